This is an optimization exercise on Yosys and OpenROAD, whose aim is small area and a short achievable clock period, not a production implementation. The RTL was checked by simulation tests, not by an equivalence proof against the original design. Order is by start time. A run may have started before the one above it ended, and the first run may already hold edits. Not every run is shown, and edits may drop behaviour that the tests do not exercise. Power figures rest on the tool's default switching activity, not on a simulated workload.

### design/flow/run.sh
#!/bin/bash
# synth_recipe.tcl (not shown) runs the flow's synth.tcl, then flattens the netlist and writes it again
# the make line also repeats each setting of config.mk as NAME=value (left out here)
make -C /OpenROAD-flow-scripts/flow DESIGN_CONFIG=/design/flow/config.mk WORK_HOME=/design/flow/orfs CLKGATE_MAP_FILE= SYNTH_SCRIPT=/design/flow/synth_recipe.tcl finish
### design/flow/design.v
`default_nettype none
package conv_pkg;
    typedef logic signed [8-1:0] pixel_t;
    typedef pixel_t [2-1:0] pixel_vec_t;   
    typedef logic signed [8-1:0] coeff_t;
    typedef logic signed [8+8-1:0] prod_t;
    typedef logic signed [24-1:0] acc_t;
    typedef acc_t [2-1:0] acc_vec_t;   
    typedef logic [$clog2(25+1)-1:0] tap_idx_t;
    typedef logic [$clog2(2)-1:0] chan_idx_t;
    typedef logic [$clog2(8)-1:0] coord_t;
endpackage
`default_nettype wire
`timescale 1ns/10ps
`default_nettype none
module conv_line_buffer (
    input  logic                 clk,
    input  logic                 rst_n,
    input  logic                 shift_en,
    input  logic [2-1:0][8-1:0] din,
    output logic [2-1:0][8-1:0] dout
);
    logic [8-1:0][2-1:0][8-1:0] taps;   
    always_ff @(posedge clk or negedge rst_n) begin
        if (!rst_n) begin
            for (int i = 0; i < 8; i++) begin
                taps[i] <= '0;
            end
        end else if (shift_en) begin
            taps[0] <= din;
            for (int i = 1; i < 8; i++) begin
                taps[i] <= taps[i-1];
            end
        end
    end
    assign dout = taps[8-1];
endmodule
`default_nettype wire
`timescale 1ns/10ps
`default_nettype none
module conv_window (
    input  logic                 clk,
    input  logic                 rst_n,
    input  logic                 in_valid,
    input  logic [2-1:0][8-1:0] in_data,
    output logic [25-1:0][2-1:0][8-1:0] window
);
    logic [5-1:0][2-1:0][8-1:0] row_tap;
    assign row_tap[5-1] = in_data;
    genvar k;
    generate
        for (k = 0; k < 5 - 1; k++) begin : g_line
            conv_line_buffer line_i (
                .clk      (clk),
                .rst_n    (rst_n),
                .shift_en (in_valid),
                .din      (row_tap[5-1-k]),
                .dout     (row_tap[5-2-k])
            );
        end
    endgenerate
    always_ff @(posedge clk or negedge rst_n) begin
        if (!rst_n) begin
            for (int t = 0; t < 25; t++) begin
                window[t] <= '0;
            end
        end else if (in_valid) begin
            for (int r = 0; r < 5; r++) begin
                for (int c = 0; c < 5 - 1; c++) begin
                    window[r*5+c] <= window[r*5+c+1];
                end
                window[r*5+5-1] <= row_tap[r];   
            end
        end
    end
endmodule
`default_nettype wire
`timescale 1ns/10ps
`default_nettype none
module conv_position_ctrl (
    input  logic clk,
    input  logic rst_n,
    input  logic in_valid,
    output logic win_valid
);
    localparam conv_pkg::coord_t LAST_POS = conv_pkg::coord_t'(8 - 1);
    localparam conv_pkg::coord_t FIRST_WIN = conv_pkg::coord_t'(5 - 1);
    conv_pkg::coord_t col;   
    conv_pkg::coord_t row;   
    logic             row_end;
    logic             win_done;
    assign row_end = (col == LAST_POS);
    assign win_done = (row >= FIRST_WIN) && (col >= FIRST_WIN);
    always_ff @(posedge clk or negedge rst_n) begin
        if (!rst_n) begin
            col <= '0;
            row <= '0;
        end else if (in_valid) begin
            if (row_end) begin
                col <= '0;
                row <= (row == LAST_POS) ? '0 : row + 1'b1;   
            end else begin
                col <= col + 1'b1;
            end
        end
    end
    always_ff @(posedge clk or negedge rst_n) begin
        if (!rst_n) begin
            win_valid <= 1'b0;
        end else begin
            win_valid <= in_valid && win_done;
        end
    end
endmodule
`default_nettype wire
`timescale 1ns/10ps
`default_nettype none
module conv_coeff_ram (
    input  logic                clk,
    input  logic                rst_n,
    input  logic                coef_wr,
    input  conv_pkg::chan_idx_t coef_chan,
    input  conv_pkg::tap_idx_t  coef_addr,
    input  conv_pkg::coeff_t    coef_data,
    output logic [2-1:0][25-1:0][8-1:0] coeffs,
    output logic [2-1:0][24-1:0] biases
);
    localparam conv_pkg::tap_idx_t BIAS_ADDR = conv_pkg::tap_idx_t'(25);
    localparam int EXT_BITS = 24 - 8;
    conv_pkg::acc_t bias_ext;
    assign bias_ext = {{EXT_BITS{coef_data[8-1]}}, coef_data};
    always_ff @(posedge clk or negedge rst_n) begin
        if (!rst_n) begin
            for (int c = 0; c < 2; c++) begin
                biases[c] <= '0;
                for (int t = 0; t < 25; t++) begin
                    coeffs[c][t] <= '0;
                end
            end
        end else if (coef_wr) begin
            if (coef_addr < BIAS_ADDR) begin
                coeffs[coef_chan][coef_addr] <= coef_data;
            end else if (coef_addr == BIAS_ADDR) begin
                biases[coef_chan] <= bias_ext;
            end
        end
    end
endmodule
`default_nettype wire
`timescale 1ns/10ps
`default_nettype none
module conv_mac (
    input  logic                 clk,
    input  logic                 rst_n,
    input  logic                 win_valid,
    input  logic [25-1:0][2-1:0][8-1:0] window,
    input  logic [2-1:0][25-1:0][8-1:0] coeffs,
    input  logic [2-1:0][24-1:0] biases,
    output logic                 out_valid,
    output logic [2-1:0][24-1:0] out_data
);
    logic [2-1:0][25-1:0][8+8-1:0] prod_q;
    logic            prod_valid;
    logic [2-1:0][24-1:0] sum;
    always_ff @(posedge clk) begin
        for (int c = 0; c < 2; c++) begin
            for (int t = 0; t < 25; t++) begin
                prod_q[c][t] <= $signed(window[t][c]) * $signed(coeffs[c][t]);
            end
        end
    end
    always_ff @(posedge clk or negedge rst_n) begin
        if (!rst_n) begin
            prod_valid <= 1'b0;
        end else begin
            prod_valid <= win_valid;
        end
    end
    genvar g;
    generate
        for (g = 0; g < 2; g++) begin : g_sum
            conv_pkg::acc_t acc_tmp;
            always_comb begin
                acc_tmp = biases[g];
                for (int t = 0; t < 25; t++) begin
                    acc_tmp = acc_tmp + conv_pkg::acc_t'($signed(prod_q[g][t]));   
                end
            end
            assign sum[g] = acc_tmp;
        end
    endgenerate
    always_ff @(posedge clk) begin
        if (prod_valid) begin
            out_data <= sum;
        end
    end
    always_ff @(posedge clk or negedge rst_n) begin
        if (!rst_n) begin
            out_valid <= 1'b0;
        end else begin
            out_valid <= prod_valid;
        end
    end
endmodule
`default_nettype wire
`timescale 1ns/10ps
`default_nettype none
module conv_top (
    input  logic                 clk,
    input  logic                 rst_n,
    input  logic                 in_valid,
    input  logic [2-1:0][8-1:0] in_data,
    input  logic                 coef_wr,
    input  conv_pkg::chan_idx_t  coef_chan,
    input  conv_pkg::tap_idx_t   coef_addr,
    input  conv_pkg::coeff_t     coef_data,
    output logic                 out_valid,
    output logic [2-1:0][24-1:0] out_data
);
    logic                 win_valid;                              
    logic [25-1:0][2-1:0][8-1:0] window;
    logic [2-1:0][25-1:0][8-1:0] coeffs;
    logic [2-1:0][24-1:0] biases;
    conv_position_ctrl pos_ctrl_i (
        .clk       (clk),
        .rst_n     (rst_n),
        .in_valid  (in_valid),
        .win_valid (win_valid)
    );
    conv_window window_i (
        .clk      (clk),
        .rst_n    (rst_n),
        .in_valid (in_valid),
        .in_data  (in_data),
        .window   (window)
    );
    conv_coeff_ram coeff_ram_i (
        .clk       (clk),
        .rst_n     (rst_n),
        .coef_wr   (coef_wr),
        .coef_chan (coef_chan),
        .coef_addr (coef_addr),
        .coef_data (coef_data),
        .coeffs    (coeffs),
        .biases    (biases)
    );
    conv_mac mac_i (
        .clk       (clk),
        .rst_n     (rst_n),
        .win_valid (win_valid),
        .window    (window),
        .coeffs    (coeffs),
        .biases    (biases),
        .out_valid (out_valid),
        .out_data  (out_data)
    );
endmodule
`default_nettype wire
### design/flow/config.mk
export PLATFORM = sky130hd
export DESIGN_NAME = conv_top
export DESIGN_NICKNAME = conv_top
export VERILOG_FILES = /design/flow/design.v
export SDC_FILE = /design/flow/constraint.sdc
export NUM_CORES = 4
export LEC_CHECK = 0
export CAP_MARGIN = 20
export CORE_MARGIN = 2
export CORE_UTILIZATION = 40
export SLEW_MARGIN = 20
### design/flow/constraint.sdc
create_clock -name core_clock -period 7.5 [get_ports {clk}]
set_input_delay 1.5000 -clock core_clock [delete_from_list [all_inputs] [get_ports {clk}]]
set_output_delay 1.5000 -clock core_clock [all_outputs]
set_load 0.01 [all_outputs]
==> reports/qor.yml, run 1 <==
final_layout:
  fillers: 47600
  nNetsFinal: 24100
  layout-drive-gt1-share: 0.0819
  final_cells: 25900
  area_delta_synth_final_pct: 8.03
die:
  fp.dieH_um: 714
  core_mm2: 0.502
  ios: 83
  die-area_mm2: 0.510
  die_x_um: 714
  rows: 260
  start_util: 0.402
clock_network:
  post_cts_resized: 0
  cts_buffer_depth: 4
  hold_buffers: 0
  cts-root-buf: "clkbuf_16"
  h-tree-depth: 4
  clkTransAtPathRegs_ns: 0.06
  numCtsBuffers: 225
  postCtsSetupBuffers: 0
  clock_latency_ns: 0.95
  clock-sinks: 1865
  cts_tree: "done"
timing:
  rsz0062_at_grt: "no"
  setup_viol_count_final: 0
  fmax_ghz: 0.152
  slew_headroom: 0.281
  finalCritPeriodShare: 0.876
  hold_viol: 0
  finalMaxSlewViolations: 0
  fin_crit_ns: 6.57
  fin_skew_ns: 0.0239
  tightestPinTransition_ns: 1.08
  final.setup.tns_ns: 0
logic_synthesis:
  syn_area_mm2: 0.202
  synthSimpleGateAreaFrac: 0.118
  synth.distinct_cells: 76
  synth-compound-area-share: 0.0375
  synth-adder-area-share: 0.450
  ys_seq_area_frac: 0.213
  synth_nets: 24200
  yosys.area.top_type: "fa_1"
  synth_cells: 19000
  synthMuxAreaShare: 0.0581
  synth_ff_type: "dfrtp_1"
  synth_edf_count: 48
  synthTopCellsByArea: "fa_1 35%, dfrtp_1 13%, ha_1 9.5%, inv_1 8.1%, dfxtp_1 7.9%"
  synth_warnings: 5
  synth_seq_cells: 1865
  syn_area_per_cell_um2: 10.6
  synth_xor_area_frac: 0.0359
  synth_top_area_frac: 0.355
  synth_comb_area_leader: "adder cells"
  synthArstFlopShare: 0.545
detailed_routing:
  wl_per_cell_um: 19.5
  drc: 0
  antenna_left: 0
  first_iter_violations: 7188
  drt_wl_total_um: 504000
  vias: 127000
  viasPerCell: 4.90
  first_pass_iters: 6
setup_path:
  path_max_fanout: 9
  critPathCaptureType: "register"
  critPathKind: "reg -> reg"
  crit_arrival_ns: 7.27
  cp.required_ns: 8.20
  start_kind: "register"
place:
  dp_cells: 25500
  globalplace.congestion: 0.900
  portBuffers: 82
  dp_hpwl_um: 405000
grt:
  grt_pass1_wl_um: 810000
  first_global_vias: 136000
  grt_max_degree: 149
  track_usage: 0.204
  grt.overflow.total: 0
  antenna_found_initial: 39
status:
  status: "finished clean"
hold_path:
  hold_class: "reg -> reg"
job:
  drv_cap: 0
## worst paths after layout
| kind | start | to | slack (ns) | cells after the start |
|---|---|---|---|---|
| worst max-delay path | register | mac_i.out_data[23] | 0.93 | 15 |
| worst min-delay path | pos_ctrl_i.win_valid | mac_i.prod_valid | 0.35 | 0 |
| worst min register to register | pos_ctrl_i.win_valid | mac_i.prod_valid | 0.35 | 0 |
| min in group asynchronous | rst_n | asynchronous set/reset pin | 0.56 | 1 |
| max in group asynchronous | rst_n | window_i.g_line[0].line_i.taps[60] | 5.14 | 3 |
| worst max register to register | register | mac_i.out_data[23] | 0.93 | 15 |
## cells by family (layout without fill, tap and decap cells)
family,after synthesis,in the layout
AO/OA/AOI/OAI,1138,1138
AND/OR/NAND/NOR,4328,4328
buffers and inverters,4738,4897
XOR/XNOR,826,826
adder cells (fa/ha/maj),5104,5104
flip-flops,1865,1865
other,0,19
multiplexers,1042,1042
## worst max-delay path, cell delays in order (launching register included)
cell      delay [ns]
dfrtp_1         0.70
inv_1           0.16
fa_1            0.73
fa_1            0.50
fa_1            0.58
fa_1            0.58
fa_1            0.58
fa_1            0.58
fa_1            0.54
inv_1           0.04
ha_1            0.20
or3_1           0.42
or3_1           0.35
nor3_1          0.15
a211oi_1        0.09
xnor2_1         0.13
## flip-flops by register name, summed over array words and instances, names as in the netlist, named ones only
signal / count
mac_i.out_valid: 1
mac_i.prod_q: 800
mac_i.out_data: 48
pos_ctrl_i.row: 3
pos_ctrl_i.col: 3
window_i.g_line.line_i.taps: 512
coeff_ram_i.coeffs: 400
window_i.window: 80
mac_i.prod_valid: 1
pos_ctrl_i.win_valid: 1
## layout by cell type (no fill, tap or decap), types with 33 or more instances in the layout
master / Yosys / routed
inv_1: 4332 / 4332
fa_1: 3574 / 3574
and2_1: 2044 / 2044
ha_1: 1530 / 1530
mux2_2: 1029 / 1029
dfrtp_1: 1017 / 1016
nand2_1: 999 / 998
dfxtp_1: 800 / 800
xnor2_1: 703 / 703
nor2_1: 376 / 375
nand2b_1: 318 / 318
o21ai_0: 283 / 283
a21oi_1: 253 / 252
clkbuf_16: 0 / 243
nor3_1: 131 / 131
xor2_1: 123 / 123
a21o_1: 97 / 97
nor2b_1: 91 / 91
a211oi_1: 80 / 80
or3_1: 75 / 75
clkdlybuf4s50_1: 0 / 72
o21a_1: 62 / 62
a311oi_1: 50 / 50
edfxtp_1: 48 / 48
buf_4: 2 / 48
o311a_1: 45 / 45
nand3_1: 46 / 45
o211ai_1: 44 / 44
o21bai_1: 43 / 43
nand4_1: 41 / 41
and3_1: 36 / 36
clkbuf_1: 388 / 34
nand3b_1: 33 / 33
## through the flow
stage | cell area, um2 | hold WS, ns | setup WS, ns | utilization
2_1_floorplan | 202000 | 0.331 | 1.24 | -
3_3_place_gp | 210000 | 0.332 | 0.872 | 0.419
3_5_place_dp | 210000 | 0.336 | 0.890 | 0.419
4_1_cts | 218000 | 0.353 | 0.873 | 0.434
5_1_grt | 218000 | 0.362 | 0.493 | 0.434
6_report | 218000 | 0.349 | 0.929 | 0.434
## area by class of cell
type,instances,area [um2],share of cell area
Multi-Input combinational cell,12400,141000,0.648
Clock inverter,112,1140,0.00523
Antenna cell,19,47.5,0.000218
Timing Repair Buffer,141,1420,0.00650
Inverter,4337,16300,0.0747
Tap cell,6681,8360,0.0384
Clock buffer,307,6620,0.0304
Sequential cell,1865,42900,0.197
## cell usage after synthesis (all sizes together) (14+ instances only)
library cell / n
or4: 20
o21ai: 283
o21a: 62
nand3: 46
dfxtp: 800
a21o: 97
o311a: 45
dfrtp: 1017
edfxtp: 48
nand2b: 318
o21bai: 43
a2111oi: 20
nor3: 149
a22oi: 14
nor2: 381
nand3b: 33
nor2b: 91
mux2: 1029
a21oi: 253
or2: 31
a211oi: 80
o211a: 20
a31oi: 27
a311oi: 50
and3: 36
xnor2: 703
o311ai: 33
clkbuf: 388
or3: 75
inv: 4332
fa: 3574
o211ai: 44
and2: 2044
ha: 1530
xor2: 123
nand4: 41
nand2: 999
nor4: 37
a211o: 15
## layer usage
metal | GRT usage | up-vias | routed length, um | part of all wire
met3 | 0.0268 | 515 | 25100 | 0.050
met5 | 0 | - | 62 | 0.00012
met1 | 0.296 | 66200 | 235000 | 0.47
met2 | 0.329 | 2287 | 233000 | 0.46
li1 | - | 58000 | - | -
met4 | 0.0383 | 10 | 10400 | 0.021
Power of run 1 is not shown: default switching activity piles up to over one toggle a cycle in this logic, so the estimate is an artifact.
--- run 2: outline of the changes from run 1 ---
design/flow/design.v: 258 -> 3157 lines; modules unchanged: 0
  conv_mac: edited, 53 -> 2995 lines, shown in part
  conv_top: edited, 50 -> 143 lines
  removed: conv_line_buffer, conv_window, conv_position_ctrl, conv_coeff_ram
  code outside the modules changed too, not shown
==> module conv_mac, changes in run 2, first 54 of 3046 lines <==
@@ -1,53 +1,2995 @@
 module conv_mac (
-    input  logic                 clk,
-    input  logic                 rst_n,
-    input  logic                 win_valid,
-    input  logic [25-1:0][2-1:0][8-1:0] window,
-    input  logic [2-1:0][25-1:0][8-1:0] coeffs,
-    input  logic [2-1:0][24-1:0] biases,
-    output logic                 out_valid,
-    output logic [2-1:0][24-1:0] out_data
+    input  logic         clk,
+    input  logic         late,       
+    input  logic [263:0] sr,         
+    input  logic [199:0] coef,       
+    input  logic [19:0]  x,          
+    output logic [19:0]  sum
 );
-    logic [2-1:0][25-1:0][8+8-1:0] prod_q;
-    logic            prod_valid;
-    logic [2-1:0][24-1:0] sum;
-    always_ff @(posedge clk) begin
-        for (int c = 0; c < 2; c++) begin
-            for (int t = 0; t < 25; t++) begin
-                prod_q[c][t] <= $signed(window[t][c]) * $signed(coeffs[c][t]);
-            end
-        end
-    end
-    always_ff @(posedge clk or negedge rst_n) begin
-        if (!rst_n) begin
-            prod_valid <= 1'b0;
-        end else begin
-            prod_valid <= win_valid;
-        end
-    end
-    genvar g;
-    generate
-        for (g = 0; g < 2; g++) begin : g_sum
-            conv_pkg::acc_t acc_tmp;
-            always_comb begin
-                acc_tmp = biases[g];
-                for (int t = 0; t < 25; t++) begin
-                    acc_tmp = acc_tmp + conv_pkg::acc_t'($signed(prod_q[g][t]));   
-                end
-            end
-            assign sum[g] = acc_tmp;
-        end
-    endgenerate
-    always_ff @(posedge clk) begin
-        if (prod_valid) begin
-            out_data <= sum;
-        end
-    end
-    always_ff @(posedge clk or negedge rst_n) begin
-        if (!rst_n) begin
==> module conv_top as of run 2 <==
module conv_top (
    input  logic                 clk,
    input  logic                 rst_n,
    input  logic                 in_valid,
    input  logic [2-1:0][8-1:0] in_data,
    input  logic                 coef_wr,
    input  conv_pkg::chan_idx_t  coef_chan,
    input  conv_pkg::tap_idx_t   coef_addr,
    input  conv_pkg::coeff_t     coef_data,
    output logic                 out_valid,
    output logic [2-1:0][24-1:0] out_data
);
    localparam int NSR = 33;   
    localparam int NST = 3;   
    localparam int XST = 3;   
    logic        v_q;
    logic [15:0] d_q;
    logic        cw_q;
    logic        cc_q;
    logic [4:0]  ca_q;
    logic [7:0]  cd_q;
    always_ff @(posedge clk or negedge rst_n) begin
        if (!rst_n) begin
            v_q  <= 1'b0;
            cw_q <= 1'b0;
        end else begin
            v_q  <= in_valid;
            cw_q <= coef_wr;
        end
    end
    always_ff @(posedge clk) begin
        d_q  <= in_data;
        cc_q <= coef_chan;
        ca_q <= coef_addr;
        cd_q <= coef_data;
    end
    logic [1:0][24:0][7:0] coef;
    logic [1:0][7:0]       bias;
    always_ff @(posedge clk or negedge rst_n) begin
        if (!rst_n) begin
            coef <= '0;
            bias <= '0;
        end else if (cw_q) begin
            for (int c = 0; c < 2; c++) begin
                for (int t = 0; t < 25; t++) begin
                    if (cc_q == c[0] && ca_q == t[4:0]) coef[c][t] <= cd_q;
                end
                if (cc_q == c[0] && ca_q == 5'd25) bias[c] <= cd_q;
            end
        end
    end
    logic [2:0] col, row;   
    logic [NSR-1:0][15:0] sr;
    logic sr_late;    
    logic sr_row4;    
    logic [NST:1] vld;   
    logic [NST:1] lat;
    logic [NST:1] r4;
    always_ff @(posedge clk or negedge rst_n) begin
        if (!rst_n) begin
            col <= '0;
            row <= '0;
        end else if (v_q) begin
            col <= col + 3'd1;
            if (col == 3'd7) row <= row + 3'd1;
        end
    end
    always_ff @(posedge clk) begin
        if (v_q) begin
            sr[0] <= d_q;
            for (int i = 1; i < NSR; i++) sr[i] <= sr[i-1];
            sr_late <= col[2];
            sr_row4 <= row[2];
        end
    end
    always_ff @(posedge clk or negedge rst_n) begin
        if (!rst_n) begin
            vld <= '0;
        end else begin
            vld[1] <= v_q;
            for (int k = 2; k <= NST; k++) vld[k] <= vld[k-1];
        end
    end
    always_ff @(posedge clk) begin
        for (int k = 2; k <= NST; k++) begin
            lat[k] <= lat[k-1];
            r4[k]  <= r4[k-1];
        end
    end
    assign lat[1] = sr_late;
    assign r4[1]  = sr_row4;
    logic [1:0][19:0] q;
    logic [1:0][2:0][18:0] e;
    logic [1:0] nfly;
    always_comb begin
        nfly = '0;
        for (int k = XST + 1; k <= NST; k++) nfly = nfly + 2'(vld[k]);
    end
    genvar g;
    generate
        for (g = 0; g < 2; g++) begin : g_ch
            logic [NSR*8-1:0] srch;
            logic [19:0] xsel, sum;
            logic [18:0] hsel;
            for (genvar i = 0; i < NSR; i++) begin : g_sr
                assign srch[8*i +: 8] = sr[i][8*g +: 8];
            end
            always_comb begin
                case (nfly)
                    2'd0:    hsel = e[g][2];
                    2'd1:    hsel = e[g][1];
                    2'd2:    hsel = e[g][0];
                    default: hsel = q[g][18:0];
                endcase
            end
            assign xsel = lat[XST] ? {hsel[18], hsel} : {{12{bias[g][7]}}, bias[g]};
            conv_mac mac_i (
                .clk  (clk),
                .late (lat[1]),
                .sr   (srch),
                .coef (coef[g]),
                .x    (xsel),
                .sum  (sum)
            );
            always_ff @(posedge clk) begin
                if (vld[NST]) begin
                    q[g]    <= sum;
                    e[g][0] <= q[g][18:0];
                    e[g][1] <= e[g][0];
                    e[g][2] <= e[g][1];
                end
            end
            assign out_data[g] = {{4{q[g][19]}}, q[g]};
        end
    endgenerate
    always_ff @(posedge clk or negedge rst_n) begin
        if (!rst_n) begin
            out_valid <= 1'b0;
        end else begin
            out_valid <= vld[NST] & lat[NST] & r4[NST];
        end
    end
endmodule
==> reports/qor.yml, run 2 <==
status:
  status: "finished clean"
die:
  start_util: 0.402
  die_x_um: 504
  core_mm2: 0.249
  die-area_mm2: 0.254
  rows: 183
  fp.dieH_um: 504
  ios: 83
logic_synthesis:
  synth_warnings: 4
  synth_cells: 7897
  synth_ff_type: "edfxtp_1"
  synthArstFlopShare: 0.267
  synth_nets: 9608
  yosys.area.top_type: "fa_1"
  yosysMostFrequentCell: "inv_1"
  synth_common_cells: "1,764 x inv_1, 1,642 x fa_1, 684 x edfxtp_1, 629 x nor2_1, 508 x mux2_2"
  synth_edf_count: 684
  synth_seq_cells: 1606
  synth_top_area_frac: 0.328
  syn_area_mm2: 0.100
  synth.distinct_cells: 62
  syn_area_per_cell_um2: 12.7
  synthTopCellsByArea: "fa_1 33%, edfxtp_1 21%, dfrtp_1 11%, dfxtp_1 9.9%, inv_1 6.6%"
  ys_seq_area_frac: 0.411
detailed_routing:
  wl_per_cell_um: 27.0
  drt_wl_total_um: 315000
  first_iter_violations: 6780
  drc: 0
  viasPerCell: 5.12
  antenna_left: 0
  vias: 59600
  first_pass_iters: 5
clock_network:
  h-tree-depth: 4
  post_cts_resized: 0
  clock-sinks: 1606
  cts-root-buf: "clkbuf_16"
  postCtsSetupBuffers: 0
  clkTransAtPathRegs_ns: 0.06
  cts_tree: "done"
  cts_buffer_depth: 3
  numCtsBuffers: 173
  clock_latency_ns: 0.86
  hold_buffers: 0
grt:
  antenna_found_initial: 40
  track_usage: 0.249
  grt.overflow.total: 0
  grt_pass1_wl_um: 451000
  grt_max_degree: 177
  first_global_vias: 62100
setup_path:
  r2r_end: "g_ch[1].mac_i.r2_9_96"
  r2r_start: "sr_late"
  path_max_fanout: 118
  r2r_cells: 9
  critPathKind: "reg -> reg"
  cp.required_ns: 8.27
  crit_arrival_ns: 6.04
  rrSetupSlack_ns: 2.22
  critPathCaptureType: "register"
  start_kind: "register"
timing:
  setup_viol_count_final: 0
  finalCritPeriodShare: 0.704
  rsz0062_at_grt: "no"
  finalMaxSlewViolations: 0
  final.setup.tns_ns: 0
  hold_viol: 0
  slew_headroom: 0.158
  fin_crit_ns: 5.28
  fmax_ghz: 0.190
  tightestPinTransition_ns: 1.24
  fin_skew_ns: 0.0320
final_layout:
  area_delta_synth_final_pct: 11.5
  final_common_cell: "inv_1"
  reg_top3: "sr: 528 flops, coef: 400 flops, e: 114 flops"
  largest-register: "sr"
  largest_reg_flops: 528
  nNetsFinal: 9866
  layout-drive-gt1-share: 0.138
  final_cell_mix: "1,764 x inv_1, 1,642 x fa_1, 684 x edfxtp_1, 629 x nor2_1, 508 x mux2_2"
place:
  globalplace.congestion: 0.994
  portBuffers: 82
  dp_hpwl_um: 258000
hold_path:
  whs_endpoint: "g_ch[0].mac_i.r3_1_2"
  min_from: "g_ch[0].mac_i.r2_1_2"
  hold_class: "reg -> reg"
  holdPathStages: 0
job:
  drv_cap: 0
-- run 2: how the worst max path moves through the flow --
stage                     startpoint                    end  cells past startpoint
after global routing          lat[3]                  q[17]                     15
after floorplan                  v_q                 row[1]                      2
after global placement        lat[3]                  q[18]                     15
final                        sr_late  g_ch[1].mac_i.r2_9_96                      9
after detailed placement      lat[3]                  q[19]                     15
after CTS                     lat[3]                  q[19]                     15
-- run 2: worst max-delay path, cell delays in order, from the launching register on --
cell	delay, ns
edfxtp_1	0.85
buf_12	0.54
mux2i_2	1.07
nor2_1	0.17
fa_1	0.56
inv_1	0.05
fa_1	0.43
inv_1	0.13
fa_1	0.45
fa_1	0.66
-- run 2: layout make-up --
| type | instances | area, um2 |
|---|---|---|
| Tap cell | 3330 | 4170 |
| Clock inverter | 85 | 855 |
| Sequential cell | 1606 | 41200 |
| Multi-Input combinational cell | 4398 | 52000 |
| Antenna cell | 7 | 17.5 |
| Fill cell | 22700 | 137000 |
| Clock buffer | 239 | 4960 |
| Timing Repair Buffer | 212 | 1930 |
| Inverter | 1764 | 6620 |
-- run 2: kinds of logic after synthesis --
| logic type | share of synthesized area |
|---|---|
| flops | 0.411 |
| mux | 0.0843 |
| xor+xnor | 0.00289 |
| simple gates | 0.0927 |
| buf+inv | 0.0718 |
| fa+ha+maj | 0.333 |
| compound gates | 0.00518 |
-- run 2: routing by layer --
layer  part of all wire  vias up  track usage
li1                   -    24400            -
met5            0.00030        -            0
met3               0.12      400       0.0768
met4              0.021       12       0.0551
met2               0.40     2828        0.342
met1               0.46    31900        0.383
-- run 2: metrics by stage --
step	instance area [um2]	hold slack, ns	worst slack [ns]	cells	util
after global routing	112000	0.330	1.88	11600	0.449
after floorplan	100000	0.310	0.0669	7897	-
after CTS	112000	0.326	2.18	11600	0.449
after detailed placement	106000	0.313	2.21	11300	0.425
after global placement	106000	0.314	2.11	11300	0.425
final	112000	0.327	2.22	11600	0.449
Power of run 2 is not shown: the default activity estimate is doubtful for this run.
==> inputs of run 3 (changes only) <==
--- a/design/flow/design.v
+++ b/design/flow/design.v
@@ -2804,6 +2804,12 @@
     wire c777 = (c758 & c759) | (c758 & s760) | (c759 & s760);
     wire s778 = c761 ^ c706 ^ r2_17_176;
     wire c778 = (c761 & c706) | (c761 & r2_17_176) | (c706 & r2_17_176);
+    wire s779 = c769 ^ c770;
+    wire c779 = c769 & c770;
+    wire s780 = c771 ^ c772;
+    wire c780 = c771 & c772;
+    wire s781 = c773 ^ c774 ^ s775;
+    wire c781 = (c773 & c774) | (c773 & s775) | (c774 & s775);
     logic r3_0_0;
     always_ff @(posedge clk) r3_0_0 <= r2_0_0;
     logic r3_1_1;
@@ -2859,154 +2865,232 @@
     logic r3_10_26;
     always_ff @(posedge clk) r3_10_26 <= s770;
     logic r3_11_27;
-    always_ff @(posedge clk) r3_11_27 <= c769;
+    always_ff @(posedge clk) r3_11_27 <= s779;
     logic r3_11_28;
-    always_ff @(posedge clk) r3_11_28 <= c770;
+    always_ff @(posedge clk) r3_11_28 <= s771;
     logic r3_11_29;
-    always_ff @(posedge clk) r3_11_29 <= s771;
+    always_ff @(posedge clk) r3_11_29 <= s772;
     logic r3_11_30;
-    always_ff @(posedge clk) r3_11_30 <= s772;
-    logic r3_11_31;
-    always_ff @(posedge clk) r3_11_31 <= s731;
+    always_ff @(posedge clk) r3_11_30 <= s731;
+    logic r3_12_31;
+    always_ff @(posedge clk) r3_12_31 <= c779;
     logic r3_12_32;
-    always_ff @(posedge clk) r3_12_32 <= c771;
+    always_ff @(posedge clk) r3_12_32 <= s780;
     logic r3_12_33;
-    always_ff @(posedge clk) r3_12_33 <= c772;
+    always_ff @(posedge clk) r3_12_33 <= s773;
     logic r3_12_34;
-    always_ff @(posedge clk) r3_12_34 <= s773;
-    logic r3_12_35;
-    always_ff @(posedge clk) r3_12_35 <= s774;
+    always_ff @(posedge clk) r3_12_34 <= s774;
+    logic r3_13_35;
+    always_ff @(posedge clk) r3_13_35 <= c780;
     logic r3_13_36;
-    always_ff @(posedge clk) r3_13_36 <= c773;
+    always_ff @(posedge clk) r3_13_36 <= s781;
     logic r3_13_37;
-    always_ff @(posedge clk) r3_13_37 <= c774;
+    always_ff @(posedge clk) r3_13_37 <= s757;
     logic r3_13_38;
-    always_ff @(posedge clk) r3_13_38 <= s775;
-    logic r3_13_39;
-    always_ff @(posedge clk) r3_13_39 <= s757;
-    logic r3_13_40;
-    always_ff @(posedge clk) r3_13_40 <= s702;
+    always_ff @(posedge clk) r3_13_38 <= s702;
+    logic r3_14_39;
+    always_ff @(posedge clk) r3_14_39 <= c781;
+    logic r3_14_40;
+    always_ff @(posedge clk) r3_14_40 <= c775;
     logic r3_14_41;
-    always_ff @(posedge clk) r3_14_41 <= c775;
+    always_ff @(posedge clk) r3_14_41 <= s776;
     logic r3_14_42;
-    always_ff @(posedge clk) r3_14_42 <= s776;
-    logic r3_14_43;
-    always_ff @(posedge clk) r3_14_43 <= s759;
+    always_ff @(posedge clk) r3_14_42 <= s759;
+    logic r3_15_43;
+    always_ff @(posedge clk) r3_15_43 <= c776;
     logic r3_15_44;
-    always_ff @(posedge clk) r3_15_44 <= c776;
+    always_ff @(posedge clk) r3_15_44 <= s777;
     logic r3_15_45;
-    always_ff @(posedge clk) r3_15_45 <= s777;
+    always_ff @(posedge clk) r3_15_45 <= r2_15_171;
     logic r3_15_46;
-    always_ff @(posedge clk) r3_15_46 <= r2_15_171;
-    logic r3_15_47;
-    always_ff @(posedge clk) r3_15_47 <= r2_15_172;
+    always_ff @(posedge clk) r3_15_46 <= r2_15_172;
+    logic r3_16_47;
+    always_ff @(posedge clk) r3_16_47 <= c777;
     logic r3_16_48;
-    always_ff @(posedge clk) r3_16_48 <= c777;
+    always_ff @(posedge clk) r3_16_48 <= c760;
     logic r3_16_49;
-    always_ff @(posedge clk) r3_16_49 <= c760;
-    logic r3_16_50;
-    always_ff @(posedge clk) r3_16_50 <= s761;
-    logic r3_17_51;
-    always_ff @(posedge clk) r3_17_51 <= s778;
-    logic r3_18_52;
-    always_ff @(posedge clk) r3_18_52 <= c778;
-    wire s779 = r3_1_1 ^ r3_1_2 ^ x[1];
-    wire c779 = (r3_1_1 & r3_1_2) | (r3_1_1 & x[1]) | (r3_1_2 & x[1]);
-    wire s780 = r3_2_3 ^ r3_2_4 ^ x[2];
-    wire c780 = (r3_2_3 & r3_2_4) | (r3_2_3 & x[2]) | (r3_2_4 & x[2]);
-    wire s781 = r3_3_5 ^ r3_3_6 ^ x[3];
-    wire c781 = (r3_3_5 & r3_3_6) | (r3_3_5 & x[3]) | (r3_3_6 & x[3]);
-    wire s782 = r3_6_9 ^ r3_6_10 ^ r3_6_11;
-    wire c782 = (r3_6_9 & r3_6_10) | (r3_6_9 & r3_6_11) | (r3_6_10 & r3_6_11);
-    wire s783 = r3_7_12 ^ r3_7_13 ^ r3_7_14;
-    wire c783 = (r3_7_12 & r3_7_13) | (r3_7_12 & r3_7_14) | (r3_7_13 & r3_7_14);
-    wire s784 = 1'b1 ^ r3_8_16 ^ r3_8_17;
-    wire c784 = (1'b1 & r3_8_16) | (1'b1 & r3_8_17) | (r3_8_16 & r3_8_17);
-    wire s785 = r3_9_19 ^ r3_9_20 ^ r3_9_21;
-    wire c785 = (r3_9_19 & r3_9_20) | (r3_9_19 & r3_9_21) | (r3_9_20 & r3_9_21);
-    wire s786 = 1'b1 ^ r3_10_23 ^ r3_10_24;
-    wire c786 = (1'b1 & r3_10_23) | (1'b1 & r3_10_24) | (r3_10_23 & r3_10_24);
-    wire s787 = r3_10_25 ^ r3_10_26 ^ x[10];
-    wire c787 = (r3_10_25 & r3_10_26) | (r3_10_25 & x[10]) | (r3_10_26 & x[10]);
-    wire s788 = 1'b1 ^ r3_11_27 ^ r3_11_28;
-    wire c788 = (1'b1 & r3_11_27) | (1'b1 & r3_11_28) | (r3_11_27 & r3_11_28);
-    wire s789 = r3_11_29 ^ r3_11_30 ^ r3_11_31;
-    wire c789 = (r3_11_29 & r3_11_30) | (r3_11_29 & r3_11_31) | (r3_11_30 & r3_11_31);
-    wire s790 = r3_12_32 ^ r3_12_33 ^ r3_12_34;
-    wire c790 = (r3_12_32 & r3_12_33) | (r3_12_32 & r3_12_34) | (r3_12_33 & r3_12_34);
-    wire s791 = r3_13_36 ^ r3_13_37 ^ r3_13_38;
-    wire c791 = (r3_13_36 & r3_13_37) | (r3_13_36 & r3_13_38) | (r3_13_37 & r3_13_38);
-    wire s792 = r3_13_39 ^ r3_13_40 ^ x[13];
-    wire c792 = (r3_13_39 & r3_13_40) | (r3_13_39 & x[13]) | (r3_13_40 & x[13]);
-    wire s793 = r3_14_41 ^ r3_14_42 ^ r3_14_43;
-    wire c793 = (r3_14_41 & r3_14_42) | (r3_14_41 & r3_14_43) | (r3_14_42 & r3_14_43);
-    wire s794 = 1'b1 ^ r3_15_44 ^ r3_15_45;
-    wire c794 = (1'b1 & r3_15_44) | (1'b1 & r3_15_45) | (r3_15_44 & r3_15_45);
-    wire s795 = r3_15_46 ^ r3_15_47 ^ x[15];
-    wire c795 = (r3_15_46 & r3_15_47) | (r3_15_46 & x[15]) | (r3_15_47 & x[15]);
-    wire s796 = 1'b1 ^ r3_16_48 ^ r3_16_49;
-    wire c796 = (1'b1 & r3_16_48) | (1'b1 & r3_16_49) | (r3_16_48 & r3_16_49);
-    wire s797 = c781 ^ r3_4_7 ^ x[4];
-    wire c797 = (c781 & r3_4_7) | (c781 & x[4]) | (r3_4_7 & x[4]);
-    wire s798 = c782 ^ s783 ^ r3_7_15;
-    wire c798 = (c782 & s783) | (c782 & r3_7_15) | (s783 & r3_7_15);
-    wire s799 = c783 ^ s784 ^ r3_8_18;
-    wire c799 = (c783 & s784) | (c783 & r3_8_18) | (s784 & r3_8_18);
-    wire s800 = c784 ^ s785 ^ r3_9_22;
-    wire c800 = (c784 & s785) | (c784 & r3_9_22) | (s785 & r3_9_22);
-    wire s801 = c785 ^ s786 ^ s787;
-    wire c801 = (c785 & s786) | (c785 & s787) | (s786 & s787);
-    wire s802 = c786 ^ c787 ^ s788;
-    wire c802 = (c786 & c787) | (c786 & s788) | (c787 & s788);
-    wire s803 = c788 ^ c789 ^ s790;
-    wire c803 = (c788 & c789) | (c788 & s790) | (c789 & s790);
-    wire s804 = c790 ^ s791 ^ s792;
-    wire c804 = (c790 & s791) | (c790 & s792) | (s791 & s792);
-    wire s805 = c791 ^ c792 ^ s793;
-    wire c805 = (c791 & c792) | (c791 & s793) | (c792 & s793);
-    wire s806 = c793 ^ s794 ^ s795;
-    wire c806 = (c793 & s794) | (c793 & s795) | (s794 & s795);
-    wire s807 = c794 ^ c795 ^ s796;
-    wire c807 = (c794 & c795) | (c794 & s796) | (c795 & s796);
-    wire s808 = c796 ^ r3_17_51 ^ x[17];
-    wire c808 = (c796 & r3_17_51) | (c796 & x[17]) | (r3_17_51 & x[17]);
-    wire s809 = c797 ^ r3_5_8 ^ x[5];
-    wire c809 = (c797 & r3_5_8) | (c797 & x[5]) | (r3_5_8 & x[5]);
-    wire s810 = c798 ^ s799 ^ x[8];
-    wire c810 = (c798 & s799) | (c798 & x[8]) | (s799 & x[8]);
-    wire s811 = c799 ^ s800 ^ x[9];
-    wire c811 = (c799 & s800) | (c799 & x[9]) | (s800 & x[9]);
-    wire s812 = c801 ^ s802 ^ s789;
-    wire c812 = (c801 & s802) | (c801 & s789) | (s802 & s789);
-    wire s813 = c802 ^ s803 ^ r3_12_35;
-    wire c813 = (c802 & s803) | (c802 & r3_12_35) | (s803 & r3_12_35);
-    wire s814 = c804 ^ s805 ^ x[14];
-    wire c814 = (c804 & s805) | (c804 & x[14]) | (s805 & x[14]);
-    wire s815 = c806 ^ s807 ^ r3_16_50;
-    wire c815 = (c806 & s807) | (c806 & r3_16_50) | (s807 & r3_16_50);
-    wire s816 = c808 ^ r3_18_52 ^ x[18];
-    wire c816 = (c808 & r3_18_52) | (c808 & x[18]) | (r3_18_52 & x[18]);
-    wire s817 = c809 ^ s782 ^ x[6];
-    wire c817 = (c809 & s782) | (c809 & x[6]) | (s782 & x[6]);
-    wire s818 = c811 ^ c800 ^ s801;
-    wire c818 = (c811 & c800) | (c811 & s801) | (c800 & s801);
-    wire s819 = c812 ^ s813 ^ x[12];
-    wire c819 = (c812 & s813) | (c812 & x[12]) | (s813 & x[12]);
-    wire s820 = c813 ^ c803 ^ s804;
-    wire c820 = (c813 & c803) | (c813 & s804) | (c803 & s804);
-    wire s821 = c814 ^ c805 ^ s806;
-    wire c821 = (c814 & c805) | (c814 & s806) | (c805 & s806);
-    wire s822 = c815 ^ c807 ^ s808;
-    wire c822 = (c815 & c807) | (c815 & s808) | (c807 & s808);
-    wire s823 = 1'b1 ^ c816 ^ x[19];
-    wire c823 = (1'b1 & c816) | (1'b1 & x[19]) | (c816 & x[19]);
-    wire s824 = c817 ^ s798 ^ x[7];
-    wire c824 = (c817 & s798) | (c817 & x[7]) | (s798 & x[7]);
-    wire s825 = c818 ^ s812 ^ x[11];
-    wire c825 = (c818 & s812) | (c818 & x[11]) | (s812 & x[11]);
-    wire s826 = c821 ^ s815 ^ x[16];
-    wire c826 = (c821 & s815) | (c821 & x[16]) | (s815 & x[16]);
-    assign sum = {s823, c822, c826, s826, s821, c820, c819, c825, s825, s818, c810, c824, s824, s817, s809, s797, c780, c779, s779, r3_0_0} + {1'b0, s816, s822, 1'b0, 1'b0, s814, s820, s819, 1'b0, 1'b0, s811, s810, 1'b0, 1'b0, 1'b0, 1'b0, s781, s780, 1'b0, x[0]};
+    always_ff @(posedge clk) r3_16_49 <= s761;
+    logic r3_17_50;
+    always_ff @(posedge clk) r3_17_50 <= s778;
+    logic r3_18_51;
+    always_ff @(posedge clk) r3_18_51 <= c778;
+    wire s782 = r3_7_12 ^ r3_7_13;
+    wire c782 = r3_7_12 & r3_7_13;
+    wire s783 = 1'b1 ^ r3_8_16 ^ r3_8_17;
+    wire c783 = (1'b1 & r3_8_16) | (1'b1 & r3_8_17) | (r3_8_16 & r3_8_17);
+    wire s784 = r3_9_19 ^ r3_9_20 ^ r3_9_21;
+    wire c784 = (r3_9_19 & r3_9_20) | (r3_9_19 & r3_9_21) | (r3_9_20 & r3_9_21);
+    wire s785 = 1'b1 ^ r3_10_23 ^ r3_10_24;
+    wire c785 = (1'b1 & r3_10_23) | (1'b1 & r3_10_24) | (r3_10_23 & r3_10_24);
+    wire s786 = r3_10_25 ^ r3_10_26;
+    wire c786 = r3_10_25 & r3_10_26;
+    wire s787 = 1'b1 ^ r3_11_27 ^ r3_11_28;
+    wire c787 = (1'b1 & r3_11_27) | (1'b1 & r3_11_28) | (r3_11_27 & r3_11_28);
+    wire s788 = r3_11_29 ^ r3_11_30 ^ x[11];
+    wire c788 = (r3_11_29 & r3_11_30) | (r3_11_29 & x[11]) | (r3_11_30 & x[11]);
+    wire s789 = r3_12_31 ^ r3_12_32 ^ r3_12_33;
+    wire c789 = (r3_12_31 & r3_12_32) | (r3_12_31 & r3_12_33) | (r3_12_32 & r3_12_33);
+    wire s790 = r3_12_34 ^ x[12];
+    wire c790 = r3_12_34 & x[12];
+    wire s791 = r3_13_35 ^ r3_13_36 ^ r3_13_37;
+    wire c791 = (r3_13_35 & r3_13_36) | (r3_13_35 & r3_13_37) | (r3_13_36 & r3_13_37);
+    wire s792 = r3_13_38 ^ x[13];
+    wire c792 = r3_13_38 & x[13];
+    wire s793 = r3_14_39 ^ r3_14_40 ^ r3_14_41;
+    wire c793 = (r3_14_39 & r3_14_40) | (r3_14_39 & r3_14_41) | (r3_14_40 & r3_14_41);
+    wire s794 = r3_14_42 ^ x[14];
+    wire c794 = r3_14_42 & x[14];
+    wire s795 = 1'b1 ^ r3_15_43 ^ r3_15_44;
+    wire c795 = (1'b1 & r3_15_43) | (1'b1 & r3_15_44) | (r3_15_43 & r3_15_44);
+    wire s796 = r3_15_45 ^ r3_15_46 ^ x[15];
+    wire c796 = (r3_15_45 & r3_15_46) | (r3_15_45 & x[15]) | (r3_15_46 & x[15]);
+    wire s797 = 1'b1 ^ r3_16_47 ^ r3_16_48;
+    wire c797 = (1'b1 & r3_16_47) | (1'b1 & r3_16_48) | (r3_16_47 & r3_16_48);
+    wire s798 = r3_16_49 ^ x[16];
+    wire c798 = r3_16_49 & x[16];
+    wire s799 = r3_6_9 ^ r3_6_10;
+    wire c799 = r3_6_9 & r3_6_10;
+    wire s800 = s782 ^ r3_7_14 ^ r3_7_15;
+    wire c800 = (s782 & r3_7_14) | (s782 & r3_7_15) | (r3_7_14 & r3_7_15);
+    wire s801 = c782 ^ s783 ^ r3_8_18;
+    wire c801 = (c782 & s783) | (c782 & r3_8_18) | (s783 & r3_8_18);
+    wire s802 = c783 ^ s784 ^ r3_9_22;
+    wire c802 = (c783 & s784) | (c783 & r3_9_22) | (s784 & r3_9_22);
+    wire s803 = c784 ^ s785 ^ s786;
+    wire c803 = (c784 & s785) | (c784 & s786) | (s785 & s786);
+    wire s804 = c785 ^ c786 ^ s787;
+    wire c804 = (c785 & c786) | (c785 & s787) | (c786 & s787);
+    wire s805 = c787 ^ c788 ^ s789;
+    wire c805 = (c787 & c788) | (c787 & s789) | (c788 & s789);
+    wire s806 = c789 ^ c790 ^ s791;
+    wire c806 = (c789 & c790) | (c789 & s791) | (c790 & s791);
+    wire s807 = c791 ^ c792 ^ s793;
+    wire c807 = (c791 & c792) | (c791 & s793) | (c792 & s793);
+    wire s808 = c793 ^ c794 ^ s795;
+    wire c808 = (c793 & c794) | (c793 & s795) | (c794 & s795);
+    wire s809 = c795 ^ c796 ^ s797;
+    wire c809 = (c795 & c796) | (c795 & s797) | (c796 & s797);
+    wire s810 = c797 ^ c798 ^ r3_17_50;
+    wire c810 = (c797 & c798) | (c797 & r3_17_50) | (c798 & r3_17_50);
+    wire s811 = r3_1_1 ^ r3_1_2;
+    wire c811 = r3_1_1 & r3_1_2;
+    wire s812 = r3_2_3 ^ r3_2_4 ^ x[2];
+    wire c812 = (r3_2_3 & r3_2_4) | (r3_2_3 & x[2]) | (r3_2_4 & x[2]);
+    wire s813 = r3_3_5 ^ r3_3_6 ^ x[3];
+    wire c813 = (r3_3_5 & r3_3_6) | (r3_3_5 & x[3]) | (r3_3_6 & x[3]);
+    wire s814 = r3_4_7 ^ x[4];
+    wire c814 = r3_4_7 & x[4];
+    wire s815 = r3_5_8 ^ x[5];
+    wire c815 = r3_5_8 & x[5];
+    wire s816 = s799 ^ r3_6_11 ^ x[6];
+    wire c816 = (s799 & r3_6_11) | (s799 & x[6]) | (r3_6_11 & x[6]);
+    wire s817 = c799 ^ s800 ^ x[7];
+    wire c817 = (c799 & s800) | (c799 & x[7]) | (s800 & x[7]);
+    wire s818 = c800 ^ s801 ^ x[8];
+    wire c818 = (c800 & s801) | (c800 & x[8]) | (s801 & x[8]);
+    wire s819 = c801 ^ s802 ^ x[9];
+    wire c819 = (c801 & s802) | (c801 & x[9]) | (s802 & x[9]);
+    wire s820 = c802 ^ s803 ^ x[10];
+    wire c820 = (c802 & s803) | (c802 & x[10]) | (s803 & x[10]);
+    wire s821 = c803 ^ s804 ^ s788;
+    wire c821 = (c803 & s804) | (c803 & s788) | (s804 & s788);
+    wire s822 = c804 ^ s805 ^ s790;
+    wire c822 = (c804 & s805) | (c804 & s790) | (s805 & s790);
+    wire s823 = c805 ^ s806 ^ s792;
+    wire c823 = (c805 & s806) | (c805 & s792) | (s806 & s792);
+    wire s824 = c806 ^ s807 ^ s794;
+    wire c824 = (c806 & s807) | (c806 & s794) | (s807 & s794);
+    wire s825 = c807 ^ s808 ^ s796;
+    wire c825 = (c807 & s808) | (c807 & s796) | (s808 & s796);
+    wire s826 = c808 ^ s809 ^ s798;
+    wire c826 = (c808 & s809) | (c808 & s798) | (s809 & s798);
+    wire s827 = c809 ^ s810 ^ x[17];
+    wire c827 = (c809 & s810) | (c809 & x[17]) | (s810 & x[17]);
+    wire s828 = c810 ^ r3_18_51 ^ x[18];
+    wire c828 = (c810 & r3_18_51) | (c810 & x[18]) | (r3_18_51 & x[18]);
+    wire s829 = 1'b1 ^ x[19];
+    wire c829 = 1'b1 & x[19];
+    logic r4_0_0;
+    always_ff @(posedge clk) r4_0_0 <= r3_0_0;
+    logic r4_0_1;
+    always_ff @(posedge clk) r4_0_1 <= x[0];
+    logic r4_1_2;
+    always_ff @(posedge clk) r4_1_2 <= s811;
+    logic r4_1_3;
+    always_ff @(posedge clk) r4_1_3 <= x[1];
+    logic r4_2_4;
+    always_ff @(posedge clk) r4_2_4 <= c811;
+    logic r4_2_5;
+    always_ff @(posedge clk) r4_2_5 <= s812;
+    logic r4_3_6;
+    always_ff @(posedge clk) r4_3_6 <= c812;
+    logic r4_3_7;
+    always_ff @(posedge clk) r4_3_7 <= s813;
+    logic r4_4_8;
+    always_ff @(posedge clk) r4_4_8 <= c813;
+    logic r4_4_9;
+    always_ff @(posedge clk) r4_4_9 <= s814;
+    logic r4_5_10;
+    always_ff @(posedge clk) r4_5_10 <= c814;
+    logic r4_5_11;
+    always_ff @(posedge clk) r4_5_11 <= s815;
+    logic r4_6_12;
+    always_ff @(posedge clk) r4_6_12 <= c815;
+    logic r4_6_13;
+    always_ff @(posedge clk) r4_6_13 <= s816;
+    logic r4_7_14;
+    always_ff @(posedge clk) r4_7_14 <= c816;
+    logic r4_7_15;
+    always_ff @(posedge clk) r4_7_15 <= s817;
+    logic r4_8_16;
+    always_ff @(posedge clk) r4_8_16 <= c817;
+    logic r4_8_17;
+    always_ff @(posedge clk) r4_8_17 <= s818;
+    logic r4_9_18;
+    always_ff @(posedge clk) r4_9_18 <= c818;
+    logic r4_9_19;
+    always_ff @(posedge clk) r4_9_19 <= s819;
+    logic r4_10_20;
+    always_ff @(posedge clk) r4_10_20 <= c819;
+    logic r4_10_21;
+    always_ff @(posedge clk) r4_10_21 <= s820;
+    logic r4_11_22;
+    always_ff @(posedge clk) r4_11_22 <= c820;
+    logic r4_11_23;
+    always_ff @(posedge clk) r4_11_23 <= s821;
+    logic r4_12_24;
+    always_ff @(posedge clk) r4_12_24 <= c821;
+    logic r4_12_25;
+    always_ff @(posedge clk) r4_12_25 <= s822;
+    logic r4_13_26;
+    always_ff @(posedge clk) r4_13_26 <= c822;
+    logic r4_13_27;
+    always_ff @(posedge clk) r4_13_27 <= s823;
+    logic r4_14_28;
+    always_ff @(posedge clk) r4_14_28 <= c823;
+    logic r4_14_29;
+    always_ff @(posedge clk) r4_14_29 <= s824;
+    logic r4_15_30;
+    always_ff @(posedge clk) r4_15_30 <= c824;
+    logic r4_15_31;
+    always_ff @(posedge clk) r4_15_31 <= s825;
+    logic r4_16_32;
+    always_ff @(posedge clk) r4_16_32 <= c825;
+    logic r4_16_33;
+    always_ff @(posedge clk) r4_16_33 <= s826;
+    logic r4_17_34;
+    always_ff @(posedge clk) r4_17_34 <= c826;
+    logic r4_17_35;
+    always_ff @(posedge clk) r4_17_35 <= s827;
+    logic r4_18_36;
+    always_ff @(posedge clk) r4_18_36 <= c827;
+    logic r4_18_37;
+    always_ff @(posedge clk) r4_18_37 <= s828;
+    logic r4_19_38;
+    always_ff @(posedge clk) r4_19_38 <= c828;
+    logic r4_19_39;
+    always_ff @(posedge clk) r4_19_39 <= s829;
+    assign sum = {r4_19_38, r4_18_36, r4_17_34, r4_16_32, r4_15_30, r4_14_28, r4_13_26, r4_12_24, r4_11_22, r4_10_20, r4_9_18, r4_8_16, r4_7_14, r4_6_12, r4_5_10, r4_4_8, r4_3_6, r4_2_4, r4_1_2, r4_0_0} + {r4_19_39, r4_18_37, r4_17_35, r4_16_33, r4_15_31, r4_14_29, r4_13_27, r4_12_25, r4_11_23, r4_10_21, r4_9_19, r4_8_17, r4_7_15, r4_6_13, r4_5_11, r4_4_9, r4_3_7, r4_2_5, r4_1_3, r4_0_1};
 endmodule
 `default_nettype wire
 `timescale 1ns/10ps
@@ -3024,7 +3108,7 @@
     output logic [2-1:0][24-1:0] out_data
 );
     localparam int NSR = 33;   
-    localparam int NST = 3;   
+    localparam int NST = 4;   
     localparam int XST = 3;   
     logic        v_q;
     logic [15:0] d_q;
==> reports/qor.yml, run 3 <==
final_layout:
  final_cell_mix: "1,718 x inv_1, 1,626 x fa_1, 684 x edfxtp_1, 640 x nand2_1, 637 x mux2_2"
  final_cells: 11900
  area_delta_synth_final_pct: 11.7
  final_common_cell: "inv_1"
  largest_reg_flops: 528
  nNetsFinal: 10100
  layout-drive-gt1-share: 0.138
  reg_top3: "sr: 528 flops, coef: 400 flops, e: 114 flops"
  fin_util: 0.449
  largest-register: "sr"
  fin_area_mm2: 0.115
  fillers: 23500
setup_path:
  critPathCaptureType: "register"
  start_kind: "register"
  path_delay_family: "adder cells"
  path_max_fanout: 142
  path_common_cell: "fa_1"
  rrSetupSlack_ns: 2.57
  critPathKind: "reg -> reg"
  r2r_cells: 8
  cpPeakStageDelay_ns: 1.02
  cp.required_ns: 8.25
  worstPathCellList: "buf_12, mux2i_1, nor2_1, fa_1, fa_1, fa_1, inv_1, fa_1"
  r2r_end: "g_ch[1].mac_i.r2_8_78"
  crit_slowest_cell: "mux2i_1"
  r2r_start: "sr_late"
  crit_arrival_ns: 5.67
  crit_buf_inv: 2
  crit_cells: 8
  cp-startpoint: "sr_late"
logic_synthesis:
  synth_warnings: 4
  synth_top_area_frac: 0.316
  synth_seq_cells: 1687
  syn_area_per_cell_um2: 12.6
  synthArstFlopShare: 0.254
  synth_nets: 9894
  yosys.area.top_type: "fa_1"
  ys_seq_area_frac: 0.415
  synthTopCellsByArea: "fa_1 32%, edfxtp_1 20%, dfxtp_1 11%, dfrtp_1 10%, mux2_2 7.0%"
  synth_common_cells: "1,718 x inv_1, 1,626 x fa_1, 684 x edfxtp_1, 640 x nand2_1, 637 x mux2_2"
  synth_edf_count: 684
  synth_ff_type: "edfxtp_1"
  yosysMostFrequentCell: "inv_1"
  synth.distinct_cells: 64
  syn_area_mm2: 0.103
  synth_cells: 8159
die:
  ios: 83
  start_util: 0.402
  fp.dieH_um: 512
  core_mm2: 0.257
  rows: 186
  die-area_mm2: 0.262
  die_x_um: 512
timing:
  hold_viol: 0
  finalMaxSlewViolations: 0
  fin_skew_ns: 0.0756
  fin_crit_ns: 4.93
  final.setup.tns_ns: 0
  tightestPinTransition_ns: 1.34
  finalCritPeriodShare: 0.657
  fmax_ghz: 0.203
  timing.hold.ws_ns: 0.324
  setup_viol_count_final: 0
  slew_headroom: 0.105
  rsz0062_at_grt: "no"
detailed_routing:
  drc: 0
  antenna_left: 0
  wl_per_cell_um: 31.6
  first_iter_violations: 8211
  viasPerCell: 5.26
  drt_wl_total_um: 378000
  first_pass_iters: 5
  vias: 62800
place:
  globalplace.congestion: 1.02
  dp_hpwl_um: 305000
  dp_cells: 11600
  portBuffers: 82
  placed_area_mm2: 0.108
pwr:
  powerDensity_mw_per_mm2: 452
  seq_power_share: 0.263
  p_sw_uw: 23500
  power_frac_comb: 0.548
  pwr-share-clk: 0.189
  p_leak_uw: 0.0504
  p_int_uw: 28600
  switching_share: 0.451
  peakVddDrop_mv: 0.292
hold_path:
  hold_class: "reg -> reg"
  holdPathStages: 0
  min_from: "r4[2]"
  whs_endpoint: "r4[3]"
clock_network:
  clkTransAtPathRegs_ns: 0.06
  h-tree-depth: 4
  numCtsBuffers: 185
  cts-root-buf: "clkbuf_16"
  postCtsSetupBuffers: 0
  clock_latency_ns: 0.91
  clock-sinks: 1687
  cts_tree: "done"
  cts_buffer_depth: 3
  post_cts_resized: 0
  hold_buffers: 0
grt:
  first_global_vias: 65400
  grt.overflow.total: 0
  grt_pass1_wl_um: 527000
  track_usage: 0.291
  antenna_found_initial: 50
  grt_max_degree: 143
status:
  status: "finished clean"
job:
  drv_cap: 0
[run 3: cell types whose count changed in the layout (fill, tap and decap cells not counted), moves of 28 or more]
cell,change
and2_1,+135
mux2_2,+129
nor2b_1,-177
dfxtp_1,+80
and3_1,-28
nor2_1,-145
a21oi_1,+36
or2_2,-86
buf_4,-50
inv_1,-46
nand2b_1,-85
ha_1,+40
nand2_1,+375
[run 3: logic make-up (layout without fill, tap and decap cells)]
family                   Yosys count  in the layout  synth area share
multiplexers                     900            900            0.0951
AND/OR/NAND/NOR                 1843           1843            0.0849
XOR/XNOR                          37             37           0.00314
flip-flops                      1687           1687             0.415
AO/OA/AOI/OAI                    130            130           0.00824
other                              0             13                 0
adder cells (fa/ha/maj)         1701           1701             0.325
buffers and inverters           1861           2235            0.0689
[run 3: power by group through the flow]
stage | sequential [uW] | clock [uW] | combinational (uW)
2_1_floorplan | 13300 | 0 | 15700
3_3_place_gp | 13800 | 0 | 27500
3_5_place_dp | 13900 | 0 | 28100
4_1_cts | 13700 | 10100 | 28100
5_1_grt | 13900 | 10400 | 31500
6_report | 13700 | 9860 | 28500
[run 3: how the worst max path moves through the flow]
stage	to	slack (ns)
3_5_place_dp	g_ch[0].mac_i.r2_10_115	2.77
3_3_place_gp	g_ch[0].mac_i.r2_6_43	2.69
2_1_floorplan	row[1]	0.07
5_1_grt	g_ch[0].mac_i.r2_10_116	2.52
6_report	g_ch[1].mac_i.r2_8_78	2.57
4_1_cts	g_ch[0].mac_i.r2_3_11	2.74
[run 3: layer usage]
layer	global-route usage	part of all wire
met2	0.391	0.40
met5	0	0.00018
met3	0.0952	0.12
met1	0.449	0.46
met4	0.0698	0.025
[run 3: stage by stage]
stage,worst slack (ns),total power (uW)
4_1_cts,2.74,51900
3_5_place_dp,2.77,41900
5_1_grt,2.52,55800
2_1_floorplan,0.0668,29000
3_3_place_gp,2.69,41300
6_report,2.57,52100
[run 3: worst register-to-register path, cell delays in order, from the launching register on]
cell      delay (ns)
edfxtp_1        0.46
buf_12          0.36
mux2i_1         1.54
nor2_1          0.20
fa_1            0.56
fa_1            0.74
fa_1            0.48
inv_1           0.08
fa_1            0.41
[run 3: layout make-up]
type,instances,area [um2],area share
Multi-Input combinational cell,4611,53300,0.463
Sequential cell,1687,42800,0.372
Inverter,1718,6450,0.0560
Clock buffer,251,5380,0.0467
Tap cell,3384,4230,0.0368
Timing Repair Buffer,165,1630,0.0142
Clock inverter,101,1300,0.0113
Antenna cell,13,32.5,0.000283
==> inputs of run 4 (changes only) <==
--- a/design/flow/design.v
+++ b/design/flow/design.v
@@ -15,51 +15,64 @@
 `default_nettype none
 module conv_mac (
     input  logic         clk,
-    input  logic         late,       
+    input  logic [2:0]   late,       
     input  logic [263:0] sr,         
     input  logic [199:0] coef,       
     input  logic [19:0]  x,          
     output logic [19:0]  sum
 );
     logic [7:0] a0, b0;
+    wire lt0 = late[0];
     assign a0 = sr[0 +: 8];
-    assign b0 = late ? coef[192 +: 8] : coef[160 +: 8];
+    assign b0 = lt0 ? coef[192 +: 8] : coef[160 +: 8];
     logic [7:0] a1, b1;
+    wire lt1 = late[1];
     assign a1 = sr[64 +: 8];
-    assign b1 = late ? coef[152 +: 8] : coef[120 +: 8];
+    assign b1 = lt1 ? coef[152 +: 8] : coef[120 +: 8];
     logic [7:0] a2, b2;
+    wire lt2 = late[2];
     assign a2 = sr[128 +: 8];
-    assign b2 = late ? coef[112 +: 8] : coef[80 +: 8];
+    assign b2 = lt2 ? coef[112 +: 8] : coef[80 +: 8];
     logic [7:0] a3, b3;
+    wire lt3 = late[0];
     assign a3 = sr[192 +: 8];
-    assign b3 = late ? coef[72 +: 8] : coef[40 +: 8];
+    assign b3 = lt3 ? coef[72 +: 8] : coef[40 +: 8];
     logic [7:0] a4, b4;
+    wire lt4 = late[1];
     assign a4 = sr[256 +: 8];
-    assign b4 = late ? coef[32 +: 8] : coef[0 +: 8];
+    assign b4 = lt4 ? coef[32 +: 8] : coef[0 +: 8];
     logic [7:0] a5, b5;
-    assign a5 = late ? sr[8 +: 8] : sr[120 +: 8];
-    assign b5 = late ? coef[184 +: 8] : coef[88 +: 8];
+    wire lt5 = late[2];
+    assign a5 = lt5 ? sr[8 +: 8] : sr[120 +: 8];
+    assign b5 = lt5 ? coef[184 +: 8] : coef[88 +: 8];
     logic [7:0] a6, b6;
-    assign a6 = late ? sr[16 +: 8] : sr[168 +: 8];
-    assign b6 = late ? coef[176 +: 8] : coef[64 +: 8];
+    wire lt6 = late[0];
+    assign a6 = lt6 ? sr[16 +: 8] : sr[168 +: 8];
+    assign b6 = lt6 ? coef[176 +: 8] : coef[64 +: 8];
     logic [7:0] a7, b7;
-    assign a7 = late ? sr[24 +: 8] : sr[176 +: 8];
-    assign b7 = late ? coef[168 +: 8] : coef[56 +: 8];
+    wire lt7 = late[1];
+    assign a7 = lt7 ? sr[24 +: 8] : sr[176 +: 8];
+    assign b7 = lt7 ? coef[168 +: 8] : coef[56 +: 8];
     logic [7:0] a8, b8;
-    assign a8 = late ? sr[72 +: 8] : sr[184 +: 8];
-    assign b8 = late ? coef[144 +: 8] : coef[48 +: 8];
+    wire lt8 = late[2];
+    assign a8 = lt8 ? sr[72 +: 8] : sr[184 +: 8];
+    assign b8 = lt8 ? coef[144 +: 8] : coef[48 +: 8];
     logic [7:0] a9, b9;
-    assign a9 = late ? sr[80 +: 8] : sr[232 +: 8];
-    assign b9 = late ? coef[136 +: 8] : coef[24 +: 8];
+    wire lt9 = late[0];
+    assign a9 = lt9 ? sr[80 +: 8] : sr[232 +: 8];
+    assign b9 = lt9 ? coef[136 +: 8] : coef[24 +: 8];
     logic [7:0] a10, b10;
-    assign a10 = late ? sr[88 +: 8] : sr[240 +: 8];
-    assign b10 = late ? coef[128 +: 8] : coef[16 +: 8];
+    wire lt10 = late[1];
+    assign a10 = lt10 ? sr[88 +: 8] : sr[240 +: 8];
+    assign b10 = lt10 ? coef[128 +: 8] : coef[16 +: 8];
     logic [7:0] a11, b11;
-    assign a11 = late ? sr[136 +: 8] : sr[248 +: 8];
-    assign b11 = late ? coef[104 +: 8] : coef[8 +: 8];
+    wire lt11 = late[2];
+    assign a11 = lt11 ? sr[136 +: 8] : sr[248 +: 8];
+    assign b11 = lt11 ? coef[104 +: 8] : coef[8 +: 8];
     logic [7:0] a12, b12;
+    wire lt12 = late[0];
     assign a12 = sr[144 +: 8];
-    assign b12 = late ? coef[96 +: 8] : 8'd0;
+    assign b12 = lt12 ? coef[96 +: 8] : 8'd0;
     wire pp0_0_0 = a0[0] & b0[0];
     wire pp0_0_1 = a0[0] & b0[1];
     wire pp0_0_2 = a0[0] & b0[2];
@@ -3149,6 +3162,7 @@
     logic [2:0] col, row;   
     logic [NSR-1:0][15:0] sr;
     logic sr_late;    
+    logic [16:0] fl;   
     logic sr_row4;    
     logic [NST:1] vld;   
     logic [NST:1] lat;
@@ -3168,6 +3182,8 @@
             for (int i = 1; i < NSR; i++) sr[i] <= sr[i-1];
             sr_late <= col[2];
             sr_row4 <= row[2];
+            fl[0]   <= col[2];
+            for (int i = 1; i < 17; i++) fl[i] <= fl[i-1];
         end
     end
     always_ff @(posedge clk or negedge rst_n) begin
@@ -3199,6 +3215,7 @@
             logic [NSR*8-1:0] srch;
             logic [19:0] xsel, sum;
             logic [18:0] hsel;
+            logic [2:0] ph;
             for (genvar i = 0; i < NSR; i++) begin : g_sr
                 assign srch[8*i +: 8] = sr[i][8*g +: 8];
             end
@@ -3211,9 +3228,10 @@
                 endcase
             end
             assign xsel = lat[XST] ? {hsel[18], hsel} : {{12{bias[g][7]}}, bias[g]};
+            assign ph = (g == 0) ? {fl[16], !fl[12], fl[8]} : {!fl[4], fl[0], fl[8]};
             conv_mac mac_i (
                 .clk  (clk),
-                .late (lat[1]),
+                .late (ph),
                 .sr   (srch),
                 .coef (coef[g]),
                 .x    (xsel),
--- a/design/flow/config.mk
+++ b/design/flow/config.mk
@@ -5,7 +5,10 @@
 export SDC_FILE = /design/flow/constraint.sdc
 export NUM_CORES = 4
 export LEC_CHECK = 0
+export ABC_CLOCK_PERIOD_IN_PS = 3000
 export CAP_MARGIN = 20
 export CORE_MARGIN = 2
 export CORE_UTILIZATION = 40
+export SETUP_SLACK_MARGIN = 4.0
 export SLEW_MARGIN = 20
+export TNS_END_PERCENT = 100
==> reports/qor.yml, run 4 <==
detailed_routing:
  drt_wl_total_um: 430000
  vias: 67200
  first_iter_violations: 8296
  drc: 0
  antenna_left: 0
  wl_per_cell_um: 34.7
  viasPerCell: 5.42
  first_pass_iters: 6
logic_synthesis:
  synth_nets: 9917
  syn_area_mm2: 0.104
  synth_comb_area_leader: "adder cells"
  yosys.area.top_type: "fa_1"
  yosysMostFrequentCell: "inv_1"
  synth_top_area_frac: 0.314
  ys_seq_area_frac: 0.418
  synth_seq_cells: 1703
  synth-adder-area-share: 0.323
  synth_cells: 8182
  synthSimpleGateAreaFrac: 0.0839
  synth-compound-area-share: 0.00924
  synth_edf_count: 700
  synthArstFlopShare: 0.252
  synthTopCellsByArea: "fa_1 31%, edfxtp_1 20%, dfxtp_1 11%, dfrtp_1 10%, mux2_2 6.9%"
  synth.distinct_cells: 68
  syn_area_per_cell_um2: 12.7
  synth_warnings: 4
  synth_ff_type: "edfxtp_1"
  synth_xor_area_frac: 0.00296
  synthMuxAreaShare: 0.0946
  synth_common_cells: "1,718 x inv_1, 1,626 x fa_1, 700 x edfxtp_1, 645 x nand2_1, 638 x mux2_2"
timing:
  fin_crit_ns: 4.09
  fmax_ghz: 0.245
  fin_skew_ns: 0.0481
  tightestPinTransition_ns: 1.22
  finalCritPeriodShare: 0.545
  final.setup.tns_ns: 0
  setup_viol_count_final: 0
  finalMaxSlewViolations: 0
  slew_headroom: 0.185
  rsz0062_at_grt: "yes"
  hold_viol: 0
setup_path:
  path_max_fanout: 8
  r2r_cells: 12
  rrSetupSlack_ns: 3.41
  r2r_start: "fl[8]"
  critPathCaptureType: "register"
  crit_arrival_ns: 4.83
  r2r_end: "g_ch[0].mac_i.r2_10_116"
  critPathKind: "reg -> reg"
  cp.required_ns: 8.25
  start_kind: "register"
hold_path:
  hold_class: "reg -> reg"
  whs_endpoint: "g_ch[1].mac_i.r3_1_2"
  min_from: "g_ch[1].mac_i.r2_1_2"
  holdPathStages: 0
final_layout:
  layout-drive-gt1-share: 0.372
  largest_reg_flops: 528
  largest-register: "sr"
  final_cells: 12400
  final_common_cell: "inv_1"
  fillers: 22300
  area_delta_synth_final_pct: 23.5
  nNetsFinal: 10600
  multi_input_area_mm2: 0.0590
  reg_top3: "sr: 528 flops, coef: 400 flops, e: 114 flops"
  register_area_mm2: 0.0433
  final_cell_mix: "1,240 x inv_1, 835 x fa_1, 791 x fa_2, 700 x edfxtp_1, 582 x nand2_1"
pwr:
  p_int_uw: 29200
  p_leak_uw: 0.0536
  peakVddDrop_mv: 0.346
  p_sw_uw: 21800
  seq_power_share: 0.271
  powerDensity_mw_per_mm2: 399
  power_frac_comb: 0.529
  pwr-share-clk: 0.200
  switching_share: 0.427
clock_network:
  h-tree-depth: 4
  clock-sinks: 1703
  clkTransAtPathRegs_ns: 0.06
  cts-root-buf: "clkbuf_16"
  cts_tree: "done"
  hold_buffers: 0
  numCtsBuffers: 194
  cts_buffer_depth: 3
  clock_latency_ns: 0.88
die:
  start_util: 0.403
  ios: 83
  fp.dieH_um: 513
  rows: 186
  core_mm2: 0.257
  die_x_um: 513
  die-area_mm2: 0.263
grt:
  grt_max_degree: 156
  track_usage: 0.328
  grt_pass1_wl_um: 583000
  first_global_vias: 68800
  grt.overflow.total: 0
  antenna_found_initial: 41
status:
  status: "finished clean"
place:
  dp_hpwl_um: 323000
  dp_cells: 11600
  globalplace.congestion: 1.02
  portBuffers: 82
job:
  drv_cap: 0
## run 4: through the flow
stage               utilization  area (um2)  worst slack [ns]  total power (uW)  hold slack, ns
floorplan                     -      104000              2.59             26400           0.310
global placement          0.423      109000              2.44             36900           0.310
detailed placement        0.424      109000              2.62             37400           0.312
CTS                       0.490      126000              3.49             50100           0.326
global route              0.497      128000              3.39             54100           0.327
finish                    0.497      128000              3.41             51000           0.326
## run 4: logic make-up after synthesis
| logic type | count (synthesis) |
|---|---|
| buffers and inverters | 1862 |
| and+or+nand+nor | 1839 |
| DFF | 1703 |
| adders and majority gates | 1701 |
| muxes | 899 |
| AOI/OAI and AO/OA | 143 |
| xor gates and xnor gates | 35 |
## run 4: how the worst max path moves through the flow
| stage | start | end | slack [ns] | depth (start not counted) |
|---|---|---|---|---|
| 5_1_grt | fl[8] | g_ch[1].mac_i.r2_11_133 | 3.39 | 15 |
| 3_5_place_dp | fl[8] | g_ch[1].mac_i.r2_10_116 | 2.62 | 10 |
| 2_1_floorplan | v_q | row[1] | 2.59 | 2 |
| 6_report | fl[8] | g_ch[0].mac_i.r2_10_116 | 3.41 | 12 |
| 3_3_place_gp | fl[8] | g_ch[1].mac_i.r2_15_172 | 2.44 | 8 |
| 4_1_cts | fl[8] | g_ch[1].mac_i.r2_10_116 | 3.49 | 13 |
## run 4: layout make-up
class	count	share of cell area
diodes	10	0.000196
clock buffers	265	0.0441
clock inverters	102	0.00967
inverters	1718	0.0510
multi-input cells	4617	0.461
flip-flops and latches	1703	0.338
well taps	3384	0.0331
repair buffers	584	0.0623
## run 4: critical path, stage by stage, from the launching register on
cell and delay [ns]:
edfxtp_1 0.39, buf_6 0.14, buf_16 0.20, buf_16 0.18
buf_12 0.11, mux2i_4 0.37, nor2_1 0.12, fa_1 0.52
fa_2 0.78, inv_2 0.08, fa_2 0.58, inv_2 0.04
fa_1 0.43
## run 4: power groups by stage
stage	clock, uW	sequential, uW	combinational, uW
final	10200	13800	27000
after floorplan	0	13300	13100
after global placement	0	13800	23100
after CTS	10400	13800	25900
after detailed placement	0	13900	23500
after global routing	10700	14000	29400
## run 4: timing repair
action                                  in CTS  in global routing
endpoints found under the hold margin        0                  0
pin swaps                                  454                354
endpoints found under the setup margin     339                328
setup buffers                              306                 73
gates cloned                                49                  0
gates resized for setup                   1845                462
## run 4: per-layer routing
layer / up-vias / GRT usage / part of all wire
li1: 26400 / - / -
met1: 36100 / 0.499 / 0.45
met2: 3894 / 0.423 / 0.38
met3: 730 / 0.137 / 0.14
met4: 24 / 0.0869 / 0.031
met5: - / 0 / 0.00037
==> inputs of run 5 (changes only) <==
==> design/flow/config.mk (replaced) <==
export PLATFORM = sky130hd
export DESIGN_NAME = conv_top
export DESIGN_NICKNAME = conv_top
export VERILOG_FILES = /design/flow/design.v
export SDC_FILE = /design/flow/constraint.sdc
export NUM_CORES = 4
export LEC_CHECK = 0
export ABC_CLOCK_PERIOD_IN_PS = 2800
export CAP_MARGIN = 20
export CORE_MARGIN = 2
export CORE_UTILIZATION = 40
export SETUP_SLACK_MARGIN = 4.7
export SLEW_MARGIN = 20
export TNS_END_PERCENT = 100
==> reports/qor.yml, run 5 <==
logic_synthesis:
  synth_top_area_frac: 0.314
  yosys.area.top_type: "fa_1"
  ys_seq_area_frac: 0.418
  synth_comb_area_leader: "adder cells"
  synth_ff_type: "edfxtp_1"
  syn_area_mm2: 0.104
  synth_edf_count: 700
  synth_xor_area_frac: 0.00296
  synthSimpleGateAreaFrac: 0.0839
  synthTopCellsByArea: "fa_1 31%, edfxtp_1 20%, dfxtp_1 11%, dfrtp_1 10%, mux2_2 6.9%"
  synth.distinct_cells: 68
  synthMuxAreaShare: 0.0946
  synth_cells: 8182
  synthArstFlopShare: 0.252
  synth_warnings: 4
  yosysMostFrequentCell: "inv_1"
  synth-compound-area-share: 0.00924
  synth-adder-area-share: 0.323
  syn_area_per_cell_um2: 12.7
  synth_seq_cells: 1703
  synth_common_cells: "1,718 x inv_1, 1,626 x fa_1, 700 x edfxtp_1, 645 x nand2_1, 638 x mux2_2"
  synth_nets: 9917
final_layout:
  reg_top3: "sr: 528 flops, coef: 400 flops, e: 114 flops"
  layout-drive-gt1-share: 0.373
  largest-register: "sr"
  final_cell_mix: "1,264 x inv_1, 829 x fa_1, 797 x fa_2, 700 x edfxtp_1, 604 x nand2_1"
  final_common_cell: "inv_1"
  area_delta_synth_final_pct: 22.8
  nNetsFinal: 10500
  final_cells: 12400
  fin_area_mm2: 0.127
  largest_reg_flops: 528
setup_path:
  start_kind: "register"
  cpPeakStageDelay_ns: 0.60
  r2r_cells: 13
  worstPathCellList: "buf_6, buf_12, buf_12, buf_16, mux2i_4, buf_6, buf_6, nor2_2, fa_2, fa_2, fa_1, inv_1, fa_1"
  path_common_cell: "buf_6"
  cp.required_ns: 8.26
  path_max_fanout: 6
  rrSetupSlack_ns: 3.47
  crit_arrival_ns: 4.79
  crit_slowest_cell: "fa_1"
  critPathCaptureType: "register"
  path_delay_family: "adder cells"
  r2r_start: "fl[4]"
  crit_buf_inv: 7
  r2r_end: "g_ch[1].mac_i.r2_8_78"
  critPathKind: "reg -> reg"
timing:
  final.setup.tns_ns: 0
  fin_skew_ns: 0.117
  tightestPinTransition_ns: 1.26
  timing.hold.ws_ns: 0.321
  rsz0062_at_grt: "yes"
  fin_crit_ns: 4.03
  finalMaxSlewViolations: 0
  fmax_ghz: 0.248
  hold_viol: 0
  setup_viol_count_final: 0
  slew_headroom: 0.156
  finalCritPeriodShare: 0.538
hold_path:
  whs_endpoint: "g_ch[1].mac_i.r3_7_15"
  min_from: "g_ch[1].mac_i.r2_7_61"
  holdPathStages: 0
  hold_class: "reg -> reg"
die:
  ios: 83
  die_x_um: 513
  die-area_mm2: 0.263
  core_mm2: 0.257
  rows: 186
  start_util: 0.403
  fp.dieH_um: 513
detailed_routing:
  wl_per_cell_um: 33.2
  first_iter_violations: 8334
  antenna_left: 0
  drc: 0
  viasPerCell: 5.41
  drt_wl_total_um: 410000
  vias: 66900
  first_pass_iters: 6
clock_network:
  clkTransAtPathRegs_ns: 0.06
  h-tree-depth: 4
  numCtsBuffers: 199
  cts_buffer_depth: 4
  cts-root-buf: "clkbuf_16"
  clock_latency_ns: 0.94
  clock-sinks: 1703
  hold_buffers: 0
  cts_tree: "done"
grt:
  grt_max_degree: 155
  grt.overflow.total: 0
  grtUsageMet2: 0.433
  track_usage: 0.309
  globalRouteMet3Util: 0.0973
  grt_pass1_wl_um: 559000
  gr-max-usage-layer: "met1"
  globalRouteMet1Util: 0.441
  antenna_found_initial: 36
  first_global_vias: 69700
pwr:
  peakVddDrop_mv: 0.450
  powerDensity_mw_per_mm2: 401
  p_leak_uw: 0.0532
place:
  dp_hpwl_um: 312000
  dp_cells: 11600
  portBuffers: 82
  globalplace.congestion: 1.08
  placed_area_mm2: 0.109
job:
  drv_cap: 0
status:
  status: "finished clean"
==> run 5: layout make-up <==
| class | instances | area, um2 |
|---|---|---|
| Fill cell | 22200 | 130000 |
| Multi-Input combinational cell | 4617 | 59000 |
| Sequential cell | 1703 | 43300 |
| Timing Repair Buffer | 559 | 7450 |
| Inverter | 1718 | 6530 |
| Clock buffer | 284 | 5920 |
| Tap cell | 3384 | 4230 |
| Clock inverter | 79 | 741 |
| Antenna cell | 16 | 40.0 |
==> run 5: per-layer routing <==
metal,up-vias,wire (um)
li1,26300,-
met1,35800,171000
met2,3834,167000
met3,979,49900
met4,12,22700
met5,-,87
==> run 5: how the worst max path moves through the flow <==
stage / startpoint / endpoint / slack, ns / depth (start not counted)
finish: fl[4] / g_ch[1].mac_i.r2_8_78 / 3.47 / 13
global route: fl[8] / g_ch[0].mac_i.r2_8_78 / 3.43 / 13
CTS: fl[8] / g_ch[0].mac_i.r2_8_78 / 3.56 / 13
detailed placement: fl[4] / g_ch[1].mac_i.r2_6_43 / 2.59 / 9
global placement: fl[4] / g_ch[1].mac_i.r2_9_98 / 2.09 / 8
floorplan: v_q / row[1] / 2.59 / 2
==> run 5: power by group <==
| group | internal, uW | switching, uW |
|---|---|---|
| clock | 5790 | 4160 |
| sequential | 12400 | 1490 |
| combinational | 11100 | 16100 |
| total | 29300 | 21800 |
==> run 5: what timing repair did <==
action                     in CTS  in global routing
setup buffers                 199                169
hold endpoints to repair        0                  0
setup endpoints to repair     476                431
pin swaps                     113                458
gates cloned                   38                 10
gates resized for setup      1111               1286
==> run 5: metrics by stage <==
step / utilization / total power (uW) / setup WS, ns
3_5_place_dp: 0.425 / 37600 / 2.59
6_report: 0.495 / 51000 / 3.47
4_1_cts: 0.476 / 49300 / 3.56
3_3_place_gp: 0.425 / 37100 / 2.09
5_1_grt: 0.495 / 54200 / 3.43
2_1_floorplan: - / 26500 / 2.59
==> run 5: kinds of logic (layout without fill, tap and decap cells) <==
family	after synthesis	count (layout)
AND/OR/NAND/NOR	1839	1839
XOR/XNOR	35	35
multiplexers	899	899
flip-flops	1703	1703
adder cells (fa/ha/maj)	1701	1701
buffers and inverters	1862	2640
AO/OA/AOI/OAI	143	143
other	0	16
==> run 5: worst reg2reg max path, delay by kind of cell, from the launching register on <==
| family | cells | cell delay (ns) |
|---|---|---|
| adder cells (fa/ha/maj) | 4 | 2.03 |
| buffers and inverters | 7 | 0.93 |
| flip-flops | 1 | 0.43 |
| multiplexers | 1 | 0.45 |
| AND/OR/NAND/NOR | 1 | 0.05 |
==> run 6: too many edits to list; what changed since run 5 <==
design/flow/design.v: 3259 -> 3439 lines; modules unchanged: 0
  conv_mac: edited, 3092 -> 3272 lines, shown in part
  conv_top: edited, 148 -> 148 lines
==> module conv_mac, changes in run 6, first 51 of 2036 lines <==
@@ -1,6 +1,6 @@
 module conv_mac (
     input  logic         clk,
-    input  logic [2:0]   late,       
+    input  logic [3:0]   late,       
     input  logic [263:0] sr,         
     input  logic [199:0] coef,       
     input  logic [19:0]  x,          
@@ -19,39 +19,39 @@
     assign a2 = sr[128 +: 8];
     assign b2 = lt2 ? coef[112 +: 8] : coef[80 +: 8];
     logic [7:0] a3, b3;
-    wire lt3 = late[0];
+    wire lt3 = late[3];
     assign a3 = sr[192 +: 8];
     assign b3 = lt3 ? coef[72 +: 8] : coef[40 +: 8];
     logic [7:0] a4, b4;
-    wire lt4 = late[1];
+    wire lt4 = late[0];
     assign a4 = sr[256 +: 8];
     assign b4 = lt4 ? coef[32 +: 8] : coef[0 +: 8];
     logic [7:0] a5, b5;
-    wire lt5 = late[2];
+    wire lt5 = late[1];
     assign a5 = lt5 ? sr[8 +: 8] : sr[120 +: 8];
     assign b5 = lt5 ? coef[184 +: 8] : coef[88 +: 8];
     logic [7:0] a6, b6;
-    wire lt6 = late[0];
+    wire lt6 = late[2];
     assign a6 = lt6 ? sr[16 +: 8] : sr[168 +: 8];
     assign b6 = lt6 ? coef[176 +: 8] : coef[64 +: 8];
     logic [7:0] a7, b7;
-    wire lt7 = late[1];
+    wire lt7 = late[3];
     assign a7 = lt7 ? sr[24 +: 8] : sr[176 +: 8];
     assign b7 = lt7 ? coef[168 +: 8] : coef[56 +: 8];
     logic [7:0] a8, b8;
-    wire lt8 = late[2];
+    wire lt8 = late[0];
     assign a8 = lt8 ? sr[72 +: 8] : sr[184 +: 8];
     assign b8 = lt8 ? coef[144 +: 8] : coef[48 +: 8];
     logic [7:0] a9, b9;
-    wire lt9 = late[0];
+    wire lt9 = late[1];
     assign a9 = lt9 ? sr[80 +: 8] : sr[232 +: 8];
     assign b9 = lt9 ? coef[136 +: 8] : coef[24 +: 8];
     logic [7:0] a10, b10;
-    wire lt10 = late[1];
+    wire lt10 = late[2];
     assign a10 = lt10 ? sr[88 +: 8] : sr[240 +: 8];
     assign b10 = lt10 ? coef[128 +: 8] : coef[16 +: 8];
==> module conv_top, changes in run 6 <==
@@ -52,7 +52,7 @@
     logic [2:0] col, row;   
     logic [NSR-1:0][15:0] sr;
     logic sr_late;    
-    logic [16:0] fl;   
+    logic [24:0] fl;   
     logic sr_row4;    
     logic [NST:1] vld;   
     logic [NST:1] lat;
@@ -73,7 +73,7 @@
             sr_late <= col[2];
             sr_row4 <= row[2];
             fl[0]   <= col[2];
-            for (int i = 1; i < 17; i++) fl[i] <= fl[i-1];
+            for (int i = 1; i < 25; i++) fl[i] <= fl[i-1];
         end
     end
     always_ff @(posedge clk or negedge rst_n) begin
@@ -105,7 +105,7 @@
             logic [NSR*8-1:0] srch;
             logic [19:0] xsel, sum;
             logic [18:0] hsel;
-            logic [2:0] ph;
+            logic [3:0] ph;
             for (genvar i = 0; i < NSR; i++) begin : g_sr
                 assign srch[8*i +: 8] = sr[i][8*g +: 8];
             end
@@ -118,7 +118,7 @@
                 endcase
             end
             assign xsel = lat[XST] ? {hsel[18], hsel} : {{12{bias[g][7]}}, bias[g]};
-            assign ph = (g == 0) ? {fl[16], !fl[12], fl[8]} : {!fl[4], fl[0], fl[8]};
+            assign ph = (g == 0) ? {fl[24], !fl[20], fl[16], !fl[12]} : {fl[8], !fl[4], fl[0], !fl[12]};
             conv_mac mac_i (
                 .clk  (clk),
                 .late (ph),
removed: design/flow/run.sh
==> design/flow/flow/run.sh (new file) <==
#!/bin/bash
# Standard layout, with one netlist clean-up between synthesis and floorplan:
# flow/polarity.py flips full-adder cells (a full adder fed complemented
# inputs gives complemented outputs) to drop the inverters synthesis leaves
# between them. Registers and every other cell are untouched.
set -euo pipefail
R=orfs/results/$FLOW_PLATFORM/conv_top/base
bash standard.sh synth > synth.log 2>&1
cp $R/1_2_yosys.v synth_netlist.v
python3 flow/polarity.py synth_netlist.v $R/1_2_yosys.v > polarity.log 2>&1
bash standard.sh finish > layout.log 2>&1
==> design/flow/flow/polarity.py (new file) <==
#!/usr/bin/env python3
"""Remove inverters around full adders in a Yosys gate netlist.

A full adder is self-dual: FA(~a,~b,~c) = (~sum, ~cout). Each fa cell may be
flipped (fed complemented inputs, so it yields complemented outputs); a local
search picks flips that minimise the inverters needed, then the netlist is
rewritten with one inverter per net whose complement some load needs.

usage: polarity.py IN.v OUT.v
"""
import re
import sys
import collections

FA = 'sky130_fd_sc_hd__fa_'
INV = ('sky130_fd_sc_hd__inv_', 'sky130_fd_sc_hd__clkinv_')
OUTPINS = {'X', 'Y', 'Q', 'Q_N', 'SUM', 'COUT', 'HI', 'LO'}

src = open(sys.argv[1]).read()
m = re.search(r'\bmodule\s+(\S+)\s*\(', src)
# split module body into statements; cells are "TYPE NAME ( .P(n), ... );"
cell_re = re.compile(r'^\s*(sky130_fd_sc_hd__\w+)\s+(\S+)\s*\((.*?)\);\s*$', re.S | re.M)
pin_re = re.compile(r'\.(\w+)\(\s*(.*?)\s*\)(?=\s*,|\s*$)', re.S)

cells = []
for mm in cell_re.finditer(src):
    ty, nm, body = mm.group(1), mm.group(2), mm.group(3)
    pins = [(p, ' '.join(n.split())) for p, n in pin_re.findall(body)]
    cells.append([ty, nm, pins, mm.start(), mm.end()])

drv = {}
for i, (ty, nm, pins, a, b) in enumerate(cells):
    for p, n in pins:
        if p in OUTPINS:
            drv[n] = (i, p)

# inverter outputs -> their input
invof = {}
for i, (ty, nm, pins, a, b) in enumerate(cells):
    if ty.startswith(INV):
        d = dict(pins)
        invof[d['Y']] = d['A']


def base(n):
    """(signal, parity) with inverters stripped"""
    par = 0
    while n in invof:
        n = invof[n]
        par ^= 1
    return n, par


isfa = [c[0].startswith(FA) for c in cells]
# loads: list of (cell index, pin, signal, parity); inverter cells are dropped
loads = []
for i, (ty, nm, pins, a, b) in enumerate(cells):
    if ty.startswith(INV):
        continue
    for p, n in pins:
        if p in OUTPINS:
            continue
        s, par = base(n)
        loads.append((i, p, s, par))
# nets that leave the module through ports or assigns keep their polarity
port_nets = set()
for mm in re.finditer(r'^\s*assign\s+(.*?)\s*=\s*(.*?);', src, re.M):
    port_nets.add(' '.join(mm.group(2).split()))
    port_nets.add(' '.join(mm.group(1).split()))

# signal driven by FA k has physical phase f[k]
sig_fa = {}
for s, (i, p) in drv.items():
    if isfa[i]:
        sig_fa[s] = i
f = [0] * len(cells)
by_sig = collections.defaultdict(list)  # signal -> [(load cell, needed parity)]
for (i, p, s, par) in loads:
    by_sig[s].append((i, par))
fa_in = collections.defaultdict(set)  # FA -> signals it reads
fa_out = collections.defaultdict(set)
for (i, p, s, par) in loads:
    if isfa[i]:
        fa_in[i].add(s)
for s, i in sig_fa.items():
    fa_out[i].add(s)
# an inverted signal that is ALSO used via an assign/port must exist uninverted


def phys(s):
    i = sig_fa.get(s)
    return f[i] if i is not None else 0


def need_inv(s):
    ph = phys(s)
    for (i, par) in by_sig[s]:
        want = par ^ (f[i] if isfa[i] else 0)
        if want != ph:
            return 1
    return 0


def need_pos(s):
    """some load (or a port) needs the uncomplemented physical value while it is complemented"""
    ph = phys(s)
    if ph == 0:
        return 0
    if s in port_nets:
        return 1
    for (i, par) in by_sig[s]:
        want = par ^ (f[i] if isfa[i] else 0)
        if want != ph:
            return 1
    return 0


def cost_of(sigs):
    return sum(need_inv(s) for s in sigs) + sum(1 for s in sigs if s in port_nets and phys(s))


def local(k):
    return set(fa_in[k]) | set(fa_out[k])


before = sum(need_inv(s) for s in by_sig)
fas = [i for i in range(len(cells)) if isfa[i]]
for it in range(20):
    changed = 0
    for k in fas:
        sigs = local(k)
        c0 = cost_of(sigs)
        f[k] ^= 1
        c1 = cost_of(sigs)
        if c1 < c0:
            changed += 1
        else:
            f[k] ^= 1
    if not changed:
        break
after = sum(need_inv(s) for s in by_sig) + sum(1 for s in port_nets if phys(s))
sys.stderr.write('inverters %d -> %d (flipped %d of %d fa)\n' % (
    len(invof), after, sum(f[k] for k in fas), len(fas)))

# rewrite: drop all inverters, reconnect loads, add one inverter per complemented net
newname = {}
extra = []
cnt = 0


def esc(n):
    return n + ' ' if n.startswith('\\') else n


def comp(s):
    global cnt
    if s not in newname:
        w = 'polinv_n%d' % cnt
        cnt += 1
        newname[s] = w
        extra.append('  wire %s;\n  sky130_fd_sc_hd__inv_1 polinv_%d (\n    .A(%s),\n    .Y(%s)\n  );\n' % (w, cnt, esc(s), w))
    return newname[s]


out = []
pos = 0
for i, (ty, nm, pins, a, b) in enumerate(cells):
    out.append(src[pos:a])
    pos = b
    if ty.startswith(INV):
        # keep inverters driving ports/assign nets unchanged
        y = dict(pins)['Y']
        if y in port_nets:
            s, par = base(y)
            if phys(s) ^ par:
                out.append('  assign %s = %s;\n' % (esc(y), esc(s)))
            else:
                out.append('  %s %s (\n    .A(%s),\n    .Y(%s)\n  );\n' % ('sky130_fd_sc_hd__inv_1', nm, esc(s), esc(y)))
        continue
    conns = []
    for p, n in pins:
        if p in OUTPINS:
            conns.append((p, n))
            continue
        s, par = base(n)
        want = par ^ (f[i] if isfa[i] else 0)
        conns.append((p, s if want == phys(s) else comp(s)))
    out.append('  %s %s (\n%s\n  );\n' % (ty, nm, ',\n'.join('    .%s(%s)' % (p, esc(n)) for p, n in conns)))
out.append(src[pos:])
res = ''.join(out)
# ports / assigns reading a complemented FA output
for s in port_nets:
    if phys(s) and s in sig_fa:
        raise SystemExit('port net %s complemented' % s)
k = res.rindex('endmodule')
res = res[:k] + ''.join(extra) + res[k:]
open(sys.argv[2], 'w').write(res)
==> design/flow/standard.sh (new file) <==
#!/bin/bash
# synth_recipe.tcl (not shown) runs the flow's synth.tcl, then flattens the netlist and writes it again
# the make line also repeats each setting of config.mk as NAME=value (left out here)
make -C /OpenROAD-flow-scripts/flow DESIGN_CONFIG=/design/flow/config.mk WORK_HOME=/design/flow/orfs CLKGATE_MAP_FILE= SYNTH_SCRIPT=/design/flow/synth_recipe.tcl "${@:-finish}"
==> design/flow/config.mk (replaced) <==
export PLATFORM = sky130hd
export DESIGN_NAME = conv_top
export DESIGN_NICKNAME = conv_top
export VERILOG_FILES = /design/flow/design.v
export SDC_FILE = /design/flow/constraint.sdc
export NUM_CORES = 4
export LEC_CHECK = 0
export ABC_CLOCK_PERIOD_IN_PS = 3000
export CAP_MARGIN = 20
export CORE_MARGIN = 2
export CORE_UTILIZATION = 40
export SETUP_SLACK_MARGIN = 4.5
export SLEW_MARGIN = 20
export TNS_END_PERCENT = 100
==> reports/qor.yml, run 6 <==
status:
  status: "finished clean"
die:
  die-area_mm2: 0.262
  rows: 186
  core_mm2: 0.256
  start_util: 0.402
  fp.dieH_um: 512
  ios: 83
  die_x_um: 512
setup_path:
  path_common_cell: "fa_2"
  start_kind: "register"
  worstPathCellList: "buf_12, buf_16, buf_12, mux2i_4, buf_6, nor2_4, fa_2, fa_2, fa_2"
  rrSetupSlack_ns: 4.06
  cpPeakStageDelay_ns: 0.70
  r2r_cells: 9
  cp.required_ns: 8.27
  r2r_end: "g_ch[1].mac_i.r2_7_98"
  crit_cells: 9
  r2r_start: "fl[12]"
  path_delay_family: "adder cells"
  cp-startpoint: "fl[12]"
  path_max_fanout: 8
  cp-endpoint: "g_ch[1].mac_i.r2_7_98"
  critPathCaptureType: "register"
  crit_slowest_cell: "fa_2"
  crit_buf_inv: 4
  critPathKind: "reg -> reg"
  crit_arrival_ns: 4.21
place:
  portBuffers: 82
  dp_hpwl_um: 282000
  dp_cells: 10600
  globalplace.congestion: 1.01
clock_network:
  numCtsBuffers: 204
  cts-root-buf: "clkbuf_16"
  cts_tree: "done"
  h-tree-depth: 4
  clkTransAtPathRegs_ns: 0.06
  clock_latency_ns: 0.89
  cts_buffer_depth: 3
  clock-sinks: 1895
grt:
  grt_pass1_wl_um: 524000
  first_global_vias: 66000
  grt_max_degree: 155
  antenna_found_initial: 33
  grt.overflow.total: 0
  track_usage: 0.290
final_layout:
  final_cells: 11500
  area_delta_synth_final_pct: 25.8
  reg_top3: "sr: 528 flops, coef: 400 flops, e: 114 flops"
  largest-register: "sr"
  final_common_cell: "fa_2"
  layout-drive-gt1-share: 0.437
  final_cell_mix: "935 x fa_2, 708 x edfxtp_1, 691 x fa_1, 658 x dfxtp_1, 498 x nand2_1"
  fillers: 21500
  largest_reg_flops: 528
  nNetsFinal: 9628
pwr:
  peakVddDrop_mv: 0.932
  powerDensity_mw_per_mm2: 433
  p_leak_uw: 0.0527
detailed_routing:
  first_iter_violations: 7175
  drt_wl_total_um: 380000
  drc: 0
  vias: 62700
  viasPerCell: 5.46
  first_pass_iters: 5
  wl_per_cell_um: 33.1
  antenna_left: 0
timing:
  fin_skew_ns: 0.0413
  hold_viol: 0
  setup_viol_count_final: 0
  fin_crit_ns: 3.44
  fmax_ghz: 0.291
  final.setup.tns_ns: 0
  finalMaxSlewViolations: 0
  finalCritPeriodShare: 0.458
  tightestPinTransition_ns: 1.19
  rsz0062_at_grt: "yes"
  slew_headroom: 0.205
hold_path:
  holdPathStages: 0
  hold_class: "reg -> reg"
logic_synthesis:
  syn_area_per_cell_um2: 14.3
  synth_nets: 8933
  synth_cells: 7206
  syn_area_mm2: 0.103
  synth_warnings: 4
job:
  drv_cap: 0
==> run 6: timing repair <==
action                      CTS  global route
setup endpoints to repair   611           545
gates cloned                 44             8
pin swaps                   511           458
setup buffers               301           113
gates resized for setup    2031           785
hold buffers                  0             0
==> run 6: how the worst min path moves through the flow <==
stage / start / end / slack (ns)
after floorplan: g_ch[0].mac_i.r2_0_0 / g_ch[0].mac_i.r3_0_0 / 0.31
after global placement: g_ch[0].mac_i.r3_4_7 / g_ch[0].mac_i.r4_4_8 / 0.31
after detailed placement: r4[2] / r4[3] / 0.31
after CTS: g_ch[1].mac_i.r2_7_100 / g_ch[1].mac_i.r3_7_15 / 0.32
after global routing: g_ch[1].mac_i.r3_4_7 / g_ch[1].mac_i.r4_4_8 / 0.33
final: g_ch[1].mac_i.r3_4_7 / g_ch[1].mac_i.r4_4_8 / 0.32
==> run 6: layer usage <==
layer	routed length [um]	share of wire	GRT usage	vias to the layer above
met5	38	0.00010	0	-
met1	161000	0.42	0.420	33800
met3	50500	0.13	0.111	750
met4	13700	0.036	0.0920	8
met2	156000	0.41	0.398	3444
li1	-	-	-	24700
==> run 6: layout make-up <==
class	count	area (um2)	area share
clock buffers	286	5920	0.0457
flip-flops and latches	1895	47400	0.365
well taps	3384	4230	0.0327
multi-input cells	4609	60400	0.466
diodes	10	25.0	0.000193
inverters	570	2150	0.0166
repair buffers	621	8200	0.0633
clock inverters	104	1340	0.0103
==> run 6: through the flow <==
stage,instance area (um2),power [uW],hold slack (ns),utilization,worst slack [ns]
floorplan,103000,29300,0.310,-,2.53
global placement,108000,40900,0.311,0.422,3.03
detailed placement,108000,41600,0.312,0.423,3.20
CTS,126000,54600,0.323,0.491,4.12
global route,130000,59200,0.333,0.505,4.05
finish,130000,56100,0.325,0.505,4.06
==> run 6: report_power, final <==
part           switching (uW)  leakage (uW)  total (uW)  internal (uW)
combinational           16200        0.0303       29300          13200
sequential               2100        0.0190       16000          13900
clock                    4510       0.00350       10800           6320
## Run 7: large edit since run 6, in outline
design/flow/design.v: 3439 -> 3327 lines; modules unchanged: 0
  conv_mac: edited, 3272 -> 3131 lines, shown in part
  conv_top: edited, 148 -> 177 lines
==> module conv_mac as of run 7, first 54 of 3131 lines <==
module conv_mac (
    input  logic         clk,
    input  logic [7:0]   late,       
    input  logic [263:0] sr,         
    input  logic [103:0] coef,       
    input  logic [19:0]  x,          
    output logic [19:0]  sum
);
    logic [7:0] a0, b0;
    assign b0 = coef[0 +: 8];
    assign a0 = sr[0 +: 8];
    wire pp0_0_0 = a0[0] & b0[0];
    wire pp0_0_1 = a0[0] & b0[1];
    wire pp0_0_2 = a0[0] & b0[2];
    wire pp0_0_3 = a0[0] & b0[3];
    wire pp0_0_4 = a0[0] & b0[4];
    wire pp0_0_5 = a0[0] & b0[5];
    wire pp0_0_6 = a0[0] & b0[6];
    wire pp0_0_7 = ~(a0[0] & b0[7]);
    wire pp0_1_0 = a0[1] & b0[0];
    wire pp0_1_1 = a0[1] & b0[1];
    wire pp0_1_2 = a0[1] & b0[2];
    wire pp0_1_3 = a0[1] & b0[3];
    wire pp0_1_4 = a0[1] & b0[4];
    wire pp0_1_5 = a0[1] & b0[5];
    wire pp0_1_6 = a0[1] & b0[6];
    wire pp0_1_7 = ~(a0[1] & b0[7]);
    wire pp0_2_0 = a0[2] & b0[0];
    wire pp0_2_1 = a0[2] & b0[1];
    wire pp0_2_2 = a0[2] & b0[2];
    wire pp0_2_3 = a0[2] & b0[3];
    wire pp0_2_4 = a0[2] & b0[4];
    wire pp0_2_5 = a0[2] & b0[5];
    wire pp0_2_6 = a0[2] & b0[6];
    wire pp0_2_7 = ~(a0[2] & b0[7]);
    wire pp0_3_0 = a0[3] & b0[0];
    wire pp0_3_1 = a0[3] & b0[1];
    wire pp0_3_2 = a0[3] & b0[2];
    wire pp0_3_3 = a0[3] & b0[3];
    wire pp0_3_4 = a0[3] & b0[4];
    wire pp0_3_5 = a0[3] & b0[5];
    wire pp0_3_6 = a0[3] & b0[6];
    wire pp0_3_7 = ~(a0[3] & b0[7]);
    wire pp0_4_0 = a0[4] & b0[0];
    wire pp0_4_1 = a0[4] & b0[1];
    wire pp0_4_2 = a0[4] & b0[2];
    wire pp0_4_3 = a0[4] & b0[3];
    wire pp0_4_4 = a0[4] & b0[4];
    wire pp0_4_5 = a0[4] & b0[5];
    wire pp0_4_6 = a0[4] & b0[6];
    wire pp0_4_7 = ~(a0[4] & b0[7]);
    wire pp0_5_0 = a0[5] & b0[0];
    wire pp0_5_1 = a0[5] & b0[1];
    wire pp0_5_2 = a0[5] & b0[2];
==> module conv_top, changes in run 7 <==
@@ -34,24 +34,43 @@
         ca_q <= coef_addr;
         cd_q <= coef_data;
     end
-    logic [1:0][24:0][7:0] coef;
+    localparam bit [59:0] LT = {5'd13, 5'd16, 5'd17, 5'd18, 5'd21, 5'd22, 5'd23, 5'd4, 5'd9, 5'd14, 5'd19, 5'd24};
+    localparam bit [59:0] ET = {5'd1, 5'd2, 5'd3, 5'd6, 5'd7, 5'd8, 5'd11, 5'd0, 5'd5, 5'd10, 5'd15, 5'd20};
+    logic [1:0][11:0][7:0] cur, oth;
+    logic [1:0][7:0]       clo;
     logic [1:0][7:0]       bias;
+    logic                  swap;
+    logic                  sr_late;   
     always_ff @(posedge clk or negedge rst_n) begin
         if (!rst_n) begin
-            coef <= '0;
+            cur  <= '0;
+            oth  <= '0;
+            clo  <= '0;
             bias <= '0;
+        end else if (swap) begin
+            cur <= oth;
+            oth <= cur;
         end else if (cw_q) begin
             for (int c = 0; c < 2; c++) begin
-                for (int t = 0; t < 25; t++) begin
-                    if (cc_q == c[0] && ca_q == t[4:0]) coef[c][t] <= cd_q;
+                if (cc_q == c[0]) begin
+                    for (int j = 0; j < 12; j++) begin
+                        if (ca_q == LT[5*j +: 5]) begin
+                            if (sr_late) cur[c][j] <= cd_q;
+                            else         oth[c][j] <= cd_q;
+                        end
+                        if (ca_q == ET[5*j +: 5]) begin
+                            if (sr_late) oth[c][j] <= cd_q;
+                            else         cur[c][j] <= cd_q;
+                        end
+                    end
+                    if (ca_q == 5'd12) clo[c] <= cd_q;
+                    if (ca_q == 5'd25) bias[c] <= cd_q;
                 end
-                if (cc_q == c[0] && ca_q == 5'd25) bias[c] <= cd_q;
             end
         end
     end
     logic [2:0] col, row;   
     logic [NSR-1:0][15:0] sr;
-    logic sr_late;    
     logic [24:0] fl;   
     logic sr_row4;    
     logic [NST:1] vld;   
@@ -70,10 +89,17 @@
         if (v_q) begin
             sr[0] <= d_q;
             for (int i = 1; i < NSR; i++) sr[i] <= sr[i-1];
-            sr_late <= col[2];
             sr_row4 <= row[2];
             fl[0]   <= col[2];
             for (int i = 1; i < 25; i++) fl[i] <= fl[i-1];
+        end
+    end
+    assign swap = v_q & (col[2] ^ sr_late);
+    always_ff @(posedge clk or negedge rst_n) begin
+        if (!rst_n) begin
+            sr_late <= 1'b0;
+        end else if (v_q) begin
+            sr_late <= col[2];
         end
     end
     always_ff @(posedge clk or negedge rst_n) begin
@@ -105,7 +131,8 @@
             logic [NSR*8-1:0] srch;
             logic [19:0] xsel, sum;
             logic [18:0] hsel;
-            logic [3:0] ph;
+            logic [6:0] ph;
+            logic [103:0] cm;
             for (genvar i = 0; i < NSR; i++) begin : g_sr
                 assign srch[8*i +: 8] = sr[i][8*g +: 8];
             end
@@ -118,12 +145,14 @@
                 endcase
             end
             assign xsel = lat[XST] ? {hsel[18], hsel} : {{12{bias[g][7]}}, bias[g]};
-            assign ph = (g == 0) ? {fl[24], !fl[20], fl[16], !fl[12]} : {fl[8], !fl[4], fl[0], !fl[12]};
+            assign ph = {fl[24], !fl[20], fl[16], !fl[12], fl[8], !fl[4], fl[0]};
+            assign cm[95:0]   = cur[g];
+            assign cm[103:96] = sr_late ? clo[g] : 8'd0;
             conv_mac mac_i (
                 .clk  (clk),
                 .late (ph),
                 .sr   (srch),
-                .coef (coef[g]),
+                .coef (cm),
                 .x    (xsel),
                 .sum  (sum)
             );
==> design/flow/config.mk (replaced) <==
export PLATFORM = sky130hd
export DESIGN_NAME = conv_top
export DESIGN_NICKNAME = conv_top
export VERILOG_FILES = /design/flow/design.v
export SDC_FILE = /design/flow/constraint.sdc
export NUM_CORES = 4
export LEC_CHECK = 0
export ABC_CLOCK_PERIOD_IN_PS = 3200
export CAP_MARGIN = 20
export CORE_MARGIN = 2
export CORE_UTILIZATION = 40
export SETUP_SLACK_MARGIN = 3.8
export SLEW_MARGIN = 20
export TNS_END_PERCENT = 100
==> reports/qor.yml, run 7 <==
grt:
  first_global_vias: 63500
  antenna_found_initial: 34
  grt.overflow.total: 0
  grt_max_degree: 303
  track_usage: 0.256
  grt_pass1_wl_um: 471000
detailed_routing:
  viasPerCell: 5.42
  vias: 60800
  drc: 0
  antenna_left: 0
  first_pass_iters: 6
  wl_per_cell_um: 29.4
  first_iter_violations: 6984
  drt_wl_total_um: 330000
setup_path:
  crit_arrival_ns: 4.34
  worstPathCellList: "buf_8, and2_1, nand2_1, fa_1, inv_1, fa_1, fa_1, fa_1"
  cp.required_ns: 8.18
  critPathCaptureType: "register"
  crit_slowest_cell: "dfrtp_4"
  cpPeakStageDelay_ns: 0.60
  path_delay_family: "adder cells"
  critPathKind: "reg -> reg"
  path_max_fanout: 61
  crit_buf_inv: 2
  start_kind: "register"
  path_common_cell: "fa_1"
die:
  rows: 185
  start_util: 0.402
  fp.dieH_um: 509
  die_x_um: 509
  die-area_mm2: 0.259
  core_mm2: 0.254
  ios: 83
timing:
  fin_crit_ns: 3.66
  tightestPinTransition_ns: 1.13
  slew_headroom: 0.230
  final.setup.tns_ns: 0
  finalMaxSlewViolations: 0
  fmax_ghz: 0.273
  fin_skew_ns: 0.0931
  setup_viol_count_final: 0
  hold_viol: 0
  rsz0062_at_grt: "yes"
  finalCritPeriodShare: 0.488
final_layout:
  nNetsFinal: 9394
  final_cell_mix: "1,642 x fa_1, 965 x nand2_1, 708 x edfxtp_1, 623 x dfxtp_1, 540 x and2_1"
  layout-drive-gt1-share: 0.0747
  final_cells: 11200
  final_common_cell: "fa_1"
  area_delta_synth_final_pct: 11.1
  fin_util: 0.446
  reg_top3: "sr: 528 flops, cur: 192 flops, oth: 192 flops"
  largest-register: "sr"
  largest_reg_flops: 528
clock_network:
  clock_latency_ns: 0.89
  clock-sinks: 1770
  cts_buffer_depth: 3
  hold_buffers: 0
  cts_tree: "done"
  clkTransAtPathRegs_ns: 0.06
  numCtsBuffers: 196
  cts-root-buf: "clkbuf_16"
  h-tree-depth: 4
logic_synthesis:
  synth_warnings: 6
  synth_cells: 7708
  synth_nets: 9419
  syn_area_per_cell_um2: 13.2
  syn_area_mm2: 0.102
place:
  globalplace.congestion: 0.965
  portBuffers: 82
  dp_hpwl_um: 257000
  dp_cells: 10800
status:
  status: "finished clean"
hold_path:
  hold_class: "reg -> reg"
job:
  drv_cap: 0
-- run 7: per-stage QoR --
stage	worst slack [ns]	instance area, um2	hold slack (ns)
floorplan	2.08	102000	0.310
global placement	3.48	106000	0.313
detailed placement	3.44	106000	0.315
CTS	3.82	113000	0.330
global route	3.75	113000	0.332
finish	3.84	113000	0.327
-- run 7: per-layer routing --
layer | share of wire | vias up | track usage
li1 | - | 24700 | -
met1 | 0.45 | 32600 | 0.384
met2 | 0.41 | 2965 | 0.354
met3 | 0.11 | 523 | 0.0823
met4 | 0.029 | 14 | 0.0723
met5 | 0.00027 | - | 0
-- run 7: timing repair --
action	CTS	global route
gates cloned	0	1
setup buffers	5	2
gates resized for setup	7	11
setup endpoints to repair	230	84
-- run 7: worst reg2reg max path, delay by kind of cell (launching register included) --
| family | cells | cell delay, ns |
|---|---|---|
| adders and majority gates | 4 | 1.96 |
| DFF | 1 | 0.60 |
| and+or+nand+nor | 2 | 0.54 |
| buffers and inverters | 2 | 0.40 |
-- run 7: layout make-up --
type	instances	area [um2]
Antenna cell	6	15.0
Tap cell	3366	4210
Clock buffer	265	5440
Inverter	485	1820
Timing Repair Buffer	175	1670
Fill cell	22600	141000
Multi-Input combinational cell	5055	54100
Sequential cell	1770	44700
Clock inverter	106	1400
-- run 7: final timing paths --
| check | from | end | slack [ns] | cells after the start |
|---|---|---|---|---|
| worst max register to register | sr_late | g_ch[1].mac_i.r2_10_152 | 3.84 | 8 |
| worst max-delay path | sr_late | g_ch[1].mac_i.r2_10_152 | 3.84 | 8 |
| worst min register to register | g_ch[0].mac_i.r2_0_0 | g_ch[0].mac_i.r3_0_0 | 0.33 | 0 |
| worst min-delay path | g_ch[0].mac_i.r2_0_0 | g_ch[0].mac_i.r3_0_0 | 0.33 | 0 |
| max in group asynchronous | rst_n | vld[4] | 5.48 | 2 |
| min in group asynchronous | rst_n | oth[102] | 0.59 | 1 |
Power of run 7 is not shown: the default activity estimate is doubtful for this run.
==> inputs of run 8 (changes only) <==
==> design/flow/config.mk (replaced) <==
export PLATFORM = sky130hd
export DESIGN_NAME = conv_top
export DESIGN_NICKNAME = conv_top
export VERILOG_FILES = /design/flow/design.v
export SDC_FILE = /design/flow/constraint.sdc
export NUM_CORES = 4
export LEC_CHECK = 0
export ABC_CLOCK_PERIOD_IN_PS = 3000
export CAP_MARGIN = 20
export CORE_MARGIN = 2
export CORE_UTILIZATION = 40
export SETUP_SLACK_MARGIN = 4.3
export SLEW_MARGIN = 20
export TNS_END_PERCENT = 100
==> reports/qor.yml, run 8 <==
detailed_routing:
  antenna_left: 0
  drc: 0
  first_iter_violations: 6890
  viasPerCell: 5.43
  vias: 62200
  first_pass_iters: 6
  drt_wl_total_um: 338000
  wl_per_cell_um: 29.5
final_layout:
  layout-drive-gt1-share: 0.141
  largest-register: "sr"
  reg_top3: "sr: 528 flops, cur: 192 flops, oth: 192 flops"
  largest_reg_flops: 528
  register_area_mm2: 0.0448
  final_common_cell: "fa_1"
  fillers: 22400
  nNetsFinal: 9616
  final_cell_mix: "1,461 x fa_1, 963 x nand2_1, 708 x edfxtp_1, 623 x dfxtp_1, 530 x and2_1"
  multi_input_area_mm2: 0.0549
  area_delta_synth_final_pct: 14.4
place:
  globalplace.congestion: 0.965
  dp_hpwl_um: 257000
  portBuffers: 82
logic_synthesis:
  synth_nets: 9419
  syn_area_per_cell_um2: 13.2
  synth_cells: 7708
  syn_area_mm2: 0.102
  synth_warnings: 6
die:
  die_x_um: 509
  fp.dieH_um: 509
  ios: 83
  die-area_mm2: 0.259
  start_util: 0.402
  rows: 185
  core_mm2: 0.254
grt:
  first_global_vias: 64600
  grt_pass1_wl_um: 480000
  antenna_found_initial: 25
  track_usage: 0.261
  grt_max_degree: 303
  grt.overflow.total: 0
timing:
  rsz0062_at_grt: "yes"
  fin_skew_ns: 0.0919
  hold_viol: 0
  finalMaxSlewViolations: 0
  setup_viol_count_final: 0
  final.setup.tns_ns: 0
  fmax_ghz: 0.296
  tightestPinTransition_ns: 1.10
  slew_headroom: 0.265
  fin_crit_ns: 3.38
  finalCritPeriodShare: 0.451
clock_network:
  clock_latency_ns: 0.89
  cts_buffer_depth: 3
  numCtsBuffers: 196
  clock-sinks: 1770
  h-tree-depth: 4
  cts_tree: "done"
  cts-root-buf: "clkbuf_16"
  clkTransAtPathRegs_ns: 0.06
job:
  drv_cap: 0
setup_path:
  path_max_fanout: 6
  crit_slowest_cell: "fa_2"
  path_common_cell: "fa_2"
  r2r_start: "sr_late"
  critPathKind: "reg -> reg"
  cp.required_ns: 8.26
  r2r_cells: 9
  r2r_end: "g_ch[1].mac_i.r2_5_41"
  cpPeakStageDelay_ns: 0.63
  rrSetupSlack_ns: 4.12
  start_kind: "register"
  worstPathCellList: "buf_6, buf_8, buf_8, buf_12, and3_4, fa_2, fa_2, fa_2, fa_1"
  critPathCaptureType: "register"
  crit_arrival_ns: 4.15
hold_path:
  min_from: "g_ch[0].mac_i.r2_0_0"
  holdPathStages: 0
  hold_class: "reg -> reg"
  whs_endpoint: "g_ch[0].mac_i.r3_0_0"
status:
  status: "finished clean"
==> run 8: layout make-up <==
class	instances	share of cell area
clock inverters	106	0.0120
diodes	6	0.000129
repair buffers	395	0.0349
well taps	3366	0.0361
multi-input cells	5057	0.471
clock buffers	265	0.0466
inverters	485	0.0156
flip-flops and latches	1770	0.384
==> run 8: how the worst max path moves through the flow <==
stage | cells past startpoint | from | to
3_5_place_dp | 6 | fl[0] | g_ch[0].mac_i.r2_9_129
4_1_cts | 9 | sr_late | g_ch[1].mac_i.r2_5_41
5_1_grt | 9 | sr_late | g_ch[1].mac_i.r2_5_41
3_3_place_gp | 7 | fl[0] | g_ch[1].mac_i.r2_9_129
2_1_floorplan | 8 | v_q | cur[103]
6_report | 9 | sr_late | g_ch[1].mac_i.r2_5_41
==> run 8: stage by stage <==
| stage | std cells | worst slack (ns) | util | instance area [um2] | hold WS (ns) |
|---|---|---|---|---|---|
| detailed placement | 10800 | 3.44 | 0.419 | 106000 | 0.315 |
| global route | 11400 | 4.09 | 0.460 | 117000 | 0.332 |
| finish | 11500 | 4.12 | 0.460 | 117000 | 0.327 |
| floorplan | 7708 | 2.08 | - | 102000 | 0.310 |
| CTS | 11400 | 4.13 | 0.455 | 115000 | 0.330 |
| global placement | 10800 | 3.48 | 0.419 | 106000 | 0.313 |
==> run 8: routing by layer <==
layer | wire length [um] | GRT usage
met3 | 39100 | 0.0807
met2 | 140000 | 0.365
met1 | 148000 | 0.390
met5 | 34 | 0
met4 | 10500 | 0.0732
==> run 8: critical path, delay by kind of cell, from the launching register on <==
kind | cells | cell delay (ns)
adders and majority gates | 4 | 2.12
buffers and inverters | 4 | 0.52
DFF | 1 | 0.49
and+or+nand+nor | 1 | 0.15
==> run 8: what timing repair did <==
item / 4_1_cts / 5_1_grt
endpoints found under the setup margin: 672 / 307
setup buffers: 159 / 58
gates cloned: 7 / 6
pin swaps: 50 / 130
hold buffers: 0 / 0
gates resized for setup: 313 / 226
Power of run 8 is not shown: the default activity estimate is doubtful for this run.
--- run 9: outline of the changes from run 8 ---
design/flow/design.v: 3327 -> 3229 lines; modules unchanged: 0
  conv_mac: edited, 3131 -> 3024 lines, shown in part
  conv_top: edited, 177 -> 186 lines
==> module conv_mac, changes in run 9, first 58 of 4440 lines <==
@@ -1,14 +1,13 @@
 module conv_mac (
     input  logic         clk,
-    input  logic [7:0]   late,       
-    input  logic [263:0] sr,         
+    input  logic [103:0] pix,        
     input  logic [103:0] coef,       
     input  logic [19:0]  x,          
     output logic [19:0]  sum
 );
     logic [7:0] a0, b0;
     assign b0 = coef[0 +: 8];
-    assign a0 = sr[0 +: 8];
+    assign a0 = pix[0 +: 8];
     wire pp0_0_0 = a0[0] & b0[0];
     wire pp0_0_1 = a0[0] & b0[1];
     wire pp0_0_2 = a0[0] & b0[2];
@@ -75,7 +74,7 @@
     wire pp0_7_7 = a0[7] & b0[7];
     logic [7:0] a1, b1;
     assign b1 = coef[8 +: 8];
-    assign a1 = sr[64 +: 8];
+    assign a1 = pix[8 +: 8];
     wire pp1_0_0 = a1[0] & b1[0];
     wire pp1_0_1 = a1[0] & b1[1];
     wire pp1_0_2 = a1[0] & b1[2];
@@ -142,7 +141,7 @@
     wire pp1_7_7 = a1[7] & b1[7];
     logic [7:0] a2, b2;
     assign b2 = coef[16 +: 8];
-    assign a2 = sr[128 +: 8];
+    assign a2 = pix[16 +: 8];
     wire pp2_0_0 = a2[0] & b2[0];
     wire pp2_0_1 = a2[0] & b2[1];
     wire pp2_0_2 = a2[0] & b2[2];
@@ -209,7 +208,7 @@
     wire pp2_7_7 = a2[7] & b2[7];
     logic [7:0] a3, b3;
     assign b3 = coef[24 +: 8];
-    assign a3 = sr[192 +: 8];
+    assign a3 = pix[24 +: 8];
     wire pp3_0_0 = a3[0] & b3[0];
     wire pp3_0_1 = a3[0] & b3[1];
     wire pp3_0_2 = a3[0] & b3[2];
@@ -276,7 +275,7 @@
     wire pp3_7_7 = a3[7] & b3[7];
     logic [7:0] a4, b4;
     assign b4 = coef[32 +: 8];
-    assign a4 = sr[256 +: 8];
+    assign a4 = pix[32 +: 8];
     wire pp4_0_0 = a4[0] & b4[0];
     wire pp4_0_1 = a4[0] & b4[1];
     wire pp4_0_2 = a4[0] & b4[2];
@@ -343,7 +342,7 @@
     wire pp4_7_7 = a4[7] & b4[7];
     logic [7:0] a5, b5;
     assign b5 = coef[40 +: 8];
-    assign a5 = late[0] ? sr[8 +: 8] : sr[120 +: 8];
==> module conv_top as of run 9 <==
module conv_top (
    input  logic                 clk,
    input  logic                 rst_n,
    input  logic                 in_valid,
    input  logic [2-1:0][8-1:0] in_data,
    input  logic                 coef_wr,
    input  conv_pkg::chan_idx_t  coef_chan,
    input  conv_pkg::tap_idx_t   coef_addr,
    input  conv_pkg::coeff_t     coef_data,
    output logic                 out_valid,
    output logic [2-1:0][24-1:0] out_data
);
    localparam int NSR = 33;   
    localparam int NST = 4;   
    localparam int XST = 3;   
    logic        v_q;
    logic [15:0] d_q;
    logic        cw_q;
    logic        cc_q;
    logic [4:0]  ca_q;
    logic [7:0]  cd_q;
    always_ff @(posedge clk or negedge rst_n) begin
        if (!rst_n) begin
            v_q  <= 1'b0;
            cw_q <= 1'b0;
        end else begin
            v_q  <= in_valid;
            cw_q <= coef_wr;
        end
    end
    always_ff @(posedge clk) begin
        d_q  <= in_data;
        cc_q <= coef_chan;
        ca_q <= coef_addr;
        cd_q <= coef_data;
    end
    localparam bit [59:0] LT = {5'd13, 5'd16, 5'd17, 5'd18, 5'd21, 5'd22, 5'd23, 5'd4, 5'd9, 5'd14, 5'd19, 5'd24};
    localparam bit [59:0] ET = {5'd1, 5'd2, 5'd3, 5'd6, 5'd7, 5'd8, 5'd11, 5'd0, 5'd5, 5'd10, 5'd15, 5'd20};
    logic [1:0][11:0][7:0] cur, oth;
    logic [1:0][7:0]       clo_cur, clo_oth;
    logic [1:0][7:0]       bias;
    logic                  swap;
    logic                  sr_late;   
    always_ff @(posedge clk or negedge rst_n) begin
        if (!rst_n) begin
            cur  <= '0;
            oth  <= '0;
            clo_cur <= '0;
            clo_oth <= '0;
            bias <= '0;
        end else if (swap) begin
            cur <= oth;
            oth <= cur;
            clo_cur <= clo_oth;
            clo_oth <= clo_cur;
        end else if (cw_q) begin
            for (int c = 0; c < 2; c++) begin
                if (cc_q == c[0]) begin
                    for (int j = 0; j < 12; j++) begin
                        if (ca_q == LT[5*j +: 5]) begin
                            if (sr_late) cur[c][j] <= cd_q;
                            else         oth[c][j] <= cd_q;
                        end
                        if (ca_q == ET[5*j +: 5]) begin
                            if (sr_late) oth[c][j] <= cd_q;
                            else         cur[c][j] <= cd_q;
                        end
                    end
                    if (ca_q == 5'd12) begin
                        if (sr_late) clo_cur[c] <= cd_q;
                        else         clo_oth[c] <= cd_q;
                    end
                    if (ca_q == 5'd25) bias[c] <= cd_q;
                end
            end
        end
    end
    logic [2:0] col, row;   
    logic [NSR-1:0][15:0] sr;
    logic [1:0][6:0][7:0] pm;
    logic sr_row4;    
    logic [NST:1] vld;   
    logic [NST:1] lat;
    logic [NST:1] r4;
    always_ff @(posedge clk or negedge rst_n) begin
        if (!rst_n) begin
            col <= '0;
            row <= '0;
        end else if (v_q) begin
            col <= col + 3'd1;
            if (col == 3'd7) row <= row + 3'd1;
        end
    end
    always_ff @(posedge clk) begin
        if (v_q) begin
            sr[0] <= d_q;
            for (int i = 1; i < NSR; i++) sr[i] <= sr[i-1];
            sr_row4 <= row[2];
            for (int c = 0; c < 2; c++) begin
                pm[c][0] <= col[2] ? sr[0][8*c +: 8]   : sr[14][8*c +: 8];
                pm[c][1] <= col[2] ? sr[1][8*c +: 8]   : sr[20][8*c +: 8];
                pm[c][2] <= col[2] ? sr[2][8*c +: 8]   : sr[21][8*c +: 8];
                pm[c][3] <= col[2] ? sr[8][8*c +: 8]   : sr[22][8*c +: 8];
                pm[c][4] <= col[2] ? sr[9][8*c +: 8]   : sr[28][8*c +: 8];
                pm[c][5] <= col[2] ? sr[10][8*c +: 8]  : sr[29][8*c +: 8];
                pm[c][6] <= col[2] ? sr[16][8*c +: 8]  : sr[30][8*c +: 8];
            end
        end
    end
    assign swap = v_q & (col[2] ^ sr_late);
    always_ff @(posedge clk or negedge rst_n) begin
        if (!rst_n) begin
            sr_late <= 1'b0;
        end else if (v_q) begin
            sr_late <= col[2];
        end
    end
    always_ff @(posedge clk or negedge rst_n) begin
        if (!rst_n) begin
            vld <= '0;
        end else begin
            vld[1] <= v_q;
            for (int k = 2; k <= NST; k++) vld[k] <= vld[k-1];
        end
    end
    always_ff @(posedge clk) begin
        for (int k = 2; k <= NST; k++) begin
            lat[k] <= lat[k-1];
            r4[k]  <= r4[k-1];
        end
    end
    assign lat[1] = sr_late;
    assign r4[1]  = sr_row4;
    logic [1:0][19:0] q;
    logic [1:0][2:0][18:0] e;
    logic [1:0] nfly;
    always_comb begin
        nfly = '0;
        for (int k = XST; k < NST; k++) nfly = nfly + 2'(vld[k]);
    end
    genvar g;
    generate
        for (g = 0; g < 2; g++) begin : g_ch
            logic [19:0] sum;
            logic [19:0] xr;
            logic [75:0] hn;
            logic [18:0] hsel;
            logic [103:0] cm, pix;
            assign hn = vld[NST] ? {e[g][1], e[g][0], q[g][18:0], sum[18:0]}
                                 : {e[g][2], e[g][1], e[g][0], q[g][18:0]};
            assign hsel = hn[19*(3 - nfly) +: 19];
            always_ff @(posedge clk) begin
                xr <= lat[XST-1] ? {hsel[18], hsel} : {{12{bias[g][7]}}, bias[g]};
            end
            assign pix[39:0]   = {sr[32][8*g +: 8], sr[24][8*g +: 8], sr[16][8*g +: 8],
                                  sr[8][8*g +: 8], sr[0][8*g +: 8]};
            assign pix[95:40]  = pm[g];
            assign pix[103:96] = sr[18][8*g +: 8];
            assign cm[95:0]    = cur[g];
            assign cm[103:96]  = clo_cur[g];
            conv_mac mac_i (
                .clk  (clk),
                .pix  (pix),
                .coef (cm),
                .x    (xr),
                .sum  (sum)
            );
            always_ff @(posedge clk) begin
                if (vld[NST]) begin
                    q[g]    <= sum;
                    e[g][0] <= q[g][18:0];
                    e[g][1] <= e[g][0];
                    e[g][2] <= e[g][1];
                end
            end
            assign out_data[g] = {{4{q[g][19]}}, q[g]};
        end
    endgenerate
    always_ff @(posedge clk or negedge rst_n) begin
        if (!rst_n) begin
            out_valid <= 1'b0;
        end else begin
            out_valid <= vld[NST] & lat[NST] & r4[NST];
        end
    end
endmodule
==> design/flow/config.mk (replaced) <==
export PLATFORM = sky130hd
export DESIGN_NAME = conv_top
export DESIGN_NICKNAME = conv_top
export VERILOG_FILES = /design/flow/design.v
export SDC_FILE = /design/flow/constraint.sdc
export NUM_CORES = 4
export LEC_CHECK = 0
export ABC_CLOCK_PERIOD_IN_PS = 3200
export CAP_MARGIN = 20
export CORE_MARGIN = 2
export CORE_UTILIZATION = 40
export SETUP_SLACK_MARGIN = 4.0
export SLEW_MARGIN = 20
export TNS_END_PERCENT = 100
==> reports/qor.yml, run 9 <==
status:
  status: "finished clean"
job:
  drv_cap: 0
final_layout:
  largest-register: "sr"
  fillers: 23200
  nNetsFinal: 9621
  final_common_cell: "fa_1"
  layout-drive-gt1-share: 0.106
  largest_reg_flops: 528
  final_cell_mix: "1,635 x fa_1, 935 x nand2_1, 905 x and2_1, 795 x edfxtp_1, 603 x inv_1"
  reg_top3: "sr: 528 flops, cur: 192 flops, oth: 192 flops"
  area_delta_synth_final_pct: 11.6
  register_area_mm2: 0.0464
  multi_input_area_mm2: 0.0538
timing:
  finalMaxSlewViolations: 0
  fmax_ghz: 0.287
  fin_crit_ns: 3.49
  rsz0062_at_grt: "no"
  finalCritPeriodShare: 0.465
  tightestPinTransition_ns: 1.19
  final.setup.tns_ns: 0
  setup_viol_count_final: 0
  fin_skew_ns: 0.0818
  slew_headroom: 0.205
  hold_viol: 0
hold_path:
  hold_class: "reg -> reg"
die:
  die-area_mm2: 0.264
  ios: 83
  die_x_um: 513
  core_mm2: 0.259
  start_util: 0.401
  rows: 187
  fp.dieH_um: 513
setup_path:
  start_kind: "register"
  critPathCaptureType: "register"
  cpPeakStageDelay_ns: 0.76
  cp.required_ns: 8.23
  crit_arrival_ns: 4.22
  path_max_fanout: 10
  worstPathCellList: "nand2_1, fa_1, inv_1, fa_1, fa_1, fa_1"
  crit_slowest_cell: "fa_1"
  path_common_cell: "fa_1"
  critPathKind: "reg -> reg"
logic_synthesis:
  syn_area_per_cell_um2: 13.1
  syn_area_mm2: 0.104
  synth_cells: 7924
  synth_nets: 9635
  synth_warnings: 4
grt:
  first_global_vias: 65300
  track_usage: 0.253
  grt_pass1_wl_um: 477000
  grt.overflow.total: 0
  grt_max_degree: 210
  antenna_found_initial: 39
clock_network:
  clock-sinks: 1805
  clkTransAtPathRegs_ns: 0.06
  cts_buffer_depth: 4
  h-tree-depth: 4
  numCtsBuffers: 196
  cts-root-buf: "clkbuf_16"
  clock_latency_ns: 0.89
  cts_tree: "done"
  hold_buffers: 0
detailed_routing:
  drt_wl_total_um: 334000
  first_pass_iters: 6
  antenna_left: 0
  wl_per_cell_um: 29.1
  viasPerCell: 5.50
  vias: 63100
  drc: 0
  first_iter_violations: 7727
place:
  dp_hpwl_um: 257000
  portBuffers: 82
  globalplace.congestion: 1.02
-- run 9: cell count changes in the layout (fill, tap and decap cells not counted), moves of 231 or more --
cell	change
and2_1	+375
mux2i_1	-380
a21oi_1	+231
o21ai_0	-294
nor2b_1	-374
-- run 9: critical path, delay by kind of cell (launching register included) --
family	cells	cell delay, ns
adder cells (fa/ha/maj)	4	2.38
flip-flops	1	0.74
buffers and inverters	1	0.06
AND/OR/NAND/NOR	1	0.16
-- run 9: cell type report --
class	count	share of cell area
multi-input combinational	5076	0.464
sequential	1805	0.401
clock buffer	263	0.0480
tap	3402	0.0367
timing repair buffer	228	0.0210
inverter	603	0.0195
clock inverter	91	0.00944
antenna	7	0.000151
-- run 9: routing by layer --
layer  up-vias  share of wire  track usage
met5         -        0.00031            0
met2      3359           0.40        0.344
met3       509           0.14        0.112
li1      25700              -            -
met4        16          0.022       0.0587
met1     33500           0.43        0.368
-- run 9: path summary, 6_finish.rpt --
check / startpoint / endpoint / slack, ns / cells past startpoint
hold / removal: r4[3] / r4[4] / 0.30 / 0
max in group asynchronous: rst_n / vld[4] / 5.41 / 2
setup / recovery: cur[132] / g_ch[1].mac_i.r2_7_59 / 4.01 / 6
min in group asynchronous: rst_n / cw_q / 0.58 / 1
hold reg to reg: r4[3] / r4[4] / 0.30 / 0
setup reg to reg: cur[132] / g_ch[1].mac_i.r2_7_59 / 4.01 / 6
-- run 9: repair_timing --
| item | in CTS | in global routing |
|---|---|---|
| setup endpoints to repair | 387 | 323 |
| gates cloned | 0 | 4 |
| pin swaps | 0 | 1 |
| gates resized for setup | 25 | 47 |
| setup buffers | 41 | 62 |
-- run 9: stage by stage --
stage	cell area (um2)	hold slack, ns	utilization	setup slack, ns	cells
2_1_floorplan	104000	0.310	-	1.02	7924
3_3_place_gp	108000	0.312	0.416	3.47	11000
3_5_place_dp	108000	0.312	0.417	3.35	11000
4_1_cts	115000	0.305	0.444	3.85	11400
5_1_grt	116000	0.315	0.448	3.99	11500
6_report	116000	0.303	0.448	4.01	11500
Power of run 9 is not shown: default switching activity piles up to over one toggle a cycle in this logic, so the estimate is an artifact.
==> inputs of run 10 (changes only) <==
==> design/flow/config.mk (replaced) <==
export PLATFORM = sky130hd
export DESIGN_NAME = conv_top
export DESIGN_NICKNAME = conv_top
export VERILOG_FILES = /design/flow/design.v
export SDC_FILE = /design/flow/constraint.sdc
export NUM_CORES = 4
export LEC_CHECK = 0
export ABC_CLOCK_PERIOD_IN_PS = 3000
export CAP_MARGIN = 20
export CORE_MARGIN = 2
export CORE_UTILIZATION = 40
export SETUP_SLACK_MARGIN = 4.4
export SLEW_MARGIN = 20
export TNS_END_PERCENT = 100
==> reports/qor.yml, run 10 <==
setup_path:
  critPathKind: "reg -> reg"
  cpPeakStageDelay_ns: 0.75
  crit_arrival_ns: 3.95
  cp-startpoint: "cur[10]"
  start_kind: "register"
  worstPathCellList: "nand2_1, fa_1, inv_1, fa_1, fa_2, fa_2"
  crit_slowest_cell: "fa_2"
  r2r_start: "cur[10]"
  path_max_fanout: 10
  critPathCaptureType: "register"
  r2r_cells: 6
  cp.required_ns: 8.20
  rrSetupSlack_ns: 4.25
  r2r_end: "g_ch[0].mac_i.r2_8_77"
die:
  start_util: 0.401
  core_mm2: 0.259
  die_x_um: 513
  fp.dieH_um: 513
  rows: 187
  ios: 83
  die-area_mm2: 0.264
hold_path:
  hold_class: "reg -> reg"
  min_from: "r4[3]"
  holdPathStages: 0
  whs_endpoint: "r4[4]"
final_layout:
  multi_input_area_mm2: 0.0549
  final_cells: 12000
  final_common_cell: "fa_1"
  register_area_mm2: 0.0466
  fillers: 22700
  area_delta_synth_final_pct: 18.1
  nNetsFinal: 10100
  final_cell_mix: "1,324 x fa_1, 917 x nand2_1, 839 x and2_1, 795 x edfxtp_1, 555 x dfxtp_1"
  layout-drive-gt1-share: 0.232
  largest_reg_flops: 528
  reg_top3: "sr: 528 flops, cur: 192 flops, oth: 192 flops"
  largest-register: "sr"
clock_network:
  cts_buffer_depth: 4
  cts_tree: "done"
  hold_buffers: 0
  clock_latency_ns: 0.90
  cts-root-buf: "clkbuf_16"
  clock-sinks: 1805
  h-tree-depth: 4
  numCtsBuffers: 196
  clkTransAtPathRegs_ns: 0.06
job:
  drv_cap: 0
place:
  dp_hpwl_um: 257000
  globalplace.congestion: 1.02
  portBuffers: 82
  dp_cells: 11000
timing:
  finalMaxSlewViolations: 0
  fmax_ghz: 0.308
  setup_viol_count_final: 0
  rsz0062_at_grt: "yes"
  final.setup.tns_ns: 0
  timing.hold.ws_ns: 0.305
  fin_skew_ns: 0.0817
  finalCritPeriodShare: 0.433
  slew_headroom: 0.267
  fin_crit_ns: 3.25
  tightestPinTransition_ns: 1.10
  hold_viol: 0
grt:
  grt_max_degree: 210
  first_global_vias: 67900
  grt.overflow.total: 0
  grt_pass1_wl_um: 494000
  antenna_found_initial: 41
  track_usage: 0.262
detailed_routing:
  drt_wl_total_um: 348000
  antenna_left: 0
  first_iter_violations: 7989
  viasPerCell: 5.49
  drc: 0
  wl_per_cell_um: 29.0
  vias: 65800
  first_pass_iters: 8
logic_synthesis:
  synth_nets: 9635
  syn_area_per_cell_um2: 13.1
  synth_warnings: 4
  syn_area_mm2: 0.104
  synth_cells: 7924
status:
  status: "finished clean"
run 10: metrics by stage:
step	instance area [um2]	utilization	setup slack [ns]
after floorplan	104000	-	1.02
after global placement	108000	0.416	3.47
after detailed placement	108000	0.417	3.35
after CTS	121000	0.469	4.28
after global routing	123000	0.474	4.24
final	123000	0.474	4.25
run 10: final cells by class:
| cell class | count | area share |
|---|---|---|
| antenna | 8 | 0.000163 |
| clock buffer | 263 | 0.0454 |
| clock inverter | 91 | 0.00892 |
| inverter | 603 | 0.0185 |
| multi-input combinational | 5077 | 0.447 |
| sequential | 1805 | 0.380 |
| tap | 3402 | 0.0347 |
| timing repair buffer | 740 | 0.0650 |
run 10: worst max-delay path by stage:
stage / end / slack [ns] / depth (start not counted)
6_report: g_ch[0].mac_i.r2_8_77 / 4.25 / 6
5_1_grt: g_ch[0].mac_i.r2_7_58 / 4.24 / 7
4_1_cts: g_ch[0].mac_i.r2_7_58 / 4.28 / 8
3_5_place_dp: oth[92] / 3.35 / 6
3_3_place_gp: oth[177] / 3.47 / 7
2_1_floorplan: oth[183] / 1.02 / 6
run 10: metal layers:
metal,GRT usage,up-vias,share of wire
met2,0.361,3713,0.41
met5,0,-,0.00043
met1,0.378,34700,0.42
li1,-,26700,-
met3,0.110,638,0.14
met4,0.0719,18,0.029
run 10: repair_timing:
action                                  CTS  global route
pin swaps                               171           224
setup buffers                           551            64
resized for setup                       641           293
cloned                                    4             1
endpoints found under the setup margin  747           550
run 10: critical path, delay by kind of cell, from the launching register on:
family / cells / cell delay (ns)
flops: 1 / 0.59
buf+inv: 1 / 0.06
fa+ha+maj: 4 / 2.29
simple gates: 1 / 0.12
Power of run 10 is left out for the same reason.
==> run 11: too many edits to list; what changed since run 10 <==
design/flow/design.v: 3229 -> 3399 lines; modules unchanged: 0
  conv_mac: edited, 3024 -> 3192 lines, shown in part
  conv_top: edited, 186 -> 188 lines
==> module conv_mac, changes in run 11, first 31 of 4332 lines <==
@@ -878,34 +878,34 @@
     wire pp12_7_7 = a12[7] & b12[7];
     wire s0 = pp0_0_0 ^ pp10_0_0 ^ pp11_0_0;
     wire c0 = (pp0_0_0 & pp10_0_0) | (pp0_0_0 & pp11_0_0) | (pp10_0_0 & pp11_0_0);
-    wire s1 = pp1_0_0 ^ pp2_0_0 ^ pp3_0_0;
-    wire c1 = (pp1_0_0 & pp2_0_0) | (pp1_0_0 & pp3_0_0) | (pp2_0_0 & pp3_0_0);
-    wire s2 = pp4_0_0 ^ pp5_0_0 ^ pp6_0_0;
-    wire c2 = (pp4_0_0 & pp5_0_0) | (pp4_0_0 & pp6_0_0) | (pp5_0_0 & pp6_0_0);
-    wire s3 = pp7_0_0 ^ pp8_0_0 ^ pp9_0_0;
-    wire c3 = (pp7_0_0 & pp8_0_0) | (pp7_0_0 & pp9_0_0) | (pp8_0_0 & pp9_0_0);
-    wire s4 = pp12_0_0 ^ s0 ^ s1;
-    wire c4 = (pp12_0_0 & s0) | (pp12_0_0 & s1) | (s0 & s1);
+    wire s1 = pp12_0_0 ^ pp1_0_0 ^ pp2_0_0;
+    wire c1 = (pp12_0_0 & pp1_0_0) | (pp12_0_0 & pp2_0_0) | (pp1_0_0 & pp2_0_0);
+    wire s2 = pp3_0_0 ^ pp4_0_0 ^ pp5_0_0;
+    wire c2 = (pp3_0_0 & pp4_0_0) | (pp3_0_0 & pp5_0_0) | (pp4_0_0 & pp5_0_0);
+    wire s3 = pp6_0_0 ^ pp7_0_0 ^ pp8_0_0;
+    wire c3 = (pp6_0_0 & pp7_0_0) | (pp6_0_0 & pp8_0_0) | (pp7_0_0 & pp8_0_0);
+    wire s4 = pp9_0_0 ^ s0 ^ s1;
+    wire c4 = (pp9_0_0 & s0) | (pp9_0_0 & s1) | (s0 & s1);
     wire s5 = s2 ^ s3 ^ s4;
     wire c5 = (s2 & s3) | (s2 & s4) | (s3 & s4);
     wire s6 = pp0_0_1 ^ pp0_1_0 ^ pp10_0_1;
     wire c6 = (pp0_0_1 & pp0_1_0) | (pp0_0_1 & pp10_0_1) | (pp0_1_0 & pp10_0_1);
     wire s7 = pp10_1_0 ^ pp11_0_1 ^ pp11_1_0;
     wire c7 = (pp10_1_0 & pp11_0_1) | (pp10_1_0 & pp11_1_0) | (pp11_0_1 & pp11_1_0);
-    wire s8 = pp1_0_1 ^ pp1_1_0 ^ pp2_0_1;
-    wire c8 = (pp1_0_1 & pp1_1_0) | (pp1_0_1 & pp2_0_1) | (pp1_1_0 & pp2_0_1);
-    wire s9 = pp2_1_0 ^ pp3_0_1 ^ pp3_1_0;
-    wire c9 = (pp2_1_0 & pp3_0_1) | (pp2_1_0 & pp3_1_0) | (pp3_0_1 & pp3_1_0);
-    wire s10 = pp4_0_1 ^ pp4_1_0 ^ pp5_0_1;
==> module conv_top, changes in run 11 <==
@@ -173,7 +173,9 @@
                     e[g][2] <= e[g][1];
                 end
             end
-            assign out_data[g] = {{4{q[g][19]}}, q[g]};
+            logic [19:0] ro;
+            always_ff @(posedge clk) ro <= sum;
+            assign out_data[g] = {{4{ro[19]}}, ro};
         end
     endgenerate
     always_ff @(posedge clk or negedge rst_n) begin
--- a/design/flow/config.mk
+++ b/design/flow/config.mk
@@ -9,6 +9,6 @@
 export CAP_MARGIN = 20
 export CORE_MARGIN = 2
 export CORE_UTILIZATION = 40
-export SETUP_SLACK_MARGIN = 4.4
+export SETUP_SLACK_MARGIN = 4.3
 export SLEW_MARGIN = 20
 export TNS_END_PERCENT = 100
==> reports/qor.yml, run 11 <==
timing:
  finalMaxSlewViolations: 0
  final.setup.tns_ns: 0
  fin_skew_ns: 0.0723
  fmax_ghz: 0.306
  tightestPinTransition_ns: 1.14
  setup_viol_count_final: 0
  finalCritPeriodShare: 0.435
  slew_headroom: 0.237
  rsz0062_at_grt: "yes"
  fin_crit_ns: 3.26
  hold_viol: 0
final_layout:
  largest_reg_flops: 528
  layout-drive-gt1-share: 0.0900
  reg_top3: "sr: 528 flops, cur: 192 flops, oth: 192 flops"
  final_cell_mix: "1,642 x fa_1, 1,030 x nand2_1, 837 x and2_1, 793 x edfxtp_1, 762 x dfxtp_1"
  nNetsFinal: 9803
  area_delta_synth_final_pct: 11.1
  fillers: 23900
  largest-register: "sr"
  final_common_cell: "fa_1"
setup_path:
  critPathCaptureType: "register"
  critPathKind: "reg -> reg"
  crit_arrival_ns: 3.99
  cp.required_ns: 8.23
  path_max_fanout: 10
  start_kind: "register"
grt:
  grt_pass1_wl_um: 482000
  grt_max_degree: 220
  antenna_found_initial: 48
  track_usage: 0.247
  grt.overflow.total: 0
  first_global_vias: 66900
detailed_routing:
  viasPerCell: 5.50
  antenna_left: 0
  first_pass_iters: 6
  drt_wl_total_um: 337000
  drc: 0
  wl_per_cell_um: 28.5
  first_iter_violations: 8144
  vias: 65000
logic_synthesis:
  syn_area_per_cell_um2: 13.2
  synth_nets: 9835
  synth_cells: 8124
  syn_area_mm2: 0.108
  synth_warnings: 4
die:
  core_mm2: 0.268
  die-area_mm2: 0.273
  start_util: 0.402
  ios: 83
  fp.dieH_um: 522
  rows: 190
  die_x_um: 522
clock_network:
  cts_buffer_depth: 4
  cts_tree: "done"
  h-tree-depth: 4
  clock-sinks: 2011
  hold_buffers: 0
  clock_latency_ns: 0.91
  clkTransAtPathRegs_ns: 0.06
  numCtsBuffers: 214
  cts-root-buf: "clkbuf_16"
place:
  globalplace.congestion: 1.02
  dp_hpwl_um: 263000
  portBuffers: 82
status:
  status: "finished clean"
hold_path:
  hold_class: "reg -> reg"
job:
  drv_cap: 0
run 11: changes by cell type in the layout (fill, tap and decap cells not counted), moves of 24 or more:
cell | previous run | this run
dfrtp_1 | 253 | 432
dfxtp_1 | 555 | 762
fa_2 | 318 | 0
nand2_1 | 917 | 1030
inv_2 | 51 | 0
dfrtp_2 | 174 | 11
and2_4 | 65 | 1
dlygate4sd2_1 | 5 | 49
fa_1 | 1324 | 1642
buf_4 | 399 | 104
buf_12 | 140 | 20
buf_6 | 108 | 4
a22oi_1 | 140 | 165
o21ai_0 | 71 | 95
run 11: path summary, 6_finish.rpt:
path | from | endpoint | slack [ns] | cells past startpoint
min in group asynchronous | rst_n | cur[12] | 0.61 | 1
max reg2reg | sr[4] | g_ch[0].mac_i.r2_7_97 | 4.24 | 6
min reg2reg | lat[3] | lat[4] | 0.33 | 0
min | lat[3] | lat[4] | 0.33 | 0
max | sr[4] | g_ch[0].mac_i.r2_7_97 | 4.24 | 6
max in group asynchronous | rst_n | vld[4] | 5.55 | 2
run 11: stage by stage:
stage | hold WS [ns] | instance area [um2] | utilization | setup slack, ns | cells
floorplan | 0.310 | 108000 | - | 1.52 | 8124
global route | 0.334 | 119000 | 0.446 | 4.19 | 11800
detailed placement | 0.312 | 112000 | 0.417 | 2.85 | 11400
global placement | 0.312 | 112000 | 0.417 | 2.96 | 11400
CTS | 0.327 | 119000 | 0.444 | 4.30 | 11800
finish | 0.325 | 119000 | 0.446 | 4.24 | 11800
run 11: cell type report:
class / count / area (um2) / share of cell area
Timing Repair Buffer: 213 / 2060 / 0.0173
Clock inverter: 89 / 1050 / 0.00877
Inverter: 564 / 2120 / 0.0177
Multi-Input combinational cell: 5088 / 53300 / 0.446
Sequential cell: 2011 / 50500 / 0.423
Clock buffer: 293 / 6010 / 0.0503
Antenna cell: 10 / 25.0 / 0.000210
Tap cell: 3552 / 4440 / 0.0372
run 11: routing by layer:
layer	global-route usage	part of all wire	vias to the layer above
met5	0	0.00026	-
met4	0.0646	0.024	14
met3	0.0927	0.14	598
met2	0.333	0.40	3792
met1	0.370	0.44	34300
li1	-	-	26300
run 11: worst max-delay path, cell delays in order, from the launching register on:
cell	delay [ns]
edfxtp_1	0.81
nand2_1	0.20
fa_1	0.47
fa_1	0.43
fa_1	0.59
inv_1	0.18
fa_1	0.42
run 11: timing repair:
action	4_1_cts	5_1_grt
setup buffers	11	49
gates cloned	2	0
setup endpoints to repair	450	76
gates resized for setup	71	18
Power of run 11 is left out for the same reason.
--- run 12: outline of the changes from run 11 ---
design/flow/design.v: 3399 -> 3271 lines; modules unchanged: 1
  conv_mac: edited, 3192 -> 3064 lines, shown in part
==> module conv_mac as of run 12, first 54 of 3064 lines <==
module conv_mac (
    input  logic         clk,
    input  logic [103:0] pix,        
    input  logic [103:0] coef,       
    input  logic [19:0]  x,          
    output logic [19:0]  sum
);
    logic [7:0] a0, b0;
    assign b0 = coef[0 +: 8];
    assign a0 = pix[0 +: 8];
    wire pp0_0_0 = a0[0] & b0[0];
    wire pp0_0_1 = a0[0] & b0[1];
    wire pp0_0_2 = a0[0] & b0[2];
    wire pp0_0_3 = a0[0] & b0[3];
    wire pp0_0_4 = a0[0] & b0[4];
    wire pp0_0_5 = a0[0] & b0[5];
    wire pp0_0_6 = a0[0] & b0[6];
    wire pp0_0_7 = ~(a0[0] & b0[7]);
    wire pp0_1_0 = a0[1] & b0[0];
    wire pp0_1_1 = a0[1] & b0[1];
    wire pp0_1_2 = a0[1] & b0[2];
    wire pp0_1_3 = a0[1] & b0[3];
    wire pp0_1_4 = a0[1] & b0[4];
    wire pp0_1_5 = a0[1] & b0[5];
    wire pp0_1_6 = a0[1] & b0[6];
    wire pp0_1_7 = ~(a0[1] & b0[7]);
    wire pp0_2_0 = a0[2] & b0[0];
    wire pp0_2_1 = a0[2] & b0[1];
    wire pp0_2_2 = a0[2] & b0[2];
    wire pp0_2_3 = a0[2] & b0[3];
    wire pp0_2_4 = a0[2] & b0[4];
    wire pp0_2_5 = a0[2] & b0[5];
    wire pp0_2_6 = a0[2] & b0[6];
    wire pp0_2_7 = ~(a0[2] & b0[7]);
    wire pp0_3_0 = a0[3] & b0[0];
    wire pp0_3_1 = a0[3] & b0[1];
    wire pp0_3_2 = a0[3] & b0[2];
    wire pp0_3_3 = a0[3] & b0[3];
    wire pp0_3_4 = a0[3] & b0[4];
    wire pp0_3_5 = a0[3] & b0[5];
    wire pp0_3_6 = a0[3] & b0[6];
    wire pp0_3_7 = ~(a0[3] & b0[7]);
    wire pp0_4_0 = a0[4] & b0[0];
    wire pp0_4_1 = a0[4] & b0[1];
    wire pp0_4_2 = a0[4] & b0[2];
    wire pp0_4_3 = a0[4] & b0[3];
    wire pp0_4_4 = a0[4] & b0[4];
    wire pp0_4_5 = a0[4] & b0[5];
    wire pp0_4_6 = a0[4] & b0[6];
    wire pp0_4_7 = ~(a0[4] & b0[7]);
    wire pp0_5_0 = a0[5] & b0[0];
    wire pp0_5_1 = a0[5] & b0[1];
    wire pp0_5_2 = a0[5] & b0[2];
    wire pp0_5_3 = a0[5] & b0[3];
==> reports/qor.yml, run 12 <==
job:
  drv_cap: 0
grt:
  grt_max_degree: 206
  antenna_found_initial: 34
  grt_pass1_wl_um: 481000
  first_global_vias: 66800
  track_usage: 0.252
  grt.overflow.total: 0
timing:
  slew_headroom: 0.223
  timing.hold.ws_ns: 0.324
  fin_skew_ns: 0.0545
  rsz0062_at_grt: "yes"
  fin_crit_ns: 3.24
  final.setup.tns_ns: 0
  finalCritPeriodShare: 0.431
  setup_viol_count_final: 0
  hold_viol: 0
  fmax_ghz: 0.309
  tightestPinTransition_ns: 1.16
  finalMaxSlewViolations: 0
setup_path:
  critPathCaptureType: "register"
  cp.required_ns: 8.27
  path_max_fanout: 7
  r2r_cells: 7
  start_kind: "register"
  critPathKind: "reg -> reg"
  crit_arrival_ns: 4.00
clock_network:
  clkTransAtPathRegs_ns: 0.06
  numCtsBuffers: 203
  cts_buffer_depth: 4
  cts-root-buf: "clkbuf_16"
  clock_latency_ns: 0.90
  cts_tree: "done"
  clock-sinks: 1883
  h-tree-depth: 4
detailed_routing:
  first_iter_violations: 7364
  first_pass_iters: 8
  viasPerCell: 5.42
  drt_wl_total_um: 336000
  antenna_left: 0
  drc: 0
  wl_per_cell_um: 28.2
  vias: 64500
final_layout:
  largest_reg_flops: 528
  largest-register: "sr"
  final_common_cell: "fa_1"
  final_cells: 11900
  final_cell_mix: "1,587 x fa_1, 996 x nand2_1, 793 x edfxtp_1, 791 x and2_1, 639 x inv_1"
  nNetsFinal: 9932
  area_delta_synth_final_pct: 14.3
  layout-drive-gt1-share: 0.137
  reg_top3: "sr: 528 flops, cur: 192 flops, oth: 192 flops"
logic_synthesis:
  syn_area_mm2: 0.105
  synth_nets: 9754
  synth_cells: 8043
  synth_warnings: 4
  syn_area_per_cell_um2: 13.1
place:
  portBuffers: 82
  globalplace.congestion: 1.04
  dp_hpwl_um: 261000
  dp_cells: 11200
hold_path:
  hold_class: "reg -> reg"
  holdPathStages: 0
die:
  rows: 188
  ios: 83
  die_x_um: 517
  die-area_mm2: 0.267
  fp.dieH_um: 517
  core_mm2: 0.262
  start_util: 0.401
status:
  status: "finished clean"
[run 12: what timing repair did]
action,4_1_cts,5_1_grt
cloned,2,1
hold buffers,0,0
setup buffers,207,108
pin swaps,2,23
setup endpoints to repair,990,539
gates resized for setup,171,146
[run 12: routing by layer]
layer  vias to the layer above  wire [um]  global-route usage
li1                      26500          -                   -
met4                        18       7890              0.0571
met1                     34000     143000               0.369
met5                         -        332                   0
met3                       572      48300               0.108
met2                      3466     136000               0.343
[run 12: critical path, stage by stage, from the launching register on]
cell and delay (ns):
edfxtp_1 0.53, buf_4 0.20, nand2_1 0.06, fa_1 0.43, fa_1 0.70, fa_1 0.52
fa_1 0.63, inv_1 0.07
[run 12: final timing paths]
kind / from / endpoint / slack (ns)
worst max-delay path: sr[290] / g_ch[0].mac_i.r2_5_34 / 4.26
worst max register to register: sr[290] / g_ch[0].mac_i.r2_5_34 / 4.26
min in group asynchronous: rst_n / out_valid / 0.62
worst min-delay path: lat[3] / lat[4] / 0.32
worst min register to register: lat[3] / lat[4] / 0.32
max in group asynchronous: rst_n / v_q / 5.10
[run 12: area by class of cell]
class	count	area (um2)
diodes	18	45.0
clock buffers	274	5700
clock inverters	89	1080
fillers	23100	142000
inverters	651	2450
multi-input cells	5038	53200
flip-flops and latches	1883	48100
well taps	3515	4400
repair buffers	444	5130
[run 12: metrics by stage]
step | area (um2) | util | worst slack (ns)
3_5_place_dp | 109000 | 0.416 | 2.88
6_report | 120000 | 0.459 | 4.26
5_1_grt | 120000 | 0.458 | 4.25
4_1_cts | 118000 | 0.452 | 4.30
3_3_place_gp | 109000 | 0.416 | 2.99
2_1_floorplan | 105000 | - | 1.23
Power of run 12 is left out for the same reason.
==> inputs of run 13 (changes only) <==
==> design/flow/design.v: back to that of run 9 <==
--- a/design/flow/config.mk
+++ b/design/flow/config.mk
@@ -8,7 +8,9 @@
 export ABC_CLOCK_PERIOD_IN_PS = 3000
 export CAP_MARGIN = 20
 export CORE_MARGIN = 2
-export CORE_UTILIZATION = 40
-export SETUP_SLACK_MARGIN = 4.3
+export CORE_UTILIZATION = 60
+export CTS_CLUSTER_DIAMETER = 120
+export CTS_CLUSTER_SIZE = 24
+export SETUP_SLACK_MARGIN = 4.4
 export SLEW_MARGIN = 20
 export TNS_END_PERCENT = 100
==> reports/qor.yml, run 13 <==
timing:
  slew_headroom: 0.267
  tightestPinTransition_ns: 1.10
  setup_viol_count_final: 0
  fin_skew_ns: 0.0410
  fmax_ghz: 0.304
  finalCritPeriodShare: 0.438
  fin_crit_ns: 3.29
  finalMaxSlewViolations: 0
  hold_viol: 0
  rsz0062_at_grt: "yes"
  final.setup.tns_ns: 0
logic_synthesis:
  syn_area_per_cell_um2: 13.1
  syn_area_mm2: 0.104
  synth_nets: 9635
  synth_cells: 7924
  synth_warnings: 4
place:
  globalplace.congestion: 1.06
  portBuffers: 82
  dp_hpwl_um: 258000
final_layout:
  final_common_cell: "fa_1"
  largest-register: "sr"
  area_delta_synth_final_pct: 12.2
  final_cell_mix: "1,277 x fa_1, 915 x nand2_1, 847 x and2_1, 795 x edfxtp_1, 555 x dfxtp_1"
  reg_top3: "sr: 528 flops, cur: 192 flops, oth: 192 flops"
  fin_util: 0.678
  nNetsFinal: 9931
  layout-drive-gt1-share: 0.206
  largest_reg_flops: 528
status:
  status: "finished clean"
job:
  drv_cap: 0
hold_path:
  holdPathStages: 0
  min_from: "g_ch[1].mac_i.r3_0_0"
  whs_endpoint: "g_ch[1].mac_i.r4_0_0"
  hold_class: "reg -> reg"
setup_path:
  path_max_fanout: 5
  cp.required_ns: 8.12
  r2r_cells: 7
  critPathCaptureType: "register"
  rrSetupSlack_ns: 4.21
  start_kind: "register"
  critPathKind: "reg -> reg"
  r2r_start: "pm[43]"
  crit_arrival_ns: 3.90
  r2r_end: "g_ch[0].mac_i.r2_9_97"
clock_network:
  h-tree-depth: 3
  clock_latency_ns: 0.76
  cts_tree: "done"
  numCtsBuffers: 86
  clock-sinks: 1805
  cts-root-buf: "clkbuf_16"
  clkTransAtPathRegs_ns: 0.10
  cts_buffer_depth: 3
  hold_buffers: 0
detailed_routing:
  first_iter_violations: 9068
  wl_per_cell_um: 32.1
  first_pass_iters: 7
  drt_wl_total_um: 340000
  antenna_left: 0
  drc: 0
  viasPerCell: 6.18
  vias: 65500
die:
  core_mm2: 0.172
  die-area_mm2: 0.176
  ios: 83
  rows: 152
  start_util: 0.604
  fp.dieH_um: 420
  die_x_um: 420
grt:
  first_global_vias: 65600
  grt_pass1_wl_um: 480000
  grt.overflow.total: 0
  track_usage: 0.392
  antenna_found_initial: 32
  grt_max_degree: 217
## run 13: worst max-delay path by stage
stage                        from                     to  slack (ns)
after detailed placement   col[2]                 oth[4]        3.33
after floorplan               v_q               oth[183]        1.02
after global placement     col[2]                 oth[2]        3.41
after CTS                 sr[263]  g_ch[0].mac_i.r2_9_97        4.28
after global routing      sr[260]  g_ch[0].mac_i.r2_8_77        4.20
final                      pm[43]  g_ch[0].mac_i.r2_9_97        4.21
## run 13: routing by layer
metal,track usage,vias up,share of wire
li1,-,26200,-
met1,0.584,34300,0.41
met2,0.492,4479,0.38
met3,0.236,536,0.19
met4,0.0726,24,0.020
met5,0,-,0.00066
## run 13: worst max-delay path, cell delays in order (launching register included)
cell and delay (ns):
edfxtp_1 0.52, buf_4 0.21, nand2_1 0.07, fa_1 0.51, fa_2 0.58, inv_1 0.06, fa_2 0.70, fa_2 0.49
## run 13: final cells by class
class | instances | area [um2]
Multi-Input combinational cell | 5076 | 54900
Timing Repair Buffer | 648 | 7100
Antenna cell | 5 | 12.5
Clock buffer | 149 | 2450
Sequential cell | 1805 | 46600
Inverter | 603 | 2310
Tap cell | 2310 | 2890
Fill cell | 12400 | 55300
Clock inverter | 7 | 96.3
## run 13: timing repair
item                        CTS  global route
hold endpoints to repair      0             0
setup buffers               459            71
pin swaps                   188           234
resized for setup           545           344
gates cloned                  5             0
setup endpoints to repair  1155           795
## run 13: per-stage QoR
step / instances / cell area [um2] / hold slack, ns / setup WS, ns
finish: 10600 / 116000 / 0.332 / 4.21
global route: 10600 / 116000 / 0.338 / 4.20
CTS: 10500 / 115000 / 0.333 / 4.28
detailed placement: 9907 / 106000 / 0.312 / 3.33
global placement: 9907 / 106000 / 0.310 / 3.41
floorplan: 7924 / 104000 / 0.310 / 1.02
Power of run 13 is left out for the same reason.
==> inputs of run 14 (changes only) <==
==> design/flow/design.v: back to that of run 12 <==
--- a/design/flow/config.mk
+++ b/design/flow/config.mk
@@ -11,6 +11,6 @@
 export CORE_UTILIZATION = 60
 export CTS_CLUSTER_DIAMETER = 120
 export CTS_CLUSTER_SIZE = 24
-export SETUP_SLACK_MARGIN = 4.4
+export SETUP_SLACK_MARGIN = 4.3
 export SLEW_MARGIN = 20
 export TNS_END_PERCENT = 100
==> reports/qor.yml, run 14 <==
die:
  ios: 83
  rows: 153
  fp.dieH_um: 422
  core_mm2: 0.174
  die-area_mm2: 0.178
  start_util: 0.604
  die_x_um: 422
detailed_routing:
  vias: 65400
  wl_per_cell_um: 31.8
  first_iter_violations: 9177
  viasPerCell: 6.17
  antenna_left: 0
  drt_wl_total_um: 337000
  first_pass_iters: 6
  drc: 0
timing:
  fin_crit_ns: 3.29
  setup_viol_count_final: 0
  fmax_ghz: 0.304
  tightestPinTransition_ns: 1.20
  fin_skew_ns: 0.0401
  slew_headroom: 0.191
  final.setup.tns_ns: 0
  rsz0062_at_grt: "yes"
  finalCritPeriodShare: 0.439
  hold_viol: 0
  finalMaxSlewViolations: 0
clock_network:
  cts_tree: "done"
  clock-sinks: 1883
  h-tree-depth: 3
  cts_buffer_depth: 3
  cts-root-buf: "clkbuf_16"
  clkTransAtPathRegs_ns: 0.10
  numCtsBuffers: 90
  clock_latency_ns: 0.76
final_layout:
  fin_util: 0.663
  largest-register: "sr"
  final_cell_mix: "1,519 x fa_1, 997 x nand2_1, 793 x edfxtp_1, 784 x and2_1, 634 x dfxtp_1"
  nNetsFinal: 9896
  area_delta_synth_final_pct: 9.89
  largest_reg_flops: 528
  layout-drive-gt1-share: 0.135
  reg_top3: "sr: 528 flops, cur: 192 flops, oth: 192 flops"
  final_common_cell: "fa_1"
place:
  dp_hpwl_um: 258000
  portBuffers: 82
  globalplace.congestion: 1.08
setup_path:
  rrSetupSlack_ns: 4.21
  cp.required_ns: 8.10
  cpPeakStageDelay_ns: 0.60
  worstPathCellList: "and2_1, fa_1, inv_1, fa_1, fa_1, inv_1, fa_1"
  critPathCaptureType: "register"
  crit_buf_inv: 2
  path_delay_family: "adder cells"
  path_max_fanout: 9
  path_common_cell: "fa_1"
  crit_slowest_cell: "dfrtp_4"
  critPathKind: "reg -> reg"
  crit_arrival_ns: 3.89
  start_kind: "register"
logic_synthesis:
  synth_nets: 9754
  syn_area_mm2: 0.105
  synth_cells: 8043
  syn_area_per_cell_um2: 13.1
  synth_warnings: 4
status:
  status: "finished clean"
grt:
  antenna_found_initial: 34
  grt_pass1_wl_um: 475000
  track_usage: 0.380
  first_global_vias: 65300
  grt_max_degree: 184
  grt.overflow.total: 0
hold_path:
  hold_class: "reg -> reg"
job:
  drv_cap: 0
[run 14: cell types whose count changed in the layout (fill, tap and decap cells not counted), moves of 52 or more]
cell,change
o22ai_1,+76
fa_2,-242
fa_1,+242
and2_1,-63
buf_6,-66
buf_4,-62
dfxtp_1,+79
nand2_1,+82
o2bb2ai_1,+52
inv_1,+88
[run 14: per-layer routing]
layer,GRT usage,routed length [um],vias to the layer above
met5,0.00565,303,-
met4,0.0709,7140,26
met3,0.221,62200,509
met2,0.475,127000,4318
met1,0.573,140000,34200
li1,-,-,26300
[run 14: final cells by class]
cell class | instances | area, um2
inverters | 651 | 2440
well taps | 2325 | 2910
clock buffers | 156 | 2610
multi-input cells | 5041 | 53400
flip-flops and latches | 1883 | 48100
repair buffers | 518 | 5920
fillers | 12700 | 58600
clock inverters | 5 | 77.6
diodes | 5 | 12.5
[run 14: final timing paths]
check	endpoint	startpoint	cells after the start
worst max-delay path	g_ch[1].mac_i.r2_7_66	cur[115]	7
worst min-delay path	g_ch[1].mac_i.r4_0_0	g_ch[1].mac_i.r3_0_0	0
worst max register to register	g_ch[1].mac_i.r2_7_66	cur[115]	7
worst min register to register	g_ch[1].mac_i.r4_0_0	g_ch[1].mac_i.r3_0_0	0
max in group asynchronous	cur[162]	rst_n	2
min in group asynchronous	oth[98]	rst_n	1
[run 14: stage by stage]
step | hold WS [ns] | instances | area [um2] | worst slack, ns
finish | 0.334 | 10600 | 115000 | 4.21
global route | 0.338 | 10600 | 115000 | 4.25
CTS | 0.334 | 10500 | 114000 | 4.28
detailed placement | 0.312 | 10000 | 107000 | 3.46
global placement | 0.312 | 10000 | 107000 | 3.60
floorplan | 0.310 | 8043 | 105000 | 1.23
[run 14: timing repair]
item                       4_1_cts  5_1_grt
gates resized for setup        180      202
setup buffers                  302       93
pin swaps                       14       61
setup endpoints to repair      817      691
cloned                           5        1
hold endpoints to repair         0        0
hold buffers                     0        0
Power of run 14 is left out for the same reason.
==> inputs of run 15 (changes only) <==
--- a/design/flow/config.mk
+++ b/design/flow/config.mk
@@ -11,6 +11,6 @@
 export CORE_UTILIZATION = 60
 export CTS_CLUSTER_DIAMETER = 120
 export CTS_CLUSTER_SIZE = 24
-export SETUP_SLACK_MARGIN = 4.3
+export SETUP_SLACK_MARGIN = 4.5
 export SLEW_MARGIN = 20
 export TNS_END_PERCENT = 100
==> reports/qor.yml, run 15 <==
status:
  status: "finished clean"
setup_path:
  critPathCaptureType: "register"
  worstPathCellList: "buf_12, buf_6, and2_4, fa_2, fa_1, fa_2, fa_1"
  path_max_fanout: 5
  crit_buf_inv: 2
  path_delay_family: "adder cells"
  cpPeakStageDelay_ns: 0.73
  start_kind: "register"
  cp.required_ns: 8.09
  crit_arrival_ns: 3.81
  critPathKind: "reg -> reg"
  crit_slowest_cell: "fa_2"
final_layout:
  area_delta_synth_final_pct: 13.4
  largest_reg_flops: 528
  multi_input_area_mm2: 0.0545
  layout-drive-gt1-share: 0.228
  reg_top3: "sr: 528 flops, cur: 192 flops, oth: 192 flops"
  nNetsFinal: 10100
  largest-register: "sr"
  final_common_cell: "fa_1"
  fillers: 12400
  register_area_mm2: 0.0482
  final_cell_mix: "1,162 x fa_1, 980 x nand2_1, 793 x edfxtp_1, 721 x and2_1, 633 x dfxtp_1"
clock_network:
  hold_buffers: 0
  cts_tree: "done"
  clock-sinks: 1883
  cts-root-buf: "clkbuf_16"
  h-tree-depth: 3
  numCtsBuffers: 90
  clock_latency_ns: 0.76
  cts_buffer_depth: 3
  clkTransAtPathRegs_ns: 0.10
logic_synthesis:
  syn_area_per_cell_um2: 13.1
  synth_nets: 9754
  synth_warnings: 4
  synth_cells: 8043
  syn_area_mm2: 0.105
grt:
  antenna_found_initial: 31
  grt_pass1_wl_um: 483000
  grt.overflow.total: 0
  grt_max_degree: 184
  track_usage: 0.386
  first_global_vias: 66800
timing:
  tightestPinTransition_ns: 1.00
  fin_skew_ns: 0.0474
  rsz0062_at_grt: "yes"
  hold_viol: 0
  final.setup.tns_ns: 0
  setup_viol_count_final: 0
  slew_headroom: 0.333
  fin_crit_ns: 3.21
  finalCritPeriodShare: 0.429
  fmax_ghz: 0.311
  finalMaxSlewViolations: 0
detailed_routing:
  wl_per_cell_um: 31.7
  antenna_left: 0
  first_pass_iters: 6
  vias: 66900
  viasPerCell: 6.18
  drt_wl_total_um: 343000
  drc: 0
  first_iter_violations: 9107
die:
  die_x_um: 422
  start_util: 0.604
  ios: 83
  core_mm2: 0.174
  fp.dieH_um: 422
  die-area_mm2: 0.178
  rows: 153
hold_path:
  hold_class: "reg -> reg"
job:
  drv_cap: 0
place:
  dp_hpwl_um: 258000
  globalplace.congestion: 1.08
  portBuffers: 82
==> run 15: what timing repair did <==
item	4_1_cts	5_1_grt
pin swaps	224	306
setup endpoints to repair	1040	735
setup buffers	530	95
resized for setup	718	418
gates cloned	6	2
==> run 15: area by class of cell <==
type	count	share of cell area
Clock buffer	156	0.0219
Antenna cell	9	0.000189
Clock inverter	5	0.000651
Tap cell	2325	0.0244
Timing Repair Buffer	750	0.0700
Multi-Input combinational cell	5041	0.458
Inverter	651	0.0210
Sequential cell	1883	0.404
==> run 15: stage by stage <==
step | hold slack (ns) | util | setup slack (ns) | area (um2) | instances
6_report | 0.334 | 0.685 | 4.29 | 119000 | 10800
3_3_place_gp | 0.312 | 0.617 | 3.60 | 107000 | 10000
2_1_floorplan | 0.310 | - | 1.23 | 105000 | 8043
4_1_cts | 0.334 | 0.674 | 4.34 | 117000 | 10700
5_1_grt | 0.338 | 0.685 | 4.29 | 119000 | 10800
3_5_place_dp | 0.312 | 0.617 | 3.46 | 107000 | 10000
==> run 15: worst paths after layout <==
kind,cells after the start,to,slack (ns),start
max,7,g_ch[1].mac_i.r2_10_125,4.29,cur[117]
min,0,g_ch[1].mac_i.r4_0_0,0.33,g_ch[1].mac_i.r3_0_0
max reg2reg,7,g_ch[1].mac_i.r2_10_125,4.29,cur[117]
min reg2reg,0,g_ch[1].mac_i.r4_0_0,0.33,g_ch[1].mac_i.r3_0_0
max in group asynchronous,2,cur[142],5.46,rst_n
min in group asynchronous,1,oth[118],0.67,rst_n
==> run 15: routing by layer <==
layer  vias to the layer above  routed length [um]  GRT usage
met2                      4528              130000      0.485
met1                     35000              141000      0.577
li1                      26800                   -          -
met4                        16                8860     0.0886
met5                         -                 416    0.00565
met3                       578               62900      0.220
Power of run 15 is left out for the same reason.
==> inputs of run 16 (changes only) <==
==> design/flow/config.mk (replaced) <==
export PLATFORM = sky130hd
export DESIGN_NAME = conv_top
export DESIGN_NICKNAME = conv_top
export VERILOG_FILES = /design/flow/design.v
export SDC_FILE = /design/flow/constraint.sdc
export NUM_CORES = 4
export LEC_CHECK = 0
export ABC_CLOCK_PERIOD_IN_PS = 3000
export CAP_MARGIN = 10
export CORE_MARGIN = 2
export CORE_UTILIZATION = 70
export CTS_CLUSTER_DIAMETER = 120
export CTS_CLUSTER_SIZE = 24
export SETUP_SLACK_MARGIN = 4.3
export SLEW_MARGIN = 10
export TNS_END_PERCENT = 100
==> reports/qor.yml, run 16 <==
status:
  status: "finished clean"
job:
  drv_cap: 0
setup_path:
  path_max_fanout: 3
  cp-startpoint: "sr[128]"
  critPathKind: "reg -> reg"
  cp.required_ns: 8.10
  critPathCaptureType: "register"
  start_kind: "register"
  crit_arrival_ns: 3.97
  r2r_start: "sr[128]"
  r2r_cells: 9
clock_network:
  cts-root-buf: "clkbuf_16"
  numCtsBuffers: 90
  clock_latency_ns: 0.76
  clkTransAtPathRegs_ns: 0.10
  cts_buffer_depth: 3
  clock-sinks: 1883
  cts_tree: "done"
  h-tree-depth: 3
grt:
  first_global_vias: 69600
  grt_pass1_wl_um: 491000
  antenna_found_initial: 36
  track_usage: 0.462
  grt.overflow.total: 0
  grt_max_degree: 194
detailed_routing:
  wl_per_cell_um: 34.4
  viasPerCell: 6.66
  antenna_left: 0
  drt_wl_total_um: 355000
  drc: 0
  vias: 68700
  first_pass_iters: 10
  first_iter_violations: 10300
final_layout:
  reg_top3: "sr: 528 flops, cur: 192 flops, oth: 192 flops"
  final_common_cell: "fa_1"
  layout-drive-gt1-share: 0.137
  largest_reg_flops: 528
  largest-register: "sr"
  final_cell_mix: "1,529 x fa_1, 994 x nand2_1, 793 x edfxtp_1, 789 x and2_1, 633 x dfxtp_1"
  nNetsFinal: 9929
  area_delta_synth_final_pct: 9.78
logic_synthesis:
  synth_cells: 8043
  synth_nets: 9754
  synth_warnings: 4
  syn_area_per_cell_um2: 13.1
  syn_area_mm2: 0.105
timing:
  slew_headroom: 0.151
  rsz0062_at_grt: "yes"
  hold_viol: 0
  finalCritPeriodShare: 0.450
  final.setup.tns_ns: 0
  finalMaxSlewViolations: 0
  fin_skew_ns: 0.0343
  fmax_ghz: 0.297
  setup_viol_count_final: 0
  fin_crit_ns: 3.37
  tightestPinTransition_ns: 1.26
die:
  die-area_mm2: 0.153
  die_x_um: 391
  ios: 83
  fp.dieH_um: 391
  core_mm2: 0.149
  rows: 142
  start_util: 0.703
place:
  globalplace.congestion: 1.11
  dp_hpwl_um: 255000
  portBuffers: 82
hold_path:
  hold_class: "reg -> reg"
  min_from: "g_ch[0].xr[0]"
  holdPathStages: 0
[run 16: area by class of cell]
| type | count | area (um2) |
|---|---|---|
| clock inverters | 7 | 86.3 |
| well taps | 2016 | 2520 |
| inverters | 651 | 2440 |
| flip-flops and latches | 1883 | 48100 |
| multi-input cells | 5038 | 53400 |
| repair buffers | 554 | 6220 |
| fillers | 8660 | 34100 |
| clock buffers | 151 | 2540 |
| diodes | 22 | 55.1 |
[run 16: metal layers]
metal / vias up / GRT usage / wire [um]
met2: 6057 / 0.613 / 144000
met4: 48 / 0.117 / 12100
met3: 1123 / 0.299 / 71800
li1: 26300 / - / -
met5: - / 0.0140 / 1190
met1: 35100 / 0.631 / 126000
[run 16: timing repair]
action                     4_1_cts  5_1_grt
setup endpoints to repair      664      476
resized for setup              152      207
pin swaps                        3       46
hold buffers                     0        0
setup buffers                  307      122
gates cloned                     2        4
[run 16: metrics by stage]
stage	hold WS [ns]	cells	cell area [um2]	utilization	setup WS [ns]
after floorplan	0.310	8043	105000	-	1.23
after global placement	0.311	9707	107000	0.716	3.28
after detailed placement	0.313	9707	107000	0.716	3.12
after CTS	0.334	10200	113000	0.759	4.30
after global routing	0.342	10300	115000	0.772	4.14
final	0.337	10300	115000	0.772	4.13
[run 16: critical path: stages (launching register included)]
cell,delay (ns)
edfxtp_1,0.52
buf_6,0.17
buf_6,0.11
and2_4,0.15
fa_2,0.55
inv_2,0.05
fa_2,0.44
fa_2,0.68
inv_2,0.05
fa_1,0.50
[run 16: worst paths after layout]
path	end	slack, ns
min reg2reg	g_ch[0].mac_i.r4_0_1	0.34
max reg2reg	g_ch[0].mac_i.r2_7_66	4.13
max in group asynchronous	vld[3]	5.02
min	g_ch[0].mac_i.r4_0_1	0.34
min in group asynchronous	oth[107]	0.79
max	g_ch[0].mac_i.r2_7_66	4.13
Power of run 16 is left out for the same reason.
## Run 17: large edit since run 16, in outline
design/flow/design.v: 3271 -> 3423 lines; modules unchanged: 1
  conv_mac: edited, 3064 -> 3216 lines, shown in part
==> module conv_mac as of run 17, first 54 of 3216 lines <==
module conv_mac (
    input  logic         clk,
    input  logic [103:0] pix,        
    input  logic [103:0] coef,       
    input  logic [19:0]  x,          
    output logic [19:0]  sum
);
    logic [7:0] a0, b0;
    assign b0 = coef[0 +: 8];
    assign a0 = pix[0 +: 8];
    wire pp0_0_0 = a0[0] & b0[0];
    wire pp0_0_1 = a0[0] & b0[1];
    wire pp0_0_2 = a0[0] & b0[2];
    wire pp0_0_3 = a0[0] & b0[3];
    wire pp0_0_4 = a0[0] & b0[4];
    wire pp0_0_5 = a0[0] & b0[5];
    wire pp0_0_6 = a0[0] & b0[6];
    wire pp0_0_7 = ~(a0[0] & b0[7]);
    wire pp0_1_0 = a0[1] & b0[0];
    wire pp0_1_1 = a0[1] & b0[1];
    wire pp0_1_2 = a0[1] & b0[2];
    wire pp0_1_3 = a0[1] & b0[3];
    wire pp0_1_4 = a0[1] & b0[4];
    wire pp0_1_5 = a0[1] & b0[5];
    wire pp0_1_6 = a0[1] & b0[6];
    wire pp0_1_7 = ~(a0[1] & b0[7]);
    wire pp0_2_0 = a0[2] & b0[0];
    wire pp0_2_1 = a0[2] & b0[1];
    wire pp0_2_2 = a0[2] & b0[2];
    wire pp0_2_3 = a0[2] & b0[3];
    wire pp0_2_4 = a0[2] & b0[4];
    wire pp0_2_5 = a0[2] & b0[5];
    wire pp0_2_6 = a0[2] & b0[6];
    wire pp0_2_7 = ~(a0[2] & b0[7]);
    wire pp0_3_0 = a0[3] & b0[0];
    wire pp0_3_1 = a0[3] & b0[1];
    wire pp0_3_2 = a0[3] & b0[2];
    wire pp0_3_3 = a0[3] & b0[3];
    wire pp0_3_4 = a0[3] & b0[4];
    wire pp0_3_5 = a0[3] & b0[5];
    wire pp0_3_6 = a0[3] & b0[6];
    wire pp0_3_7 = ~(a0[3] & b0[7]);
    wire pp0_4_0 = a0[4] & b0[0];
    wire pp0_4_1 = a0[4] & b0[1];
    wire pp0_4_2 = a0[4] & b0[2];
    wire pp0_4_3 = a0[4] & b0[3];
    wire pp0_4_4 = a0[4] & b0[4];
    wire pp0_4_5 = a0[4] & b0[5];
    wire pp0_4_6 = a0[4] & b0[6];
    wire pp0_4_7 = ~(a0[4] & b0[7]);
    wire pp0_5_0 = a0[5] & b0[0];
    wire pp0_5_1 = a0[5] & b0[1];
    wire pp0_5_2 = a0[5] & b0[2];
    wire pp0_5_3 = a0[5] & b0[3];
==> design/flow/config.mk (replaced) <==
export PLATFORM = sky130hd
export DESIGN_NAME = conv_top
export DESIGN_NICKNAME = conv_top
export VERILOG_FILES = /design/flow/design.v
export SDC_FILE = /design/flow/constraint.sdc
export NUM_CORES = 4
export LEC_CHECK = 0
export ABC_CLOCK_PERIOD_IN_PS = 3000
export CAP_MARGIN = 20
export CORE_MARGIN = 2
export CORE_UTILIZATION = 60
export CTS_CLUSTER_DIAMETER = 120
export CTS_CLUSTER_SIZE = 24
export SETUP_SLACK_MARGIN = 4.5
export SLEW_MARGIN = 20
export TNS_END_PERCENT = 100
==> reports/qor.yml, run 17 <==
die:
  die-area_mm2: 0.183
  start_util: 0.604
  ios: 83
  die_x_um: 428
  core_mm2: 0.178
  fp.dieH_um: 428
  rows: 155
final_layout:
  nNetsFinal: 9421
  final_common_cell: "fa_1"
  largest_reg_flops: 528
  fin_util: 0.639
  multi_input_area_mm2: 0.0537
  area_delta_synth_final_pct: 5.76
  fillers: 13400
  reg_top3: "sr: 528 flops, cur: 192 flops, oth: 192 flops"
  register_area_mm2: 0.0510
  layout-drive-gt1-share: 0.0657
  largest-register: "sr"
  final_cell_mix: "1,612 x fa_1, 1,012 x and2_1, 831 x nand2_1, 793 x edfxtp_1, 763 x dfxtp_1"
timing:
  fin_crit_ns: 3.12
  final.setup.tns_ns: 0
  slew_headroom: 0.199
  fin_skew_ns: 0.0553
  hold_viol: 0
  rsz0062_at_grt: "yes"
  setup_viol_count_final: 0
  tightestPinTransition_ns: 1.19
  finalCritPeriodShare: 0.416
  fmax_ghz: 0.320
  finalMaxSlewViolations: 0
grt:
  grt_max_degree: 207
  track_usage: 0.368
  first_global_vias: 64000
  grt_pass1_wl_um: 468000
  grt.overflow.total: 0
  antenna_found_initial: 43
detailed_routing:
  first_iter_violations: 7788
  vias: 63300
  viasPerCell: 6.23
  wl_per_cell_um: 32.5
  drt_wl_total_um: 330000
  antenna_left: 0
  first_pass_iters: 6
  drc: 0
logic_synthesis:
  syn_area_mm2: 0.108
  synth_warnings: 4
  synth_cells: 7882
  syn_area_per_cell_um2: 13.7
  synth_nets: 9593
setup_path:
  path_delay_family: "compound AO/OA/AOI/OAI gates"
  crit_arrival_ns: 3.75
  crit_buf_inv: 0
  r2r_end: "oth[127]"
  critPathCaptureType: "register"
  path_max_fanout: 20
  rrSetupSlack_ns: 4.38
  r2r_start: "ca_q[0]"
  worstPathCellList: "or3b_2, o21ai_0, nand2_1, o2bb2ai_1"
  critPathKind: "reg -> reg"
  cp.required_ns: 8.12
  cpPeakStageDelay_ns: 0.96
  cp-startpoint: "ca_q[0]"
  crit_slowest_cell: "o21ai_0"
  r2r_cells: 4
  start_kind: "register"
clock_network:
  cts_buffer_depth: 3
  hold_buffers: 0
  numCtsBuffers: 97
  clock-sinks: 2035
  clkTransAtPathRegs_ns: 0.10
  cts_tree: "done"
  clock_latency_ns: 0.80
  cts-root-buf: "clkbuf_16"
  h-tree-depth: 3
status:
  status: "finished clean"
place:
  portBuffers: 82
  dp_hpwl_um: 256000
  globalplace.congestion: 1.04
hold_path:
  min_from: "r4[2]"
  holdPathStages: 0
  hold_class: "reg -> reg"
  whs_endpoint: "r4[3]"
job:
  drv_cap: 0
-- run 17: worst max-delay path by stage --
stage	to	slack (ns)	depth (start not counted)
after floorplan	oth[63]	1.12	9
after global placement	cur[69]	3.72	5
after detailed placement	oth[131]	3.57	6
after CTS	g_ch[1].mac_i.r3_10_26	4.50	5
after global routing	oth[134]	4.47	8
final	oth[127]	4.38	4
-- run 17: metal layers --
metal / GRT usage / vias to the layer above / wire [um]
met5: 0.0237 / - / 509
met1: 0.530 / 33300 / 135000
met2: 0.455 / 4059 / 124000
li1: - / 25500 / -
met3: 0.252 / 432 / 63400
met4: 0.0737 / 18 / 6590
-- run 17: through the flow --
stage               hold WS, ns  setup WS [ns]  std cells  area (um2)
finish                    0.339           4.38      10200      114000
global route              0.348           4.47      10100      114000
CTS                       0.339           4.50      10100      113000
detailed placement        0.316           3.57       9918      110000
global placement          0.310           3.72       9918      110000
floorplan                 0.310           1.12       7882      108000
-- run 17: what timing repair did --
action | CTS | global route
setup buffers | 2 | 38
pin swaps | 5 | 15
cloned | 6 | 1
gates resized for setup | 98 | 74
setup endpoints to repair | 766 | 610
-- run 17: final cells by class --
cell class	count	area share
clock inverters	10	0.000944
flip-flops and latches	2035	0.448
diodes	18	0.000395
multi-input cells	4978	0.471
clock buffers	160	0.0241
repair buffers	157	0.0152
inverters	441	0.0145
well taps	2355	0.0259
Power of run 17 is left out for the same reason.
==> inputs of run 18 (changes only) <==
==> design/flow/config.mk (replaced) <==
export PLATFORM = sky130hd
export DESIGN_NAME = conv_top
export DESIGN_NICKNAME = conv_top
export VERILOG_FILES = /design/flow/design.v
export SDC_FILE = /design/flow/constraint.sdc
export NUM_CORES = 4
export LEC_CHECK = 0
export ABC_CLOCK_PERIOD_IN_PS = 2900
export CAP_MARGIN = 20
export CORE_MARGIN = 2
export CORE_UTILIZATION = 60
export CTS_CLUSTER_DIAMETER = 120
export CTS_CLUSTER_SIZE = 24
export SETUP_SLACK_MARGIN = 4.6
export SLEW_MARGIN = 20
export TNS_END_PERCENT = 100
==> reports/qor.yml, run 18 <==
status:
  status: "finished clean"
clock_network:
  cts_buffer_depth: 3
  clkTransAtPathRegs_ns: 0.10
  hold_buffers: 0
  cts-root-buf: "clkbuf_16"
  numCtsBuffers: 97
  clock-sinks: 2035
  cts_tree: "done"
  clock_latency_ns: 0.80
  h-tree-depth: 3
setup_path:
  rrSetupSlack_ns: 4.53
  crit_arrival_ns: 3.60
  path_max_fanout: 1
  path_common_cell: "fa_1"
  cpPeakStageDelay_ns: 0.58
  critPathKind: "reg -> reg"
  crit_slowest_cell: "fa_1"
  r2r_cells: 5
  critPathCaptureType: "register"
  cp.required_ns: 8.13
  start_kind: "register"
  crit_buf_inv: 0
  worstPathCellList: "fa_2, fa_2, fa_1, fa_1, fa_1"
  path_delay_family: "adder cells"
  r2r_end: "g_ch[0].mac_i.r3_10_26"
  r2r_start: "g_ch[0].mac_i.r2_9_132"
die:
  die-area_mm2: 0.183
  die_x_um: 428
  ios: 83
  rows: 155
  fp.dieH_um: 428
  start_util: 0.604
  core_mm2: 0.178
final_layout:
  nNetsFinal: 9505
  fillers: 13200
  final_cell_mix: "1,539 x fa_1, 1,012 x and2_1, 829 x nand2_1, 793 x edfxtp_1, 738 x dfxtp_1"
  largest_reg_flops: 528
  register_area_mm2: 0.0511
  area_delta_synth_final_pct: 7.08
  largest-register: "sr"
  layout-drive-gt1-share: 0.0940
  final_cells: 10200
  reg_top3: "sr: 528 flops, cur: 192 flops, oth: 192 flops"
  multi_input_area_mm2: 0.0540
  final_common_cell: "fa_1"
grt:
  grt_max_degree: 207
  grt_pass1_wl_um: 470000
  antenna_found_initial: 43
  grt.overflow.total: 0
  first_global_vias: 63800
  track_usage: 0.369
timing:
  finalMaxSlewViolations: 0
  finalCritPeriodShare: 0.395
  rsz0062_at_grt: "yes"
  hold_viol: 0
  slew_headroom: 0.295
  tightestPinTransition_ns: 1.05
  fmax_ghz: 0.337
  fin_skew_ns: 0.0560
  final.setup.tns_ns: 0
  fin_crit_ns: 2.97
  setup_viol_count_final: 0
place:
  portBuffers: 82
  dp_hpwl_um: 256000
  dp_cells: 9918
  globalplace.congestion: 1.04
hold_path:
  whs_endpoint: "r4[3]"
  hold_class: "reg -> reg"
  min_from: "r4[2]"
  holdPathStages: 0
detailed_routing:
  first_iter_violations: 8770
  first_pass_iters: 6
  drt_wl_total_um: 331000
  antenna_left: 0
  wl_per_cell_um: 32.4
  viasPerCell: 6.25
  drc: 0
  vias: 64000
logic_synthesis:
  synth_warnings: 4
  syn_area_mm2: 0.108
  syn_area_per_cell_um2: 13.7
  synth_nets: 9593
  synth_cells: 7882
job:
  drv_cap: 0
run 18: cell type report:
| cell class | instances | share of cell area |
|---|---|---|
| timing repair buffer | 240 | 0.0243 |
| tap | 2355 | 0.0255 |
| antenna | 21 | 0.000456 |
| clock inverter | 10 | 0.000933 |
| multi-input combinational | 4979 | 0.468 |
| inverter | 441 | 0.0143 |
| sequential | 2035 | 0.443 |
| clock buffer | 160 | 0.0238 |
run 18: worst max-delay path by stage:
stage,from,endpoint,slack (ns),depth (start not counted)
floorplan,v_q,oth[63],1.12,9
global placement,v_q,cur[69],3.72,5
detailed placement,v_q,oth[131],3.57,6
CTS,g_ch[0].mac_i.r2_9_140,g_ch[0].mac_i.r3_10_26,4.51,5
global route,g_ch[0].mac_i.r2_9_130,g_ch[0].mac_i.r3_10_26,4.51,5
finish,g_ch[0].mac_i.r2_9_132,g_ch[0].mac_i.r3_10_26,4.53,5
run 18: metrics by stage:
stage           util  area, um2  hold WS [ns]  worst slack, ns
3_5_place_dp   0.617     110000         0.316             3.57
2_1_floorplan      -     108000         0.310             1.12
3_3_place_gp   0.617     110000         0.310             3.72
4_1_cts        0.637     114000         0.339             4.51
5_1_grt        0.646     115000         0.348             4.51
6_report       0.647     115000         0.338             4.53
run 18: metal layers:
layer  vias to the layer above  wire [um]  track usage
li1                      25700          -            -
met1                     33700     138000        0.561
met2                      4123     125000        0.457
met3                       407      61100        0.213
met4                        20       6170       0.0695
met5                         -        520      0.00651
run 18: timing repair:
action / CTS / global route
pin swaps: 20 / 30
setup buffers: 22 / 100
gates cloned: 7 / 2
resized for setup: 261 / 112
endpoints found under the setup margin: 866 / 740
Power of run 18 is left out for the same reason.
==> inputs of run 19 (changes only) <==
==> design/flow/config.mk (replaced) <==
export PLATFORM = sky130hd
export DESIGN_NAME = conv_top
export DESIGN_NICKNAME = conv_top
export VERILOG_FILES = /design/flow/design.v
export SDC_FILE = /design/flow/constraint.sdc
export NUM_CORES = 4
export LEC_CHECK = 0
export ABC_CLOCK_PERIOD_IN_PS = 2800
export CAP_MARGIN = 20
export CORE_MARGIN = 2
export CORE_UTILIZATION = 60
export CTS_CLUSTER_DIAMETER = 120
export CTS_CLUSTER_SIZE = 24
export SETUP_SLACK_MARGIN = 4.75
export SLEW_MARGIN = 20
export TNS_END_PERCENT = 100
==> reports/qor.yml, run 19 <==
grt:
  grt_max_degree: 207
  grt_pass1_wl_um: 475000
  track_usage: 0.372
  first_global_vias: 64800
  grt.overflow.total: 0
  antenna_found_initial: 35
die:
  start_util: 0.604
  fp.dieH_um: 428
  rows: 155
  ios: 83
  die_x_um: 428
  die-area_mm2: 0.183
  core_mm2: 0.178
logic_synthesis:
  syn_area_mm2: 0.108
  syn_area_per_cell_um2: 13.7
  synth_warnings: 4
  synth_nets: 9593
  synth_cells: 7882
clock_network:
  numCtsBuffers: 97
  h-tree-depth: 3
  clkTransAtPathRegs_ns: 0.10
  cts-root-buf: "clkbuf_16"
  hold_buffers: 0
  cts_tree: "done"
  cts_buffer_depth: 3
  clock-sinks: 2035
  clock_latency_ns: 0.80
setup_path:
  path_max_fanout: 1
  critPathKind: "reg -> reg"
  rrSetupSlack_ns: 4.55
  critPathCaptureType: "register"
  cp.required_ns: 8.14
  crit_arrival_ns: 3.58
  start_kind: "register"
timing:
  setup_viol_count_final: 0
  fin_crit_ns: 2.95
  tightestPinTransition_ns: 1.03
  fin_skew_ns: 0.0488
  slew_headroom: 0.310
  layout_setup_ws_ns: 4.55
  finalMaxSlewViolations: 0
  hold_viol: 0
  finalCritPeriodShare: 0.393
  rsz0062_at_grt: "yes"
  final.setup.tns_ns: 0
  fmax_ghz: 0.339
final_layout:
  area_delta_synth_final_pct: 9.36
  reg_top3: "sr: 528 flops, cur: 192 flops, oth: 192 flops"
  final_common_cell: "fa_1"
  largest-register: "sr"
  fillers: 12900
  nNetsFinal: 9653
  layout-drive-gt1-share: 0.146
  largest_reg_flops: 528
  final_cell_mix: "1,393 x fa_1, 1,011 x and2_1, 829 x nand2_1, 793 x edfxtp_1, 704 x dfxtp_1"
detailed_routing:
  drt_wl_total_um: 335000
  first_pass_iters: 6
  drc: 0
  first_iter_violations: 8864
  wl_per_cell_um: 32.3
  viasPerCell: 6.23
  vias: 64700
  antenna_left: 0
place:
  globalplace.congestion: 1.04
  portBuffers: 82
  pre_cts_ws_ns: 3.57
  dp_hpwl_um: 256000
hold_path:
  hold_class: "reg -> reg"
job:
  drv_cap: 0
status:
  status: "finished clean"
[run 19: final timing paths]
| path | from | to | cells after the start |
|---|---|---|---|
| min in group asynchronous | rst_n | row[1] | 1 |
| max in group asynchronous | rst_n | vld[4] | 2 |
| worst max-delay path | g_ch[0].mac_i.r2_9_132 | g_ch[0].mac_i.r3_10_26 | 5 |
| worst min register to register | r4[2] | r4[3] | 0 |
| worst max register to register | g_ch[0].mac_i.r2_9_132 | g_ch[0].mac_i.r3_10_26 | 5 |
| worst min-delay path | r4[2] | r4[3] | 0 |
[run 19: worst max-delay path, cell delays in order (launching register included)]
cell and delay (ns):
dfxtp_2 0.42, fa_2 0.48, fa_2 0.39, fa_1 0.48
fa_1 0.58, fa_1 0.44
[run 19: per-stage QoR]
stage	utilization	instance area, um2	std cells	hold slack (ns)
3_3_place_gp	0.617	110000	9918	0.310
5_1_grt	0.660	118000	10400	0.348
2_1_floorplan	-	108000	7882	0.310
3_5_place_dp	0.617	110000	9918	0.316
6_report	0.660	118000	10400	0.338
4_1_cts	0.650	116000	10300	0.339
[run 19: final cells by class]
| type | instances | area, um2 | area share |
|---|---|---|---|
| multi-input cells | 4981 | 54400 | 0.461 |
| well taps | 2355 | 2950 | 0.0250 |
| repair buffers | 386 | 4760 | 0.0404 |
| flip-flops and latches | 2035 | 51200 | 0.435 |
| clock buffers | 160 | 2750 | 0.0233 |
| diodes | 11 | 27.5 | 0.000234 |
| clock inverters | 10 | 108 | 0.000913 |
| inverters | 441 | 1660 | 0.0140 |
[run 19: metal layers]
layer | track usage | routed length [um] | part of all wire
met1 | 0.567 | 141000 | 0.42
met4 | 0.0695 | 6640 | 0.020
met3 | 0.212 | 60700 | 0.18
met5 | 0.00651 | 592 | 0.0018
met2 | 0.463 | 127000 | 0.38
[run 19: timing repair]
item	4_1_cts	5_1_grt
gates resized for setup	570	179
setup buffers	190	76
pin swaps	53	60
endpoints found under the setup margin	992	779
cloned	9	4
Power of run 19 is left out for the same reason.
==> inputs of run 20 (changes only) <==
==> design/flow/config.mk (replaced) <==
export PLATFORM = sky130hd
export DESIGN_NAME = conv_top
export DESIGN_NICKNAME = conv_top
export VERILOG_FILES = /design/flow/design.v
export SDC_FILE = /design/flow/constraint.sdc
export NUM_CORES = 4
export LEC_CHECK = 0
export ABC_CLOCK_PERIOD_IN_PS = 2900
export CAP_MARGIN = 20
export CORE_MARGIN = 2
export CORE_UTILIZATION = 60
export CTS_CLUSTER_DIAMETER = 125
export CTS_CLUSTER_SIZE = 26
export SETUP_SLACK_MARGIN = 4.6
export SLEW_MARGIN = 20
export TNS_END_PERCENT = 100
==> reports/qor.yml, run 20 <==
status:
  status: "finished clean"
setup_path:
  critPathKind: "reg -> reg"
  rrSetupSlack_ns: 4.50
  path_max_fanout: 1
  r2r_start: "g_ch[0].mac_i.r2_9_132"
  critPathCaptureType: "register"
  r2r_end: "g_ch[0].mac_i.r3_10_26"
  cp.required_ns: 8.14
  r2r_cells: 5
  crit_arrival_ns: 3.64
  start_kind: "register"
timing:
  slew_headroom: 0.257
  layout_setup_ws_ns: 4.50
  finalMaxSlewViolations: 0
  fin_skew_ns: 0.0407
  fmax_ghz: 0.334
  rsz0062_at_grt: "yes"
  tightestPinTransition_ns: 1.11
  fin_crit_ns: 3.00
  finalCritPeriodShare: 0.399
  setup_viol_count_final: 0
  final.setup.tns_ns: 0
  hold_viol: 0
logic_synthesis:
  syn_area_mm2: 0.108
  synth_cells: 7882
  synth_warnings: 4
  syn_area_per_cell_um2: 13.7
  synth_nets: 9593
die:
  fp.dieH_um: 428
  ios: 83
  start_util: 0.604
  rows: 155
  core_mm2: 0.178
  die-area_mm2: 0.183
  die_x_um: 428
hold_path:
  holdPathStages: 0
  whs_endpoint: "g_ch[0].mac_i.r4_0_1"
  hold_class: "reg -> reg"
  min_from: "g_ch[0].xr[0]"
grt:
  first_global_vias: 63700
  grt_max_degree: 207
  grt.overflow.total: 0
  antenna_found_initial: 37
  grt_pass1_wl_um: 470000
  track_usage: 0.369
final_layout:
  layout-drive-gt1-share: 0.0940
  reg_top3: "sr: 528 flops, cur: 192 flops, oth: 192 flops"
  largest_reg_flops: 528
  largest-register: "sr"
  nNetsFinal: 9492
  area_delta_synth_final_pct: 6.84
  final_cell_mix: "1,534 x fa_1, 1,012 x and2_1, 831 x nand2_1, 793 x edfxtp_1, 741 x dfxtp_1"
  final_common_cell: "fa_1"
  fillers: 13300
clock_network:
  clock_latency_ns: 0.77
  clkTransAtPathRegs_ns: 0.12
  clock-sinks: 2035
  cts_buffer_depth: 3
  h-tree-depth: 3
  cts_tree: "done"
  numCtsBuffers: 90
  cts-root-buf: "clkbuf_16"
place:
  pre_cts_ws_ns: 3.57
  globalplace.congestion: 1.04
  portBuffers: 82
  dp_hpwl_um: 256000
detailed_routing:
  vias: 63900
  viasPerCell: 6.26
  drt_wl_total_um: 331000
  drc: 0
  first_iter_violations: 8815
  wl_per_cell_um: 32.4
  antenna_left: 0
  first_pass_iters: 8
job:
  drv_cap: 0
## run 20: cell types whose count changed in the layout (fill, tap and decap cells not counted), sizes merged, moves of 2 or more
cell	delta
clkdlybuf4s15	+22
clkbuf	-9
buf	-190
inv	-4
diode	+2
dlygate4sd2	+19
## run 20: layer usage
layer  GRT usage  vias up  part of all wire
met5     0.00651        -            0.0018
met4      0.0693       18             0.019
met3       0.213      445              0.18
met2       0.456     4137              0.38
met1       0.561    33700              0.42
li1            -    25600                 -
## run 20: layout make-up
type	instances	area (um2)	share of cell area
Timing Repair Buffer	234	2690	0.0234
Antenna cell	13	32.5	0.000283
Tap cell	2355	2950	0.0256
Multi-Input combinational cell	4979	54000	0.469
Clock buffer	153	2640	0.0229
Sequential cell	2035	51100	0.444
Clock inverter	6	86.3	0.000750
Inverter	441	1660	0.0144
## run 20: worst max-delay path by stage
stage,from,to,slack [ns],cells after the start
2_1_floorplan,v_q,oth[63],1.12,9
3_3_place_gp,v_q,cur[69],3.72,5
3_5_place_dp,v_q,oth[131],3.57,6
4_1_cts,g_ch[0].mac_i.r2_9_140,g_ch[0].mac_i.r3_10_26,4.51,5
5_1_grt,col[2],oth[63],4.47,7
6_report,g_ch[0].mac_i.r2_9_132,g_ch[0].mac_i.r3_10_26,4.50,5
## run 20: timing repair
| item | 4_1_cts | 5_1_grt |
|---|---|---|
| hold buffers | 0 | 0 |
| setup buffers | 23 | 94 |
| gates cloned | 7 | 1 |
| gates resized for setup | 239 | 145 |
| setup endpoints to repair | 865 | 676 |
| pin swaps | 15 | 29 |
## run 20: metrics by stage
stage | std cells | instance area (um2) | hold slack, ns | util
5_1_grt | 10200 | 115000 | 0.338 | 0.645
4_1_cts | 10100 | 114000 | 0.337 | 0.636
2_1_floorplan | 7882 | 108000 | 0.310 | -
3_3_place_gp | 9918 | 110000 | 0.310 | 0.617
6_report | 10200 | 115000 | 0.336 | 0.645
3_5_place_dp | 9918 | 110000 | 0.316 | 0.617
## run 20: worst max-delay path, cell delays in order (launching register included)
cell	delay [ns]
dfxtp_4	0.43
fa_2	0.47
fa_2	0.40
fa_1	0.53
fa_2	0.60
fa_2	0.44
Power of run 20 is left out for the same reason.
==> inputs of run 21 (changes only) <==
==> design/flow/flow/run.sh (replaced) <==
#!/bin/bash
# Standard layout, with one netlist clean-up between synthesis and floorplan:
# flow/polarity.py flips full-adder cells (a full adder fed complemented
# inputs gives complemented outputs) and swaps and2/nand2 cells, to drop the
# inverters synthesis leaves between them. Registers and every other cell are
# untouched.
set -euo pipefail
R=orfs/results/$FLOW_PLATFORM/conv_top/base
bash standard.sh synth > synth.log 2>&1
cp $R/1_2_yosys.v synth_netlist.v
python3 flow/polarity.py synth_netlist.v $R/1_2_yosys.v > polarity.log 2>&1
bash standard.sh finish > layout.log 2>&1
--- a/design/flow/flow/polarity.py
+++ b/design/flow/flow/polarity.py
@@ -2,9 +2,11 @@
 """Remove inverters around full adders in a Yosys gate netlist.
 
 A full adder is self-dual: FA(~a,~b,~c) = (~sum, ~cout). Each fa cell may be
-flipped (fed complemented inputs, so it yields complemented outputs); a local
-search picks flips that minimise the inverters needed, then the netlist is
-rewritten with one inverter per net whose complement some load needs.
+flipped (fed complemented inputs, so it yields complemented outputs), and each
+and2/nand2 may be swapped for the other (complemented output); a local search
+picks the flips that minimise the area of those gates and of the inverters
+needed, then the netlist is rewritten with one inverter per net whose
+complement some load needs.
 
 usage: polarity.py IN.v OUT.v
 """
@@ -52,6 +54,10 @@
 
 
 isfa = [c[0].startswith(FA) for c in cells]
+GATE = {'sky130_fd_sc_hd__and2_1': ('sky130_fd_sc_hd__nand2_1', 'X', 'Y'),
+        'sky130_fd_sc_hd__nand2_1': ('sky130_fd_sc_hd__and2_1', 'Y', 'X')}
+AREA = {'sky130_fd_sc_hd__and2_1': 6.256, 'sky130_fd_sc_hd__nand2_1': 3.7536}
+isgate = [c[0] in GATE for c in cells]
 # loads: list of (cell index, pin, signal, parity); inverter cells are dropped
 loads = []
 for i, (ty, nm, pins, a, b) in enumerate(cells):
@@ -71,7 +77,7 @@
 # signal driven by FA k has physical phase f[k]
 sig_fa = {}
 for s, (i, p) in drv.items():
-    if isfa[i]:
+    if isfa[i] or isgate[i]:
         sig_fa[s] = i
 f = [0] * len(cells)
 by_sig = collections.defaultdict(list)  # signal -> [(load cell, needed parity)]
@@ -84,6 +90,14 @@
         fa_in[i].add(s)
 for s, i in sig_fa.items():
     fa_out[i].add(s)
+INV_AREA = 3.7536
+
+
+def gate_cost(k):
+    if not isgate[k]:
+        return 0.0
+    ty = cells[k][0]
+    return AREA[GATE[ty][0]] if f[k] else AREA[ty]
 # an inverted signal that is ALSO used via an assign/port must exist uninverted
 
 
@@ -115,23 +129,52 @@
     return 0
 
 
-def cost_of(sigs):
-    return sum(need_inv(s) for s in sigs) + sum(1 for s in sigs if s in port_nets and phys(s))
+def cost_of(sigs, k=None):
+    c = INV_AREA * (sum(need_inv(s) for s in sigs) + sum(1 for s in sigs if s in port_nets and phys(s)))
+    if k is not None:
+        c += gate_cost(k)
+    return c
 
 
 def local(k):
+    if isgate[k]:
+        return set(fa_out[k])
     return set(fa_in[k]) | set(fa_out[k])
 
 
 before = sum(need_inv(s) for s in by_sig)
-fas = [i for i in range(len(cells)) if isfa[i]]
+fas = [i for i in range(len(cells)) if isfa[i] or isgate[i]]
+# simulated annealing over flips, then greedy descent below
+import random
+import math
+rng = random.Random(1)
+total = lambda: cost_of(set(by_sig)) + sum(gate_cost(k) for k in fas)
+cur_cost = total()
+best_f = list(f)
+best_cost = cur_cost
+NSTEP = 600000
+for step in range(NSTEP):
+    temp = 8.0 * (1 - step / NSTEP) + 0.05
+    k = fas[rng.randrange(len(fas))]
+    sigs = local(k)
+    c0 = cost_of(sigs, k)
+    f[k] ^= 1
+    d = cost_of(sigs, k) - c0
+    if d <= 0 or rng.random() < math.exp(-d / temp):
+        cur_cost += d
+        if cur_cost < best_cost - 1e-9:
+            best_cost = cur_cost
+            best_f = list(f)
+    else:
+        f[k] ^= 1
+f[:] = best_f
 for it in range(20):
     changed = 0
     for k in fas:
         sigs = local(k)
-        c0 = cost_of(sigs)
+        c0 = cost_of(sigs, k)
         f[k] ^= 1
-        c1 = cost_of(sigs)
+        c1 = cost_of(sigs, k)
         if c1 < c0:
             changed += 1
         else:
@@ -139,8 +182,9 @@
     if not changed:
         break
 after = sum(need_inv(s) for s in by_sig) + sum(1 for s in port_nets if phys(s))
-sys.stderr.write('inverters %d -> %d (flipped %d of %d fa)\n' % (
-    len(invof), after, sum(f[k] for k in fas), len(fas)))
+sys.stderr.write('inverters %d -> %d (flipped %d of %d fa, %d of %d and2/nand2)\n' % (
+    len(invof), after, sum(f[k] for k in fas if isfa[k]), sum(1 for k in fas if isfa[k]),
+    sum(f[k] for k in fas if isgate[k]), sum(1 for k in fas if isgate[k])))
 
 # rewrite: drop all inverters, reconnect loads, add one inverter per complemented net
 newname = {}
@@ -185,6 +229,10 @@
         s, par = base(n)
         want = par ^ (f[i] if isfa[i] else 0)
         conns.append((p, s if want == phys(s) else comp(s)))
+    if isgate[i] and f[i]:
+        nty, op, np_ = GATE[ty]
+        ty = nty
+        conns = [(np_ if p == op else p, n) for p, n in conns]
     out.append('  %s %s (\n%s\n  );\n' % (ty, nm, ',\n'.join('    .%s(%s)' % (p, esc(n)) for p, n in conns)))
 out.append(src[pos:])
 res = ''.join(out)
--- a/design/flow/config.mk
+++ b/design/flow/config.mk
@@ -9,8 +9,8 @@
 export CAP_MARGIN = 20
 export CORE_MARGIN = 2
 export CORE_UTILIZATION = 60
-export CTS_CLUSTER_DIAMETER = 125
-export CTS_CLUSTER_SIZE = 26
+export CTS_CLUSTER_DIAMETER = 120
+export CTS_CLUSTER_SIZE = 24
 export SETUP_SLACK_MARGIN = 4.6
 export SLEW_MARGIN = 20
 export TNS_END_PERCENT = 100
==> reports/qor.yml, run 21 <==
logic_synthesis:
  synth_warnings: 4
  synth_cells: 7755
  syn_area_mm2: 0.106
  synth_nets: 9466
  syn_area_per_cell_um2: 13.7
die:
  start_util: 0.604
  rows: 154
  core_mm2: 0.176
  ios: 83
  fp.dieH_um: 425
  die_x_um: 425
  die-area_mm2: 0.181
final_layout:
  layout-drive-gt1-share: 0.0962
  nNetsFinal: 9397
  largest-register: "sr"
  reg_top3: "sr: 528 flops, cur: 192 flops, oth: 192 flops"
  final_cell_mix: "1,549 x fa_1, 1,144 x nand2_1, 793 x edfxtp_1, 756 x dfxtp_1, 699 x and2_1"
  fillers: 13000
  final_common_cell: "fa_1"
  area_delta_synth_final_pct: 7.27
  largest_reg_flops: 528
grt:
  first_global_vias: 64200
  globalRouteMet1Util: 0.548
  globalRouteMet3Util: 0.231
  track_usage: 0.369
  grtUsageMet2: 0.455
  grt_pass1_wl_um: 466000
  grt.overflow.total: 0
  grt_max_degree: 175
  antenna_found_initial: 48
  gr-max-usage-layer: "met1"
setup_path:
  path_common_cell: "fa_1"
  critPathCaptureType: "register"
  cpPeakStageDelay_ns: 0.95
  crit_buf_inv: 1
  worstPathCellList: "nand2_1, fa_1, fa_1, fa_1, inv_1"
  start_kind: "register"
  cp.required_ns: 8.18
  crit_slowest_cell: "edfxtp_1"
  cp-startpoint: "pm[82]"
  critPathKind: "reg -> reg"
  r2r_start: "pm[82]"
  path_delay_family: "adder cells"
  path_max_fanout: 8
  crit_arrival_ns: 3.64
detailed_routing:
  vias: 63800
  antenna_left: 0
  drc: 0
  first_pass_iters: 6
  first_iter_violations: 8354
  wl_per_cell_um: 32.4
  viasPerCell: 6.29
  drt_wl_total_um: 329000
timing:
  rsz0062_at_grt: "yes"
  final.setup.tns_ns: 0
  tightestPinTransition_ns: 1.11
  timing.hold.ws_ns: 0.335
  hold_viol: 0
  fin_crit_ns: 2.96
  fmax_ghz: 0.337
  finalCritPeriodShare: 0.395
  fin_skew_ns: 0.0460
  slew_headroom: 0.258
  setup_viol_count_final: 0
  finalMaxSlewViolations: 0
clock_network:
  cts-root-buf: "clkbuf_16"
  clock-sinks: 2035
  clkTransAtPathRegs_ns: 0.10
  hold_buffers: 0
  clock_latency_ns: 0.78
  h-tree-depth: 3
  numCtsBuffers: 97
  cts_buffer_depth: 3
  cts_tree: "done"
status:
  status: "finished clean"
hold_path:
  hold_class: "reg -> reg"
  min_from: "g_ch[0].mac_i.r3_0_0"
job:
  drv_cap: 0
place:
  portBuffers: 82
  dp_hpwl_um: 255000
  globalplace.congestion: 1.06
[run 21: cell count changes in the layout (fill, tap and decap cells not counted), sizes merged, moves of 9 or more]
cell,change
buf,+25
diode,+31
dlygate4sd2,-15
inv,-124
clkdlybuf4s15,+18
nand2,+313
clkbuf,+9
and2,-315
[run 21: per-layer routing]
layer	part of all wire	up-vias
li1	-	25500
met5	0.0028	-
met4	0.018	42
met3	0.19	457
met1	0.41	33600
met2	0.38	4162
[run 21: worst reg2reg max path, delay by kind of cell (launching register included)]
family	cells	cell delay, ns
buffers and inverters	1	0.05
AND/OR/NAND/NOR	1	0.21
adder cells (fa/ha/maj)	3	1.66
flip-flops	1	0.95
[run 21: repair_timing]
item,CTS,global route
resized for setup,241,135
pin swaps,18,33
setup buffers,44,101
gates cloned,5,0
setup endpoints to repair,776,683
[run 21: worst paths after layout]
check,endpoint,slack (ns),cells past startpoint
setup / recovery,g_ch[1].mac_i.r2_5_50,4.54,5
hold reg to reg,g_ch[0].mac_i.r4_0_0,0.34,0
max in group asynchronous,vld[4],5.00,2
hold / removal,g_ch[0].mac_i.r4_0_0,0.34,0
setup reg to reg,g_ch[1].mac_i.r2_5_50,4.54,5
min in group asynchronous,oth[107],0.83,1
[run 21: layout make-up]
type                    count  area [um2]  area share
multi-input cells        4976       53000       0.464
flip-flops and latches   2035       51100       0.447
repair buffers            262        3050      0.0267
well taps                2340        2930      0.0256
clock buffers             162        2710      0.0238
inverters                 314        1180      0.0103
clock inverters             9         118     0.00103
diodes                     44         110    0.000964
[run 21: stage by stage]
stage	instance area, um2	cells	setup WS [ns]	utilization
floorplan	107000	7755	1.12	-
detailed placement	109000	9777	3.21	0.617
CTS	112000	9997	4.57	0.638
global route	114000	10100	4.48	0.648
global placement	109000	9777	3.32	0.617
finish	114000	10100	4.54	0.648
Power of run 21 is left out for the same reason.
==> inputs of run 22 (changes only) <==
--- a/design/flow/config.mk
+++ b/design/flow/config.mk
@@ -9,8 +9,8 @@
 export CAP_MARGIN = 20
 export CORE_MARGIN = 2
 export CORE_UTILIZATION = 60
-export CTS_CLUSTER_DIAMETER = 120
-export CTS_CLUSTER_SIZE = 24
+export CTS_CLUSTER_DIAMETER = 125
+export CTS_CLUSTER_SIZE = 26
 export SETUP_SLACK_MARGIN = 4.6
 export SLEW_MARGIN = 20
 export TNS_END_PERCENT = 100
==> reports/qor.yml, run 22 <==
setup_path:
  cpPeakStageDelay_ns: 0.83
  crit_slowest_cell: "fa_1"
  critPathCaptureType: "register"
  start_kind: "register"
  crit_buf_inv: 0
  path_common_cell: "fa_1"
  critPathKind: "reg -> reg"
  path_max_fanout: 10
  cp.required_ns: 8.11
  path_delay_family: "adder cells"
  crit_arrival_ns: 3.57
  worstPathCellList: "nand2_1, fa_1, fa_1, fa_1"
grt:
  globalRouteMet3Util: 0.226
  grt_max_degree: 175
  track_usage: 0.369
  grtUsageMet2: 0.456
  antenna_found_initial: 43
  grt_pass1_wl_um: 466000
  grt.overflow.total: 0
  gr-max-usage-layer: "met1"
  first_global_vias: 64300
  globalRouteMet1Util: 0.551
logic_synthesis:
  synth_nets: 9466
  synth_cells: 7755
  syn_area_mm2: 0.106
  synth_warnings: 4
  syn_area_per_cell_um2: 13.7
final_layout:
  reg_top3: "sr: 528 flops, cur: 192 flops, oth: 192 flops"
  register_area_mm2: 0.0511
  layout-drive-gt1-share: 0.0979
  final_common_cell: "fa_1"
  largest_reg_flops: 528
  final_cell_mix: "1,546 x fa_1, 1,143 x nand2_1, 793 x edfxtp_1, 752 x dfxtp_1, 699 x and2_1"
  area_delta_synth_final_pct: 7.26
  largest-register: "sr"
  multi_input_area_mm2: 0.0531
  nNetsFinal: 9399
  fillers: 13100
die:
  rows: 154
  start_util: 0.604
  ios: 83
  fp.dieH_um: 425
  die_x_um: 425
  core_mm2: 0.176
  die-area_mm2: 0.181
detailed_routing:
  antenna_left: 1
  vias: 63800
  viasPerCell: 6.31
  wl_per_cell_um: 32.5
  drt_wl_total_um: 328000
  drc: 0
  first_pass_iters: 8
  first_iter_violations: 8666
timing:
  finalCritPeriodShare: 0.395
  fmax_ghz: 0.338
  fin_crit_ns: 2.96
  tightestPinTransition_ns: 1.12
  slew_headroom: 0.252
  finalMaxSlewViolations: 0
  final.setup.tns_ns: 0
  fin_skew_ns: 0.0408
  setup_viol_count_final: 0
  hold_viol: 0
  rsz0062_at_grt: "yes"
clock_network:
  numCtsBuffers: 91
  cts_buffer_depth: 3
  clock_latency_ns: 0.77
  clkTransAtPathRegs_ns: 0.11
  hold_buffers: 0
  clock-sinks: 2035
  cts_tree: "done"
  cts-root-buf: "clkbuf_16"
  h-tree-depth: 3
status:
  status: "failed layout checks"
  violatedChecks: "antenna violations"
hold_path:
  hold_class: "reg -> reg"
place:
  dp_hpwl_um: 255000
  globalplace.congestion: 1.06
  portBuffers: 82
job:
  drv_cap: 0
-- run 22: what timing repair did --
item                       CTS  global route
gates cloned                 5             2
setup endpoints to repair  778           739
resized for setup          242           144
pin swaps                   24            22
setup buffers               48           103
-- run 22: routing by layer --
layer  share of wire  wire length, um
met5          0.0011              374
met3            0.19            61600
met2            0.38           124000
met4           0.018             5790
met1            0.42           136000
-- run 22: worst reg2reg max path, stage by stage (launching register included) --
cell,delay [ns]
dfrtp_1,0.80
nand2_1,0.17
fa_1,0.54
fa_1,0.47
fa_1,0.83
-- run 22: per-stage QoR --
stage	cell area, um2	worst slack (ns)	hold WS, ns	std cells	utilization
floorplan	107000	1.12	0.310	7755	-
global placement	109000	3.32	0.312	9777	0.617
detailed placement	109000	3.21	0.312	9777	0.617
CTS	112000	4.54	0.336	9987	0.638
global route	114000	4.55	0.341	10100	0.648
finish	114000	4.54	0.337	10100	0.648
-- run 22: final timing paths --
check	start	endpoint	slack, ns	cells after the start
setup reg to reg	cur[31]	g_ch[0].mac_i.r2_8_123	4.54	4
hold / removal	lat[3]	lat[4]	0.34	0
hold reg to reg	lat[3]	lat[4]	0.34	0
max in group asynchronous	rst_n	vld[4]	5.05	2
setup / recovery	cur[31]	g_ch[0].mac_i.r2_8_123	4.54	4
min in group asynchronous	rst_n	cur[106]	0.81	1
-- run 22: area by class of cell --
cell class | instances | area share
repair buffers | 269 | 0.0274
inverters | 314 | 0.0103
well taps | 2340 | 0.0256
diodes | 24 | 0.000526
clock inverters | 8 | 0.00101
multi-input cells | 4977 | 0.465
flip-flops and latches | 2035 | 0.447
clock buffers | 149 | 0.0230
Power of run 22 is left out for the same reason.

re-timing with driven ports:
The flow's constraints put no driver on any port. The routed layouts listed below were extracted and timed again, unchanged, in two steps.
Step 1 sets driving cells, clkbuf_16 on the clock port and buf_2 on the other inputs (assumed; they add their load-dependent delay and slew).
Step 2 times the ports against the registers' clock, not the clock port: input delays grow and output delays shrink by t, the midpoint of the rising clock arrivals with the driver on.
a / b / c = no drivers / after step 1 / after step 2; a / b = the first two.
run	t (ns)	setup slack, ns	latest minus earliest clock arrival (ns)
run 1	1.060	0.929 / 0.929 / 0.929	0.036 / 0.036
run 2	0.935	2.223 / 2.223 / 2.223	0.034 / 0.034
run 3	0.962	2.573 / 2.573 / 2.573	0.089 / 0.089
run 4	0.949	3.411 / 3.411 / 3.411	0.052 / 0.052
run 5	0.970	3.465 / 3.465 / 3.465	0.124 / 0.124
run 6	0.962	4.064 / 4.064 / 4.064	0.043 / 0.043
run 7	0.939	3.841 / 3.841 / 3.841	0.094 / 0.094
run 8	0.939	4.116 / 4.115 / 4.116	0.092 / 0.093
run 9	0.948	4.012 / 4.012 / 4.012	0.083 / 0.083
run 10	0.949	4.250 / 4.250 / 4.250	0.083 / 0.082
run 11	0.964	4.235 / 4.235 / 4.235	0.073 / 0.073
run 12	0.964	4.264 / 4.264 / 4.174	0.056 / 0.055
run 13	0.821	4.214 / 4.214 / 4.136	0.050 / 0.050
run 14	0.831	4.210 / 4.210 / 4.210	0.042 / 0.043
run 15	0.836	4.286 / 4.286 / 4.286	0.047 / 0.047
run 16	0.823	4.129 / 4.129 / 4.129	0.043 / 0.043
run 17	0.853	4.379 / 4.379 / 4.287	0.060 / 0.061
run 18	0.862	4.535 / 4.535 / 4.282	0.061 / 0.060
run 19	0.853	4.552 / 4.552 / 4.325	0.054 / 0.054
run 20	0.839	4.505 / 4.505 / 4.327	0.042 / 0.042
run 21	0.843	4.535 / 4.535 / 4.197	0.051 / 0.051
run 22	0.835	4.539 / 4.539 / 4.249	0.045 / 0.045
The setup slack of run 21, which loses most, moves by 0.000 ns with the drivers and by -0.338 ns with both steps. The worst setup slack also covers recovery checks on asynchronous resets.
